Background: an optimization exercise with open tools, aiming at small area. Do not read the settings as production practice. Only simulation tests tie the RTL to the original design; equivalence was not proved. Runs are listed by start time; runs that overlapped did not see each other's results, and the first one shown may already differ from the original design. Some runs may be left out. An edit can pass the tests and still lose a function that they never use. No activity file was given, so power comes from the tool's default toggle rates.

<file path="constraint.sdc">
create_clock -name core_clock -period 10.0 [get_ports {clk}]
set_input_delay 2.0000 -clock core_clock [delete_from_list [all_inputs] [get_ports {clk}]]
set_output_delay 2.0000 -clock core_clock [all_outputs]
set_load 0.01 [all_outputs]
</file>
<file path="run.sh">
#!/bin/bash
# synth_recipe.tcl (not shown) runs the flow's synth.tcl, then flattens the netlist and writes it again
# the make line also repeats each setting of config.mk as NAME=value (left out here)
make -C /OpenROAD-flow-scripts/flow DESIGN_CONFIG=/design/flow/config.mk WORK_HOME=/design/flow/orfs CLKGATE_MAP_FILE= SYNTH_SCRIPT=/design/flow/synth_recipe.tcl finish
</file>
<file path="config.mk">
export PLATFORM = sky130hd
export DESIGN_NAME = btb_predictor
export DESIGN_NICKNAME = btb_predictor
export VERILOG_FILES = /design/flow/design.v
export SDC_FILE = /design/flow/constraint.sdc
export NUM_CORES = 4
export LEC_CHECK = 0
export CAP_MARGIN = 20
export CORE_MARGIN = 2
export CORE_UTILIZATION = 40
export PLACE_DENSITY = 0.6
export SETUP_SLACK_MARGIN = 0.3
export SLEW_MARGIN = 20
</file>
<file path="design.v">
package bp_pkg;
    localparam int BP_ADDR_W   = 16;
    localparam int BP_IDX_W    = 6;
    localparam int BP_TAG_W    = 4;
    localparam int BP_CTR_W    = 2;
    localparam int BP_INFLIGHT = 4;
    localparam logic [BP_CTR_W-1:0] BP_CTR_THR = BP_CTR_W'(1) << (BP_CTR_W - 1);
    function automatic logic [BP_CTR_W-1:0] ctr_inc(input logic [BP_CTR_W-1:0] c);
        ctr_inc = (c == '1) ? c : c + BP_CTR_W'(1);
    endfunction
    function automatic logic [BP_CTR_W-1:0] ctr_dec(input logic [BP_CTR_W-1:0] c);
        ctr_dec = (c == '0) ? c : c - BP_CTR_W'(1);
    endfunction
endpackage
module btb_predictor (
    input  logic        clk,
    input  logic        reset_n,
    input  logic        lk_valid,
    input  logic [15:0] lk_pc,
    output logic        lk_ready,
    output logic        pred_taken,
    output logic [15:0] pred_target,
    input  logic        rs_valid,
    input  logic        rs_taken,
    input  logic [15:0] rs_target,
    output logic        mispredict,
    output logic        mp_target,
    output logic [15:0] redirect_pc,
    output logic        rs_orphan
);
    localparam int ENTRIES = 64;
    localparam int DEPTH   = 4;
    logic [ENTRIES-1:0] tbl_valid;
    logic [3:0]         tbl_tag    [0:ENTRIES-1];
    logic [15:0]        tbl_target [0:ENTRIES-1];
    logic [1:0]         tbl_ctr    [0:ENTRIES-1];
    logic [15:0] q_pc    [0:DEPTH-1];
    logic        q_pt    [0:DEPTH-1];
    logic [15:0] q_ptgt  [0:DEPTH-1];
    logic        q_hit   [0:DEPTH-1];    
    logic [1:0]  q_ctr   [0:DEPTH-1];    
    logic [2:0]  wr_ptr, rd_ptr;
    logic q_empty, q_full;
    assign q_empty = (wr_ptr == rd_ptr);
    assign q_full  = (wr_ptr[1:0] == rd_ptr[1:0]) & (wr_ptr[2] != rd_ptr[2]);
    logic [15:0] h_pc, h_ptgt;
    logic        h_pt, h_hit;
    logic [1:0]  h_ctr;
    assign h_pc   = q_pc[rd_ptr[1:0]];
    assign h_pt   = q_pt[rd_ptr[1:0]];
    assign h_ptgt = q_ptgt[rd_ptr[1:0]];
    assign h_hit  = q_hit[rd_ptr[1:0]];
    assign h_ctr  = q_ctr[rd_ptr[1:0]];
    logic fire, tgt_wrong, mispredict_i, ctr_we, tgt_we;
    logic [1:0] ctr_new;
    assign fire         = rs_valid & ~q_empty;
    assign tgt_wrong    = h_pt & rs_taken & (h_ptgt != rs_target);
    assign mispredict_i = fire & ((h_pt != rs_taken) | tgt_wrong);
    assign tgt_we       = fire & rs_taken;
    assign ctr_we       = fire & (rs_taken | h_hit);
    assign ctr_new      = rs_taken ? (h_hit ? bp_pkg::ctr_inc(h_ctr) : bp_pkg::BP_CTR_THR)
                                   : bp_pkg::ctr_dec(h_ctr);
    assign mispredict  = mispredict_i;
    assign mp_target   = fire & tgt_wrong;
    assign redirect_pc = !fire ? '0 : (rs_taken ? rs_target : h_pc);
    assign rs_orphan   = rs_valid & q_empty;
    logic [5:0]  lk_idx;
    logic        lk_hit, lk_push, pred_taken_i;
    logic [1:0]  lk_ctr;
    logic [15:0] lk_tgt;
    assign lk_idx       = lk_pc[5:0];
    logic [ENTRIES-1:0] lk_sel;
    logic        rd_valid;
    logic [3:0]  rd_tag;
    always_comb begin
        rd_valid = 1'b0;
        rd_tag   = '0;
        lk_ctr   = '0;
        lk_tgt   = '0;
        for (int i = 0; i < ENTRIES; i++) begin
            lk_sel[i] = (lk_idx == 6'(i));
            rd_valid  = rd_valid | (lk_sel[i] & tbl_valid[i]);
            rd_tag    = rd_tag   | ({4{lk_sel[i]}}  & tbl_tag[i]);
            lk_ctr    = lk_ctr   | ({2{lk_sel[i]}}  & tbl_ctr[i]);
            lk_tgt    = lk_tgt   | ({16{lk_sel[i]}} & tbl_target[i]);
        end
    end
    assign lk_hit       = rd_valid & (rd_tag == lk_pc[9:6]);
    assign lk_push      = lk_valid & ~q_full & ~mispredict_i;
    assign pred_taken_i = lk_push & lk_hit & lk_ctr[1];
    assign lk_ready    = ~q_full;
    assign pred_taken  = pred_taken_i;
    assign pred_target = pred_taken_i ? lk_tgt : '0;
    logic       lk_same;
    logic       lk_hit_n;
    logic [1:0] lk_ctr_n;
    assign lk_same  = (lk_pc[5:0] == h_pc[5:0]);
    assign lk_hit_n = (tgt_we & lk_same) ? (lk_pc[9:6] == h_pc[9:6]) : lk_hit;
    assign lk_ctr_n = (ctr_we & lk_same) ? ctr_new : lk_ctr;
    always_ff @(posedge clk or negedge reset_n) begin
        if (!reset_n) begin
            wr_ptr <= '0;
            rd_ptr <= '0;
        end else if (mispredict_i) begin
            wr_ptr <= '0;
            rd_ptr <= '0;
        end else begin
            if (lk_push) wr_ptr <= wr_ptr + 3'd1;
            if (fire)    rd_ptr <= rd_ptr + 3'd1;
        end
    end
    always_ff @(posedge clk or negedge reset_n) begin
        if (!reset_n) tbl_valid <= '0;
        else if (tgt_we) tbl_valid[h_pc[5:0]] <= 1'b1;
    end
    always_ff @(posedge clk) begin
        if (tgt_we) begin
            tbl_target[h_pc[5:0]] <= rs_target;
            tbl_tag[h_pc[5:0]]    <= h_pc[9:6];
        end
        if (ctr_we) tbl_ctr[h_pc[5:0]] <= ctr_new;
    end
    for (genvar j = 0; j < DEPTH; j++) begin : g_q
        logic push_j, same_j;
        assign push_j = lk_push & (wr_ptr[1:0] == 2'(j));
        assign same_j = (q_pc[j][5:0] == h_pc[5:0]);
        always_ff @(posedge clk) begin
            if (push_j) begin
                q_pc[j]   <= lk_pc;
                q_pt[j]   <= pred_taken_i;
                q_ptgt[j] <= lk_tgt;
                q_hit[j]  <= lk_hit_n;
                q_ctr[j]  <= lk_ctr_n;
            end else begin
                if (tgt_we & same_j) q_hit[j] <= (q_pc[j][9:6] == h_pc[9:6]);
                if (ctr_we & same_j) q_ctr[j] <= ctr_new;
            end
        end
    end
endmodule
</file>
==> impl_results.md, run 1 <==
* CTS sink count at ~1600
* Ys flop type: edfxtp_1
* CTS tree: built
* Fmax achieved at about 0.11 GHz
* DRT antenna net count at 0
* Synth cell count leaders: edfxtp_1 (1552), a22oi_1 (636), nand2_1 (279)
* Leak pwr at 23.5 nW
* Die Wd at slightly below 400 um
* YS warnings at 6
* Final Power at about 0.017 W
* Count of cell types in the netlist at 69
* DRC at 0
* Post-layout util at roughly 47%
* Worst Hold Depth at 1
* # rows at 144
* Longest Clk Path Bufs at 3
* Post-CTS Setup Inserts at 0
* Post-route cell area at about 0.07 mm2
* DR vias/cell at ~6.6
* Main area contributors after synthesis: edfxtp_1 (75%), a22oi_1 (7.7%), dfrtp_1 (2.8%)
* Clk slew on worst S/H paths at 60 ps
* RSZ-0062 raised after global routing: no
* Vias in the first global route at 38155
* Starting density of the core at about two fifths
* Hold_sp: tbl_valid[1]$_DFFE_PN0P_
* RR Startpoint: rd_ptr[0]$_DFFE_PN0P_
* Hold WC Path Type: flop to flop
* Final WL at ~250 mm
* Max-cap violations at 0
* Clock latency (worst-skew pair) at 830 ps
* Period utilisation layout at 94.1%
* CP Max Fanout at 21
* Sequential area share after synthesis at approximately four fifths
* Slew margin rel. at 30.2%
* Share of cells above drive strength 1 at between 10% and 20%
* Routed WL per cell at between 40 and 50 um
* Area leader, netlist: edfxtp_1
* P&R area growth vs syn at 16.4%
* Gpl congestion at about 0.95
* Die Y at a little under 400 um
* Setup WS pre-CTS at 828 ps
* CP Launch Type: input port
* Antenna violations before repair at 13
* Post-synthesis instance total at between 3000 and 4000
* Initial DRC Count at 9201
* Final Setup Violations at 0
* FF-to-FF path depth at 11
* CTS root buffer: clkbuf_16
* NumNets Final at around 4100
* Number of flops mapped to enable cells by yosys at roughly 1600
* CTS Buf Count at 162
* Cell Area, Synth at 0.0618 mm2
* Reg2reg end: tbl_target[30][7]$_DFFE_PP_
* CP arrival at between 7000 and 8000 ps
* Via count at just over 40000
* R2R Setup Slk at between 4000 and 5000 ps
* Worst Hold End: tbl_valid[1]$_DFFE_PN0P_
* Drt pass-1 iters at 7
* IO Pins at between 70 and 80
* GRT overflow at 0
* Setup TNS at 0 ps
* Avg Cell Area, Syn at between 15 and 20 um2
* DP Wirelength at about 150 mm
* Fin. Hold Viols at 0
* Crit path time final at between 9000 and 10000 ps
* Post-CTS Hold Fix Bufs at 0
* Worst vdd ir at roughly 0.00024 V
* Most frequent cell after synthesis: edfxtp_1
* Largest net degree at the start of global routing at 71
* Full die area at between 0.15 and 0.2 mm2
* Worst Skew at approximately 46 ps
* PwrDens at approximately 230 mW/mm2
* Critical Path End Type: output pin
* H-tree lvl count at 4
* #FFs+latches synth at 1622
* Share of flip-flops with an asynchronous set or reset at 4.32%
* Post-CTS Resized at 0
* Worst Tran Pin Value at roughly 1000 ps
* Max Transition Viols Final at 0
* Global-route usage over all layers at between 30% and 40%
* Placed Area at about 0.067 mm2
* Setup slack after layout at just under 600 ps
* Worst endpoint required time at 8000 ps
* Crit path kind: input port to output pin
* Top cell type's share of synthesized area at approximately 75%
* Status: finished clean
* First-pass GRT wire length at roughly 340 mm
* Port bufs at 73
* Core area at approximately 0.15 mm2
-- state kept, by name, summed over array words and instances (netlist names) --
register,cells
tbl_target,1024
tbl_tag,256
tbl_ctr,128
q_pc,64
q_ptgt,64
tbl_valid,64
q_ctr,8
q_hit,4
q_pt,4
rd_ptr,3
wr_ptr,3
-- worst max-delay path: stages --
cell	delay [ps]
clkdlybuf4s50_1	1030
nand2b_1	550
buf_4	370
nor2_4	170
a32oi_1	350
nand3_1	130
nor4_1	780
nand3b_1	180
a221oi_2	550
and4_4	530
and2_1	180
clkdlybuf4s50_1	540
-- power breakdown --
| group | internal [W] | switching [W] |
|---|---|---|
| sequential | 0.00817 | 0.000150 |
| clock | 0.00350 | 0.00260 |
| combinational | 0.000579 | 0.00184 |
| total | 0.0122 | 0.00459 |
-- through the flow --
step / hold WS [ps] / instances
2_1_floorplan: 428 / 3836
3_3_place_gp: 459 / 5957
3_5_place_dp: 462 / 5959
4_1_cts: 478 / 6247
5_1_grt: 488 / 6249
6_report: 479 / 6255
-- layout by cell type, fill, tap and decap left out, types with 22 or more instances in the layout --
| cell type | n |
|---|---|
| inv_1 | 22 |
| xnor2_1 | 56 |
| a222oi_1 | 32 |
| mux2i_1 | 22 |
| nand3_1 | 121 |
| and3_1 | 35 |
| dfrtp_1 | 70 |
| nand4_1 | 102 |
| nor3_1 | 37 |
| and2_1 | 31 |
| clkbuf_1 | 43 |
| buf_4 | 218 |
| nor2_4 | 94 |
| edfxtp_1 | 1552 |
| clkbuf_16 | 170 |
| clkdlybuf4s50_1 | 52 |
| o21bai_1 | 57 |
| nor2_2 | 28 |
| a22oi_1 | 636 |
| nor4_1 | 57 |
| nand2_1 | 279 |
| a21oi_1 | 41 |
| clkinv_1 | 36 |
| o21ai_0 | 23 |
| xor2_1 | 22 |
| nor2_1 | 128 |
-- worst max-delay path by stage --
stage / startpoint / end
global placement: lk_pc[4] / pred_target[12]
CTS: lk_pc[4] / pred_target[10]
floorplan: lk_pc[2] / pred_target[10]
detailed placement: lk_pc[4] / pred_target[10]
global route: lk_pc[4] / pred_target[10]
finish: lk_pc[4] / pred_target[9]
-- per-layer routing --
layer / wire length [um] / global-route usage (%) / share of wire [%]
met1: 88800 / 42.0 / 35
met2: 106000 / 45.1 / 42
met3: 41600 / 11.4 / 16
met4: 16100 / 16.5 / 6.4
met5: 56 / 0 / 0.022
-- logic make-up (layout without fill, tap and decap cells) --
| group | after synthesis | after routing | synth area share, % |
|---|---|---|---|
| and+or+nand+nor | 996 | 996 | 7.89 |
| xor gates and xnor gates | 78 | 78 | 1.11 |
| AOI/OAI and AO/OA | 864 | 864 | 10.5 |
| muxes | 29 | 29 | 0.482 |
| adders and majority gates | 12 | 12 | 0.243 |
| buffers and inverters | 235 | 603 | 1.51 |
| other | 0 | 7 | 0 |
| DFF | 1622 | 1622 | 78.3 |
-- cell type report --
class	count	area, um2
Inverter	23	86.3
Antenna cell	7	17.5
Sequential cell	1622	48400
Multi-Input combinational cell	1979	13300
Clock inverter	74	790
Clock buffer	214	4430
Timing Repair Buffer	292	2330
Tap cell	2044	2560
Fill cell	13097	81800
==> run 2: changes to the inputs <==
--- a/design.v
+++ b/design.v
@@ -32,6 +32,7 @@
     localparam int DEPTH   = 4;
-    logic [ENTRIES-1:0] tbl_valid;
+    logic [ENTRIES-1:0] tbl_ctr1;                  
+    logic [ENTRIES-1:0] tbl_tgt0;                  
+    logic [ENTRIES-1:0] tbl_ctr0;                  
     logic [3:0]         tbl_tag    [0:ENTRIES-1];
-    logic [15:0]        tbl_target [0:ENTRIES-1];
-    logic [1:0]         tbl_ctr    [0:ENTRIES-1];
+    logic [15:1]        tbl_target [0:ENTRIES-1];
     logic [15:0] q_pc    [0:DEPTH-1];
@@ -40,3 +41,3 @@
     logic        q_hit   [0:DEPTH-1];    
-    logic [1:0]  q_ctr   [0:DEPTH-1];    
+    logic        q_ctr0  [0:DEPTH-1];    
     logic [2:0]  wr_ptr, rd_ptr;
@@ -52,4 +53,4 @@
     assign h_hit  = q_hit[rd_ptr[1:0]];
-    assign h_ctr  = q_ctr[rd_ptr[1:0]];
-    logic fire, tgt_wrong, mispredict_i, ctr_we, tgt_we;
+    assign h_ctr  = {h_pt, q_ctr0[rd_ptr[1:0]]};
+    logic fire, tgt_wrong, mispredict_i, ctr_we, tgt_we, t0_we, t0_new;
     logic [1:0] ctr_new;
@@ -62,2 +63,4 @@
                                    : bp_pkg::ctr_dec(h_ctr);
+    assign t0_we        = fire & (rs_taken | (h_hit & ~ctr_new[1]));
+    assign t0_new       = ctr_new[1] & rs_target[0];
     assign mispredict  = mispredict_i;
@@ -66,23 +69,39 @@
     assign rs_orphan   = rs_valid & q_empty;
-    logic [5:0]  lk_idx;
-    logic        lk_hit, lk_push, pred_taken_i;
+    logic [7:0] whi_n, wlo_t_n, wlo_c_n, wlo_f_n;
+    logic [ENTRIES-1:0] we_t, we_c;
+    bp_dec3n u_whi  (.a(h_pc[5:3]), .y_n(whi_n));
+    bp_dec3n_en u_wlo (.a(h_pc[2:0]), .en({t0_we, ctr_we, tgt_we}),
+                       .y_n({wlo_f_n, wlo_c_n, wlo_t_n}));
+    for (genvar i = 0; i < ENTRIES; i++) begin : g_we
+        bp_nor2 u_t (.a(wlo_t_n[i%8]), .b(whi_n[i/8]), .y(we_t[i]));
+        bp_nor2 u_c (.a(wlo_c_n[i%8]), .b(whi_n[i/8]), .y(we_c[i]));
+    end
+    logic        lk_hit, lk_push, pred_taken_i, rd_valid;
+    logic [3:0]  rd_tag;
     logic [1:0]  lk_ctr;
     logic [15:0] lk_tgt;
-    assign lk_idx       = lk_pc[5:0];
+    logic [7:0] rhi_n, rlo_n;
     logic [ENTRIES-1:0] lk_sel;
-    logic        rd_valid;
-    logic [3:0]  rd_tag;
-    always_comb begin
-        rd_valid = 1'b0;
-        rd_tag   = '0;
-        lk_ctr   = '0;
-        lk_tgt   = '0;
-        for (int i = 0; i < ENTRIES; i++) begin
-            lk_sel[i] = (lk_idx == 6'(i));
-            rd_valid  = rd_valid | (lk_sel[i] & tbl_valid[i]);
-            rd_tag    = rd_tag   | ({4{lk_sel[i]}}  & tbl_tag[i]);
-            lk_ctr    = lk_ctr   | ({2{lk_sel[i]}}  & tbl_ctr[i]);
-            lk_tgt    = lk_tgt   | ({16{lk_sel[i]}} & tbl_target[i]);
-        end
-    end
+    bp_dec3n u_rhi (.a(lk_pc[5:3]), .y_n(rhi_n));
+    bp_dec3n u_rlo (.a(lk_pc[2:0]), .y_n(rlo_n));
+    for (genvar i = 0; i < ENTRIES; i++) begin : g_sel
+        bp_nor2 u_s (.a(rlo_n[i%8]), .b(rhi_n[i/8]), .y(lk_sel[i]));
+    end
+    for (genvar b = 0; b < 22; b++) begin : g_rd
+        logic [ENTRIES-1:0] col;
+        for (genvar i = 0; i < ENTRIES; i++) begin : g_col
+            if (b < 4)       assign col[i] = tbl_tag[i][b];
+            else if (b == 4) assign col[i] = tbl_ctr0[i];
+            else if (b == 5) assign col[i] = tbl_ctr1[i];
+            else if (b == 6) assign col[i] = tbl_tgt0[i];
+            else             assign col[i] = tbl_target[i][b-6];
+        end
+        logic q;
+        bp_rd_bit u_rd (.sel(lk_sel), .d(col), .q(q));
+        if (b < 4)       assign rd_tag[b] = q;
+        else if (b == 4) assign lk_ctr[0] = q;
+        else if (b == 5) assign lk_ctr[1] = q;
+        else             assign lk_tgt[b-6] = q;
+    end
+    assign rd_valid     = lk_ctr[1] | ~lk_tgt[0];
     assign lk_hit       = rd_valid & (rd_tag == lk_pc[9:6]);
@@ -94,7 +113,5 @@
     logic       lk_same;
-    logic       lk_hit_n;
-    logic [1:0] lk_ctr_n;
-    assign lk_same  = (lk_pc[5:0] == h_pc[5:0]);
-    assign lk_hit_n = (tgt_we & lk_same) ? (lk_pc[9:6] == h_pc[9:6]) : lk_hit;
-    assign lk_ctr_n = (ctr_we & lk_same) ? ctr_new : lk_ctr;
+    logic       lk_ctr0_n;
+    assign lk_same   = (lk_pc[5:0] == h_pc[5:0]);
+    assign lk_ctr0_n = (ctr_we & lk_same) ? ctr_new[0] : lk_ctr[0];
     always_ff @(posedge clk or negedge reset_n) begin
@@ -111,12 +128,26 @@
     end
+    logic [ENTRIES-1:0] ctr1_d, tgt0_d;
+    for (genvar i = 0; i < ENTRIES; i++) begin : g_rst
+        bp_hold u_c1 (.q(tbl_ctr1[i]), .d(ctr_new[1]), .lo_n(wlo_c_n[i%8]), .hi_n(whi_n[i/8]),
+                      .y(ctr1_d[i]));
+        bp_hold u_t0 (.q(tbl_tgt0[i]), .d(t0_new),     .lo_n(wlo_f_n[i%8]), .hi_n(whi_n[i/8]),
+                      .y(tgt0_d[i]));
+    end
     always_ff @(posedge clk or negedge reset_n) begin
-        if (!reset_n) tbl_valid <= '0;
-        else if (tgt_we) tbl_valid[h_pc[5:0]] <= 1'b1;
-    end
-    always_ff @(posedge clk) begin
-        if (tgt_we) begin
-            tbl_target[h_pc[5:0]] <= rs_target;
-            tbl_tag[h_pc[5:0]]    <= h_pc[9:6];
-        end
-        if (ctr_we) tbl_ctr[h_pc[5:0]] <= ctr_new;
+        if (!reset_n) begin
+            tbl_ctr1 <= '0;
+            tbl_tgt0 <= '1;
+        end else begin
+            tbl_ctr1 <= ctr1_d;
+            tbl_tgt0 <= tgt0_d;
+        end
+    end
+    for (genvar i = 0; i < ENTRIES; i++) begin : g_tbl
+        always_ff @(posedge clk) begin
+            if (we_t[i]) begin
+                tbl_target[i] <= rs_target[15:1];
+                tbl_tag[i]    <= h_pc[9:6];
+            end
+            if (we_c[i]) tbl_ctr0[i] <= ctr_new[0];
+        end
     end
@@ -131,7 +162,6 @@
                 q_ptgt[j] <= lk_tgt;
-                q_hit[j]  <= lk_hit_n;
-                q_ctr[j]  <= lk_ctr_n;
-            end else begin
-                if (tgt_we & same_j) q_hit[j] <= (q_pc[j][9:6] == h_pc[9:6]);
-                if (ctr_we & same_j) q_ctr[j] <= ctr_new;
+                q_hit[j]  <= lk_hit;
+                q_ctr0[j] <= lk_ctr0_n;
+            end else if (ctr_we & same_j) begin
+                q_ctr0[j] <= ctr_new[0];
             end
@@ -140 +170,92 @@
 endmodule
+module bp_rd_bit (
+    input  logic [63:0] sel,
+    input  logic [63:0] d,
+    output logic        q
+);
+    logic [21:0] t;
+    for (genvar k = 0; k < 21; k++) begin : g_grp
+        bp_aoi222 u (.a0(sel[3*k]),   .b0(d[3*k]),
+                     .a1(sel[3*k+1]), .b1(d[3*k+1]),
+                     .a2(sel[3*k+2]), .b2(d[3*k+2]), .y(t[k]));
+    end
+    bp_nand2 u_last (.a(sel[63]), .b(d[63]), .y(t[21]));
+    bp_nand22 u_or (.a(t), .y(q));
+endmodule
+module bp_dec3n (
+    input  logic [2:0] a,
+    output logic [7:0] y_n
+);
+    logic [2:0] a_n;
+    for (genvar b = 0; b < 3; b++) begin : g_inv
+        bp_inv u (.a(a[b]), .y(a_n[b]));
+    end
+    for (genvar k = 0; k < 8; k++) begin : g_dec
+        bp_nand3 u (.a(k[0] ? a[0] : a_n[0]), .b(k[1] ? a[1] : a_n[1]),
+                    .c(k[2] ? a[2] : a_n[2]), .y(y_n[k]));
+    end
+endmodule
+module bp_dec3n_en (
+    input  logic [2:0]  a,
+    input  logic [2:0]  en,
+    output logic [23:0] y_n
+);
+    logic [2:0] a_n;
+    for (genvar b = 0; b < 3; b++) begin : g_inv
+        bp_inv u (.a(a[b]), .y(a_n[b]));
+    end
+    for (genvar e = 0; e < 3; e++) begin : g_en
+        for (genvar k = 0; k < 8; k++) begin : g_dec
+            bp_nand4 u (.a(k[0] ? a[0] : a_n[0]), .b(k[1] ? a[1] : a_n[1]),
+                        .c(k[2] ? a[2] : a_n[2]), .d(en[e]), .y(y_n[8*e+k]));
+        end
+    end
+endmodule
+module bp_hold (
+    input  logic q, d, lo_n, hi_n,
+    output logic y
+);
+    assign y = (lo_n | hi_n) ? q : d;
+endmodule
+module bp_inv (
+    input  logic a,
+    output logic y
+);
+    assign y = ~a;
+endmodule
+module bp_nand3 (
+    input  logic a, b, c,
+    output logic y
+);
+    assign y = ~(a & b & c);
+endmodule
+module bp_nand4 (
+    input  logic a, b, c, d,
+    output logic y
+);
+    assign y = ~(a & b & c & d);
+endmodule
+module bp_aoi222 (
+    input  logic a0, b0, a1, b1, a2, b2,
+    output logic y
+);
+    assign y = ~((a0 & b0) | (a1 & b1) | (a2 & b2));
+endmodule
+module bp_nand2 (
+    input  logic a, b,
+    output logic y
+);
+    assign y = ~(a & b);
+endmodule
+module bp_nor2 (
+    input  logic a, b,
+    output logic y
+);
+    assign y = ~(a | b);
+endmodule
+module bp_nand22 (
+    input  logic [21:0] a,
+    output logic        y
+);
+    assign y = ~&a;
+endmodule
--- a/config.mk
+++ b/config.mk
@@ -9,5 +9,10 @@
 export CORE_MARGIN = 2
-export CORE_UTILIZATION = 40
-export PLACE_DENSITY = 0.6
-export SETUP_SLACK_MARGIN = 0.3
+export CORE_UTILIZATION = 50
+export CTS_BUF_LIST = sky130_fd_sc_hd__clkbuf_16
+export CTS_CLUSTER_DIAMETER = 60
+export CTS_CLUSTER_SIZE = 30
+export PLACE_DENSITY = 0.65
+export SETUP_SLACK_MARGIN = 0
 export SLEW_MARGIN = 20
+export SYNTH_HIERARCHICAL = 1
+export SYNTH_MINIMUM_KEEP_SIZE = 0
==> impl_results.md, run 2 <==
* Clock latency (worst-skew pair) at 730 ps (was 830 ps)
* RSZ-0062 raised after global routing: no (unchanged)
* R2R Setup Slk at 5010 ps (was 4510 ps)
* Post-CTS Setup Inserts at 0 (unchanged)
* GRT overflow at 0 (unchanged)
* PwrDens at 238 mW/mm2 (was 234 mW/mm2)
* Most frequent cells in the layout: edfxtp_1 (1420), a222oi_1 (493), nor2_1 (324), buf_4 (164), nand4_1 (141) (was edfxtp_1 (1552), a22oi_1 (636), nand2_1 (279), buf_4 (218), clkbuf_16 (170))
* Leak pwr at 20.7 nW (was 23.5 nW)
* Top cell by count, worst path: buf_4 (was clkdlybuf4s50_1)
* Share of flip-flops with an asynchronous set or reset at 8.62% (was 4.32%)
* Share of cells above drive strength 1 at 15.1% (was 14.5%)
* Main area contributors after synthesis: edfxtp_1 (75%), a222oi_1 (8.6%), dfrtp_1 (3.1%) (was edfxtp_1 (75%), a22oi_1 (7.7%), dfrtp_1 (2.8%))
* Full die area at 0.117 mm2 (was 0.158 mm2)
* Post-layout util at 57.7% (was 46.8%)
* Mux share of post-synthesis cell area at 2.79% (was 0.482%)
* Crit path time final at 9640 ps (was 9410 ps)
* Worst Tran Pin Value at 1140 ps (was 1050 ps)
* Hold WC Path Type: flop to flop (unchanged)
* YS warnings at 14 (was 6)
* CTS Buf Count at 102 (was 162)
* Via count at 34100 (was 41515)
* Final Setup Violations at 0 (unchanged)
* Fin. Hold Viols at 0 (unchanged)
* Reg2reg end: tbl_tgt0[24]$_DFF_PN1_ (was tbl_target[30][7]$_DFFE_PP_)
* Period utilisation layout at 96.4% (was 94.1%)
* Largest register FFs at 960 (was 1024)
* Buf+Inv Stages, Crit Path at 7 (was 3)
* Status: finished clean (unchanged)
* Area leader, netlist: edfxtp_1 (unchanged)
* Worst Hold Depth at 1 (unchanged)
* Clk slew on worst S/H paths at 70 ps (was 60 ps)
* Largest net degree at the start of global routing at 73 (was 71)
* Gpl congestion at 0.978 (was 0.953)
* Antenna violations before repair at 7 (was 13)
* Avg Cell Area, Syn at 18.7 um2 (was 16.1 um2)
* Post-synthesis adder-cell area fraction at 0.197% (was 0.243%)
* FF-to-FF path depth at 12 (was 11)
* NumNets Final at 3428 (was 4129)
* Post-CTS Hold Fix Bufs at 0 (unchanged)
* Cell Area, Synth at 0.0571 mm2 (was 0.0618 mm2)
* Longest Clk Path Bufs at 3 (unchanged)
* P&R area growth vs syn at 14.0% (was 16.4%)
* Crit path kind: input port to output pin (unchanged)
* Die Y at 342 um (was 397 um)
* Largest family of logic cells by synthesized area: compound AO/OA/AOI/OAI gates (unchanged)
* DR vias/cell at 6.86 (was 6.64)
* Core area at 0.113 mm2 (was 0.154 mm2)
* Final WL at 161 mm (was 253 mm)
* Synth cell count leaders: edfxtp_1 (1420), a222oi_1 (493), nor2_1 (386) (was edfxtp_1 (1552), a22oi_1 (636), nand2_1 (279))
* Setup TNS at 0 ps (unchanged)
* First-pass GRT wire length at 233 mm (was 335 mm)
* #FFs+latches synth at 1554 (was 1622)
* CTS tree: built (unchanged)
* Die Wd at 342 um (was 397 um)
* DRT antenna net count at 0 (unchanged)
* Simple-gate share of the synthesized area at 5.48% (was 7.89%)
* CTS root buffer: clkbuf_16 (unchanged)
* Slew margin rel. at 23.5% (was 30.2%)
* Post-CTS Resized at 0 (unchanged)
* Hold Slack at 492 ps (was 479 ps)
* Fmax achieved at 0.104 GHz (was 0.106 GHz)
* Count of cell types in the netlist at 42 (was 69)
* Worst vdd ir at 0.000257 V (was 0.000237 V)
* Most common cell after layout, fill and taps aside: edfxtp_1 (unchanged)
* H-tree lvl count at 3 (was 4)
* Most frequent cell after synthesis: edfxtp_1 (unchanged)
* Worst endpoint required time at 8000 ps (about the same)
* Post-synthesis instance total at 3059 (was 3836)
* Ys flop type: edfxtp_1 (unchanged)
* IO Pins at 74 (unchanged)
* CP Launch Type: input port (unchanged)
* Fillers at 8287 (was 13097)
* CP startpoint: lk_pc[0] (was lk_pc[4])
* Global-route usage over all layers at 27.4% (was 31.5%)
* Drt pass-1 iters at 11 (was 7)
* Vias in the first global route at 32953 (was 38155)
* XOR/XNOR Fraction of Synth Area at 0.783% (was 1.11%)
* DP Wirelength at 102 mm (was 146 mm)
* Port bufs at 73 (unchanged)
* CP Cell Sequence: clkdlybuf4s50_1 -> inv_1 -> nand3_1 -> buf_4 -> nor2_1 -> buf_4 -> a222oi_1 -> nand4_1 -> nor4_1 -> nand4_1 -> xor2_1 -> nor4_1 -> buf_4 -> and3_1 -> o211ai_2 -> buf_4 -> nor2_1 -> clkdlybuf4s50_1 (was clkdlybuf4s50_1 -> nand2b_1 -> buf_4 -> nor2_4 -> a32oi_1 -> nand3_1 -> nor4_1 -> nand3b_1 -> a221oi_2 -> and4_4 -> and2_1 -> clkdlybuf4s50_1)
* Routed WL per cell at 32.5 um (was 40.4 um)
* CTS sink count at 1554 (was 1622)
* Top cell type's share of synthesized area at 74.7% (was 75.4%)
* RR Startpoint: rd_ptr[0]$_DFFE_PN0P_ (unchanged)
* Sequential area share after synthesis at 80.7% (was 78.3%)
* Initial DRC Count at 6847 (was 9201)
* Starting density of the core at 50.6% (was 40.2%)
* Slowest CP cell: clkdlybuf4s50_1 (unchanged)
* CP Max Fanout at 22 (was 21)
* Largest stage delay, worst path at 860 ps (was 1030 ps)
* Setup WS pre-CTS at 636 ps (was 828 ps)
* Critical Path End Type: output pin (unchanged)
* Setup slack after layout at 358 ps (was 591 ps)
* Worst Hold End: tbl_ctr1[19]$_DFF_PN0_ (was tbl_valid[1]$_DFFE_PN0P_)
* Crit path max-delay family: buffers and inverters (was simple AND/OR/NAND/NOR gates)
* # rows at 123 (was 144)
* Number of flops mapped to enable cells by yosys at 1420 (was 1552)
* Hold_sp: tbl_ctr1[19]$_DFF_PN0_ (was tbl_valid[1]$_DFFE_PN0P_)
* DRC at 0 (unchanged)
* Compound-Gate Fraction of Synth Area at 9.45% (was 10.5%)
* Max Transition Viols Final at 0 (unchanged)
* Worst Skew at 41.2 ps (was 45.9 ps)
* Max-cap violations at 0 (unchanged)
* CP arrival at 7640 ps (was 7410 ps)
-- run 2: cell count changes in the layout (fill, tap and decap cells not counted), sizes merged, moves of 39 or more --
cell / previous run / this run
a22oi: 636 / 1
inv: 27 / 87
nand2: 279 / 33
buf: 240 / 193
edfxtp: 1552 / 1420
o21bai: 57 / 0
nor2: 250 / 386
dfstp: 0 / 64
mux2: 6 / 128
nand3: 121 / 29
a222oi: 32 / 493
clkbuf: 214 / 105
nand4: 102 / 141
-- run 2: through the flow --
step	instances	instance area, um2	power (W)
after floorplan	3059	57100	0.00966
after global placement	4765	60900	0.0108
after detailed placement	4769	61100	0.0109
after CTS	4960	64800	0.0155
after global routing	4969	65000	0.0160
final	4972	65100	0.0155
-- run 2: metal layers --
layer | GRT usage, % | up-vias | wire length [um]
met2 | 42.4 | 2217 | 75200
met4 | 10.8 | 6 | 6590
met5 | 0 | - | 36
met1 | 38.1 | 17557 | 61400
li1 | - | 14012 | -
met3 | 6.04 | 308 | 18200
-- run 2: worst reg2reg max path: cells and delay by family (launching register included) --
kind	cells	cell delay, ps
AOI/OAI and AO/OA	3	1400
buffers and inverters	3	800
DFF	1	440
and+or+nand+nor	4	1330
adders and majority gates	1	610
muxes	1	350
-- run 2: cell families (layout without fill, tap and decap cells) --
| group | count (synthesis) | in the layout |
|---|---|---|
| compound gates | 567 | 567 |
| xor+xnor | 51 | 51 |
| fa+ha+maj | 9 | 9 |
| buf+inv | 73 | 483 |
| flops | 1554 | 1554 |
| mux | 143 | 143 |
| other cells | 0 | 3 |
| simple gates | 662 | 662 |
-- run 2: worst max path at each step --
stage,cells past startpoint,endpoint,slack (ps)
after floorplan,13,pred_target[10],3120
after global placement,18,pred_target[10],770
after detailed placement,17,pred_target[0],640
after CTS,18,pred_target[0],610
after global routing,18,pred_target[2],280
final,18,pred_target[0],360
-- run 2: power by group --
part	internal, W	switching [W]	total (W)
registers	0.00795	0.000171	0.00812
clock network	0.00217	0.00250	0.00467
logic	0.000670	0.00203	0.00270
total	0.0108	0.00471	0.0155
-- run 2: cell type report --
cell class	count	area [um2]	share of cell area (%)
sequential	1554	46100	70.8
multi-input combinational	1432	11100	17.1
clock buffer	105	2630	4.04
timing repair buffer	250	2050	3.15
tap	1500	1880	2.89
clock inverter	86	1140	1.76
inverter	42	158	0.242
antenna	3	7.51	0.0115
-- run 2: per-module statistics from Yosys, one instance, submodules excluded, a selection --
module / area, um2 / cells inside / copies in the design
bp_aoi222: 10.0 / 1 / 462
bp_hold: 15.0 / 2 / 128
bp_inv: 3.75 / 1 / 12
bp_nand2: 3.75 / 1 / 22
bp_nand22: 46.3 / 7 / 22
bp_nand3: 5.00 / 1 / 24
bp_nand4: 6.26 / 1 / 24
bp_nor2: 3.75 / 1 / 192
btb_predictor: 48400 / 1913 / 1
==> run 3: changes to the inputs <==
--- a/config.mk
+++ b/config.mk
@@ -10,5 +10,5 @@
 export CORE_UTILIZATION = 50
-export CTS_BUF_LIST = sky130_fd_sc_hd__clkbuf_16
-export CTS_CLUSTER_DIAMETER = 60
-export CTS_CLUSTER_SIZE = 30
+export CTS_BUF_LIST = sky130_fd_sc_hd__clkbuf_8 sky130_fd_sc_hd__clkbuf_16
+export CTS_CLUSTER_DIAMETER = 50
+export CTS_CLUSTER_SIZE = 20
 export PLACE_DENSITY = 0.65
==> impl_results.md, run 3 <==
* Most frequent cells in the layout: edfxtp_1 (1420), a222oi_1 (493), nor2_1 (324), buf_4 (164), nand4_1 (141) (unchanged)
* Core area at 0.113 mm2 (unchanged)
* Post-CTS Hold Fix Bufs at 0 (unchanged)
* Final WL at 162 mm (was 161 mm)
* Max Transition Viols Final at 0 (unchanged)
* H-tree lvl count at 4 (was 3)
* Synth cell count leaders: edfxtp_1 (1420), a222oi_1 (493), nor2_1 (386) (unchanged)
* Share of cells above drive strength 1 at 15.8% (was 15.1%)
* RSZ-0062 raised after global routing: no (unchanged)
* Largest net degree at the start of global routing at 73 (unchanged)
* Leak pwr at 21.1 nW (was 20.7 nW)
* NumNets Final at 3456 (was 3428)
* Longest Clk Path Bufs at 3 (unchanged)
* CP arrival at 7560 ps (was 7640 ps)
* Sequential area share after synthesis at 80.7% (unchanged)
* Slowest CP cell: nor4_1 (was clkdlybuf4s50_1)
* Fin. Hold Viols at 0 (unchanged)
* CTS sink count at 1554 (unchanged)
* Die Y at 342 um (unchanged)
* Largest register FFs at 960 (unchanged)
* Area leader, netlist: edfxtp_1 (unchanged)
* Number of flops mapped to enable cells by yosys at 1420 (unchanged)
* CP Launch Type: input port (unchanged)
* Initial DRC Count at 7066 (was 6847)
* Setup TNS at 0 ps (unchanged)
* Drt pass-1 iters at 10 (was 11)
* Most common cell after layout, fill and taps aside: edfxtp_1 (unchanged)
* Top cell by count, worst path: buf_4 (unchanged)
* Avg Cell Area, Syn at 18.7 um2 (unchanged)
* Cell Area, Synth at 0.0571 mm2 (unchanged)
* Status: finished clean (unchanged)
* IO Pins at 74 (unchanged)
* Largest stage delay, worst path at 850 ps (was 860 ps)
* Full die area at 0.117 mm2 (unchanged)
* P&R area growth vs syn at 15.0% (was 14.0%)
* CTS tree: built (unchanged)
* CP Cell Sequence: clkdlybuf4s50_1 -> inv_1 -> nand3_1 -> buf_4 -> nor2_1 -> buf_4 -> a222oi_1 -> nand4_1 -> nor4_1 -> nand4_1 -> xor2_1 -> nor4_1 -> buf_4 -> and3_1 -> o211ai_2 -> buf_4 -> nor2_1 -> clkdlybuf4s50_1 (unchanged)
* Crit path max-delay family: buffers and inverters (unchanged)
* Crit path kind: input port to output pin (unchanged)
* Fmax achieved at 0.105 GHz (was 0.104 GHz)
* Starting density of the core at 50.6% (unchanged)
* Vias in the first global route at 33270 (was 32953)
* Worst endpoint required time at 8000 ps (about the same)
* Post-CTS Resized at 0 (unchanged)
* CP Max Fanout at 22 (unchanged)
* Slew margin rel. at 21.4% (was 23.5%)
* Antenna violations before repair at 9 (was 7)
* PwrDens at 244 mW/mm2 (was 238 mW/mm2)
* Post-synthesis instance total at 3059 (unchanged)
* Most frequent cell after synthesis: edfxtp_1 (unchanged)
* Count of cell types in the netlist at 42 (unchanged)
* Worst vdd ir at 0.000286 V (was 0.000257 V)
* Routed WL per cell at 32.3 um (was 32.5 um)
* Main area contributors after synthesis: edfxtp_1 (75%), a222oi_1 (8.6%), dfrtp_1 (3.1%) (unchanged)
* Critical Path End Type: output pin (unchanged)
* Final Power at 0.0160 W (was 0.0155 W)
* CTS Buf Count at 131 (was 102)
* Share of flip-flops with an asynchronous set or reset at 8.62% (unchanged)
* DR vias/cell at 6.82 (was 6.86)
* DRC at 0 (unchanged)
* Buf+Inv Stages, Crit Path at 7 (unchanged)
* Crit path time final at 9560 ps (was 9640 ps)
* #FFs+latches synth at 1554 (unchanged)
* Post-CTS Setup Inserts at 0 (unchanged)
* Hold WC Path Type: flop to flop (unchanged)
* # rows at 123 (unchanged)
* Final Setup Violations at 0 (unchanged)
* First-pass GRT wire length at 233 mm (about the same)
* Max-cap violations at 0 (unchanged)
* Top cell type's share of synthesized area at 74.7% (unchanged)
* Worst Skew at 37.5 ps (was 41.2 ps)
* Clock latency (worst-skew pair) at 750 ps (was 730 ps)
* Clk slew on worst S/H paths at 60 ps (was 70 ps)
* Port bufs at 73 (unchanged)
* Worst Tran Pin Value at 1180 ps (was 1140 ps)
* DRT antenna net count at 0 (unchanged)
* GRT overflow at 0 (unchanged)
* Period utilisation layout at 95.6% (was 96.4%)
* DP Wirelength at 102 mm (unchanged)
* Ys flop type: edfxtp_1 (unchanged)
* YS warnings at 14 (unchanged)
* Gpl congestion at 0.978 (unchanged)
* Global-route usage over all layers at 27.5% (was 27.4%)
* Via count at 34181 (was 34100)
* Die Wd at 342 um (unchanged)
* CTS root buffer: clkbuf_16 (unchanged)
-- run 3: per-layer routing --
layer  track usage (%)  vias up  share of wire, %
met5                 0        -             0.016
met4              10.5        4               3.9
met3              6.43      303                12
met2              42.7     2264                46
met1              38.1    17527                38
li1                  -    14083                 -
-- run 3: cell families (layout without fill, tap and decap cells) --
group	Yosys count	in the layout	share of synthesized area, %
simple gates	662	662	5.48
mux	143	143	2.79
buf+inv	73	525	0.555
flops	1554	1554	80.7
other cells	0	1	0
xor+xnor	51	51	0.783
fa+ha+maj	9	9	0.197
compound gates	567	567	9.45
-- run 3: final timing paths --
path,end,cells past startpoint,start,slack (ps)
setup / recovery,pred_target[0],18,lk_pc[0],440
hold / removal,tbl_ctr1[13]$_DFF_PN0_,1,tbl_ctr1[13]$_DFF_PN0_,490
setup reg to reg,tbl_tgt0[24]$_DFF_PN1_,12,rd_ptr[0]$_DFFE_PN0P_,5070
hold reg to reg,tbl_ctr1[13]$_DFF_PN0_,1,tbl_ctr1[13]$_DFF_PN0_,490
max in group asynchronous,tbl_ctr1[13]$_DFF_PN0_,2,reset_n,7310
min in group asynchronous,tbl_ctr1[35]$_DFF_PN0_,1,reset_n,1270
-- run 3: per-module statistics from Yosys (local to each module, per instance), a selection --
module     cells  times used  flip-flops and latches
bp_nand22      7          22                       0
bp_hold        2         128                       0
bp_aoi222      1         462                       0
bp_nand3       1          24                       0
bp_nand2       1          22                       0
bp_nor2        1         192                       0
bp_inv         1          12                       0
-- run 3: worst reg2reg max path, delay by kind of cell (launching register included) --
kind,cells,cell delay [ps]
multiplexers,1,340
buffers and inverters,3,790
AO/OA/AOI/OAI,3,1370
flip-flops,1,430
adder cells (fa/ha/maj),1,610
AND/OR/NAND/NOR,4,1330
-- run 3: power breakdown --
| part | internal, W | leakage, nW | total, W | switching (W) |
|---|---|---|---|---|
| Sequential | 0.00796 | 14.4 | 0.00813 | 0.000172 |
| Combinational | 0.000669 | 4.50 | 0.00270 | 0.00203 |
| Clock | 0.00273 | 2.19 | 0.00516 | 0.00243 |
-- run 3: final cells by class --
class | instances | area [um2]
diodes | 1 | 2.50
clock buffers | 137 | 3420
clock inverters | 97 | 948
fillers | 8240 | 47200
inverters | 42 | 158
multi-input cells | 1432 | 11100
flip-flops and latches | 1554 | 46100
well taps | 1500 | 1880
repair buffers | 249 | 2030
-- run 3: per-stage QoR --
stage	cells	cell area, um2	hold WS (ps)	utilization [%]	setup slack (ps)
final	5012	65600	488	58.2	437
after global routing	5011	65600	508	58.2	271
after CTS	5003	65400	490	58.0	614
after detailed placement	4769	61100	476	54.1	636
after global placement	4765	60900	468	54.0	770
after floorplan	3059	57100	457	-	3120
==> run 4: changes to the inputs <==
--- a/config.mk
+++ b/config.mk
@@ -10,5 +10,5 @@
 export CORE_UTILIZATION = 50
-export CTS_BUF_LIST = sky130_fd_sc_hd__clkbuf_8 sky130_fd_sc_hd__clkbuf_16
-export CTS_CLUSTER_DIAMETER = 50
-export CTS_CLUSTER_SIZE = 20
+export CTS_BUF_LIST = sky130_fd_sc_hd__clkbuf_8
+export CTS_CLUSTER_DIAMETER = 120
+export CTS_CLUSTER_SIZE = 15
 export PLACE_DENSITY = 0.65
==> impl_results.md, run 4 <==
* CTS Buf Count at 113 (was 131)
* Setup crit end: pred_target[0] (unchanged)
* Die Wd at 342 um (unchanged)
* Internal at 0.00968 W (was 0.0114 W)
* Leak pwr at 20.1 nW (was 21.1 nW)
* Sequential area share after synthesis at 80.7% (unchanged)
* PwrDens at 219 mW/mm2 (was 244 mW/mm2)
* Area leader, netlist: edfxtp_1 (unchanged)
* Share of flip-flops with an asynchronous set or reset at 8.62% (unchanged)
* GRT overflow at 0 (unchanged)
* DR vias/cell at 6.85 (was 6.82)
* Worst Tran Pin Value at 1180 ps (about the same)
* Number of flops mapped to enable cells by yosys at 1420 (unchanged)
* P&R area growth vs syn at 10.7% (was 15.0%)
* Global-route usage over all layers at 27.3% (was 27.5%)
* # rows at 123 (unchanged)
* Longest Clk Path Bufs at 3 (unchanged)
* Full die area at 0.117 mm2 (unchanged)
* Final Setup Violations at 0 (unchanged)
* Gate power share at 19.5% (was 16.9%)
* Reg2reg end: tbl_tgt0[24]$_DFF_PN1_ (unchanged)
* CP Launch Type: input port (unchanged)
* Largest net degree at the start of global routing at 73 (unchanged)
* Period utilisation layout at 96.5% (was 95.6%)
* Post-CTS Resized at 0 (unchanged)
* Gpl congestion at 0.978 (unchanged)
* Port bufs at 73 (unchanged)
* Avg Cell Area, Syn at 18.7 um2 (unchanged)
* YS warnings at 14 (unchanged)
* Setup TNS at 0 ps (unchanged)
* RSZ-0062 raised after global routing: no (unchanged)
* Ys flop type: edfxtp_1 (unchanged)
* Drt pass-1 iters at 9 (was 10)
* Starting density of the core at 50.6% (unchanged)
* FF-to-FF path depth at 12 (unchanged)
* Initial DRC Count at 6756 (was 7066)
* Fmax achieved at 0.104 GHz (was 0.105 GHz)
* H-tree lvl count at 3 (was 4)
* CTS root buffer: clkbuf_8 (was clkbuf_16)
* Post-CTS Setup Inserts at 0 (unchanged)
* IO Pins at 74 (unchanged)
* NumNets Final at 3435 (was 3456)
* DRC at 0 (unchanged)
* R2R Setup Slk at 5000 ps (was 5070 ps)
* Sw Share at 30.1% (was 29.0%)
* Antenna violations before repair at 10 (was 9)
* Status: finished clean (unchanged)
* Seq pwr share at 58.7% (was 50.8%)
* CTS tree: built (unchanged)
* Most common cell after layout, fill and taps aside: edfxtp_1 (unchanged)
* Post-CTS Hold Fix Bufs at 0 (unchanged)
* Switching power at 0.00416 W (was 0.00463 W)
* Fin. Hold Viols at 0 (unchanged)
* Most frequent cell after synthesis: edfxtp_1 (unchanged)
* Synth cell count leaders: edfxtp_1 (1420), a222oi_1 (493), nor2_1 (386) (unchanged)
* Largest register FFs at 960 (unchanged)
* Crit path time final at 9650 ps (was 9560 ps)
* Main area contributors after synthesis: edfxtp_1 (75%), a222oi_1 (8.6%), dfrtp_1 (3.1%) (unchanged)
* Critical Path End Type: output pin (unchanged)
* DRT antenna net count at 0 (unchanged)
* Post-synthesis instance total at 3059 (unchanged)
* Hold WC Path Type: flop to flop (unchanged)
* Most frequent cells in the layout: edfxtp_1 (1420), a222oi_1 (493), nor2_1 (324), buf_4 (164), nand4_1 (141) (unchanged)
* Clock Power Share at 21.9% (was 32.3%)
* #FFs+latches synth at 1554 (unchanged)
* First-pass GRT wire length at 232 mm (was 233 mm)
* Setup WS pre-CTS at 636 ps (unchanged)
* Core area at 0.113 mm2 (unchanged)
* CP arrival at 7650 ps (was 7560 ps)
* DP Wirelength at 102 mm (unchanged)
* Setup slack after layout at 348 ps (was 437 ps)
* Die Y at 342 um (unchanged)
* Vias in the first global route at 33010 (was 33270)
* Count of cell types in the netlist at 42 (unchanged)
* Crit path kind: input port to output pin (unchanged)
* Clock latency (worst-skew pair) at 830 ps (was 750 ps)
* Max Transition Viols Final at 0 (unchanged)
* CTS sink count at 1554 (unchanged)
* Share of cells above drive strength 1 at 13.1% (was 15.8%)
* Worst vdd ir at 0.000236 V (was 0.000286 V)
* Routed WL per cell at 32.4 um (was 32.3 um)
* CP Max Fanout at 22 (unchanged)
* Top cell type's share of synthesized area at 74.7% (unchanged)
* Via count at 34057 (was 34181)
* Worst endpoint required time at 8000 ps (about the same)
* Worst Skew at 48.8 ps (was 37.5 ps)
* RR Startpoint: rd_ptr[0]$_DFFE_PN0P_ (unchanged)
* Clk slew on worst S/H paths at 100 ps (was 60 ps)
* CP startpoint: lk_pc[0] (unchanged)
* Final WL at 161 mm (was 162 mm)
* Slew margin rel. at 20.7% (was 21.4%)
* Max-cap violations at 0 (unchanged)
* Cell Area, Synth at 0.0571 mm2 (unchanged)
## run 4: changes by cell type in the layout (fill, tap and decap cells not counted), moves of 6 or more
| cell | delta |
|---|---|
| clkinv_4 | -10 |
| clkbuf_8 | +112 |
| bufinv_16 | -6 |
| inv_8 | -10 |
| clkinv_8 | -9 |
| clkbuf_16 | -136 |
| clkinv_2 | -13 |
| inv_6 | -20 |
| inv_1 | +61 |
## run 4: layout make-up
class / instances / area, um2
antenna: 2 / 5.00
timing repair buffer: 246 / 2000
multi-input combinational: 1432 / 11100
clock buffer: 113 / 1560
fill: 8530 / 49700
clock inverter: 83 / 368
sequential: 1554 / 46100
inverter: 42 / 158
tap: 1500 / 1880
## run 4: cells by family (layout without fill, tap and decap cells)
logic type | Yosys count | in the layout | share of synthesized area [%]
flip-flops | 1554 | 1554 | 80.7
buffers and inverters | 73 | 484 | 0.555
other | 0 | 2 | 0
multiplexers | 143 | 143 | 2.79
AND/OR/NAND/NOR | 662 | 662 | 5.48
AO/OA/AOI/OAI | 567 | 567 | 9.45
XOR/XNOR | 51 | 51 | 0.783
adder cells (fa/ha/maj) | 9 | 9 | 0.197
## run 4: modules after synthesis (local to each module, per instance), a selection
module | area, um2 | flip-flops and latches | times used | cells inside
bp_nand4 | 6.26 | 0 | 24 | 1
bp_nand22 | 46.3 | 0 | 22 | 7
bp_nand3 | 5.00 | 0 | 24 | 1
btb_predictor | 48400 | 1554 | 1 | 1913
bp_nand2 | 3.75 | 0 | 22 | 1
bp_inv | 3.75 | 0 | 12 | 1
bp_hold | 15.0 | 0 | 128 | 2
## run 4: how the worst min path moves through the flow
stage	start	to	slack, ps	cells past startpoint
after global routing	tbl_ctr1[52]$_DFF_PN0_	tbl_ctr1[52]$_DFF_PN0_	520	1
after CTS	tbl_ctr1[19]$_DFF_PN0_	tbl_ctr1[19]$_DFF_PN0_	500	1
after detailed placement	tbl_ctr1[22]$_DFF_PN0_	tbl_ctr1[22]$_DFF_PN0_	480	1
after global placement	tbl_ctr1[45]$_DFF_PN0_	tbl_ctr1[45]$_DFF_PN0_	470	1
after floorplan	tbl_ctr1[0]$_DFF_PN0_	tbl_ctr1[0]$_DFF_PN0_	460	1
final	tbl_ctr1[13]$_DFF_PN0_	tbl_ctr1[13]$_DFF_PN0_	500	1
## run 4: per-layer routing
layer / wire length, um / track usage (%) / up-vias
li1: - / - / 13960
met1: 61500 / 38.3 / 17535
met2: 74400 / 42.3 / 2267
met3: 18400 / 5.87 / 293
met4: 6910 / 10.7 / 2
met5: 9 / 0 / -
## run 4: power by group through the flow
stage	Combinational, W	Clock, W	Sequential (W)
6_report	0.00269	0.00303	0.00812
5_1_grt	0.00286	0.00331	0.00816
4_1_cts	0.00264	0.00308	0.00812
3_5_place_dp	0.00264	0	0.00826
3_3_place_gp	0.00252	0	0.00824
2_1_floorplan	0.00144	0	0.00822
## run 4: critical path: stages
cell	delay, ps
clkdlybuf4s50_1	840
inv_1	200
nand3_1	390
buf_4	230
nor2_1	50
buf_4	240
a222oi_1	410
nand4_1	380
nor4_1	800
nand4_1	220
xor2_1	190
nor4_1	260
buf_4	190
and3_1	170
o211ai_2	100
buf_4	230
nor2_1	160
clkdlybuf4s50_1	560
## run 4: through the flow
| step | util [%] | hold WS (ps) | total power (W) | std cells | area [um2] |
|---|---|---|---|---|---|
| after floorplan | - | 457 | 0.00966 | 3059 | 57100 |
| after global placement | 54.0 | 468 | 0.0108 | 4765 | 60900 |
| after detailed placement | 54.1 | 476 | 0.0109 | 4769 | 61100 |
| after CTS | 55.8 | 500 | 0.0138 | 4965 | 63000 |
| after global routing | 56.0 | 517 | 0.0143 | 4971 | 63100 |
| final | 56.0 | 499 | 0.0138 | 4972 | 63100 |
==> run 5: changes to the inputs <==
==> flow/run.sh (new file) <==
#!/bin/bash
# Layout flow: the standard flow (standard.sh) for every step, with two changes:
#  * clock tree synthesis without dummy loads, clkbuf_8 leaf buffers, clusters of 15 sinks;
#  * port buffers use sky130_fd_sc_hd__buf_1 (every input and output port still gets one).
# The whole output of the flow goes to flow_standard.log in the work folder; ORFS's own
# per-step logs are under orfs/logs/.
set -euo pipefail
CTS="-sink_clustering_enable -repair_clock_nets -dont_use_dummy_load"
CTS="$CTS -buf_list sky130_fd_sc_hd__clkbuf_8 -sink_clustering_size 15 -sink_clustering_max_diameter 120"
bash standard.sh "CTS_ARGS=$CTS" "BUFFER_PORTS_ARGS=-buffer_cell sky130_fd_sc_hd__buf_1" finish \
    > flow_standard.log 2>&1
==> standard.sh (new file) <==
#!/bin/bash
# synth_recipe.tcl (not shown) runs the flow's synth.tcl, then flattens the netlist and writes it again
# the make line also repeats each setting of config.mk as NAME=value (left out here)
make -C /OpenROAD-flow-scripts/flow DESIGN_CONFIG=/design/flow/config.mk WORK_HOME=/design/flow/orfs CLKGATE_MAP_FILE= SYNTH_SCRIPT=/design/flow/synth_recipe.tcl "${@:-finish}"
removed: run.sh
==> impl_results.md, run 5 <==
* Seq pwr share at 58.9% (was 58.7%)
* Final WL at 170 mm (was 161 mm)
* Most frequent cells in the layout: edfxtp_1 (1420), a222oi_1 (493), nor2_1 (316), buf_4 (174), nand4_1 (141) (was edfxtp_1 (1420), a222oi_1 (493), nor2_1 (324), buf_4 (164), nand4_1 (141))
* Worst Hold End: tbl_ctr1[53]$_DFF_PN0_ (was tbl_ctr1[13]$_DFF_PN0_)
* P&R area growth vs syn at 9.36% (was 10.7%)
* #FFs+latches synth at 1554 (unchanged)
* Via count at 34151 (was 34057)
* DR top layer: met5 (unchanged)
* Met2 WL post-DR at 76.9 mm (was 74.4 mm)
* First-pass GRT wire length at 240 mm (was 232 mm)
* Internal at 0.00960 W (was 0.00968 W)
* CP Cell Sequence: buf_1 -> inv_1 -> nand3_1 -> nor2_2 -> a222oi_1 -> nand4_1 -> nor4_1 -> nand4_1 -> xor2_1 -> nor4_1 -> buf_4 -> and3_1 -> o211ai_2 -> nor2_1 -> buf_1 (was clkdlybuf4s50_1 -> inv_1 -> nand3_1 -> buf_4 -> nor2_1 -> buf_4 -> a222oi_1 -> nand4_1 -> nor4_1 -> nand4_1 -> xor2_1 -> nor4_1 -> buf_4 -> and3_1 -> o211ai_2 -> buf_4 -> nor2_1 -> clkdlybuf4s50_1)
* Clk slew on worst S/H paths at 100 ps (about the same)
* Routed WL per cell at 34.7 um (was 32.4 um)
* Hold Slack at 497 ps (was 499 ps)
* CP Max Fanout at 22 (unchanged)
* Post-CTS Hold Fix Bufs at 0 (unchanged)
* Setup TNS at 0 ps (unchanged)
* Full die area at 0.117 mm2 (unchanged)
* Synth cell count leaders: edfxtp_1 (1420), a222oi_1 (493), nor2_1 (386) (unchanged)
* Global-route usage over all layers at 28.9% (was 27.3%)
* Crit path kind: input port to output pin (unchanged)
* Share of flip-flops with an asynchronous set or reset at 8.62% (unchanged)
* Port bufs at 73 (unchanged)
* Longest Clk Path Bufs at 3 (unchanged)
* Area leader, netlist: edfxtp_1 (unchanged)
* Clock latency (worst-skew pair) at 820 ps (was 830 ps)
* Worst vdd ir at 0.000222 V (was 0.000236 V)
* R2R Setup Slk at 4690 ps (was 5000 ps)
* DRT antenna net count at 0 (unchanged)
* Reg2reg end: tbl_tgt0[8]$_DFF_PN1_ (was tbl_tgt0[24]$_DFF_PN1_)
* Slew margin rel. at 20.7% (about the same)
* Number of flops mapped to enable cells by yosys at 1420 (unchanged)
* Fmax achieved at 0.109 GHz (was 0.104 GHz)
* Worst endpoint required time at 8000 ps (about the same)
* Post-layout util at 55.3% (was 56.0%)
* Critical Path End Type: output pin (unchanged)
* CTS tree: built (unchanged)
* Post-CTS Resized at 0 (unchanged)
* RSZ-0062 raised after global routing: no (unchanged)
* Drt pass-1 iters at 9 (unchanged)
* Die Y at 342 um (unchanged)
* Worst Hold Depth at 1 (unchanged)
* Core area at 0.113 mm2 (unchanged)
* Starting density of the core at 50.6% (unchanged)
* Most frequent cell after synthesis: edfxtp_1 (unchanged)
* Max Transition Viols Final at 0 (unchanged)
* Avg Cell Area, Syn at 18.7 um2 (unchanged)
* CP arrival at 7160 ps (was 7650 ps)
* Post-synthesis instance total at 3059 (unchanged)
* Status: finished clean (unchanged)
* Sequential area share after synthesis at 80.7% (unchanged)
* Fillers at 8631 (was 8530)
* Clock Power Share at 20.9% (was 21.9%)
* Cell Area, Synth at 0.0571 mm2 (unchanged)
* Period utilisation layout at 91.6% (was 96.5%)
* YS warnings at 14 (unchanged)
* DRC at 0 (unchanged)
* NumNets Final at 3446 (was 3435)
* Hold WC Path Type: flop to flop (unchanged)
* RR Startpoint: rd_ptr[0]$_DFFE_PN0P_ (unchanged)
* Count of cell types in the netlist at 42 (unchanged)
* Met1 wire length at 64.1 mm (was 61.5 mm)
* Main area contributors after synthesis: edfxtp_1 (75%), a222oi_1 (8.6%), dfrtp_1 (3.1%) (unchanged)
* Worst Tran Pin Value at 1190 ps (was 1180 ps)
* Slowest CP cell: nor4_1 (was clkdlybuf4s50_1)
* Initial DRC Count at 7248 (was 6756)
* Hold_sp: tbl_ctr1[53]$_DFF_PN0_ (was tbl_ctr1[13]$_DFF_PN0_)
* Largest register FFs at 960 (unchanged)
* Post-CTS Setup Inserts at 0 (unchanged)
* Share of cells above drive strength 1 at 13.5% (was 13.1%)
* CTS root buffer: clkbuf_8 (unchanged)
* Worst Skew at 73.4 ps (was 48.8 ps)
* Most common cell after layout, fill and taps aside: edfxtp_1 (unchanged)
* Antenna violations before repair at 6 (was 10)
* CTS sink count at 1554 (unchanged)
* Switching power at 0.00420 W (was 0.00416 W)
* PwrDens at 221 mW/mm2 (was 219 mW/mm2)
* GRT overflow at 0 (unchanged)
* Ys flop type: edfxtp_1 (unchanged)
* Die Wd at 342 um (unchanged)
* IO Pins at 74 (unchanged)
* Leak pwr at 19.6 nW (was 20.1 nW)
* DP Wirelength at 107 mm (was 102 mm)
* Gpl congestion at 0.958 (was 0.978)
* Fin. Hold Viols at 0 (unchanged)
* Crit path time final at 9160 ps (was 9650 ps)
* DR vias/cell at 6.97 (was 6.85)
* Largest stage delay, worst path at 880 ps (was 840 ps)
* Final Setup Violations at 0 (unchanged)
* CP Launch Type: input port (unchanged)
* H-tree lvl count at 3 (unchanged)
* CTS Buf Count at 113 (unchanged)
* Max-cap violations at 0 (unchanged)
* # rows at 123 (unchanged)
* Met3 WL at 20.7 mm (was 18.4 mm)
* Vias in the first global route at 33165 (was 33010)
* Largest net degree at the start of global routing at 73 (unchanged)
* Gate power share at 20.2% (was 19.5%)
* FF-to-FF path depth at 11 (was 12)
* Sw Share at 30.5% (was 30.1%)
* Top cell type's share of synthesized area at 74.7% (unchanged)
run 5: cell counts after synthesis:
No cell type changed its count.
run 5: power groups by stage:
stage / clock network, W / logic, W / registers, W
2_1_floorplan: 0 / 0.00144 / 0.00822
3_3_place_gp: 0 / 0.00260 / 0.00825
3_5_place_dp: 0 / 0.00270 / 0.00827
4_1_cts: 0.00293 / 0.00270 / 0.00812
5_1_grt: 0.00315 / 0.00292 / 0.00816
6_report: 0.00289 / 0.00279 / 0.00813
run 5: critical path: cells and delay by family:
kind,cells,cell delay (ps)
compound gates,2,890
xor+xnor,1,190
buf+inv,4,1050
simple gates,8,3010
run 5: area by class of cell:
| cell class | instances | area, um2 | share of cell area (%) |
|---|---|---|---|
| Sequential cell | 1554 | 46100 | 73.8 |
| Multi-Input combinational cell | 1432 | 11000 | 17.6 |
| Tap cell | 1500 | 1880 | 3.01 |
| Timing Repair Buffer | 257 | 1740 | 2.79 |
| Clock buffer | 113 | 1560 | 2.49 |
| Inverter | 42 | 158 | 0.253 |
| Antenna cell | 2 | 5.00 | 0.00802 |
run 5: routing by layer:
| metal | vias up | global-route usage (%) |
|---|---|---|
| met2 | 2343 | 43.3 |
| met4 | 2 | 13.4 |
| met3 | 313 | 6.03 |
| li1 | 13881 | - |
| met1 | 17612 | 41.0 |
| met5 | - | 0 |
run 5: worst max-delay path by stage:
stage / startpoint / endpoint / slack (ps) / cells after the start
floorplan: lk_pc[3] / pred_target[10] / 3120 / 13
global placement: lk_pc[2] / pred_target[7] / 1320 / 15
detailed placement: lk_pc[3] / pred_target[6] / 1180 / 16
CTS: lk_pc[3] / pred_target[6] / 1160 / 16
global route: lk_pc[3] / pred_target[3] / 610 / 16
finish: lk_pc[2] / pred_target[6] / 840 / 15
run 5: kinds of logic after synthesis:
logic type	share of synthesized area, %
adders and majority gates	0.197
DFF	80.7
buffers and inverters	0.555
xor gates and xnor gates	0.783
and+or+nand+nor	5.48
muxes	2.79
AOI/OAI and AO/OA	9.45
run 5: stage by stage:
stage | setup WS (ps) | instance area [um2] | std cells | power, W
3_3_place_gp | 1320 | 60600 | 4775 | 0.0108
2_1_floorplan | 3120 | 57100 | 3059 | 0.00966
4_1_cts | 1160 | 62200 | 4889 | 0.0137
5_1_grt | 606 | 62400 | 4900 | 0.0142
3_5_place_dp | 1180 | 60600 | 4776 | 0.0110
6_report | 836 | 62400 | 4900 | 0.0138
run 5: Yosys stat by module, one instance, submodules excluded, a selection:
module / cells / times used / cell area (um2) / flops+latches
btb_predictor: 1913 / 1 / 48400 / 1554
bp_hold: 2 / 128 / 15.0 / 0
bp_nand22: 7 / 22 / 46.3 / 0
bp_nand2: 1 / 22 / 3.75 / 0
bp_nand3: 1 / 24 / 5.00 / 0
bp_inv: 1 / 12 / 3.75 / 0
bp_nand4: 1 / 24 / 6.26 / 0
bp_aoi222: 1 / 462 / 10.0 / 0
bp_nor2: 1 / 192 / 3.75 / 0
==> run 6: changes to the inputs <==
--- a/design.v
+++ b/design.v
@@ -54,3 +54,3 @@
     assign h_ctr  = {h_pt, q_ctr0[rd_ptr[1:0]]};
-    logic fire, tgt_wrong, mispredict_i, ctr_we, tgt_we, t0_we, t0_new;
+    logic fire, tgt_wrong, mispredict_i, ctr_we, tgt_we, t0_new;
     logic [1:0] ctr_new;
@@ -63,4 +63,3 @@
                                    : bp_pkg::ctr_dec(h_ctr);
-    assign t0_we        = fire & (rs_taken | (h_hit & ~ctr_new[1]));
-    assign t0_new       = ctr_new[1] & rs_target[0];
+    assign t0_new       = ctr_new[1] & (rs_taken ? rs_target[0] : h_ptgt[0]);
     assign mispredict  = mispredict_i;
@@ -69,10 +68,8 @@
     assign rs_orphan   = rs_valid & q_empty;
-    logic [7:0] whi_n, wlo_t_n, wlo_c_n, wlo_f_n;
+    logic [7:0] whi_n, wlo_t_n, wlo_c_n;
     logic [ENTRIES-1:0] we_t, we_c;
     bp_dec3n u_whi  (.a(h_pc[5:3]), .y_n(whi_n));
-    bp_dec3n_en u_wlo (.a(h_pc[2:0]), .en({t0_we, ctr_we, tgt_we}),
-                       .y_n({wlo_f_n, wlo_c_n, wlo_t_n}));
+    bp_dec3n_en u_wlo (.a(h_pc[2:0]), .en({ctr_we, tgt_we}), .y_n({wlo_c_n, wlo_t_n}));
     for (genvar i = 0; i < ENTRIES; i++) begin : g_we
         bp_nor2 u_t (.a(wlo_t_n[i%8]), .b(whi_n[i/8]), .y(we_t[i]));
-        bp_nor2 u_c (.a(wlo_c_n[i%8]), .b(whi_n[i/8]), .y(we_c[i]));
     end
@@ -130,6 +127,5 @@
     for (genvar i = 0; i < ENTRIES; i++) begin : g_rst
-        bp_hold u_c1 (.q(tbl_ctr1[i]), .d(ctr_new[1]), .lo_n(wlo_c_n[i%8]), .hi_n(whi_n[i/8]),
-                      .y(ctr1_d[i]));
-        bp_hold u_t0 (.q(tbl_tgt0[i]), .d(t0_new),     .lo_n(wlo_f_n[i%8]), .hi_n(whi_n[i/8]),
-                      .y(tgt0_d[i]));
+        bp_hold2 u_h (.lo_n(wlo_c_n[i%8]), .hi_n(whi_n[i/8]),
+                      .q0(tbl_ctr1[i]), .d0(ctr_new[1]), .q1(tbl_tgt0[i]), .d1(t0_new),
+                      .y0(ctr1_d[i]), .y1(tgt0_d[i]), .sel(we_c[i]));
     end
@@ -199,4 +195,4 @@
     input  logic [2:0]  a,
-    input  logic [2:0]  en,
-    output logic [23:0] y_n
+    input  logic [1:0]  en,
+    output logic [15:0] y_n
 );
@@ -206,3 +202,3 @@
     end
-    for (genvar e = 0; e < 3; e++) begin : g_en
+    for (genvar e = 0; e < 2; e++) begin : g_en
         for (genvar k = 0; k < 8; k++) begin : g_dec
@@ -213,7 +209,9 @@
 endmodule
-module bp_hold (
-    input  logic q, d, lo_n, hi_n,
-    output logic y
-);
-    assign y = (lo_n | hi_n) ? q : d;
+module bp_hold2 (
+    input  logic lo_n, hi_n, q0, d0, q1, d1,
+    output logic y0, y1, sel
+);
+    assign sel = ~(lo_n | hi_n);
+    assign y0  = sel ? d0 : q0;
+    assign y1  = sel ? d1 : q1;
 endmodule
==> impl_results.md, run 6 <==
* Clock latency (worst-skew pair) at 840 ps (was 820 ps)
* Hold_sp: tbl_ctr1[7]$_DFF_PN0_ (was tbl_ctr1[53]$_DFF_PN0_)
* RSZ-0062 raised after global routing: no (unchanged)
* Via count at 33237 (was 34151)
* Period utilisation layout at 91.5% (was 91.6%)
* NumNets Final at 3302 (was 3446)
* Fillers at 8616 (was 8631)
* Largest register FFs at 960 (unchanged)
* #FFs+latches synth at 1554 (unchanged)
* Most frequent cell after synthesis: edfxtp_1 (unchanged)
* Full die area at 0.116 mm2 (was 0.117 mm2)
* Starting density of the core at 50.5% (was 50.6%)
* Port bufs at 73 (unchanged)
* Initial DRC Count at 6611 (was 7248)
* Register area at 0.0461 mm2 (unchanged)
* Share of cells above drive strength 1 at 19.9% (was 13.5%)
* Share of flip-flops with an asynchronous set or reset at 8.62% (unchanged)
* Worst Tran Pin Value at 1380 ps (was 1190 ps)
* DRC at 0 (unchanged)
* Status: finished clean (unchanged)
* Final Power at 0.0137 W (was 0.0138 W)
* CP Launch Type: input port (unchanged)
* Leak pwr at 19.2 nW (was 19.6 nW)
* Area leader, netlist: edfxtp_1 (unchanged)
* Post-CTS Resized at 0 (unchanged)
* Synth cell count leaders: edfxtp_1 (1420), a222oi_1 (492), nor2_1 (174) (was edfxtp_1 (1420), a222oi_1 (493), nor2_1 (386))
* Hold WC Path Type: flop to flop (unchanged)
* Core area at 0.113 mm2 (about the same)
* Largest net degree at the start of global routing at 67 (was 73)
* Clk slew on worst S/H paths at 80 ps (was 100 ps)
* CTS root buffer: clkbuf_8 (unchanged)
* IO Pins at 74 (unchanged)
* CP startpoint: lk_pc[0] (was lk_pc[2])
* Cell Area, Synth at 0.0569 mm2 (was 0.0571 mm2)
* Avg Cell Area, Syn at 19.4 um2 (was 18.7 um2)
* Max-cap violations at 0 (unchanged)
* Sequential area share after synthesis at 81.0% (was 80.7%)
* DRT antenna net count at 0 (unchanged)
* CTS tree: built (unchanged)
* Drt pass-1 iters at 10 (was 9)
* Most common cell after layout, fill and taps aside: edfxtp_1 (unchanged)
* P&R area growth vs syn at 9.13% (was 9.36%)
* DR vias/cell at 6.99 (was 6.97)
* Post-CTS Setup Inserts at 0 (unchanged)
* GRT overflow at 0 (unchanged)
* Top cell type's share of synthesized area at 75.0% (was 74.7%)
* Max Transition Viols Final at 0 (unchanged)
* Die Wd at 341 um (was 342 um)
* CTS Buf Count at 114 (was 113)
* CP Max Fanout at 22 (unchanged)
* Main area contributors after synthesis: edfxtp_1 (75%), a222oi_1 (8.7%), dfrtp_1 (3.1%) (was edfxtp_1 (75%), a222oi_1 (8.6%), dfrtp_1 (3.1%))
* Non-Filler Instances at 4758 (was 4900)
* Most frequent cells in the layout: edfxtp_1 (1420), a222oi_1 (492), buf_4 (163), nand4_1 (133), mux2_2 (130) (was edfxtp_1 (1420), a222oi_1 (493), nor2_1 (316), buf_4 (174), nand4_1 (141))
* YS warnings at 14 (unchanged)
* Post-synthesis instance total at 2929 (was 3059)
* Number of flops mapped to enable cells by yosys at 1420 (unchanged)
* RR Startpoint: rd_ptr[0]$_DFFE_PN0P_ (unchanged)
* PwrDens at 220 mW/mm2 (was 221 mW/mm2)
* Fmax achieved at 0.109 GHz (about the same)
* Worst Skew at 129 ps (was 73.4 ps)
* Crit path time final at 9150 ps (was 9160 ps)
* Worst endpoint required time at 8000 ps (about the same)
* Post-CTS Hold Fix Bufs at 0 (unchanged)
* Routed WL per cell at 34.2 um (was 34.7 um)
* Vias in the first global route at 32260 (was 33165)
* # rows at 123 (unchanged)
* Fin. Hold Viols at 0 (unchanged)
* H-tree lvl count at 3 (unchanged)
* Hold Slack at 518 ps (was 497 ps)
* Worst vdd ir at 0.000207 V (was 0.000222 V)
* Antenna violations before repair at 4 (was 6)
* Critical Path End Type: output pin (unchanged)
* Final WL at 163 mm (was 170 mm)
* CTS sink count at 1554 (unchanged)
* Crit path kind: input port to output pin (unchanged)
* Global-route usage over all layers at 27.5% (was 28.9%)
* Ys flop type: edfxtp_1 (unchanged)
* CP arrival at 7150 ps (was 7160 ps)
* Longest Clk Path Bufs at 3 (unchanged)
* DP Wirelength at 105 mm (was 107 mm)
* Placed Instances at 4637 (was 4776)
* Slew margin rel. at 7.25% (was 20.7%)
* Final Setup Violations at 0 (unchanged)
* Multi-input logic area at 0.0108 mm2 (was 0.0110 mm2)
* Gpl congestion at 0.938 (was 0.958)
* First-pass GRT wire length at 230 mm (was 240 mm)
* Count of cell types in the netlist at 45 (was 42)
* Die Y at 341 um (was 342 um)
* Setup TNS at 0 ps (unchanged)
## run 6: cell types whose count changed after synthesis, sizes merged, moves of 5 or more
| cell | delta |
|---|---|
| inv | -9 |
| o21ai | -5 |
| nand4 | -8 |
| nand2 | +16 |
| nor4b | +15 |
| nor2 | -147 |
## run 6: cells by family after synthesis
group | after synthesis | share of synthesized area [%]
flops | 1554 | 81.0
mux | 144 | 2.82
compound gates | 565 | 9.45
fa+ha+maj | 9 | 0.198
buf+inv | 65 | 0.477
xor+xnor | 53 | 0.816
simple gates | 539 | 5.23
## run 6: metrics by stage
step	util [%]	area [um2]	worst slack, ps
finish	55.1	62100	853
global route	55.1	62100	741
CTS	55.0	62000	1010
detailed placement	53.6	60400	1010
global placement	53.6	60400	1220
floorplan	-	56900	2750
## run 6: cell type report
type,count,area share [%]
Inverter,33,0.200
Antenna cell,4,0.0161
Tap cell,1500,3.02
Timing Repair Buffer,243,2.60
Clock buffer,114,2.53
Sequential cell,1554,74.2
Multi-Input combinational cell,1310,17.4
## run 6: path summary, 6_finish.rpt
check / to / slack, ps / depth (start not counted)
worst min register to register: tbl_ctr1[7]$_DFF_PN0_ / 520 / 1
max in group asynchronous: tbl_ctr1[36]$_DFF_PN0_ / 6930 / 3
worst min-delay path: tbl_ctr1[7]$_DFF_PN0_ / 520 / 1
worst max register to register: tbl_target[63][8]$_DFFE_PP_ / 4960 / 9
min in group asynchronous: tbl_ctr1[42]$_DFF_PN0_ / 1050 / 1
worst max-delay path: pred_target[1] / 850 / 16
## run 6: metal layers
metal	wire (um)	part of all wire (%)	vias up	GRT usage (%)
met5	0	0	-	0
met3	17800	11	318	4.74
met1	61200	38	17173	38.0
met2	76200	47	2246	43.7
li1	-	-	13500	-
met4	7730	4.7	0	11.8
## run 6: worst max-delay path: stages
cell and delay, ps:
buf_1 480, inv_1 200, nand3_1 460, nor2_1 80
buf_4 230, a222oi_1 620, nand4_1 320, nor4_1 800
nand4_1 230, xor2_1 190, nor4_1 380, buf_4 210
nand2_1 120, buf_4 250, nor4b_1 360, buf_1 200
## run 6: modules after synthesis (local to each module, per instance), a selection
module	cells	area (um2)
btb_predictor	1919	48600
bp_hold2	3	28.8
bp_nand4	1	6.26
bp_aoi222	1	10.0
bp_nand2	1	3.75
bp_nand3	1	5.00
bp_inv	1	3.75
bp_nand22	7	46.3
## run 6: power by group
group          internal [W]  switching, W  total [W]
registers           0.00797      0.000183    0.00815
logic              0.000661       0.00197    0.00263
clock network       0.00101       0.00186    0.00288
==> run 7: changes to the inputs <==
--- a/design.v
+++ b/design.v
@@ -68,8 +68,10 @@
     assign rs_orphan   = rs_valid & q_empty;
-    logic [7:0] whi_n, wlo_t_n, wlo_c_n;
+    logic [7:0] whi, wlo_t, whi_n, wlo_c_n;
     logic [ENTRIES-1:0] we_t, we_c;
-    bp_dec3n u_whi  (.a(h_pc[5:3]), .y_n(whi_n));
-    bp_dec3n_en u_wlo (.a(h_pc[2:0]), .en({ctr_we, tgt_we}), .y_n({wlo_c_n, wlo_t_n}));
+    bp_dec3 u_whi  (.a(h_pc[5:3]), .en(1'b1), .y(whi));
+    bp_dec3 u_wlot (.a(h_pc[2:0]), .en(tgt_we), .y(wlo_t));
+    bp_dec3n u_whin (.a(h_pc[5:3]), .en(1'b1), .y_n(whi_n));
+    bp_dec3n u_wlocn (.a(h_pc[2:0]), .en(ctr_we), .y_n(wlo_c_n));
     for (genvar i = 0; i < ENTRIES; i++) begin : g_we
-        bp_nor2 u_t (.a(wlo_t_n[i%8]), .b(whi_n[i/8]), .y(we_t[i]));
+        bp_and2 u_t (.a(wlo_t[i%8]), .b(whi[i/8]), .y(we_t[i]));
     end
@@ -79,8 +81,8 @@
     logic [15:0] lk_tgt;
-    logic [7:0] rhi_n, rlo_n;
-    logic [ENTRIES-1:0] lk_sel;
-    bp_dec3n u_rhi (.a(lk_pc[5:3]), .y_n(rhi_n));
-    bp_dec3n u_rlo (.a(lk_pc[2:0]), .y_n(rlo_n));
+    logic [7:0] rhi, rlo;
+    logic [ENTRIES-1:0] lk_sel_n;
+    bp_dec3 u_rhi (.a(lk_pc[5:3]), .en(1'b1), .y(rhi));
+    bp_dec3 u_rlo (.a(lk_pc[2:0]), .en(1'b1), .y(rlo));
     for (genvar i = 0; i < ENTRIES; i++) begin : g_sel
-        bp_nor2 u_s (.a(rlo_n[i%8]), .b(rhi_n[i/8]), .y(lk_sel[i]));
+        bp_nand2 u_s (.a(rlo[i%8]), .b(rhi[i/8]), .y(lk_sel_n[i]));
     end
@@ -96,3 +98,3 @@
         logic q;
-        bp_rd_bit u_rd (.sel(lk_sel), .d(col), .q(q));
+        bp_rd_bit u_rd (.sel_n(lk_sel_n), .d(col), .q(q));
         if (b < 4)       assign rd_tag[b] = q;
@@ -167,3 +169,3 @@
 module bp_rd_bit (
-    input  logic [63:0] sel,
+    input  logic [63:0] sel_n,
     input  logic [63:0] d,
@@ -171,14 +173,12 @@
 );
-    logic [21:0] t;
-    for (genvar k = 0; k < 21; k++) begin : g_grp
-        bp_aoi222 u (.a0(sel[3*k]),   .b0(d[3*k]),
-                     .a1(sel[3*k+1]), .b1(d[3*k+1]),
-                     .a2(sel[3*k+2]), .b2(d[3*k+2]), .y(t[k]));
-    end
-    bp_nand2 u_last (.a(sel[63]), .b(d[63]), .y(t[21]));
-    bp_nand22 u_or (.a(t), .y(q));
-endmodule
-module bp_dec3n (
+    logic [31:0] t;
+    for (genvar k = 0; k < 32; k++) begin : g_grp
+        bp_oai22 u (.a1(sel_n[2*k]), .a2(d[2*k]), .b1(sel_n[2*k+1]), .b2(d[2*k+1]), .y(t[k]));
+    end
+    bp_nor32 u_and (.a(t), .y(q));
+endmodule
+module bp_dec3 (
     input  logic [2:0] a,
-    output logic [7:0] y_n
+    input  logic       en,
+    output logic [7:0] y
 );
@@ -189,10 +189,18 @@
     for (genvar k = 0; k < 8; k++) begin : g_dec
-        bp_nand3 u (.a(k[0] ? a[0] : a_n[0]), .b(k[1] ? a[1] : a_n[1]),
-                    .c(k[2] ? a[2] : a_n[2]), .y(y_n[k]));
-    end
-endmodule
-module bp_dec3n_en (
-    input  logic [2:0]  a,
-    input  logic [1:0]  en,
-    output logic [15:0] y_n
+        bp_and4 u (.a(k[0] ? a[0] : a_n[0]), .b(k[1] ? a[1] : a_n[1]),
+                   .c(k[2] ? a[2] : a_n[2]), .d(en), .y(y[k]));
+    end
+endmodule
+module bp_hold2 (
+    input  logic lo_n, hi_n, q0, d0, q1, d1,
+    output logic y0, y1, sel
+);
+    assign sel = ~(lo_n | hi_n);
+    assign y0  = sel ? d0 : q0;
+    assign y1  = sel ? d1 : q1;
+endmodule
+module bp_dec3n (
+    input  logic [2:0] a,
+    input  logic       en,
+    output logic [7:0] y_n
 );
@@ -202,16 +210,24 @@
     end
-    for (genvar e = 0; e < 2; e++) begin : g_en
-        for (genvar k = 0; k < 8; k++) begin : g_dec
-            bp_nand4 u (.a(k[0] ? a[0] : a_n[0]), .b(k[1] ? a[1] : a_n[1]),
-                        .c(k[2] ? a[2] : a_n[2]), .d(en[e]), .y(y_n[8*e+k]));
-        end
-    end
-endmodule
-module bp_hold2 (
-    input  logic lo_n, hi_n, q0, d0, q1, d1,
-    output logic y0, y1, sel
-);
-    assign sel = ~(lo_n | hi_n);
-    assign y0  = sel ? d0 : q0;
-    assign y1  = sel ? d1 : q1;
+    for (genvar k = 0; k < 8; k++) begin : g_dec
+        bp_nand4 u (.a(k[0] ? a[0] : a_n[0]), .b(k[1] ? a[1] : a_n[1]),
+                    .c(k[2] ? a[2] : a_n[2]), .d(en), .y(y_n[k]));
+    end
+endmodule
+module bp_nand4 (
+    input  logic a, b, c, d,
+    output logic y
+);
+    assign y = ~(a & b & c & d);
+endmodule
+module bp_oai22 (
+    input  logic a1, a2, b1, b2,
+    output logic y
+);
+    assign y = ~((a1 | a2) & (b1 | b2));
+endmodule
+module bp_nor32 (
+    input  logic [31:0] a,
+    output logic        y
+);
+    assign y = ~|a;
 endmodule
@@ -223,20 +239,2 @@
 endmodule
-module bp_nand3 (
-    input  logic a, b, c,
-    output logic y
-);
-    assign y = ~(a & b & c);
-endmodule
-module bp_nand4 (
-    input  logic a, b, c, d,
-    output logic y
-);
-    assign y = ~(a & b & c & d);
-endmodule
-module bp_aoi222 (
-    input  logic a0, b0, a1, b1, a2, b2,
-    output logic y
-);
-    assign y = ~((a0 & b0) | (a1 & b1) | (a2 & b2));
-endmodule
 module bp_nand2 (
@@ -247,3 +245,3 @@
 endmodule
-module bp_nor2 (
+module bp_and2 (
     input  logic a, b,
@@ -251,9 +249,9 @@
 );
-    assign y = ~(a | b);
-endmodule
-module bp_nand22 (
-    input  logic [21:0] a,
-    output logic        y
-);
-    assign y = ~&a;
-endmodule
+    assign y = a & b;
+endmodule
+module bp_and4 (
+    input  logic a, b, c, d,
+    output logic y
+);
+    assign y = a & b & c & d;
+endmodule
==> impl_results.md, run 7 <==
* Antenna violations before repair at 8 (was 4)
* Fmax achieved at 0.108 GHz (was 0.109 GHz)
* # rows at 124 (was 123)
* Fillers at 8876 (was 8616)
* Hold WC Path Type: flop to flop (unchanged)
* Crit path kind: input port to output pin (unchanged)
* Period utilisation layout at 92.8% (was 91.5%)
* Max-cap violations at 0 (unchanged)
* Leak pwr at 19.6 nW (was 19.2 nW)
* GRT overflow at 0 (unchanged)
* Routed WL per cell at 31.8 um (was 34.2 um)
* DRT antenna net count at 0 (unchanged)
* CP Launch Type: input port (unchanged)
* CTS tree: built (unchanged)
* CTS Buf Count at 113 (was 114)
* Internal at 0.00946 W (was 0.00964 W)
* Share of flip-flops with an asynchronous set or reset at 8.62% (unchanged)
* Switching power at 0.00373 W (was 0.00402 W)
* Seq pwr share at 60.8% (was 59.7%)
* Avg Cell Area, Syn at 17.7 um2 (was 19.4 um2)
* Final WL at 162 mm (was 163 mm)
* Number of flops mapped to enable cells by yosys at 1420 (unchanged)
* Placed Instances at 4961 (was 4637)
* Gpl congestion at 0.921 (was 0.938)
* Max Transition Viols Final at 0 (unchanged)
* Main area contributors after synthesis: edfxtp_1 (74%), o22ai_1 (7.7%), dfrtp_1 (3.0%) (was edfxtp_1 (75%), a222oi_1 (8.7%), dfrtp_1 (3.1%))
* IO Pins at 74 (unchanged)
* Post-CTS Setup Inserts at 0 (unchanged)
* P&R area growth vs syn at 8.46% (was 9.13%)
* Worst vdd ir at 0.000177 V (was 0.000207 V)
* Top cell type's share of synthesized area at 74.2% (was 75.0%)
* Clock latency (worst-skew pair) at 830 ps (was 840 ps)
* Most frequent cell after synthesis: edfxtp_1 (unchanged)
* Die Y at 343 um (was 341 um)
* Largest register FFs at 960 (unchanged)
* Non-Filler Instances at 5084 (was 4758)
* Worst Tran Pin Value at 1200 ps (was 1380 ps)
* Via count at 33594 (was 33237)
* CTS sink count at 1554 (unchanged)
* DRC at 0 (unchanged)
* RSZ-0062 raised after global routing: no (unchanged)
* Worst endpoint required time at 8000 ps (about the same)
* CP Cell Sequence: buf_1 -> inv_1 -> and4_1 -> nand2_1 -> o22ai_1 -> nor4_1 -> nand4_1 -> nor2_1 -> xnor2_1 -> o21ai_0 -> nor4_1 -> buf_4 -> nand2_1 -> buf_4 -> nor4b_2 -> buf_1 (was buf_1 -> inv_1 -> nand3_1 -> nor2_1 -> buf_4 -> a222oi_1 -> nand4_1 -> nor4_1 -> nand4_1 -> xor2_1 -> nor4_1 -> buf_4 -> nand2_1 -> buf_4 -> nor4b_1 -> buf_1)
* Sw Share at 28.3% (was 29.4%)
* H-tree lvl count at 3 (unchanged)
* Post-CTS Resized at 0 (unchanged)
* Final Setup Violations at 0 (unchanged)
* Cell Area, Synth at 0.0575 mm2 (was 0.0569 mm2)
* Full die area at 0.118 mm2 (was 0.116 mm2)
* Count of cell types in the netlist at 46 (was 45)
* Multi-input logic area at 0.0114 mm2 (was 0.0108 mm2)
* CP Max Fanout at 22 (unchanged)
* NumNets Final at 3614 (was 3302)
* Status: finished clean (unchanged)
* Most frequent cells in the layout: edfxtp_1 (1420), o22ai_1 (710), nor4_1 (151), mux2_2 (130), buf_4 (123) (was edfxtp_1 (1420), a222oi_1 (492), buf_4 (163), nand4_1 (133), mux2_2 (130))
* Critical Path End Type: output pin (unchanged)
* Post-synthesis instance total at 3252 (was 2929)
* CP arrival at 7280 ps (was 7150 ps)
* Longest Clk Path Bufs at 3 (unchanged)
* PwrDens at 211 mW/mm2 (was 220 mW/mm2)
* Fin. Hold Viols at 0 (unchanged)
* Slew margin rel. at 19.1% (was 7.25%)
* Final Power at 0.0132 W (was 0.0137 W)
* Core area at 0.114 mm2 (was 0.113 mm2)
* CTS root buffer: clkbuf_8 (unchanged)
* Post-CTS Hold Fix Bufs at 0 (unchanged)
* Crit path time final at 9280 ps (was 9150 ps)
* DP Wirelength at 101 mm (was 105 mm)
* Clock Power Share at 21.9% (was 21.1%)
* Placed Area at 0.0607 mm2 (was 0.0604 mm2)
* Most common cell after layout, fill and taps aside: edfxtp_1 (unchanged)
* Drt pass-1 iters at 10 (unchanged)
* Starting density of the core at 50.4% (was 50.5%)
* Area leader, netlist: edfxtp_1 (unchanged)
* Gate power share at 17.3% (was 19.3%)
* Ys flop type: edfxtp_1 (unchanged)
* Port bufs at 73 (unchanged)
* First-pass GRT wire length at 230 mm (about the same)
* Worst Skew at 75.8 ps (was 129 ps)
* Post-route cell area at 0.0624 mm2 (was 0.0621 mm2)
* Setup TNS at 0 ps (unchanged)
* Global-route usage over all layers at 27.2% (was 27.5%)
* Initial DRC Count at 4952 (was 6611)
* Share of cells above drive strength 1 at 16.4% (was 19.9%)
* Register area at 0.0461 mm2 (unchanged)
* Largest net degree at the start of global routing at 67 (unchanged)
* Largest stage delay, worst path at 850 ps (was 800 ps)
* Post-layout util at 54.6% (was 55.1%)
* Die Wd at 343 um (was 341 um)
* Sequential area share after synthesis at 80.1% (was 81.0%)
* YS warnings at 14 (unchanged)
* Clk slew on worst S/H paths at 90 ps (was 80 ps)
* Vias in the first global route at 31935 (was 32260)
* #FFs+latches synth at 1554 (unchanged)
* Slowest CP cell: nand2_1 (was nor4_1)
* Synth cell count leaders: edfxtp_1 (1420), o22ai_1 (710), nor4_1 (159) (was edfxtp_1 (1420), a222oi_1 (492), nor2_1 (174))
* DR vias/cell at 6.61 (was 6.99)
## run 7: Yosys stat by module, one instance, submodules excluded, excerpt
module	flip-flops and latches	copies in the design
btb_predictor	1554	1
bp_nor32	0	22
bp_hold2	0	64
bp_and4	0	32
bp_and2	0	64
bp_nand4	0	16
bp_oai22	0	704
bp_inv	0	18
bp_nand2	0	64
## run 7: final timing paths
kind | from | to | slack, ps | cells past startpoint
max in group asynchronous | reset_n | tbl_tgt0[4]$_DFF_PN1_ | 6930 | 3
min reg2reg | tbl_ctr1[3]$_DFF_PN0_ | tbl_ctr1[3]$_DFF_PN0_ | 510 | 1
max | lk_pc[2] | pred_target[12] | 720 | 16
min in group asynchronous | reset_n | tbl_ctr1[51]$_DFF_PN0_ | 1300 | 1
min | tbl_ctr1[3]$_DFF_PN0_ | tbl_ctr1[3]$_DFF_PN0_ | 510 | 1
max reg2reg | rd_ptr[0]$_DFFE_PN0P_ | tbl_ctr1[27]$_DFF_PN0_ | 4860 | 10
## run 7: area by class of cell
cell class | instances | share of cell area [%]
clock buffers | 113 | 2.49
diodes | 6 | 0.0241
inverters | 39 | 0.235
multi-input cells | 1658 | 18.3
well taps | 1512 | 3.03
repair buffers | 202 | 2.08
flip-flops and latches | 1554 | 73.9
## run 7: critical path: cells and delay by family
family	cells	cell delay, ps
AND/OR/NAND/NOR	8	3570
buffers and inverters	5	1240
XOR/XNOR	1	140
AO/OA/AOI/OAI	2	280
## run 7: per-stage QoR
| step | worst slack [ps] | hold slack (ps) |
|---|---|---|
| floorplan | 3010 | 481 |
| global placement | 871 | 490 |
| detailed placement | 796 | 497 |
| CTS | 791 | 517 |
| global route | 357 | 533 |
| finish | 720 | 514 |
## run 7: logic make-up (layout without fill, tap and decap cells)
logic type	after synthesis	in the layout	share of synthesized area, %
xor+xnor	53	53	0.807
fa+ha+maj	9	9	0.196
compound gates	807	807	8.97
other cells	1	38	0.00652
simple gates	613	613	6.59
mux	144	144	2.79
buf+inv	71	354	0.511
flops	1554	1554	80.1
## run 7: layer usage
layer / track usage (%) / up-vias / routed length (um)
li1: - / 14176 / -
met1: 40.0 / 17239 / 66000
met3: 5.12 / 248 / 16900
met5: 0 / - / 0
met4: 9.52 / 0 / 5870
met2: 40.9 / 1931 / 72800
## run 7: power by group through the flow
stage	Clock [W]	Combinational (W)	Sequential, W
4_1_cts	0.00293	0.00224	0.00802
6_report	0.00289	0.00228	0.00802
3_5_place_dp	0	0.00224	0.00816
3_3_place_gp	0	0.00219	0.00816
5_1_grt	0.00313	0.00241	0.00805
2_1_floorplan	0	0.00129	0.00813
==> run 8: changes to the inputs <==
==> design.v: back to that of run 6 <==
--- a/config.mk
+++ b/config.mk
@@ -9,3 +9,3 @@
 export CORE_MARGIN = 2
-export CORE_UTILIZATION = 50
+export CORE_UTILIZATION = 62
 export CTS_BUF_LIST = sky130_fd_sc_hd__clkbuf_8
@@ -13,3 +13,3 @@
 export CTS_CLUSTER_SIZE = 15
-export PLACE_DENSITY = 0.65
+export PLACE_DENSITY = 0.75
 export SETUP_SLACK_MARGIN = 0
==> impl_results.md, run 8 <==
* #FFs+latches synth at 1554 (unchanged)
* Clock latency (worst-skew pair) at 830 ps (about the same)
* Sequential area share after synthesis at 81.0% (was 80.1%)
* Routed WL per cell at 35.3 um (was 31.8 um)
* CP Launch Type: input port (unchanged)
* Critical Path End Type: output pin (unchanged)
* DP Wirelength at 98.5 mm (was 101 mm)
* CTS Buf Count at 113 (unchanged)
* Drt pass-1 iters at 9 (was 10)
* Slew margin rel. at 17.3% (was 19.1%)
* Largest family of logic cells by synthesized area: compound AO/OA/AOI/OAI gates (unchanged)
* Simple-gate share of the synthesized area at 5.23% (was 6.59%)
* Compound-Gate Fraction of Synth Area at 9.45% (was 8.97%)
* Starting density of the core at 62.3% (was 50.4%)
* Count of cell types in the netlist at 45 (was 46)
* Avg Cell Area, Syn at 19.4 um2 (was 17.7 um2)
* Post-CTS Hold Fix Bufs at 0 (unchanged)
* Full die area at 0.0942 mm2 (was 0.118 mm2)
* NumNets Final at 3293 (was 3614)
* GRT overflow at 0 (unchanged)
* Post-synthesis instance total at 2929 (was 3252)
* Number of flops mapped to enable cells by yosys at 1420 (unchanged)
* Area leader, netlist: edfxtp_1 (unchanged)
* Post-route cell area at 0.0616 mm2 (was 0.0624 mm2)
* Share of cells above drive strength 1 at 19.5% (was 16.4%)
* PwrDens at 220 mW/mm2 (was 211 mW/mm2)
* Most frequent cell after synthesis: edfxtp_1 (unchanged)
* Fillers at 5842 (was 8876)
* Port bufs at 73 (unchanged)
* Worst endpoint required time at 8000 ps (about the same)
* Largest stage delay, worst path at 770 ps (was 850 ps)
* Die Wd at 307 um (was 343 um)
* Most frequent cells in the layout: edfxtp_1 (1420), a222oi_1 (492), buf_4 (157), nand4_1 (133), mux2_2 (130) (was edfxtp_1 (1420), o22ai_1 (710), nor4_1 (151), mux2_2 (130), buf_4 (123))
* Max Transition Viols Final at 0 (unchanged)
* Mux share of post-synthesis cell area at 2.82% (was 2.79%)
* H-tree lvl count at 3 (unchanged)
* Clk slew on worst S/H paths at 90 ps (about the same)
* Max-cap violations at 0 (unchanged)
* Main area contributors after synthesis: edfxtp_1 (75%), a222oi_1 (8.7%), dfrtp_1 (3.1%) (was edfxtp_1 (74%), o22ai_1 (7.7%), dfrtp_1 (3.0%))
* Initial DRC Count at 7013 (was 4952)
* Share of flip-flops with an asynchronous set or reset at 8.62% (unchanged)
* Worst Skew at 51.8 ps (was 75.8 ps)
* Top cell type's share of synthesized area at 75.0% (was 74.2%)
* CTS sink count at 1554 (unchanged)
* Fin. Hold Viols at 0 (unchanged)
* Longest Clk Path Bufs at 3 (unchanged)
* Post-CTS Resized at 0 (unchanged)
* Slowest CP cell: nor4_1 (was nand2_1)
* Leak pwr at 19.2 nW (was 19.6 nW)
* RSZ-0062 raised after global routing: no (unchanged)
* Post-synthesis adder-cell area fraction at 0.198% (was 0.196%)
* Worst vdd ir at 0.000174 V (was 0.000177 V)
* CP Cell Sequence: buf_1 -> inv_1 -> nand3_1 -> nor2_1 -> buf_4 -> a222oi_1 -> nand4_1 -> nor4_1 -> nand4_1 -> xor2_1 -> nor4_1 -> buf_4 -> nand2_1 -> nor4b_1 -> buf_1 (was buf_1 -> inv_1 -> and4_1 -> nand2_1 -> o22ai_1 -> nor4_1 -> nand4_1 -> nor2_1 -> xnor2_1 -> o21ai_0 -> nor4_1 -> buf_4 -> nand2_1 -> buf_4 -> nor4b_2 -> buf_1)
* Crit path time final at 9300 ps (was 9280 ps)
* IO Pins at 74 (unchanged)
* Global-route usage over all layers at 33.1% (was 27.2%)
* Crit path kind: input port to output pin (unchanged)
* Status: finished clean (unchanged)
* CP arrival at 7300 ps (was 7280 ps)
* Ys flop type: edfxtp_1 (unchanged)
* Via count at 33300 (was 33594)
* DRT antenna net count at 0 (unchanged)
* CTS root buffer: clkbuf_8 (unchanged)
* Final WL at 156 mm (was 162 mm)
* DRC at 0 (unchanged)
* Final Setup Violations at 0 (unchanged)
* Core area at 0.0912 mm2 (was 0.114 mm2)
* Fmax achieved at 0.108 GHz (about the same)
* Largest register FFs at 960 (unchanged)
* Gpl congestion at 0.978 (was 0.921)
* DR vias/cell at 7.51 (was 6.61)
* CP Max Fanout at 22 (unchanged)
* Post-CTS Setup Inserts at 0 (unchanged)
* P&R area growth vs syn at 8.26% (was 8.46%)
* Synth cell count leaders: edfxtp_1 (1420), a222oi_1 (492), nor2_1 (174) (was edfxtp_1 (1420), o22ai_1 (710), nor4_1 (159))
* Placed Area at 0.0599 mm2 (was 0.0607 mm2)
* # rows at 111 (was 124)
* Vias in the first global route at 32021 (was 31935)
* XOR/XNOR Fraction of Synth Area at 0.816% (was 0.807%)
* CTS tree: built (unchanged)
* YS warnings at 14 (unchanged)
* Cell Area, Synth at 0.0569 mm2 (was 0.0575 mm2)
* Setup TNS at 0 ps (unchanged)
* Period utilisation layout at 93.0% (was 92.8%)
* Hold WC Path Type: flop to flop (unchanged)
* Antenna violations before repair at 4 (was 8)
* Die Y at 307 um (was 343 um)
* First-pass GRT wire length at 222 mm (was 230 mm)
* Largest net degree at the start of global routing at 79 (was 67)
* Most common cell after layout, fill and taps aside: edfxtp_1 (unchanged)
* Worst Tran Pin Value at 1240 ps (was 1200 ps)
[run 8: cell families after synthesis]
logic type | count (synthesis)
mux | 144
xor+xnor | 53
fa+ha+maj | 9
buf+inv | 65
flops | 1554
simple gates | 539
compound gates | 565
[run 8: metal layers]
| layer | share of wire (%) | GRT usage [%] |
|---|---|---|
| met1 | 36 | 46.2 |
| met2 | 46 | 50.4 |
| met3 | 13 | 7.57 |
| met4 | 5.1 | 15.3 |
| met5 | 0.019 | 0 |
[run 8: final cells by class]
cell class                 instances  area (um2)  share of cell area, %
tap                             1186        1480                   2.41
sequential                      1554       46100                   74.8
inverter                          33         124                  0.201
timing repair buffer             235        1540                   2.50
multi-input combinational       1310       10800                   17.5
clock buffer                     113        1560                   2.53
antenna                            2        5.00                0.00813
[run 8: path summary, 6_finish.rpt]
check	slack [ps]	cells past startpoint	to	startpoint
max reg2reg	4790	13	q_ptgt[3][13]$_DFFE_PP_	rd_ptr[0]$_DFFE_PN0P_
max in group asynchronous	7310	2	tbl_ctr1[9]$_DFF_PN0_	reset_n
min	520	1	tbl_ctr1[19]$_DFF_PN0_	tbl_ctr1[19]$_DFF_PN0_
min in group asynchronous	1340	1	tbl_ctr1[34]$_DFF_PN0_	reset_n
max	700	15	pred_target[15]	lk_pc[3]
min reg2reg	520	1	tbl_ctr1[19]$_DFF_PN0_	tbl_ctr1[19]$_DFF_PN0_
[run 8: per-module statistics from Yosys (local to each module, per instance), excerpt]
module | flip-flops and latches | times used | cells | cell area (um2)
bp_nand4 | 0 | 16 | 1 | 6.26
bp_nand2 | 0 | 22 | 1 | 3.75
bp_nand22 | 0 | 22 | 7 | 46.3
bp_inv | 0 | 12 | 1 | 3.75
bp_hold2 | 0 | 64 | 3 | 28.8
bp_nor2 | 0 | 128 | 1 | 3.75
btb_predictor | 1554 | 1 | 1919 | 48600
bp_nand3 | 0 | 24 | 1 | 5.00
bp_aoi222 | 0 | 462 | 1 | 10.0
[run 8: power by group]
group	switching (W)	internal, W	leakage, nW
Combinational	0.00191	0.000649	3.98
Sequential	0.000188	0.00797	14.4
Clock	0.00184	0.00101	0.812
Total	0.00394	0.00962	19.2
[run 8: stage by stage]
step / hold WS, ps / setup WS [ps] / utilization, % / cells / total power, W
after floorplan: 480 / 2750 / - / 2929 / 0.00967
final: 515 / 699 / 67.5 / 4433 / 0.0136
after detailed placement: 496 / 923 / 65.7 / 4315 / 0.0108
after CTS: 517 / 898 / 67.4 / 4428 / 0.0135
after global placement: 489 / 1180 / 65.7 / 4315 / 0.0107
after global routing: 532 / 398 / 67.5 / 4432 / 0.0140
[run 8: worst max-delay path: cells and delay by family]
kind / cells / cell delay, ps
compound gates: 1 / 570
simple gates: 8 / 3230
xor+xnor: 1 / 190
buf+inv: 5 / 1280
==> run 9: changes to the inputs <==
--- a/design.v
+++ b/design.v
@@ -79,8 +79,8 @@
     logic [15:0] lk_tgt;
-    logic [7:0] rhi_n, rlo_n;
+    logic [7:0] rhi, rlo;
     logic [ENTRIES-1:0] lk_sel;
-    bp_dec3n u_rhi (.a(lk_pc[5:3]), .y_n(rhi_n));
-    bp_dec3n u_rlo (.a(lk_pc[2:0]), .y_n(rlo_n));
+    bp_dec3 u_rhi (.a(lk_pc[5:3]), .y(rhi));
+    bp_dec3 u_rlo (.a(lk_pc[2:0]), .y(rlo));
     for (genvar i = 0; i < ENTRIES; i++) begin : g_sel
-        bp_nor2 u_s (.a(rlo_n[i%8]), .b(rhi_n[i/8]), .y(lk_sel[i]));
+        bp_and2 u_s (.a(rlo[i%8]), .b(rhi[i/8]), .y(lk_sel[i]));
     end
@@ -193,2 +193,27 @@
 endmodule
+module bp_dec3 (
+    input  logic [2:0] a,
+    output logic [7:0] y
+);
+    logic [2:0] a_n;
+    for (genvar b = 0; b < 3; b++) begin : g_inv
+        bp_inv u (.a(a[b]), .y(a_n[b]));
+    end
+    for (genvar k = 0; k < 8; k++) begin : g_dec
+        bp_and3 u (.a(k[0] ? a[0] : a_n[0]), .b(k[1] ? a[1] : a_n[1]),
+                   .c(k[2] ? a[2] : a_n[2]), .y(y[k]));
+    end
+endmodule
+module bp_and2 (
+    input  logic a, b,
+    output logic y
+);
+    assign y = a & b;
+endmodule
+module bp_and3 (
+    input  logic a, b, c,
+    output logic y
+);
+    assign y = a & b & c;
+endmodule
 module bp_dec3n_en (
--- a/config.mk
+++ b/config.mk
@@ -9,3 +9,3 @@
 export CORE_MARGIN = 2
-export CORE_UTILIZATION = 62
+export CORE_UTILIZATION = 50
 export CTS_BUF_LIST = sky130_fd_sc_hd__clkbuf_8
@@ -13,3 +13,3 @@
 export CTS_CLUSTER_SIZE = 15
-export PLACE_DENSITY = 0.75
+export PLACE_DENSITY = 0.65
 export SETUP_SLACK_MARGIN = 0
==> impl_results.md, run 9 <==
* Status: finished clean (unchanged)
* Internal at 0.00965 W (was 0.00962 W)
* Post-CTS Setup Inserts at 0 (unchanged)
* CTS root buffer: clkbuf_8 (unchanged)
* Seq pwr share at 59.4% (was 60.1%)
* Critical Path End Type: output pin (unchanged)
* Share of flip-flops with an asynchronous set or reset at 8.62% (unchanged)
* Synth cell count leaders: edfxtp_1 (1420), a222oi_1 (492), nand4_1 (133) (was edfxtp_1 (1420), a222oi_1 (492), nor2_1 (174))
* Gate power share at 19.6% (was 18.9%)
* Max Transition Viols Final at 0 (unchanged)
* Max-cap violations at 0 (unchanged)
* GRT overflow at 0 (unchanged)
* Routed WL per cell at 35.4 um (was 35.3 um)
* CP startpoint: lk_pc[4] (was lk_pc[3])
* Vias in the first global route at 31930 (was 32021)
* Period utilisation layout at 94.2% (was 93.0%)
* Setup slack after layout at 583 ps (was 699 ps)
* Most frequent cell after synthesis: edfxtp_1 (unchanged)
* Number of flops mapped to enable cells by yosys at 1420 (unchanged)
* YS warnings at 14 (unchanged)
* CTS Buf Count at 113 (unchanged)
* CP arrival at 7420 ps (was 7300 ps)
* Fin. Hold Viols at 0 (unchanged)
* Avg Cell Area, Syn at 19.5 um2 (was 19.4 um2)
* Hold WC Path Type: flop to flop (unchanged)
* Via count at 32889 (was 33300)
* CTS tree: built (unchanged)
* Largest stage delay, worst path at 970 ps (was 770 ps)
* DR vias/cell at 6.96 (was 7.51)
* Non-Filler Instances at 4728 (was 4433)
* Global-route usage over all layers at 28.4% (was 33.1%)
* Worst Skew at 92.1 ps (was 51.8 ps)
* Gpl congestion at 0.929 (was 0.978)
* Final WL at 167 mm (was 156 mm)
* Area leader, netlist: edfxtp_1 (unchanged)
* Most common cell after layout, fill and taps aside: edfxtp_1 (unchanged)
* Final Power at 0.0137 W (was 0.0136 W)
* Drt pass-1 iters at 11 (was 9)
* Top cell type's share of synthesized area at 74.7% (was 75.0%)
* Longest Clk Path Bufs at 3 (unchanged)
* Leak pwr at 19.3 nW (was 19.2 nW)
* Share of cells above drive strength 1 at 18.4% (was 19.5%)
* FF-to-FF path depth at 12 (was 13)
* H-tree lvl count at 3 (unchanged)
* CTS sink count at 1554 (unchanged)
* Hold Slack at 517 ps (was 515 ps)
* DRC at 0 (unchanged)
* Post-CTS Resized at 0 (unchanged)
* Fmax achieved at 0.106 GHz (was 0.108 GHz)
* RR Startpoint: rd_ptr[0]$_DFFE_PN0P_ (unchanged)
* CP Launch Type: input port (unchanged)
* CP Cell Sequence: buf_1 -> inv_1 -> and3_1 -> and2_1 -> a222oi_1 -> nand4_1 -> nor4_1 -> buf_4 -> nand4_1 -> inv_1 -> o21ai_0 -> nor4_1 -> buf_4 -> nand2_1 -> buf_4 -> nor4b_1 -> buf_1 (was buf_1 -> inv_1 -> nand3_1 -> nor2_1 -> buf_4 -> a222oi_1 -> nand4_1 -> nor4_1 -> nand4_1 -> xor2_1 -> nor4_1 -> buf_4 -> nand2_1 -> nor4b_1 -> buf_1)
* First-pass GRT wire length at 235 mm (was 222 mm)
* Worst Tran Pin Value at 1200 ps (was 1240 ps)
* Met1 wire length at 62.2 mm (was 56.3 mm)
* Main area contributors after synthesis: edfxtp_1 (75%), a222oi_1 (8.6%), dfrtp_1 (3.1%) (was edfxtp_1 (75%), a222oi_1 (8.7%), dfrtp_1 (3.1%))
* Clk slew on worst S/H paths at 90 ps (about the same)
* Setup WS pre-CTS at 897 ps (was 923 ps)
* Slowest CP cell: a222oi_1 (was nor4_1)
* Crit path time final at 9420 ps (was 9300 ps)
* Met2 WL post-DR at 78.6 mm (was 71.7 mm)
* Top cell by count, worst path: buf_4
* Switching power at 0.00408 W (was 0.00394 W)
* Reg2reg end: q_ptgt[2][0]$_DFFE_PP_ (was q_ptgt[3][13]$_DFFE_PP_)
* Post-synthesis instance total at 2929 (unchanged)
* Placed Instances at 4609 (was 4315)
* Largest net degree at the start of global routing at 73 (was 79)
* Starting density of the core at 50.6% (was 62.3%)
* DRT antenna net count at 0 (unchanged)
* Met3 WL at 18.9 mm (was 20.4 mm)
* Die Y at 342 um (was 307 um)
* Count of cell types in the netlist at 46 (was 45)
* Antenna violations before repair at 5 (was 4)
* Initial DRC Count at 6001 (was 7013)
* Clock Power Share at 21.0% (about the same)
* #FFs+latches synth at 1554 (unchanged)
* Most frequent cells in the layout: edfxtp_1 (1420), a222oi_1 (492), buf_4 (135), nand4_1 (133), mux2_2 (130) (was edfxtp_1 (1420), a222oi_1 (492), buf_4 (157), nand4_1 (133), mux2_2 (130))
* Sw Share at 29.7% (was 29.1%)
* Sequential area share after synthesis at 80.8% (was 81.0%)
* Worst endpoint required time at 8000 ps (about the same)
* CP Max Fanout at 22 (unchanged)
* Slew margin rel. at 19.3% (was 17.3%)
* Clock latency (worst-skew pair) at 840 ps (was 830 ps)
* RSZ-0062 raised after global routing: no (unchanged)
* # rows at 123 (was 111)
* Largest register FFs at 960 (unchanged)
* IO Pins at 74 (unchanged)
* Die Wd at 342 um (was 307 um)
* Setup crit end: pred_target[3] (was pred_target[15])
* Post-CTS Hold Fix Bufs at 0 (unchanged)
* R2R Setup Slk at 4890 ps (was 4790 ps)
* Final Setup Violations at 0 (unchanged)
* Ys flop type: edfxtp_1 (unchanged)
* Cell Area, Synth at 0.0571 mm2 (was 0.0569 mm2)
* Worst vdd ir at 0.000264 V (was 0.000174 V)
* Port bufs at 73 (unchanged)
* PwrDens at 222 mW/mm2 (was 220 mW/mm2)
* Full die area at 0.117 mm2 (was 0.0942 mm2)
* Setup TNS at 0 ps (unchanged)
* NumNets Final at 3274 (was 3293)
* DR top layer: met5 (unchanged)
* Core area at 0.113 mm2 (was 0.0912 mm2)
* Crit path kind: input port to output pin (unchanged)
* DP Wirelength at 106 mm (was 98.5 mm)
* P&R area growth vs syn at 8.57% (was 8.26%)
run 9: cell families after synthesis:
group / synth area share (%)
AO/OA/AOI/OAI: 9.42
XOR/XNOR: 0.814
adder cells (fa/ha/maj): 0.197
buffers and inverters: 0.476
flip-flops: 80.8
multiplexers: 2.81
AND/OR/NAND/NOR: 5.53
run 9: worst min path at each step:
stage,startpoint,end,slack (ps),cells after the start
after floorplan,tbl_ctr1[0]$_DFF_PN0_,tbl_ctr1[0]$_DFF_PN0_,480,1
after global placement,tbl_ctr1[39]$_DFF_PN0_,tbl_ctr1[39]$_DFF_PN0_,490,1
after detailed placement,tbl_ctr1[37]$_DFF_PN0_,tbl_ctr1[37]$_DFF_PN0_,500,1
after CTS,tbl_ctr1[57]$_DFF_PN0_,tbl_ctr1[57]$_DFF_PN0_,520,1
after global routing,tbl_ctr1[37]$_DFF_PN0_,tbl_ctr1[37]$_DFF_PN0_,530,1
final,tbl_ctr1[57]$_DFF_PN0_,tbl_ctr1[57]$_DFF_PN0_,520,1
run 9: cell type report:
type                            instances  area, um2
Fill cell                            8534      50900
Sequential cell                      1554      46100
Timing Repair Buffer                  216       1410
Tap cell                             1500       1880
Clock buffer                          113       1560
Antenna cell                            2       5.00
Multi-Input combinational cell       1310      10900
Inverter                               33        124
run 9: through the flow:
step | utilization (%) | area (um2)
3_3_place_gp | 53.4 | 60300
4_1_cts | 54.9 | 61900
2_1_floorplan | - | 57100
6_report | 54.9 | 61900
5_1_grt | 54.9 | 61900
3_5_place_dp | 53.5 | 60300
run 9: critical path: cells and delay by family:
kind / cells / cell delay, ps
and+or+nand+nor: 8 / 2510
buffers and inverters: 7 / 1760
AOI/OAI and AO/OA: 2 / 1090
run 9: layer usage:
metal  global-route usage (%)  vias up
li1                         -    13452
met1                     38.4    16984
met2                     45.0     2168
met3                     5.99      283
met4                     11.8        2
met5                        0        -
run 9: power by group through the flow:
| stage | registers, W | logic, W | clock network, W |
|---|---|---|---|
| floorplan | 0.00824 | 0.00143 | 0 |
| global placement | 0.00827 | 0.00255 | 0 |
| detailed placement | 0.00829 | 0.00263 | 0 |
| CTS | 0.00815 | 0.00264 | 0.00294 |
| global route | 0.00819 | 0.00282 | 0.00316 |
| finish | 0.00815 | 0.00268 | 0.00289 |
run 9: Yosys stat by module (local to each module, per instance), a selection:
module         area [um2]  cells inside
bp_nand4             6.26             1
btb_predictor       48600          1919
bp_aoi222            10.0             1
bp_hold2             28.8             3
bp_nand22            46.3             7
bp_nor2              3.75             1
bp_and2              6.26             1
bp_nand2             3.75             1
==> run 10: changes to the inputs <==
--- a/config.mk
+++ b/config.mk
@@ -9,3 +9,3 @@
 export CORE_MARGIN = 2
-export CORE_UTILIZATION = 50
+export CORE_UTILIZATION = 62
 export CTS_BUF_LIST = sky130_fd_sc_hd__clkbuf_8
@@ -13,3 +13,3 @@
 export CTS_CLUSTER_SIZE = 15
-export PLACE_DENSITY = 0.65
+export PLACE_DENSITY = 0.75
 export SETUP_SLACK_MARGIN = 0
==> impl_results.md, run 10 <==
* PwrDens at 222 mW/mm2 (about the same)
* Die Wd at 307 um (was 342 um)
* DRT antenna net count at 0 (unchanged)
* Crit path max-delay family: simple AND/OR/NAND/NOR gates (unchanged)
* NumNets Final at 3249 (was 3274)
* Full die area at 0.0945 mm2 (was 0.117 mm2)
* Met3 WL at 21.5 mm (was 18.9 mm)
* Global-route usage over all layers at 33.7% (was 28.4%)
* Fin. Hold Viols at 0 (unchanged)
* Longest Clk Path Bufs at 3 (unchanged)
* Post-CTS Setup Inserts at 0 (unchanged)
* Hold Slack at 514 ps (was 517 ps)
* Sequential area share after synthesis at 80.8% (unchanged)
* # rows at 111 (was 123)
* Share of flip-flops with an asynchronous set or reset at 8.62% (unchanged)
* Drt pass-1 iters at 12 (was 11)
* Clock latency (worst-skew pair) at 820 ps (was 840 ps)
* Placed Area at 0.0598 mm2 (was 0.0603 mm2)
* Main area contributors after synthesis: edfxtp_1 (75%), a222oi_1 (8.6%), dfrtp_1 (3.1%) (unchanged)
* Fmax achieved at 0.106 GHz (about the same)
* H-tree lvl count at 3 (unchanged)
* Most frequent cells in the layout: edfxtp_1 (1420), a222oi_1 (492), nand4_1 (133), mux2_2 (130), clkbuf_8 (113) (was edfxtp_1 (1420), a222oi_1 (492), buf_4 (135), nand4_1 (133), mux2_2 (130))
* Die Y at 307 um (was 342 um)
* CP Launch Type: input port (unchanged)
* Placed Instances at 4270 (was 4609)
* Largest stage delay, worst path at 810 ps (was 970 ps)
* Met1 wire length at 56.0 mm (was 62.2 mm)
* Largest register FFs at 960 (unchanged)
* Routed WL per cell at 36.4 um (was 35.4 um)
* Ys flop type: edfxtp_1 (unchanged)
* Antenna violations before repair at 8 (was 5)
* Via count at 33084 (was 32889)
* GRT overflow at 0 (unchanged)
* Number of flops mapped to enable cells by yosys at 1420 (unchanged)
* Worst endpoint required time at 8000 ps (about the same)
* Setup TNS at 0 ps (unchanged)
* CP arrival at 7460 ps (was 7420 ps)
* CP Max Fanout at 22 (unchanged)
* Avg Cell Area, Syn at 19.5 um2 (unchanged)
* DR vias/cell at 7.54 (was 6.96)
* Critical Path End Type: output pin (unchanged)
* RR Startpoint: rd_ptr[0]$_DFFE_PN0P_ (unchanged)
* Port bufs at 73 (unchanged)
* Max-cap violations at 0 (unchanged)
* Period utilisation layout at 94.6% (was 94.2%)
* Hold WC Path Type: flop to flop (unchanged)
* CP Cell Sequence: buf_1 -> inv_1 -> and3_1 -> and2_1 -> a222oi_1 -> nand4_1 -> nor4_1 -> nand4_1 -> inv_1 -> o21ai_0 -> nor4_1 -> buf_4 -> nand2_1 -> buf_4 -> nor4b_1 -> buf_1 (was buf_1 -> inv_1 -> and3_1 -> and2_1 -> a222oi_1 -> nand4_1 -> nor4_1 -> buf_4 -> nand4_1 -> inv_1 -> o21ai_0 -> nor4_1 -> buf_4 -> nand2_1 -> buf_4 -> nor4b_1 -> buf_1)
* CTS sink count at 1554 (unchanged)
* Post-CTS Resized at 0 (unchanged)
* Final Power at 0.0136 W (was 0.0137 W)
* Initial DRC Count at 7406 (was 6001)
* Crit path time final at 9460 ps (was 9420 ps)
* P&R area growth vs syn at 7.59% (was 8.57%)
* Most frequent cell after synthesis: edfxtp_1 (unchanged)
* CTS tree: built (unchanged)
* Slew margin rel. at 14.6% (was 19.3%)
* Worst vdd ir at 0.000168 V (was 0.000264 V)
* Post-CTS Hold Fix Bufs at 0 (unchanged)
* Gpl congestion at 0.961 (was 0.929)
* Final Setup Violations at 0 (unchanged)
* Max Transition Viols Final at 0 (unchanged)
* Worst Tran Pin Value at 1270 ps (was 1200 ps)
* Synth cell count leaders: edfxtp_1 (1420), a222oi_1 (492), nand4_1 (133) (unchanged)
* Final WL at 160 mm (was 167 mm)
* DR top layer: met5 (unchanged)
* Share of cells above drive strength 1 at 17.9% (was 18.4%)
* Status: finished clean (unchanged)
* CTS Buf Count at 113 (unchanged)
* Worst Skew at 60.7 ps (was 92.1 ps)
* YS warnings at 14 (unchanged)
* Clk slew on worst S/H paths at 80 ps (was 90 ps)
* Cell Area, Synth at 0.0571 mm2 (unchanged)
* Slowest CP cell: nor4_1 (was a222oi_1)
* IO Pins at 74 (unchanged)
* Crit path kind: input port to output pin (unchanged)
* Post-synthesis instance total at 2929 (unchanged)
* Hold_sp: tbl_ctr1[28]$_DFF_PN0_ (was tbl_ctr1[57]$_DFF_PN0_)
* RSZ-0062 raised after global routing: no (unchanged)
* CP startpoint: lk_pc[0] (was lk_pc[4])
* Met2 WL post-DR at 73.1 mm (was 78.6 mm)
* Top cell type's share of synthesized area at 74.7% (unchanged)
* Area leader, netlist: edfxtp_1 (unchanged)
* CTS root buffer: clkbuf_8 (unchanged)
* Count of cell types in the netlist at 46 (unchanged)
* #FFs+latches synth at 1554 (unchanged)
* First-pass GRT wire length at 224 mm (was 235 mm)
* Buf+Inv Stages, Crit Path at 6 (was 7)
* Most common cell after layout, fill and taps aside: edfxtp_1 (unchanged)
* Core area at 0.0914 mm2 (was 0.113 mm2)
* Largest net degree at the start of global routing at 67 (was 73)
* Vias in the first global route at 31381 (was 31930)
* Leak pwr at 19.2 nW (was 19.3 nW)
* DRC at 0 (unchanged)
* Starting density of the core at 62.4% (was 50.6%)
* Non-Filler Instances at 4389 (was 4728)
* Post-route cell area at 0.0614 mm2 (was 0.0619 mm2)
* DP Wirelength at 99.9 mm (was 106 mm)
## run 10: cell counts after synthesis
No cell type changed its count.
## run 10: kinds of logic (layout without fill, tap and decap cells)
logic type | Yosys count | in the layout | share of synthesized area, %
compound gates | 565 | 565 | 9.42
xor+xnor | 53 | 53 | 0.814
fa+ha+maj | 9 | 9 | 0.197
buf+inv | 65 | 337 | 0.476
flops | 1554 | 1554 | 80.8
mux | 144 | 144 | 2.81
other cells | 0 | 2 | 0
simple gates | 539 | 539 | 5.53
## run 10: final timing paths
path,slack [ps],end,cells after the start
setup / recovery,540,pred_target[15],16
hold / removal,510,tbl_ctr1[28]$_DFF_PN0_,1
setup reg to reg,4970,tbl_target[45][6]$_DFFE_PP_,9
hold reg to reg,510,tbl_ctr1[28]$_DFF_PN0_,1
max in group asynchronous,7510,tbl_ctr1[14]$_DFF_PN0_,2
min in group asynchronous,1190,wr_ptr[2]$_DFFE_PN0P_,1
## run 10: where the power goes
part           internal (W)  switching [W]  leakage [nW]
clock network       0.00101        0.00184         0.812
registers           0.00797       0.000188          14.4
logic              0.000660        0.00197          3.93
total               0.00963        0.00400          19.2
## run 10: modules after synthesis, one instance, submodules excluded, a selection
module         cells inside  flip-flops and latches  area (um2)  copies in the design
bp_and3                   1                       0        6.26                    16
bp_aoi222                 1                       0        10.0                   462
bp_hold2                  3                       0        28.8                    64
bp_nand2                  1                       0        3.75                    22
bp_nand3                  1                       0        5.00                     8
btb_predictor          1919                    1554       48600                     1
## run 10: final cells by class
| type | count | area (um2) |
|---|---|---|
| sequential | 1554 | 46100 |
| fill | 5858 | 30000 |
| clock buffer | 113 | 1560 |
| multi-input combinational | 1310 | 10900 |
| antenna | 2 | 5.00 |
| inverter | 33 | 124 |
| tap | 1186 | 1480 |
| timing repair buffer | 191 | 1220 |
## run 10: metrics by stage
step | utilization, % | worst slack [ps]
2_1_floorplan | - | 2820
3_5_place_dp | 65.4 | 809
6_report | 67.2 | 544
4_1_cts | 67.1 | 785
3_3_place_gp | 65.3 | 1010
5_1_grt | 67.2 | 445
## run 10: routing by layer
| metal | track usage, % | vias up |
|---|---|---|
| met5 | 0 | - |
| met4 | 16.2 | 10 |
| met3 | 7.92 | 347 |
| met1 | 46.4 | 16874 |
| met2 | 51.4 | 2461 |
| li1 | - | 13392 |
==> run 11: changes to the inputs <==
==> flow/run.sh (replaced) <==
#!/bin/bash
# Layout flow: the standard flow (standard.sh) for every step, with two changes:
#  * clock tree synthesis without dummy loads, clkbuf_8 leaf buffers, clusters of 16 sinks;
#  * port buffers use sky130_fd_sc_hd__buf_1 (every input and output port still gets one).
# The whole output of the flow goes to flow_standard.log in the work folder; ORFS's own
# per-step logs are under orfs/logs/.
set -euo pipefail
CTS="-sink_clustering_enable -repair_clock_nets -dont_use_dummy_load"
CTS="$CTS -buf_list sky130_fd_sc_hd__clkbuf_8 -sink_clustering_size 16 -sink_clustering_max_diameter 100"
bash standard.sh "CTS_ARGS=$CTS" "BUFFER_PORTS_ARGS=-buffer_cell sky130_fd_sc_hd__buf_1" finish \
    > flow_standard.log 2>&1
--- a/config.mk
+++ b/config.mk
@@ -11,4 +11,4 @@
 export CTS_BUF_LIST = sky130_fd_sc_hd__clkbuf_8
-export CTS_CLUSTER_DIAMETER = 120
-export CTS_CLUSTER_SIZE = 15
+export CTS_CLUSTER_DIAMETER = 100
+export CTS_CLUSTER_SIZE = 16
 export PLACE_DENSITY = 0.75
==> impl_results.md, run 11 <==
* Status: finished clean (unchanged)
* Largest register FFs at 960 (unchanged)
* CTS Buf Count at 107 (was 113)
* Setup TNS at 0 ps (unchanged)
* Share of cells above drive strength 1 at 17.7% (was 17.9%)
* Fillers at 5872 (was 5858)
* Hold Slack at 515 ps (was 514 ps)
* Ys flop type: edfxtp_1 (unchanged)
* Crit path kind: input port to output pin (unchanged)
* Sequential area share after synthesis at 80.8% (unchanged)
* Final WL at 159 mm (was 160 mm)
* Met2 Use GR at 51.3% (was 51.4%)
* CTS root buffer: clkbuf_8 (unchanged)
* CTS tree: built (unchanged)
* Worst Skew at 64.7 ps (was 60.7 ps)
* Full die area at 0.0945 mm2 (unchanged)
* Slew margin rel. at 15.3% (was 14.6%)
* Global-route usage over all layers at 33.6% (was 33.7%)
* Share of flip-flops with an asynchronous set or reset at 8.62% (unchanged)
* Post-CTS Hold Fix Bufs at 0 (unchanged)
* RSZ-0062 raised after global routing: no (unchanged)
* Cell Area, Synth at 0.0571 mm2 (unchanged)
* Top cell type's share of synthesized area at 74.7% (unchanged)
* Starting density of the core at 62.4% (unchanged)
* Via count at 32919 (was 33084)
* CP Launch Type: input port (unchanged)
* Number of flops mapped to enable cells by yosys at 1420 (unchanged)
* Clk slew on worst S/H paths at 90 ps (was 80 ps)
* Core area at 0.0914 mm2 (unchanged)
* Most common cell after layout, fill and taps aside: edfxtp_1 (unchanged)
* Worst endpoint required time at 8000 ps (about the same)
* Post-CTS Setup Inserts at 0 (unchanged)
* #FFs+latches synth at 1554 (unchanged)
* DRT antenna net count at 0 (unchanged)
* Fin. Hold Viols at 0 (unchanged)
* Antenna violations before repair at 11 (was 8)
* Area leader, netlist: edfxtp_1 (unchanged)
* Die Y at 307 um (unchanged)
* GRT met1 Usage at 46.1% (was 46.4%)
* P&R area growth vs syn at 7.46% (was 7.59%)
* Most frequent cell after synthesis: edfxtp_1 (unchanged)
* Most used routing layer: met2 (unchanged)
* YS warnings at 14 (unchanged)
* Hold WC Path Type: flop to flop (unchanged)
* DR vias/cell at 7.51 (was 7.54)
* Vias in the first global route at 31396 (was 31381)
* Port bufs at 73 (unchanged)
* Critical Path End Type: output pin (unchanged)
* Drt pass-1 iters at 9 (was 12)
* Leak pwr at 19.1 nW (was 19.2 nW)
* Worst Tran Pin Value at 1260 ps (was 1270 ps)
* IO Pins at 74 (unchanged)
* Fmax achieved at 0.105 GHz (was 0.106 GHz)
* Synth cell count leaders: edfxtp_1 (1420), a222oi_1 (492), nand4_1 (133) (unchanged)
* Period utilisation layout at 95.4% (was 94.6%)
* CTS sink count at 1554 (unchanged)
* Post-synthesis instance total at 2929 (unchanged)
* Worst vdd ir at 0.000171 V (was 0.000168 V)
* Final Setup Violations at 0 (unchanged)
* DP Wirelength at 99.9 mm (unchanged)
* H-tree lvl count at 3 (unchanged)
* Clock latency (worst-skew pair) at 820 ps (about the same)
* Max Transition Viols Final at 0 (unchanged)
* Initial DRC Count at 7230 (was 7406)
* CP arrival at 7540 ps (was 7460 ps)
* Gpl congestion at 0.961 (unchanged)
* GRT overflow at 0 (unchanged)
* Main area contributors after synthesis: edfxtp_1 (75%), a222oi_1 (8.6%), dfrtp_1 (3.1%) (unchanged)
* PwrDens at 221 mW/mm2 (was 222 mW/mm2)
* CP Max Fanout at 22 (unchanged)
* Count of cell types in the netlist at 46 (unchanged)
* DRC at 0 (unchanged)
* Met3 GRT Util at 8.32% (was 7.92%)
* NumNets Final at 3243 (was 3249)
* Max-cap violations at 0 (unchanged)
* Post-CTS Resized at 0 (unchanged)
* # rows at 111 (unchanged)
* Die Wd at 307 um (unchanged)
* Largest net degree at the start of global routing at 67 (unchanged)
* First-pass GRT wire length at 223 mm (was 224 mm)
* Longest Clk Path Bufs at 3 (unchanged)
* Routed WL per cell at 36.3 um (was 36.4 um)
* Avg Cell Area, Syn at 19.5 um2 (unchanged)
* Most frequent cells in the layout: edfxtp_1 (1420), a222oi_1 (492), nand4_1 (133), mux2_2 (130), buf_4 (111) (was edfxtp_1 (1420), a222oi_1 (492), nand4_1 (133), mux2_2 (130), clkbuf_8 (113))
* Crit path time final at 9540 ps (was 9460 ps)
[run 11: cells by family (layout without fill, tap and decap cells)]
family | Yosys count | in the layout | share of synthesized area, %
compound gates | 565 | 565 | 9.42
xor+xnor | 53 | 53 | 0.814
fa+ha+maj | 9 | 9 | 0.197
buf+inv | 65 | 331 | 0.476
flops | 1554 | 1554 | 80.8
mux | 144 | 144 | 2.81
other cells | 0 | 3 | 0
simple gates | 539 | 539 | 5.53
[run 11: worst paths after layout]
check	start	endpoint	slack, ps	depth (start not counted)
min reg2reg	tbl_ctr1[28]$_DFF_PN0_	tbl_ctr1[28]$_DFF_PN0_	520	1
max	lk_pc[2]	pred_target[15]	460	16
min	tbl_ctr1[28]$_DFF_PN0_	tbl_ctr1[28]$_DFF_PN0_	520	1
max reg2reg	rd_ptr[0]$_DFFE_PN0P_	tbl_target[45][6]$_DFFE_PP_	4870	9
min in group asynchronous	reset_n	wr_ptr[0]$_DFFE_PN0P_	1250	1
max in group asynchronous	reset_n	tbl_ctr1[7]$_DFF_PN0_	7490	2
[run 11: routing by layer]
| layer | up-vias | routed length (um) |
|---|---|---|
| met5 | - | 72 |
| met4 | 12 | 8640 |
| met3 | 317 | 21000 |
| met2 | 2387 | 73100 |
| met1 | 16822 | 56500 |
| li1 | 13381 | - |
[run 11: per-stage QoR]
step	setup WS, ps	area [um2]	total power, W	util [%]	instances
2_1_floorplan	2820	57100	0.00967	-	2929
3_3_place_gp	1010	59700	0.0107	65.3	4267
3_5_place_dp	809	59800	0.0109	65.4	4270
4_1_cts	786	61200	0.0135	67.0	4377
5_1_grt	470	61300	0.0139	67.1	4382
6_report	462	61300	0.0136	67.1	4384
[run 11: critical path, cell delays in order]
cell and delay (ps):
buf_1 390, inv_1 160, and3_1 460, and2_1 570, a222oi_1 740, nand4_1 250, nor4_1 880, nand4_1 410
inv_1 240, o21ai_0 130, nor4_1 260, buf_4 200, nand2_1 90, buf_4 230, nor4b_1 310, buf_1 190
[run 11: Yosys stat by module, one instance, submodules excluded, a selection]
| module | area [um2] | cells inside | flops+latches |
|---|---|---|---|
| bp_hold2 | 28.8 | 3 | 0 |
| btb_predictor | 48600 | 1919 | 1554 |
| bp_and2 | 6.26 | 1 | 0 |
| bp_and3 | 6.26 | 1 | 0 |
| bp_nand2 | 3.75 | 1 | 0 |
| bp_nand4 | 6.26 | 1 | 0 |
| bp_nor2 | 3.75 | 1 | 0 |
| bp_aoi222 | 10.0 | 1 | 0 |
| bp_nand22 | 46.3 | 7 | 0 |
| bp_inv | 3.75 | 1 | 0 |
| bp_nand3 | 5.00 | 1 | 0 |
[run 11: final cells by class]
type                       instances  area [um2]  area share, %
sequential                      1554       46100           75.1
multi-input combinational       1310       10900           17.8
inverter                          33         124          0.202
tap                             1186        1480           2.42
clock buffer                     107        1470           2.40
antenna                            3        7.51         0.0122
timing repair buffer             191        1220           2.00
[run 11: report_power, final]
| group | switching [W] | leakage, nW | internal, W |
|---|---|---|---|
| Sequential | 0.000188 | 14.4 | 0.00797 |
| Clock | 0.00181 | 0.769 | 0.000955 |
| Combinational | 0.00198 | 3.93 | 0.000660 |
| Total | 0.00397 | 19.1 | 0.00958 |
==> run 12: changes to the inputs <==
--- a/design.v
+++ b/design.v
@@ -33,3 +33,3 @@
     logic [ENTRIES-1:0] tbl_ctr1;                  
-    logic [ENTRIES-1:0] tbl_tgt0;                  
+    logic [ENTRIES-1:0] tbl_tgt0_n;                
     logic [ENTRIES-1:0] tbl_ctr0;                  
@@ -92,3 +92,3 @@
             else if (b == 5) assign col[i] = tbl_ctr1[i];
-            else if (b == 6) assign col[i] = tbl_tgt0[i];
+            else if (b == 6) assign col[i] = tbl_tgt0_n[i];
             else             assign col[i] = tbl_target[i][b-6];
@@ -100,2 +100,3 @@
         else if (b == 5) assign lk_ctr[1] = q;
+        else if (b == 6) assign lk_tgt[0] = ~q;
         else             assign lk_tgt[b-6] = q;
@@ -128,3 +129,3 @@
         bp_hold2 u_h (.lo_n(wlo_c_n[i%8]), .hi_n(whi_n[i/8]),
-                      .q0(tbl_ctr1[i]), .d0(ctr_new[1]), .q1(tbl_tgt0[i]), .d1(t0_new),
+                      .q0(tbl_ctr1[i]), .d0(ctr_new[1]), .q1(tbl_tgt0_n[i]), .d1(~t0_new),
                       .y0(ctr1_d[i]), .y1(tgt0_d[i]), .sel(we_c[i]));
@@ -134,6 +135,6 @@
             tbl_ctr1 <= '0;
-            tbl_tgt0 <= '1;
+            tbl_tgt0_n <= '0;
         end else begin
             tbl_ctr1 <= ctr1_d;
-            tbl_tgt0 <= tgt0_d;
+            tbl_tgt0_n <= tgt0_d;
         end
--- a/config.mk
+++ b/config.mk
@@ -9,3 +9,3 @@
 export CORE_MARGIN = 2
-export CORE_UTILIZATION = 62
+export CORE_UTILIZATION = 66
 export CTS_BUF_LIST = sky130_fd_sc_hd__clkbuf_8
@@ -13,3 +13,3 @@
 export CTS_CLUSTER_SIZE = 16
-export PLACE_DENSITY = 0.75
+export PLACE_DENSITY = 0.78
 export SETUP_SLACK_MARGIN = 0
==> impl_results.md, run 12 <==
* Buf+Inv Stages, Crit Path at 4 (was 6)
* Via count at 33290 (was 32919)
* Final Power at 0.0135 W (was 0.0136 W)
* Largest register FFs at 960 (unchanged)
* Ys flop type: edfxtp_1 (unchanged)
* Crit path max-delay family: simple AND/OR/NAND/NOR gates (unchanged)
* Clock latency (worst-skew pair) at 790 ps (was 820 ps)
* CP arrival at 7360 ps (was 7540 ps)
* Top cell type's share of synthesized area at 75.1% (was 74.7%)
* Sequential area share after synthesis at 81.0% (was 80.8%)
* GRT overflow at 0 (unchanged)
* Worst Tran Pin Value at 1190 ps (was 1260 ps)
* IO Pins at 74 (unchanged)
* Synth cell count leaders: edfxtp_1 (1420), a222oi_1 (494), dfrtp_1 (134), nand4_1 (134), mux2_2 (130) (was edfxtp_1 (1420), a222oi_1 (492), nand4_1 (133))
* P&R area growth vs syn at 7.59% (was 7.46%)
* DP Wirelength at 102 mm (was 99.9 mm)
* Setup slack after layout at 637 ps (was 462 ps)
* Post-CTS Resized at 0 (unchanged)
* Share of cells above drive strength 1 at 15.8% (was 17.7%)
* Die Y at 297 um (was 307 um)
* Most common cell after layout, fill and taps aside: edfxtp_1 (unchanged)
* Worst endpoint required time at 8000 ps (about the same)
* Avg Cell Area, Syn at 19.5 um2 (about the same)
* Core area at 0.0853 mm2 (was 0.0914 mm2)
* Most used routing layer: met2 (unchanged)
* Setup TNS at 0 ps (unchanged)
* First-pass GRT wire length at 225 mm (was 223 mm)
* GRT met1 Usage at 48.9% (was 46.1%)
* Share of flip-flops with an asynchronous set or reset at 8.62% (unchanged)
* CP Launch Type: input port (unchanged)
* Setup WS pre-CTS at 1080 ps (was 809 ps)
* Final Setup Violations at 0 (unchanged)
* CP Max Fanout at 22 (unchanged)
* Fin. Hold Viols at 0 (unchanged)
* Most frequent cells in the layout: edfxtp_1 (1420), a222oi_1 (494), nand4_1 (134), dfrtp_1 (134), mux2_2 (130) (was edfxtp_1 (1420), a222oi_1 (492), nand4_1 (133), mux2_2 (130), buf_4 (111))
* CTS root buffer: clkbuf_8 (unchanged)
* Max Transition Viols Final at 0 (unchanged)
* Starting density of the core at 66.6% (was 62.4%)
* RSZ-0062 raised after global routing: no (unchanged)
* # rows at 107 (was 111)
* Crit path time final at 9360 ps (was 9540 ps)
* CTS sink count at 1554 (unchanged)
* Count of cell types in the netlist at 40 (was 46)
* Global-route usage over all layers at 35.8% (was 33.6%)
* Slew margin rel. at 19.8% (was 15.3%)
* Met2 Use GR at 55.3% (was 51.3%)
* Hold_sp: tbl_ctr1[22]$_DFF_PN0_ (was tbl_ctr1[28]$_DFF_PN0_)
* Largest stage delay, worst path at 840 ps (was 880 ps)
* Period utilisation layout at 93.6% (was 95.4%)
* RR Startpoint: rd_ptr[0]$_DFFE_PN0P_ (unchanged)
* H-tree lvl count at 3 (unchanged)
* Met3 GRT Util at 8.16% (was 8.32%)
* Worst Skew at 62.8 ps (was 64.7 ps)
* #FFs+latches synth at 1554 (unchanged)
* CP startpoint: lk_pc[2] (unchanged)
* Area leader, netlist: edfxtp_1 (unchanged)
* Post-layout util at 71.6% (was 67.1%)
* Post-synthesis instance total at 2917 (was 2929)
* DRT antenna net count at 0 (unchanged)
* CTS Buf Count at 107 (unchanged)
* DR vias/cell at 7.65 (was 7.51)
* Initial DRC Count at 7257 (was 7230)
* DRC at 0 (unchanged)
* Drt pass-1 iters at 12 (was 9)
* Number of flops mapped to enable cells by yosys at 1420 (unchanged)
* Final WL at 160 mm (was 159 mm)
* Worst vdd ir at 0.000384 V (was 0.000171 V)
* CTS tree: built (unchanged)
* Gpl congestion at 0.987 (was 0.961)
* Crit path kind: input port to output pin (unchanged)
* Slowest CP cell: nor4_1 (unchanged)
* NumNets Final at 3253 (was 3243)
* PwrDens at 221 mW/mm2 (about the same)
* Largest net degree at the start of global routing at 67 (unchanged)
* Clk slew on worst S/H paths at 90 ps (about the same)
* YS warnings at 14 (unchanged)
* Most frequent cell after synthesis: edfxtp_1 (unchanged)
* Max-cap violations at 0 (unchanged)
* Vias in the first global route at 31633 (was 31396)
* Critical Path End Type: output pin (unchanged)
* Main area contributors after synthesis: edfxtp_1 (75%), a222oi_1 (8.7%), dfrtp_1 (5.9%) (was edfxtp_1 (75%), a222oi_1 (8.6%), dfrtp_1 (3.1%))
* Antenna violations before repair at 3 (was 11)
* Fmax achieved at 0.107 GHz (was 0.105 GHz)
* Status: finished clean (unchanged)
* Hold WC Path Type: flop to flop (unchanged)
* Fillers at 5147 (was 5872)
* Port bufs at 73 (unchanged)
* Longest Clk Path Bufs at 3 (unchanged)
* CP Cell Sequence: buf_1 -> inv_1 -> and3_1 -> and2_1 -> a222oi_1 -> nand4_1 -> nor4_1 -> nand4_1 -> xor2_1 -> nor4_1 -> and3_1 -> o211ai_4 -> inv_1 -> buf_1 (was buf_1 -> inv_1 -> and3_1 -> and2_1 -> a222oi_1 -> nand4_1 -> nor4_1 -> nand4_1 -> inv_1 -> o21ai_0 -> nor4_1 -> buf_4 -> nand2_1 -> buf_4 -> nor4b_1 -> buf_1)
* Leak pwr at 19.4 nW (was 19.1 nW)
* Post-CTS Setup Inserts at 0 (unchanged)
* Post-CTS Hold Fix Bufs at 0 (unchanged)
* Routed WL per cell at 36.7 um (was 36.3 um)
* Cell Area, Synth at 0.0568 mm2 (was 0.0571 mm2)
* Die Wd at 297 um (was 307 um)
* Full die area at 0.0884 mm2 (was 0.0945 mm2)
[run 12: cell types whose count changed in the layout (fill, tap and decap cells not counted), sizes merged, moves of 6 or more]
| cell | previous run | this run |
|---|---|---|
| nand2 | 49 | 35 |
| nor2 | 175 | 186 |
| nor4b | 15 | 0 |
| inv | 33 | 47 |
| buf | 178 | 193 |
| dfstp | 64 | 0 |
| xor2 | 15 | 9 |
| dfrtp | 70 | 134 |
[run 12: modules after synthesis (local to each module, per instance), a selection]
module / copies in the design / area [um2]
bp_hold2: 64 / 28.8
bp_nand22: 22 / 46.3
bp_nor2: 64 / 3.75
bp_and3: 16 / 6.26
bp_inv: 12 / 3.75
bp_and2: 64 / 6.26
bp_nand3: 8 / 5.00
bp_nand4: 16 / 6.26
bp_nand2: 22 / 3.75
btb_predictor: 1 / 48300
bp_aoi222: 462 / 10.0
[run 12: worst paths after layout]
check / to / slack (ps) / cells past startpoint
setup reg to reg: q_pt[3]$_DFFE_PP_ / 4930 / 12
max in group asynchronous: tbl_ctr1[2]$_DFF_PN0_ / 7580 / 2
setup / recovery: pred_taken / 640 / 14
min in group asynchronous: tbl_tgt0_n[33]$_DFF_PN0_ / 1150 / 1
hold reg to reg: tbl_ctr1[22]$_DFF_PN0_ / 520 / 1
hold / removal: tbl_ctr1[22]$_DFF_PN0_ / 520 / 1
[run 12: routing by layer]
| layer | up-vias | share of wire, % | wire length (um) |
|---|---|---|---|
| li1 | 13350 | - | - |
| met5 | - | 0.0081 | 13 |
| met4 | 2 | 5.8 | 9320 |
| met3 | 365 | 14 | 21800 |
| met2 | 2667 | 46 | 73900 |
| met1 | 16906 | 34 | 54600 |
[run 12: kinds of logic after synthesis]
kind of cell               after synthesis  synth area share (%)
AOI/OAI and AO/OA                      560                  9.43
xor gates and xnor gates                52                 0.802
adders and majority gates                9                 0.198
buffers and inverters                   73                 0.562
DFF                                   1554                  81.0
muxes                                  147                  2.88
and+or+nand+nor                        522                  5.15
[run 12: cell type report]
cell class	instances	area, um2	share of cell area [%]
timing repair buffer	207	1330	2.18
tap	1144	1430	2.34
inverter	47	176	0.289
clock buffer	107	1470	2.41
multi-input combinational	1290	10700	17.5
antenna	1	2.50	0.00410
sequential	1554	46000	75.3
[run 12: stage by stage]
stage	std cells	instance area [um2]	hold WS (ps)
final	4350	61100	519
after global placement	4235	59500	489
after CTS	4343	61000	518
after detailed placement	4236	59500	496
after floorplan	2917	56800	480
after global routing	4350	61100	523
[run 12: where the power goes]
part	leakage [nW]	internal, W	switching, W
Clock	0.769	0.000955	0.00181
Sequential	14.6	0.00791	0.000192
Combinational	4.02	0.000669	0.00197
==> run 13: changes to the inputs <==
--- a/config.mk
+++ b/config.mk
@@ -9,3 +9,3 @@
 export CORE_MARGIN = 2
-export CORE_UTILIZATION = 66
+export CORE_UTILIZATION = 62
 export CTS_BUF_LIST = sky130_fd_sc_hd__clkbuf_8
@@ -13,3 +13,3 @@
 export CTS_CLUSTER_SIZE = 16
-export PLACE_DENSITY = 0.78
+export PLACE_DENSITY = 0.75
 export SETUP_SLACK_MARGIN = 0
==> impl_results.md, run 13 <==
* Initial DRC Count at 8035 (was 7257)
* Fin. Hold Viols at 0 (unchanged)
* Die Wd at 307 um (was 297 um)
* Worst Tran Pin Value at 1150 ps (was 1190 ps)
* Post-CTS Resized at 0 (unchanged)
* DP Wirelength at 103 mm (was 102 mm)
* Slew margin rel. at 22.9% (was 19.8%)
* Most common cell after layout, fill and taps aside: edfxtp_1 (unchanged)
* Most frequent cell after synthesis: edfxtp_1 (unchanged)
* RSZ-0062 raised after global routing: no (unchanged)
* GRT met1 Usage at 47.5% (was 48.9%)
* Worst endpoint required time at 8000 ps (about the same)
* CP Max Fanout at 22 (unchanged)
* CTS sink count at 1554 (unchanged)
* Critical Path End Type: output pin (unchanged)
* Met2 Use GR at 52.1% (was 55.3%)
* H-tree lvl count at 3 (unchanged)
* Via count at 33323 (was 33290)
* Routed WL per cell at 36.8 um (was 36.7 um)
* Drt pass-1 iters at 9 (was 12)
* YS warnings at 14 (unchanged)
* PwrDens at 221 mW/mm2 (about the same)
* Count of cell types in the netlist at 40 (unchanged)
* Status: finished clean (unchanged)
* CTS Buf Count at 107 (unchanged)
* Worst Skew at 75.1 ps (was 62.8 ps)
* Main area contributors after synthesis: edfxtp_1 (75%), a222oi_1 (8.7%), dfrtp_1 (5.9%) (unchanged)
* #FFs+latches synth at 1554 (unchanged)
* GRT overflow at 0 (unchanged)
* Share of flip-flops with an asynchronous set or reset at 8.62% (unchanged)
* Clk slew on worst S/H paths at 100 ps (was 90 ps)
* Sequential area share after synthesis at 81.0% (unchanged)
* Gpl congestion at 1.04 (was 0.987)
* Setup TNS at 0 ps (unchanged)
* CP arrival at 7550 ps (was 7360 ps)
* Post-CTS Hold Fix Bufs at 0 (unchanged)
* Largest net degree at the start of global routing at 67 (unchanged)
* Hold Slack at 515 ps (was 519 ps)
* # rows at 111 (was 107)
* CP Launch Type: input port (unchanged)
* Period utilisation layout at 95.5% (was 93.6%)
* Post-synthesis instance total at 2917 (unchanged)
* Met3 GRT Util at 8.13% (was 8.16%)
* Final Setup Violations at 0 (unchanged)
* Port bufs at 73 (unchanged)
* Synth cell count leaders: edfxtp_1 (1420), a222oi_1 (494), dfrtp_1 (134), nand4_1 (134), mux2_2 (130) (unchanged)
* First-pass GRT wire length at 229 mm (was 225 mm)
* Max-cap violations at 0 (unchanged)
* Hold WC Path Type: flop to flop (unchanged)
* DRT antenna net count at 0 (unchanged)
* Leak pwr at 19.5 nW (was 19.4 nW)
* Largest register FFs at 960 (unchanged)
* Most used routing layer: met2 (unchanged)
* Longest Clk Path Bufs at 3 (unchanged)
* Starting density of the core at 62.2% (was 66.6%)
* CTS tree: built (unchanged)
* Fmax achieved at 0.105 GHz (was 0.107 GHz)
* Most frequent cells in the layout: edfxtp_1 (1420), a222oi_1 (494), buf_4 (147), nand4_1 (134), dfrtp_1 (134) (was edfxtp_1 (1420), a222oi_1 (494), nand4_1 (134), dfrtp_1 (134), mux2_2 (130))
* Top cell type's share of synthesized area at 75.1% (unchanged)
* Final WL at 162 mm (was 160 mm)
* NumNets Final at 3270 (was 3253)
* Global-route usage over all layers at 34.5% (was 35.8%)
* Area leader, netlist: edfxtp_1 (unchanged)
* Crit path time final at 9550 ps (was 9360 ps)
* DRC at 0 (unchanged)
* Clock latency (worst-skew pair) at 850 ps (was 790 ps)
* Crit path kind: input port to output pin (unchanged)
* Cell Area, Synth at 0.0568 mm2 (unchanged)
* Antenna violations before repair at 13 (was 3)
* Worst vdd ir at 0.000296 V (was 0.000384 V)
* DR vias/cell at 7.55 (was 7.65)
* Share of cells above drive strength 1 at 16.3% (was 15.8%)
* Avg Cell Area, Syn at 19.5 um2 (unchanged)
* Ys flop type: edfxtp_1 (unchanged)
* Full die area at 0.0940 mm2 (was 0.0884 mm2)
* CTS root buffer: clkbuf_8 (unchanged)
* Die Y at 307 um (was 297 um)
* Max Transition Viols Final at 0 (unchanged)
* Core area at 0.0912 mm2 (was 0.0853 mm2)
* IO Pins at 74 (unchanged)
* Vias in the first global route at 31912 (was 31633)
* Post-CTS Setup Inserts at 0 (unchanged)
* P&R area growth vs syn at 7.99% (was 7.59%)
* Number of flops mapped to enable cells by yosys at 1420 (unchanged)
## run 13: path summary, 6_finish.rpt
path | cells after the start | startpoint | endpoint | slack, ps
worst max-delay path | 14 | lk_pc[0] | pred_target[10] | 450
worst min-delay path | 1 | tbl_tgt0_n[46]$_DFF_PN0_ | tbl_tgt0_n[46]$_DFF_PN0_ | 520
worst max register to register | 9 | rd_ptr[1]$_DFFE_PN0P_ | tbl_target[54][5]$_DFFE_PP_ | 4540
worst min register to register | 1 | tbl_tgt0_n[46]$_DFF_PN0_ | tbl_tgt0_n[46]$_DFF_PN0_ | 520
max in group asynchronous | 2 | reset_n | tbl_tgt0_n[21]$_DFF_PN0_ | 7650
min in group asynchronous | 1 | reset_n | tbl_tgt0_n[18]$_DFF_PN0_ | 1040
## run 13: Yosys stat by module, one instance, submodules excluded, excerpt
module     area, um2  flops+latches
bp_hold2        28.8              0
bp_aoi222       10.0              0
bp_and2         6.26              0
bp_and3         6.26              0
bp_nand4        6.26              0
bp_nand3        5.00              0
## run 13: metal layers
metal	vias to the layer above	part of all wire (%)
li1	13387	-
met1	16800	35
met2	2709	46
met3	419	14
met4	8	6.2
met5	-	0.034
## run 13: kinds of logic (layout without fill, tap and decap cells)
logic type / Yosys count / after routing / share of synthesized area, %
other: 0 / 4 / 0
adder cells (fa/ha/maj): 9 / 9 / 0.198
multiplexers: 147 / 147 / 2.88
AO/OA/AOI/OAI: 560 / 560 / 9.43
AND/OR/NAND/NOR: 522 / 522 / 5.15
flip-flops: 1554 / 1554 / 81.0
XOR/XNOR: 52 / 52 / 0.802
buffers and inverters: 73 / 378 / 0.562
## run 13: area by class of cell
type                    instances  area [um2]
flip-flops and latches       1554       46000
well taps                    1186        1480
inverters                      47         176
diodes                          4        10.0
repair buffers                224        1450
multi-input cells            1290       10700
fillers                      5793       29900
clock buffers                 107        1470
## run 13: report_power, final
group	switching, W	internal [W]
clock network	0.00184	0.000955
logic	0.00201	0.000671
registers	0.000196	0.00791
total	0.00404	0.00953
## run 13: critical path, stage by stage
cell and delay [ps]:
buf_1 430, inv_1 180, and3_1 360, and2_1 520
a222oi_1 570, nand4_1 290, nor4_1 1020, nand4_1 220
xor2_1 190, nor4_1 820, and3_1 360, o211ai_4 190
nor2_1 200, buf_1 170
## run 13: per-stage QoR
stage                     total power, W  area [um2]  setup slack (ps)  util, %  cells
after floorplan                  0.00959       56800              3210        -   2917
after global placement            0.0107       59700              1180     65.4   4297
after detailed placement          0.0108       59700               945     65.4   4297
after CTS                         0.0135       61200               945     67.1   4404
after global routing              0.0140       61300               414     67.2   4411
final                             0.0136       61300               447     67.2   4412
==> run 14: changes to the inputs <==
--- a/config.mk
+++ b/config.mk
@@ -9,3 +9,3 @@
 export CORE_MARGIN = 2
-export CORE_UTILIZATION = 62
+export CORE_UTILIZATION = 72
 export CTS_BUF_LIST = sky130_fd_sc_hd__clkbuf_8
@@ -13,3 +13,3 @@
 export CTS_CLUSTER_SIZE = 16
-export PLACE_DENSITY = 0.75
+export PLACE_DENSITY = 0.82
 export SETUP_SLACK_MARGIN = 0
==> impl_results.md, run 14 <==
* Reg2reg end: tbl_ctr1[8]$_DFF_PN0_ (was tbl_target[54][5]$_DFFE_PP_)
* Main area contributors after synthesis: edfxtp_1 (75%), a222oi_1 (8.7%), dfrtp_1 (5.9%) (unchanged)
* Setup TNS at 0 ps (unchanged)
* Count of cell types in the netlist at 40 (unchanged)
* Critical Path Stages at 14 (unchanged)
* Post-CTS Setup Inserts at 0 (unchanged)
* Vias in the first global route at 33054 (was 31912)
* Buf+Inv Stages, Crit Path at 4 (was 3)
* Status: finished clean (unchanged)
* Seq pwr share at 59.9% (was 59.7%)
* Leak pwr at 19.5 nW (about the same)
* Core area at 0.0777 mm2 (was 0.0912 mm2)
* Via count at 33832 (was 33323)
* DRT antenna net count at 0 (unchanged)
* Clock Power Share at 20.4% (was 20.6%)
* Longest Clk Path Bufs at 3 (unchanged)
* Routed WL per cell at 37.2 um (was 36.8 um)
* GRT overflow at 0 (unchanged)
* Final Setup Violations at 0 (unchanged)
* Final Power at 0.0135 W (was 0.0136 W)
* Gpl congestion at 0.969 (was 1.04)
* Sequential area share after synthesis at 81.0% (unchanged)
* Setup WS pre-CTS at 955 ps (was 945 ps)
* Post-route cell area at 0.0611 mm2 (was 0.0613 mm2)
* Number of flops mapped to enable cells by yosys at 1420 (unchanged)
* RR Startpoint: rd_ptr[0]$_DFFE_PN0P_ (was rd_ptr[1]$_DFFE_PN0P_)
* Fin. Hold Viols at 0 (unchanged)
* FF-to-FF path depth at 12 (was 9)
* Port bufs at 73 (unchanged)
* Ys flop type: edfxtp_1 (unchanged)
* # rows at 102 (was 111)
* First-pass GRT wire length at 227 mm (was 229 mm)
* Final WL at 159 mm (was 162 mm)
* IO Pins at 74 (unchanged)
* Crit path max-delay family: simple AND/OR/NAND/NOR gates (unchanged)
* Worst endpoint required time at 8000 ps (about the same)
* Cell Area, Synth at 0.0568 mm2 (unchanged)
* DP Wirelength at 101 mm (was 103 mm)
* YS warnings at 14 (unchanged)
* Largest stage delay, worst path at 840 ps (was 1020 ps)
* Full die area at 0.0811 mm2 (was 0.0940 mm2)
* CP arrival at 7310 ps (was 7550 ps)
* Area leader, netlist: edfxtp_1 (unchanged)
* Top cell type's share of synthesized area at 75.1% (unchanged)
* Hold WC Path Type: flop to flop (unchanged)
* R2R Setup Slk at 4950 ps (was 4540 ps)
* Synth cell count leaders: edfxtp_1 (1420), a222oi_1 (494), dfrtp_1 (134), nand4_1 (134), mux2_2 (130) (unchanged)
* #FFs+latches synth at 1554 (unchanged)
* Sw Share at 29.7% (was 29.8%)
* Post-synthesis instance total at 2917 (unchanged)
* Switching power at 0.00401 W (was 0.00404 W)
* Worst Tran Pin Value at 1210 ps (was 1150 ps)
* CP Max Fanout at 22 (unchanged)
* CTS Buf Count at 107 (unchanged)
* Crit path time final at 9310 ps (was 9550 ps)
* Critical Path End Type: output pin (unchanged)
* H-tree lvl count at 3 (unchanged)
* Most frequent cell after synthesis: edfxtp_1 (unchanged)
* CTS sink count at 1554 (unchanged)
* RSZ-0062 raised after global routing: no (unchanged)
* Antenna violations before repair at 11 (was 13)
* Crit path kind: input port to output pin (unchanged)
* Placed Area at 0.0596 mm2 (was 0.0597 mm2)
* CP Cell Sequence: buf_1 -> inv_1 -> and3_1 -> and2_1 -> a222oi_1 -> nand4_1 -> nor4_1 -> nand4_1 -> xor2_1 -> nor4_1 -> and3_1 -> o211ai_4 -> inv_1 -> buf_1 (was buf_1 -> inv_1 -> and3_1 -> and2_1 -> a222oi_1 -> nand4_1 -> nor4_1 -> nand4_1 -> xor2_1 -> nor4_1 -> and3_1 -> o211ai_4 -> nor2_1 -> buf_1)
* Largest register FFs at 960 (unchanged)
* Most common cell after layout, fill and taps aside: edfxtp_1 (unchanged)
* CTS root buffer: clkbuf_8 (unchanged)
* Clk slew on worst S/H paths at 90 ps (was 100 ps)
* NumNets Final at 3277 (was 3270)
* Share of cells above drive strength 1 at 15.9% (was 16.3%)
* Post-CTS Hold Fix Bufs at 0 (unchanged)
* PwrDens at 221 mW/mm2 (about the same)
* Starting density of the core at 73.1% (was 62.2%)
* Global-route usage over all layers at 39.3% (was 34.5%)
* Worst vdd ir at 0.000160 V (was 0.000296 V)
* CTS tree: built (unchanged)
* Drt pass-1 iters at 12 (was 9)
* Setup slack after layout at 692 ps (was 447 ps)
* Die Y at 285 um (was 307 um)
* Gate power share at 19.7% (about the same)
* Worst Skew at 85.9 ps (was 75.1 ps)
* Slew margin rel. at 19.5% (was 22.9%)
* DR vias/cell at 7.92 (was 7.55)
* Die Wd at 285 um (was 307 um)
* Max-cap violations at 0 (unchanged)
* Max Transition Viols Final at 0 (unchanged)
* Most frequent cells in the layout: edfxtp_1 (1420), a222oi_1 (494), buf_4 (159), nand4_1 (134), dfrtp_1 (134) (was edfxtp_1 (1420), a222oi_1 (494), buf_4 (147), nand4_1 (134), dfrtp_1 (134))
* Clock latency (worst-skew pair) at 780 ps (was 850 ps)
* CP Launch Type: input port (unchanged)
* Setup crit end: pred_taken (was pred_target[10])
* DRC at 0 (unchanged)
* Initial DRC Count at 8207 (was 8035)
* Avg Cell Area, Syn at 19.5 um2 (unchanged)
* Internal at 0.00952 W (was 0.00953 W)
* Period utilisation layout at 93.1% (was 95.5%)
* Slowest CP cell: nor4_1 (unchanged)
* CP startpoint: lk_pc[1] (was lk_pc[0])
* P&R area growth vs syn at 7.62% (was 7.99%)
* Fmax achieved at 0.107 GHz (was 0.105 GHz)
* Share of flip-flops with an asynchronous set or reset at 8.62% (unchanged)
* Largest net degree at the start of global routing at 69 (was 67)
* Post-CTS Resized at 0 (unchanged)
## run 14: changes by cell type in the layout (fill, tap and decap cells not counted), moves of 2 or more
cell     previous run  this run
buf_4             147       159
nor2_1             85        97
nor2_2             85        73
and2_1             61        66
and2_2              5         0
diode_2             4         1
nor4_1             22        25
nor4_2              3         0
buf_6               2         0
buf_8               2         0
## run 14: power by group through the flow
stage                     Clock [W]  Sequential, W  Combinational, W
after floorplan                   0        0.00819           0.00140
after global placement            0        0.00822           0.00244
after detailed placement          0        0.00825           0.00256
after CTS                   0.00277        0.00810           0.00256
after global routing        0.00298        0.00814           0.00276
final                       0.00276        0.00811           0.00267
## run 14: logic make-up (layout without fill, tap and decap cells)
family | count (synthesis) | count (layout) | share of synthesized area [%]
other | 0 | 1 | 0
XOR/XNOR | 52 | 52 | 0.802
AO/OA/AOI/OAI | 560 | 560 | 9.43
AND/OR/NAND/NOR | 522 | 522 | 5.15
multiplexers | 147 | 147 | 2.88
flip-flops | 1554 | 1554 | 81.0
adder cells (fa/ha/maj) | 9 | 9 | 0.198
buffers and inverters | 73 | 385 | 0.562
## run 14: worst min path at each step
| stage | from | end | cells after the start |
|---|---|---|---|
| final | tbl_ctr1[53]$_DFF_PN0_ | tbl_ctr1[53]$_DFF_PN0_ | 1 |
| after global routing | tbl_ctr1[53]$_DFF_PN0_ | tbl_ctr1[53]$_DFF_PN0_ | 1 |
| after CTS | tbl_ctr1[53]$_DFF_PN0_ | tbl_ctr1[53]$_DFF_PN0_ | 1 |
| after detailed placement | tbl_tgt0_n[34]$_DFF_PN0_ | tbl_tgt0_n[34]$_DFF_PN0_ | 1 |
| after global placement | tbl_ctr1[51]$_DFF_PN0_ | tbl_ctr1[51]$_DFF_PN0_ | 1 |
| after floorplan | tbl_ctr1[0]$_DFF_PN0_ | tbl_ctr1[0]$_DFF_PN0_ | 1 |
## run 14: modules after synthesis, one instance, submodules excluded, excerpt
module	flops+latches	cells	area, um2	copies in the design
bp_nand4	0	1	6.26	16
bp_nor2	0	1	3.75	64
btb_predictor	1554	1907	48300	1
bp_and2	0	1	6.26	64
bp_nand2	0	1	3.75	22
bp_aoi222	0	1	10.0	462
## run 14: worst register-to-register path: stages, from the launching register on
cell     delay, ps
dfrtp_1        450
inv_1          110
ha_1           230
inv_1          570
buf_4          460
nor2_1         130
a21oi_1        460
o21ai_0        320
inv_1          410
nand4_1        630
buf_4          460
nor2_2         290
mux2_2         380
## run 14: per-layer routing
metal | part of all wire (%) | global-route usage [%]
met4 | 6.3 | 20.9
met1 | 32 | 54.4
met5 | 0.0082 | 0
met2 | 46 | 58.9
met3 | 16 | 10.3
## run 14: layout make-up
cell class | count | area, um2
timing repair buffer | 231 | 1480
sequential | 1554 | 46000
fill | 3991 | 16600
clock buffer | 107 | 1470
inverter | 47 | 176
tap | 1040 | 1300
antenna | 1 | 2.50
multi-input combinational | 1290 | 10700
## run 14: stage by stage
stage / std cells / util (%) / hold slack (ps)
floorplan: 2917 / - / 480
global placement: 4162 / 76.6 / 489
finish: 4270 / 78.6 / 522
global route: 4270 / 78.6 / 527
detailed placement: 4162 / 76.7 / 496
CTS: 4269 / 78.6 / 517

separate check: timing with driven ports:
How much do the figures lean on ideal ports? The routed layouts below were timed once more, with nothing changed but the port constraints. Step 1 sets driving cells, clkbuf_16 on the clock port and buf_2 on the other inputs (assumed; they add their load-dependent delay and slew). Step 2, shift: input delay + t, output delay - t, t = (earliest + latest rising clock arrival at the registers) / 2. This alone moves slack from input paths to output paths. a / b / c = ideal ports / drivers / drivers and shift; a / b = the first two.
run | shift t [ns] | setup slack, ns | worst setup path after step 2
run 1 | 0.886 | 0.591 / 0.540 / 0.540 | input to output
run 2 | 0.778 | 0.358 / 0.333 / 0.333 | input to output
run 3 | 0.800 | 0.437 / 0.412 / 0.412 | input to output
run 4 | 0.876 | 0.348 / 0.323 / 0.323 | input to output
run 5 | 0.854 | 0.836 / 0.807 / 0.807 | input to output
run 6 | 0.854 | 0.853 / 0.824 / 0.824 | input to output
run 7 | 0.864 | 0.720 / 0.600 / 0.600 | input to output
run 8 | 0.855 | 0.699 / 0.618 / 0.618 | input to output
run 9 | 0.865 | 0.583 / 0.507 / 0.507 | input to output
run 10 | 0.855 | 0.544 / 0.519 / 0.519 | input to output
run 11 | 0.830 | 0.462 / 0.414 / 0.414 | input to output
run 12 | 0.804 | 0.637 / 0.548 / 0.548 | input to output
run 13 | 0.871 | 0.447 / 0.364 / 0.364 | input to output
run 14 | 0.802 | 0.692 / 0.620 / 0.620 | input to output
After both steps every run listed still meets setup and hold. The setup slack of run 7, which loses most, moves by -0.120 ns with the drivers and by -0.120 ns with both steps.
